From an optimization exercise on the open Yosys and OpenROAD flow, aimed at small area; shortcuts taken in it are not production practice. Where RTL was checked, it was by simulation tests only, not by an equivalence proof against the original. Order is by start time. A run may have started before the one above it ended, and the first run may already hold edits. Some runs may be left out. An edit can pass the tests and still lose a function that they never use. Function not checked in runs 2 and 5 to 12: the RTL went through the layout flow alone.

==> design/flow/design.v <==
package mem_test_pkg;
   typedef enum logic [2:0] {
      app_cmd_write = 3'b000,
      app_cmd_read  = 3'b001
   } app_cmd_e;
   typedef enum logic [2:0] {
      st_idle       = 3'd0,
      st_write      = 3'd1,
      st_write_done = 3'd2,
      st_read       = 3'd3,
      st_read_done  = 3'd4,
      st_check      = 3'd5,
      st_park       = 3'd6
   } test_state_e;
   typedef struct packed {
      logic                          en;
      app_cmd_e                      cmd;
      logic [28-1:0] addr;
   } app_req_t;
   typedef struct packed {
      logic                          wren;
      logic [256-1:0] data;
   } app_wdata_t;
   typedef struct packed {
      logic                          valid;
      logic [256-1:0] data;
   } app_rdata_t;
endpackage
module pattern_source #(
   parameter int sweep_beats = 1048576
) (
   input  logic                          ui_clk,
   input  logic                          resetn,
   input  logic                          advance,
   output logic [256-1:0] pattern,
   output logic [28-1:0] addr,
   output logic                          sweep_start
);
   localparam int idx_w = (sweep_beats > 1) ? $clog2(sweep_beats) : 1;
   localparam logic [idx_w-1:0] last_idx = idx_w'(sweep_beats - 1);
   localparam logic [256-1:0] init_pattern = { 
   32'hcafe_babe, 
   32'h1234_5678, 
   32'haa55_aa55, 
   32'h55aa_55aa, 
   32'hdead_beef, 
   32'h8765_4321, 
   32'h55aa_55aa, 
   32'haa55_aa55  
};
   logic [idx_w-1:0] beat_idx;
   logic [4:0]       rot;
   always_ff @(posedge ui_clk or negedge resetn) begin
      if (!resetn) begin
         beat_idx <= '0;
      end else if (advance) begin
         if (beat_idx == last_idx) begin
            beat_idx <= '0;  
         end else begin
            beat_idx <= beat_idx + 1'b1;
         end
      end
   end
   generate
      if (idx_w >= 5 && sweep_beats % 32 == 0) begin : g_rot_idx
         assign rot = beat_idx[4:0];
      end else begin : g_rot_cnt
         logic [4:0] rot_q;
         always_ff @(posedge ui_clk or negedge resetn) begin
            if (!resetn) begin
               rot_q <= '0;
            end else if (advance) begin
               rot_q <= rot_q + 1'b1;
            end
         end
         assign rot = rot_q;
      end
   endgenerate
   logic [2*256-1:0] twice;
   assign twice   = {init_pattern, init_pattern} << {rot, 3'b000};
   assign pattern = twice[2*256-1 -: 256];
   assign addr = 28'(beat_idx) * 28'(256);
   assign sweep_start = (beat_idx == '0);
endmodule
module test_sequencer (
   input  logic       ui_clk,
   input  logic       resetn,
   input  logic       calib_done,
   input  logic       app_rdy,
   input  logic       app_wdf_rdy,
   input  logic       rd_valid,
   input  logic       rd_match,
   output logic       app_en,
   output logic [2:0] app_cmd,
   output logic       app_wdf_wren,
   output logic       led_fail,
   output logic       beat_pass,
   output logic       advance
);
   localparam logic [3:0] S_IDLE  = 4'd0;
   localparam logic [3:0] S_WRITE = 4'd1;
   localparam logic [3:0] S_WR_CE = 4'd2;
   localparam logic [3:0] S_WR_C  = 4'd3;
   localparam logic [3:0] S_WR_D  = 4'd4;
   localparam logic [3:0] S_WR_X  = 4'd5;
   localparam logic [3:0] S_READ  = 4'd6;
   localparam logic [3:0] S_RD_C  = 4'd7;
   localparam logic [3:0] S_RD_W  = 4'd8;
   localparam logic [3:0] S_CHK_P = 4'd9;
   localparam logic [3:0] S_CHK_F = 4'd10;
   localparam logic [3:0] S_CHK_V = 4'd11;
   localparam logic [3:0] S_PARK  = 4'd12;
   logic [3:0] state;
   logic [3:0] next;
   always_comb begin
      next = state;
      case (state)
         S_IDLE:  if (calib_done) next = S_WRITE;
         S_WRITE: if (app_rdy && app_wdf_rdy) next = S_WR_CE;
         S_WR_CE: begin
            if (app_rdy && app_wdf_rdy) next = S_WR_X;
            else if (app_rdy)           next = S_WR_D;
            else if (app_wdf_rdy)       next = S_WR_C;
         end
         S_WR_C:  if (app_rdy) next = S_WR_X;
         S_WR_D:  if (app_wdf_rdy) next = S_WR_X;
         S_WR_X:  next = S_READ;
         S_READ:  if (app_rdy) next = S_RD_C;
         S_RD_C:  if (app_rdy) next = S_RD_W;
         S_RD_W:  if (rd_valid) next = rd_match ? S_CHK_P : S_CHK_F;
         S_CHK_P: next = S_CHK_V;
         S_CHK_F: next = S_PARK;
         S_CHK_V: next = S_WRITE;
         S_PARK:  next = S_PARK;
         default: next = S_IDLE;
      endcase
   end
   always_ff @(posedge ui_clk or negedge resetn) begin
      if (!resetn) begin
         state <= S_IDLE;
      end else begin
         state <= next;
      end
   end
   assign app_en       = (state == S_WR_CE) || (state == S_WR_C) || (state == S_RD_C);
   assign app_wdf_wren = (state == S_WR_CE) || (state == S_WR_D);
   assign app_cmd      = {2'b00, state == S_RD_C};
   assign led_fail     = (state == S_PARK);
   assign beat_pass    = (state == S_CHK_P);
   assign advance      = (state == S_CHK_V);
endmodule
module result_checker (
   input  logic                          ui_clk,
   input  logic                          resetn,
   input  logic [256-1:0] rd_data,
   input  logic [256-1:0] pattern,
   input  logic                          sweep_start,
   input  logic                          beat_pass,
   output logic                          rd_match,
   output logic                          led_pass,
   output logic [32-1:0]    sweep_count
);
   assign rd_match = (rd_data == pattern);
   always_ff @(posedge ui_clk or negedge resetn) begin
      if (!resetn) begin
         sweep_count <= '0;
      end else if (beat_pass && sweep_start) begin
         sweep_count <= sweep_count + 1'b1;
      end
   end
   assign led_pass = sweep_count[0];
endmodule
module mem_tester_top #(
   parameter int sweep_beats = 1048576
) (
   input  logic                          ui_clk,
   input  logic                          resetn,
   input  logic                          calib_done,
   input  logic                          app_rdy,
   input  logic                          app_wdf_rdy,
   input  logic                          app_rd_data_valid,
   input  logic [256-1:0] app_rd_data,
   output logic                          app_en,
   output logic [2:0]                    app_cmd,
   output logic [28-1:0] app_addr,
   output logic                          app_wdf_wren,
   output logic [256-1:0] app_wdf_data,
   output logic                          led_pass,
   output logic                          led_fail,
   output logic                          led_calib,
   output logic [32-1:0]    sweep_count
);
   logic [256-1:0] pattern;
   logic                          sweep_start;
   logic                          advance;
   logic                          beat_pass;
   logic                          rd_match;
   pattern_source #(
      .sweep_beats (sweep_beats)
   ) u_pattern_source (
      .ui_clk      (ui_clk),
      .resetn      (resetn),
      .advance     (advance),
      .pattern     (pattern),
      .addr        (app_addr),
      .sweep_start (sweep_start)
   );
   assign app_wdf_data = pattern;
   test_sequencer u_test_sequencer (
      .ui_clk       (ui_clk),
      .resetn       (resetn),
      .calib_done   (calib_done),
      .app_rdy      (app_rdy),
      .app_wdf_rdy  (app_wdf_rdy),
      .rd_valid     (app_rd_data_valid),
      .rd_match     (rd_match),
      .app_en       (app_en),
      .app_cmd      (app_cmd),
      .app_wdf_wren (app_wdf_wren),
      .led_fail     (led_fail),
      .beat_pass    (beat_pass),
      .advance      (advance)
   );
   result_checker u_result_checker (
      .ui_clk      (ui_clk),
      .resetn      (resetn),
      .rd_data     (app_rd_data),
      .pattern     (pattern),
      .sweep_start (sweep_start),
      .beat_pass   (beat_pass),
      .rd_match    (rd_match),
      .led_pass    (led_pass),
      .sweep_count (sweep_count)
   );
   assign led_calib = calib_done;  
endmodule
==> design/flow/constraint.sdc <==
create_clock -name core_clock -period 10.0 [get_ports {ui_clk}]
set_input_delay 2.0000 -clock core_clock [delete_from_list [all_inputs] [get_ports {ui_clk}]]
set_output_delay 2.0000 -clock core_clock [all_outputs]
set_load 0.01 [all_outputs]
==> design/flow/config.mk <==
export PLATFORM = sky130hd
export DESIGN_NAME = mem_tester_top
export DESIGN_NICKNAME = mem_tester_top
export VERILOG_FILES = /design/flow/design.v
export SDC_FILE = /design/flow/constraint.sdc
export NUM_CORES = 4
export LEC_CHECK = 0
export CAP_MARGIN = 20
export CORE_MARGIN = 2
export CORE_UTILIZATION = 40
export SLEW_MARGIN = 20
==> design/flow/run.sh <==
#!/bin/bash
# synth_recipe.tcl (not shown) runs the flow's synth.tcl, then flattens the netlist and writes it again
# the make line also repeats each setting of config.mk as NAME=value (left out here)
make -C /OpenROAD-flow-scripts/flow DESIGN_CONFIG=/design/flow/config.mk WORK_HOME=/design/flow/orfs CLKGATE_MAP_FILE= SYNTH_SCRIPT=/design/flow/synth_recipe.tcl finish
==> impl_results.md, run 1 <==
- WL final: 102 mm
- Crit path capture type: primary output
- DR iter-0 viols: 4329
- Max-cap violations: 0
- Critical path arrival: 5.27 ns
- Vias per cell: 6.88
- Row count: 69
- Core ar.: 0.0355 mm2
- RSZ-0062 raised after global routing: no
- Yosys top cell area share: 0.0974
- Congestion Overflow GR: 0
- # Post-CTS Setup Buffers: 0
- Post-Layout Cell Count: 2953
- Number of H-tree levels: 2
- Final setup margin: 2.73 ns
- Clk root buf: clkbuf_16
- Setup violators final: 0
- Final Max Tran Viols: 0
- Placer Congestion: 1.09
- Hold EP: u_result_checker.sweep_count[31]
- Area grow syn2layout: 40.6%
- Commonest non-fill, non-tap cell in the layout: clkdlybuf4s50_1
- TritonCTS clock tree: done
- CP required: 8.00 ns
- Max Root-Sink Buffers: 2
- Clock-pin slew on the worst setup and hold paths: 0.08 ns
- Final period util: 0.727
- Via count: 20.3k
- CP startpoint kind: flop
- Cell variety after synth: 95
- Post-place setup slack: 3.48 ns
- Synth top area cells: dfrtp_1 (9.7%), xor2_1 (8.3%), xnor2_1 (8.3%)
- Min cycle time layout: 7.27 ns
- Final Hold Vio Count: 0
- Die area: 0.0375 mm2
- Hold-fix buffer count after cts: 0
- Seq/Total Area, Yosys: 0.0974
- Vias in the first global route: 18.9k
- Min-delay src: u_result_checker.sweep_count[31]
- CP max FO: 46
- Largest net degree at the start of global routing: 187
- YS warnings: 3
- Worst hold path depth: 1
- First-pass GRT wire length: 142 mm
- Clock Sink Count: 56
- Post-synth top flop: dfrtp_1
- # nets final: 2782
- #FFs+latches synth: 56
- Die Wd: 194 um
- Flop2flop setup slack: 3.41 ns
- Hold Path Class: reg -> reg
- Port bufs: 575
- Worst-margin pin slew: 1.30 ns
- # DRC: 0
- Layout cell share with drive strength beyond 1: 0.0558
- Wire per inst: 34.5 um
- Worst-Skew Late Latency: 0.31 ns
- Initial Util: 0.406
- Placed cells: 2943
- Post-DP HPWL: 79.8 mm
- CP Class: reg -> out
- Clock buffer count from CTS: 5
- I/O pins: 586
- Post-synth EDFFs: 0
- TritonRoute pass-1 iters: 10
- RR Startpoint: u_pattern_source.beat_idx[2]
- Total GRT Usage: 0.517
- Number of routed nets with antenna violations: 0
- Post_cts resized: 0
- Syn_area_per_cell: 7.01 um2
- Clock Skew: 0.00780 ns
- Post-route setup TNS: 0 ns
- Initial antenna violation count: 5
- Cell Area, Synth: 0.0144 mm2
- Share of synthesized registers carrying an async set or reset: 1.00
- Slew margin rel.: 0.131
- Reg-to-reg endpoint: u_test_sequencer.state[0]
- Mapped Cells: 2053
- Fmax: 137 MHz
- Synth area leader: dfrtp_1
- Run status: complete, no violations
- Die Y: 194 um
- Reg2reg path depth: 12
- Most frequent cells in the layout: clkdlybuf4s50_1 (574), nor2_1 (179), nand2_1 (176)
## worst max path at each step
stage / startpoint / end / slack, ns
after global placement: u_pattern_source.beat_idx[1] / app_wdf_data[73] / 3.47
after floorplan: u_pattern_source.beat_idx[2] / app_wdf_data[165] / 4.85
after global routing: u_pattern_source.beat_idx[1] / app_wdf_data[73] / 2.78
after detailed placement: u_pattern_source.beat_idx[1] / app_wdf_data[73] / 3.48
final: u_pattern_source.beat_idx[1] / app_wdf_data[73] / 2.73
after CTS: u_pattern_source.beat_idx[1] / app_wdf_data[73] / 3.13
## layer usage
layer,part of all wire,global-route usage,wire [um],vias to the layer above
met3,0.14,0.160,14000,464
li1,-,-,-,8388
met2,0.42,0.770,42300,2001
met1,0.34,0.616,35100,9462
met5,0.00059,0,60,-
met4,0.10,0.413,10300,8
## cell families after synthesis
kind of cell	after synthesis	synth area share
simple gates	742	0.260
flops	56	0.0974
mux	81	0.0676
compound gates	611	0.292
other cells	1	0.000261
buf+inv	256	0.0871
fa+ha+maj	30	0.0261
xor+xnor	276	0.170
## final cells by class
class | count | area, um2
Tap cell | 461 | 577
Clock inverter | 2 | 16.3
Timing Repair Buffer | 606 | 6010
Clock buffer | 6 | 129
Fill cell | 3420 | 15300
Antenna cell | 1 | 2.50
Inverter | 71 | 269
Multi-Input combinational cell | 1750 | 11800
Sequential cell | 56 | 1410
## cells in the mapped netlist, types with 14 or more instances
cell type and n:
a211oi_1 27, a21o_1 16, a21oi_1 133, a221oi_1 16, a31oi_1 36, and3_1 21, buf_1 16, buf_2 72
buf_4 28, clkbuf_1 56, dfrtp_1 56, ha_1 30, inv_1 68, mux2_2 29, mux2i_1 42, nand2_1 176
nand2b_1 53, nand3_1 59, nand4_1 38, nor2_1 179, nor2b_1 38, nor3_1 51, nor4_1 24, o211ai_1 29
o21ai_0 105, o221ai_1 15, o22ai_1 23, o31ai_1 32, or2_2 14, or3_1 15, xnor2_1 136, xor2_1 137
## per-stage QoR
| step | hold WS (ns) | utilization | area, um2 |
|---|---|---|---|
| after floorplan | 0.504 | - | 14400 |
| after global placement | 0.459 | 0.565 | 20000 |
| after detailed placement | 0.460 | 0.565 | 20000 |
| after CTS | 0.478 | 0.569 | 20200 |
| after global routing | 0.508 | 0.570 | 20200 |
| final | 0.481 | 0.570 | 20200 |
## sequential cells by signal, summed over array words and instances (netlist names)
name and count:
u_pattern_source.beat_idx 20, u_result_checker.sweep_count 32, u_test_sequencer.state 4
## worst max-delay path: stages (launching register included)
cell             delay (ns)
dfrtp_1                0.82
inv_1                  0.30
ha_1                   0.40
buf_4                  0.53
nor2_1                 0.39
a222oi_1               0.59
nor2_1                 0.11
a221oi_1               1.03
clkdlybuf4s50_1        0.74
Power of run 1 is not shown: the default activity estimate is doubtful for this run.
==> inputs of run 2 (changes only) <==
--- a/design/flow/design.v
+++ b/design/flow/design.v
@@ -54,10 +54,10 @@
       if (!resetn) begin
          beat_idx <= '0;
       end else if (advance) begin
-         if (beat_idx == last_idx) begin
+         if (sweep_beats != 2**idx_w && beat_idx == last_idx) begin
             beat_idx <= '0;  
          end else begin
-            beat_idx <= beat_idx + 1'b1;
+            beat_idx <= beat_idx + 1'b1;  
          end
       end
    end
==> design/flow/flow/run.sh (new file) <==
#!/bin/bash
# Layout flow: ORFS's synthesis run with a few area-mapping ABC scripts in
# place of ORFS's own, keeping the smallest netlist whose registers match the
# standard synthesis's, then the standard layout with 1x buffers on the ports.
set -euo pipefail
W=$(pwd)
R=$W/orfs/results/$FLOW_PLATFORM/mem_tester_top/base

# standard synthesis: the reference registers, and the fallback netlist
bash standard.sh synth > $W/std_synth.log 2>&1
cp $R/1_2_yosys.v $W/std_1_2_yosys.v

regs() { grep -oE "sky130_fd_sc_hd__(df|edf|sdf|dl)[a-z0-9_]* +[^ ]+" $1 | sort; }
area() { sed -n "s/^ *Chip area for module '\\\\$FLOW_TOP': \([0-9.]*\).*/\1/p" $1 | head -1; }
regs $W/std_1_2_yosys.v > $W/regs_std.txt

# the same synthesis with each area script, in its own ORFS work folder
for s in $W/flow/abc*.script; do
   n=$(basename $s .script)
   rm -rf $W/scripts_$n $W/orfs_$n
   cp -r $FLOW_HOME/scripts $W/scripts_$n
   cp $s $W/scripts_$n/abc_area.script
   sed "s#WORK_HOME=[^ ]*#WORK_HOME=$W/orfs_$n#" standard.sh > $W/std_$n.sh
   ( bash $W/std_$n.sh ABC_AREA=1 SCRIPTS_DIR=$W/scripts_$n synth > $W/synth_$n.log 2>&1 || true ) &
done
wait

best=$W/std_1_2_yosys.v
best_area=$(area $W/orfs/reports/$FLOW_PLATFORM/mem_tester_top/base/synth_stat.txt)
echo "standard: $best_area" > $W/synth_choice.txt
for s in $W/flow/abc*.script; do
   n=$(basename $s .script)
   v=$W/orfs_$n/results/$FLOW_PLATFORM/mem_tester_top/base/1_2_yosys.v
   st=$W/orfs_$n/reports/$FLOW_PLATFORM/mem_tester_top/base/synth_stat.txt
   [[ -f $v && -f $st ]] || { echo "$n: failed" >> $W/synth_choice.txt; continue; }
   regs $v > $W/regs_$n.txt
   a=$(area $st)
   if ! cmp -s $W/regs_std.txt $W/regs_$n.txt; then
      echo "$n: $a, registers differ" >> $W/synth_choice.txt; continue
   fi
   echo "$n: $a" >> $W/synth_choice.txt
   if python3 -c "import sys; sys.exit(0 if float('$a') < float('$best_area') else 1)"; then
      best=$v; best_area=$a
   fi
done
echo "chosen: $best ($best_area)" >> $W/synth_choice.txt

if [[ $best != $W/std_1_2_yosys.v ]]; then
   cp $best $R/1_2_yosys.v
   rm -f $R/1_synth.odb $R/1_synth.sdc
fi

BUFFER_PORTS_ARGS="-buffer_cell sky130_fd_sc_hd__buf_1" bash standard.sh finish > $W/layout.log 2>&1
==> design/flow/flow/abc1.script (new file) <==
strash; dch -f; amap -F 10 -A 10; strash; dch; amap -F 10 -A 10
==> design/flow/flow/abc2.script (new file) <==
strash; dch -f; amap -F 10 -A 10; strash; dch -f; amap -F 10 -A 10; strash; dch -f; amap -F 10 -A 10
==> design/flow/flow/abc3.script (new file) <==
strash; dch; amap -F 10 -A 10
==> design/flow/flow/abc4.script (new file) <==
strash; ifraig; dc2; dch -f; amap -F 10 -A 10; strash; dch; amap -F 10 -A 10
==> design/flow/standard.sh (new file) <==
#!/bin/bash
# synth_recipe.tcl (not shown) runs the flow's synth.tcl, then flattens the netlist and writes it again
# the make line also repeats each setting of config.mk as NAME=value (left out here)
make -C /OpenROAD-flow-scripts/flow DESIGN_CONFIG=/design/flow/config.mk WORK_HOME=/design/flow/orfs CLKGATE_MAP_FILE= SYNTH_SCRIPT=/design/flow/synth_recipe.tcl "${@:-finish}"
--- a/design/flow/config.mk
+++ b/design/flow/config.mk
@@ -6,6 +6,6 @@
 export NUM_CORES = 4
 export LEC_CHECK = 0
 export CAP_MARGIN = 20
-export CORE_MARGIN = 2
-export CORE_UTILIZATION = 40
+export CORE_AREA = 2 2 198 198
+export DIE_AREA = 0 0 200 200
 export SLEW_MARGIN = 20
removed: design/flow/run.sh
==> run 2 against run 1 <==
Synthesized cell count shrank 17%. First-iteration DRC count shrank 41%. Clock skew shrank 0.0047 ns. Hold slack lost 0.0056 ns. Critical path depth grew 9. Critical path type is now reg -> reg.
==> impl_results.md, run 2 <==
- Run status: complete, no violations
- Via count: 16.7k
- Initial antenna violation count: 5
- CP Class: reg -> reg
- # DRC: 0
- Final Max Tran Viols: 0
- Critical path arrival: 7.76 ns
- Initial Util: 0.267
- Min cycle time layout: 7.60 ns
- Wire per inst: 28.5 um
- Hold Path Class: reg -> reg
- # nets final: 2606
- Clock Sink Count: 56
- CP max FO: 19
- Clock buffer count from CTS: 5
- Clk root buf: clkbuf_16
- Max Root-Sink Buffers: 2
- Clock Skew: 0.00310 ns
- Vias per cell: 5.93
- Placer Congestion: 1.10
- Die area: 0.0400 mm2
- Crit-path slowest cell: dfrtp_1
- DR iter-0 viols: 2534
- I/O pins: 586
- TritonRoute pass-1 iters: 9
- Worst-Skew Late Latency: 0.29 ns
- CP startpoint kind: flop
- Clock-pin slew on the worst setup and hold paths: 0.07 ns
- First-pass GRT wire length: 107 mm
- Cell Area, Synth: 0.0101 mm2
- Most flops, register: u_result_checker.sweep_count
- Worst-margin pin slew: 1.29 ns
- Final period util: 0.760
- Max-cap violations: 0
- Final Hold Vio Count: 0
- Number of H-tree levels: 2
- YS warnings: 3
- Core ar.: 0.0378 mm2
- Vias in the first global route: 14.3k
- Commonest non-fill, non-tap cell in the layout: buf_1
- Post-DP HPWL: 68.6 mm
- Flop2flop setup slack: 2.40 ns
- CP required: 10.15 ns
- Total GRT Usage: 0.380
- Die Wd: 200 um
- FILL cells: 4456
- Syn_area_per_cell: 5.91 um2
- Regs by FF count: u_result_checker.sweep_count: 32 flops, u_pattern_source.beat_idx: 20 flops, u_test_sequencer.state: 4 flops
- Row count: 71
- Slew margin rel.: 0.134
- TritonCTS clock tree: done
- Number of routed nets with antenna violations: 0
- Max reg flops: 32
- Fmax: 131 MHz
- Setup violators final: 0
- Largest net degree at the start of global routing: 88
- Port bufs: 575
- Crit path capture type: flop
- WL final: 80.3 mm
- Post_cts resized: 0
- Mapped Cells: 1709
- CP peak stage delay: 0.75 ns
- # Post-CTS Setup Buffers: 0
- RSZ-0062 raised after global routing: no
- Area grow syn2layout: 30.3%
- CP cell instances: clkinv_1 -> ha_1 -> nor2_1 -> a21oi_1 -> or2_0 -> o21ai_0 -> o22a_1 -> nor2_1 -> a21oi_1 -> or4_1 -> or4_1 -> or4_1 -> or3_1 -> nor4_1 -> nor2_1 -> a2111oi_0 -> o22ai_1
- Die Y: 200 um
- Congestion Overflow GR: 0
- Most frequent cells in the layout: buf_1 (574), nor2_1 (391), a21oi_1 (259)
- Hold-fix buffer count after cts: 0
- Post-route setup TNS: 0 ns
- Layout cell share with drive strength beyond 1: 0.0143
-- run 2: metrics by stage --
step / instances / hold slack, ns / cell area, um2 / setup slack, ns / utilization
floorplan: 1718 / 0.504 / 10100 / 0.259 / -
global placement: 2814 / 0.459 / 13000 / 2.68 / 0.345
detailed placement: 2814 / 0.462 / 13000 / 2.61 / 0.345
CTS: 2821 / 0.475 / 13100 / 2.56 / 0.348
global route: 2822 / 0.504 / 13200 / 1.99 / 0.348
finish: 2822 / 0.475 / 13200 / 2.40 / 0.348
-- run 2: final timing paths --
check,depth (start not counted),startpoint,to
hold / removal,1,u_result_checker.sweep_count[31],u_result_checker.sweep_count[31]
hold reg to reg,1,u_result_checker.sweep_count[31],u_result_checker.sweep_count[31]
setup reg to reg,17,u_pattern_source.beat_idx[0],u_test_sequencer.state[1]
setup / recovery,17,u_pattern_source.beat_idx[0],u_test_sequencer.state[1]
min in group asynchronous,2,resetn,u_result_checker.sweep_count[21]
max in group asynchronous,2,resetn,u_pattern_source.beat_idx[4]
-- run 2: per-layer routing --
metal,vias up,GRT usage,wire (um)
met2,1153,0.589,34400
met3,178,0.0790,8990
met4,4,0.141,3710
li1,7660,-,-
met1,7726,0.518,33200
met5,-,0,16
-- run 2: cell type report --
| cell class | instances | area, um2 | area share |
|---|---|---|---|
| clock inverters | 1 | 5.00 | 0.000381 |
| multi-input cells | 1506 | 8100 | 0.616 |
| clock buffers | 6 | 129 | 0.00980 |
| flip-flops and latches | 56 | 1410 | 0.107 |
| well taps | 511 | 639 | 0.0486 |
| diodes | 1 | 2.50 | 0.000190 |
| inverters | 144 | 547 | 0.0416 |
| repair buffers | 597 | 2320 | 0.177 |
-- run 2: critical path, delay by kind of cell (launching register included) --
family          cells  cell delay (ns)
compound gates      6             1.61
simple gates        9             3.70
buf+inv             1             0.72
fa+ha+maj           1             0.68
flops               1             0.75
Power of run 2 is not shown: the default activity estimate is doubtful for this run.
==> inputs of run 3 (changes only) <==
--- a/design/flow/design.v
+++ b/design/flow/design.v
@@ -38,27 +38,22 @@
 );
    localparam int idx_w = (sweep_beats > 1) ? $clog2(sweep_beats) : 1;
    localparam logic [idx_w-1:0] last_idx = idx_w'(sweep_beats - 1);
-   localparam logic [256-1:0] init_pattern = { 
-   32'hcafe_babe, 
-   32'h1234_5678, 
-   32'haa55_aa55, 
-   32'h55aa_55aa, 
-   32'hdead_beef, 
-   32'h8765_4321, 
-   32'h55aa_55aa, 
-   32'haa55_aa55  
-};
    logic [idx_w-1:0] beat_idx;
    logic [4:0]       rot;
+   logic [idx_w:0]   carry;
+   logic [idx_w-1:0] beat_next;
+   assign carry[0] = advance;
+   for (genvar i = 0; i < idx_w; i++) begin : g_inc
+      assign beat_next[i] = beat_idx[i] ^ carry[i];
+      assign carry[i+1]   = carry[i] & beat_idx[i];
+   end
    always_ff @(posedge ui_clk or negedge resetn) begin
       if (!resetn) begin
          beat_idx <= '0;
-      end else if (advance) begin
-         if (sweep_beats != 2**idx_w && beat_idx == last_idx) begin
-            beat_idx <= '0;  
-         end else begin
-            beat_idx <= beat_idx + 1'b1;  
-         end
+      end else if (sweep_beats != 2**idx_w && advance && beat_idx == last_idx) begin
+         beat_idx <= '0;  
+      end else begin
+         beat_idx <= beat_next;  
       end
    end
    generate
@@ -76,12 +71,1178 @@
          assign rot = rot_q;
       end
    endgenerate
-   logic [2*256-1:0] twice;
-   assign twice   = {init_pattern, init_pattern} << {rot, 3'b000};
-   assign pattern = twice[2*256-1 -: 256];
+   pattern_rom u_pattern_rom (
+      .rot     (rot),
+      .pattern (pattern)
+   );
    assign addr = 28'(beat_idx) * 28'(256);
    assign sweep_start = (beat_idx == '0);
 endmodule
+module pattern_rom (
+   input  logic [4:0]                    rot,
+   output logic [256-1:0] pattern
+);
+   logic n0;
+   logic n1;
+   logic n2;
+   logic n3;
+   logic n4;
+   logic n5;
+   logic n6;
+   logic n7;
+   logic n8;
+   logic n9;
+   logic n10;
+   logic n11;
+   logic n12;
+   logic n13;
+   logic n14;
+   logic n15;
+   logic n16;
+   logic n17;
+   logic n18;
+   logic n19;
+   logic n20;
+   logic n21;
+   logic n22;
+   logic n23;
+   logic n24;
+   logic n25;
+   logic n26;
+   logic n27;
+   logic n28;
+   logic n29;
+   logic n30;
+   logic n31;
+   logic n32;
+   logic n33;
+   logic n34;
+   logic n35;
+   logic n36;
+   logic n37;
+   logic n38;
+   logic n39;
+   logic n40;
+   logic n41;
+   logic n42;
+   logic n43;
+   logic n44;
+   logic n45;
+   logic n46;
+   logic n47;
+   logic n48;
+   logic n49;
+   logic n50;
+   logic n51;
+   logic n52;
+   logic n53;
+   logic n54;
+   logic n55;
+   logic n56;
+   logic n57;
+   logic n58;
+   logic n59;
+   logic n60;
+   logic n61;
+   logic n62;
+   logic n63;
+   logic n64;
+   logic n65;
+   logic n66;
+   logic n67;
+   logic n68;
+   logic n69;
+   logic n70;
+   logic n71;
+   logic n72;
+   logic n73;
+   logic n74;
+   logic n75;
+   logic n76;
+   logic n77;
+   logic n78;
+   logic n79;
+   logic n80;
+   logic n81;
+   logic n82;
+   logic n83;
+   logic n84;
+   logic n85;
+   logic n86;
+   logic n87;
+   logic n88;
+   logic n89;
+   logic n90;
+   logic n91;
+   logic n92;
+   logic n93;
+   logic n94;
+   logic n95;
+   logic n96;
+   logic n97;
+   logic n98;
+   logic n99;
+   logic n100;
+   logic n101;
+   logic n102;
+   logic n103;
+   logic n104;
+   logic n105;
+   logic n106;
+   logic n107;
+   logic n108;
+   logic n109;
+   logic n110;
+   logic n111;
+   logic n112;
+   logic n113;
+   logic n114;
+   logic n115;
+   logic n116;
+   logic n117;
+   logic n118;
+   logic n119;
+   logic n120;
+   logic n121;
+   logic n122;
+   logic n123;
+   logic n124;
+   logic n125;
+   logic n126;
+   logic n127;
+   logic n128;
+   logic n129;
+   logic n130;
+   logic n131;
+   logic n132;
+   logic n133;
+   logic n134;
+   logic n135;
+   logic n136;
+   logic n137;
+   logic n138;
+   logic n139;
+   logic n140;
+   logic n141;
+   logic n142;
+   logic n143;
+   logic n144;
+   logic n145;
+   logic n146;
+   logic n147;
+   logic n148;
+   logic n149;
+   logic n150;
+   logic n151;
+   logic n152;
+   logic n153;
+   logic n154;
+   logic n155;
+   logic n156;
+   logic n157;
+   logic n158;
+   logic n159;
+   logic n160;
+   logic n161;
+   logic n162;
+   logic n163;
+   logic n164;
+   logic n165;
+   logic n166;
+   logic n167;
+   logic n168;
+   logic n169;
+   logic n170;
+   logic n171;
+   logic n172;
+   logic n173;
+   logic n174;
+   logic n175;
+   logic n176;
+   logic n177;
+   logic n178;
+   logic n179;
+   logic n180;
+   logic n181;
+   logic n182;
+   logic n183;
+   logic n184;
+   logic n185;
+   logic n186;
+   logic n187;
+   logic n188;
+   logic n189;
+   logic n190;
+   logic n191;
+   logic n192;
+   logic n193;
+   logic n194;
+   logic n195;
+   logic n196;
+   logic n197;
+   logic n198;
+   logic n199;
+   logic n200;
+   logic n201;
+   logic n202;
+   logic n203;
+   logic n204;
+   logic n205;
+   logic n206;
+   logic n207;
+   logic n208;
+   logic n209;
+   logic n210;
+   logic n211;
+   logic n212;
+   logic n213;
+   logic n214;
+   logic n215;
+   logic n216;
+   logic n217;
+   logic n218;
+   logic n219;
+   logic n220;
+   logic n221;
+   logic n222;
+   logic n223;
+   logic n224;
+   logic n225;
+   logic n226;
+   logic n227;
+   logic n228;
+   logic n229;
+   logic n230;
+   logic n231;
+   logic n232;
+   logic n233;
+   logic n234;
+   logic n235;
+   logic n236;
+   logic n237;
+   logic n238;
+   logic n239;
+   logic n240;
+   logic n241;
+   logic n242;
+   logic n243;
+   logic n244;
+   logic n245;
+   logic n246;
+   logic n247;
+   logic n248;
+   logic n249;
+   logic n250;
+   logic n251;
+   logic n252;
+   logic n253;
+   logic n254;
+   logic n255;
+   logic n256;
+   logic n257;
+   logic n258;
+   logic n259;
+   logic n260;
+   logic n261;
+   logic n262;
+   logic n263;
+   logic n264;
+   logic n265;
+   logic n266;
+   logic n267;
+   logic n268;
+   logic n269;
+   logic n270;
+   logic n271;
+   logic n272;
+   logic n273;
+   logic n274;
+   logic n275;
+   logic n276;
+   logic n277;
+   logic n278;
+   logic n279;
+   logic n280;
+   logic n281;
+   logic n282;
+   logic n283;
+   logic n284;
+   logic n285;
+   logic n286;
+   logic n287;
+   logic n288;
+   logic n289;
+   logic n290;
+   logic n291;
+   logic n292;
+   logic n293;
+   logic n294;
+   logic n295;
+   logic n296;
+   logic n297;
+   logic n298;
+   logic n299;
+   logic n300;
+   logic n301;
+   logic n302;
+   logic n303;
+   logic n304;
+   logic n305;
+   logic n306;
+   logic n307;
+   logic n308;
+   logic n309;
+   logic n310;
+   logic n311;
+   logic n312;
+   logic n313;
+   logic n314;
+   logic n315;
+   logic n316;
+   logic n317;
+   logic n318;
+   logic n319;
+   logic n320;
+   logic n321;
+   logic n322;
+   logic n323;
+   logic n324;
+   logic n325;
+   logic n326;
+   logic n327;
+   logic n328;
+   logic n329;
+   logic n330;
+   logic n331;
+   logic n332;
+   logic n333;
+   logic n334;
+   logic n335;
+   logic n336;
+   logic n337;
+   logic n338;
+   logic n339;
+   logic n340;
+   logic n341;
+   logic n342;
+   logic n343;
+   logic n344;
+   logic n345;
+   logic n346;
+   logic n347;
+   logic n348;
+   logic n349;
+   logic n350;
+   logic n351;
+   logic n352;
+   logic n353;
+   logic n354;
+   logic n355;
+   logic n356;
+   logic n357;
+   logic n358;
+   logic n359;
+   logic n360;
+   logic n361;
+   logic n362;
+   logic n363;
+   logic n364;
+   logic n365;
+   logic n366;
+   logic n367;
+   logic n368;
+   logic n369;
+   logic n370;
+   logic n371;
+   logic n372;
+   logic n373;
+   logic n374;
+   logic n375;
+   logic n376;
+   logic n377;
+   logic n378;
+   logic n379;
+   logic n380;
+   logic n381;
+   logic n382;
+   logic n383;
+   logic n384;
+   logic n385;
+   logic n386;
+   logic n387;
+   logic n388;
+   logic n389;
+   logic n390;
+   logic n391;
+   logic n392;
+   logic n393;
+   logic n394;
+   logic n395;
+   logic n396;
+   logic n397;
+   logic n398;
+   logic n399;
+   logic n400;
+   logic n401;
+   logic n402;
+   logic n403;
+   logic n404;
+   logic n405;
+   logic n406;
+   logic n407;
+   logic n408;
+   logic n409;
+   logic n410;
+   logic n411;
+   logic n412;
+   logic n413;
+   logic n414;
+   logic n415;
+   logic n416;
+   logic n417;
+   logic n418;
+   logic n419;
+   logic n420;
+   logic n421;
+   logic n422;
+   logic n423;
+   logic n424;
+   logic n425;
+   logic n426;
+   logic n427;
+   logic n428;
+   logic n429;
+   logic n430;
+   logic n431;
+   logic n432;
+   logic n433;
+   logic n434;
+   logic n435;
+   logic n436;
+   logic n437;
+   logic n438;
+   logic n439;
+   logic n440;
+   logic n441;
+   logic n442;
+   logic n443;
+   logic n444;
+   logic n445;
+   logic n446;
+   logic n447;
+   logic n448;
+   logic n449;
+   logic n450;
+   logic n451;
+   assign n0 = (~(rot[3]));
+   assign n1 = (~(rot[2]));
+   assign n2 = (~(rot[0]));
+   assign n3 = (~(rot[1]));
+   assign n4 = (~(rot[4]));
+   assign n5 = (~(n1)&~(n3));
+   assign n6 = (~(n5));
+   assign n7 = (~(n0)&~(rot[0]));
+   assign n8 = (~(rot[0])&~(n5));
+   assign n9 = (~(rot[0])&~(n5)&~(n0));
+   assign n10 = (~(n1)&~(rot[0]));
+   assign n11 = (~(rot[2])&~(n2));
+   assign n12 = (~(rot[3])&~(n11));
+   assign n13 = (~(n12));
+   assign n14 = (~(rot[3])&~(n2));
+   assign n15 = (~(n14));
+   assign n16 = (~(rot[3])&~(rot[2]));
+   assign n17 = (~(n16));
+   assign n18 = (~(rot[3])&~(n10));
+   assign n19 = (~(n18));
+   assign n20 = (~(n10)&~(n11));
+   assign n21 = (~(n20));
+   assign n22 = (~(rot[3])&~(n21));
+   assign n23 = (~(n22));
+   assign n24 = (~(n4)&~(n22));
+   assign n25 = (~(n24));
+   assign n26 = (~(n9)&~(n25));
+   assign n27 = (~(n1)&~(rot[1]));
+   assign n28 = (~(n27));
+   assign n29 = (~(n0)&~(rot[2]));
+   assign n30 = (~(n29));
+   assign n31 = (~(n0)&~(n5));
+   assign n32 = (~(n31));
+   assign n33 = (~(n20)&~(n32)) | (~(rot[3])&~(rot[0]));
+   assign pattern[93] = (~(rot[4])&~(n33)) | (~(n9)&~(n25));
+   assign n34 = (~(n0)&~(n11));
+   assign n35 = (~(n34));
+   assign n36 = (~(rot[0])&~(n3));
+   assign n37 = (~(n36));
+   assign n38 = (~(rot[3])&~(n36));
+   assign n39 = (~(n38));
+   assign n40 = (~(rot[2])&~(n3));
+   assign n41 = (~(n21)&~(n39)) | (~(n35));
+   assign n42 = (~(rot[4])&~(n41));
+   assign n43 = (~(n0)&~(n2));
+   assign n44 = (~(n43));
+   assign n45 = (~(rot[4])) | (~(n44));
+   assign n46 = (~(rot[2])&~(rot[0]));
+   assign n47 = (~(n10)&~(n43));
+   assign n48 = (~(n47));
+   assign pattern[95] = (~(rot[4])&~(n42)) | (~(n47)&~(n42));
+   assign n49 = (~(n1)&~(n37));
+   assign n50 = (~(rot[2])&~(rot[1]));
+   assign n51 = (~(n50));
+   assign n52 = (~(rot[0])&~(n51));
+   assign n53 = (~(n52));
+   assign n54 = (~(rot[0])&~(rot[1]));
+   assign n55 = (~(n5)&~(n50));
+   assign n56 = (~(n55));
+   assign n57 = (~(rot[0])&~(n55));
+   assign n58 = (~(n57));
+   assign n59 = (~(n11)&~(n43));
+   assign n60 = (~(n59));
+   assign n61 = (~(n44)) | (~(n58));
+   assign n62 = (~(n58)) | (~(n59));
+   assign n63 = (~(rot[0])&~(n50));
+   assign n64 = (~(rot[3])&~(n63));
+   assign n65 = (~(n64));
+   assign n66 = (~(n1)&~(n2));
+   assign n67 = (~(n66));
+   assign n68 = (~(n0)&~(n36));
+   assign n69 = (~(n68));
+   assign n70 = (~(n0)&~(n49));
+   assign n71 = (~(n1)&~(n49)) | (~(n37)&~(n49));
+   assign n72 = (~(n71));
+   assign n73 = (~(n0)&~(n72));
+   assign n74 = (~(n0)&~(n72)) | (~(n65));
+   assign pattern[97] = ((rot[4])&(n4)) | ((n62)&(n4)) | ((rot[4])&(n74)) | ((n62)&(n74));
+   assign n75 = (~(n35)&~(n50));
+   assign n76 = (~(n75));
+   assign n77 = (~(n11)&~(n39)) | (~(n76));
+   assign pattern[99] = ((rot[4])&(n4)) | ((n61)&(n4)) | ((rot[4])&(n77)) | ((n61)&(n77));
+   assign n78 = (~(n0)) | (~(n28));
+   assign n79 = (~(rot[3])&~(n46));
+   assign n80 = (~(n79));
+   assign n81 = (~(rot[3])&~(n66));
+   assign n82 = (~(n81));
+   assign n83 = (~(n20)&~(n78));
+   assign n84 = (~(n83));
+   assign n85 = (~(n2)&~(rot[1]));
+   assign n86 = (~(n85));
+   assign n87 = (~(n1)&~(n85));
+   assign n88 = (~(n87));
+   assign n89 = (~(n29)&~(n43));
+   assign n90 = (~(n0)&~(n63));
+   assign n91 = (~(n90));
+   assign n92 = (~(n6)) | (~(n90));
+   assign n93 = (~(n84)) | (~(n92)) | (~(rot[4]));
+   assign n94 = (~(n35)&~(n56)) | (~(n15));
+   assign pattern[101] = (~(rot[4])&~(n94)) | (~(n93));
+   assign n95 = (~(n43)&~(n50)&~(n49));
+   assign n96 = (~(n21)&~(n39)) | (~(n76));
+   assign n97 = (~(n4)&~(n96));
+   assign pattern[103] = (~(n4)&~(n97)) | (~(n95)&~(n97));
+   assign n98 = (~(n36)&~(n85));
+   assign n99 = (~(n98));
+   assign n100 = (~(rot[2])&~(n98)) | (~(n88));
+   assign n101 = (~(n100));
+   assign n102 = (~(n0)&~(n101));
+   assign n103 = (~(n2)&~(n3));
+   assign n104 = (~(n103));
+   assign n105 = (~(n1)&~(n98));
+   assign n106 = (~(n105));
+   assign n107 = (~(rot[2])&~(n104)) | (~(n106)) | (~(n0));
+   assign n108 = (~(n107));
+   assign n109 = (~(n102)&~(n108));
+   assign n110 = (~(n30)&~(n99));
+   assign n111 = (~(rot[2])&~(n99));
+   assign n112 = (~(n105)&~(n111));
+   assign n113 = (~(n112));
+   assign n114 = (~(n0)&~(n112));
+   assign n115 = (~(n81)&~(n114)) | (~(n104)&~(n114));
+   assign pattern[105] = (~(n4)&~(n115)) | (~(rot[4])&~(n109));
+   assign n116 = (~(rot[3])&~(n49));
+   assign n117 = (~(rot[3])&~(n55));
+   assign n118 = (~(n56)&~(n102)) | (~(n116)&~(n102));
+   assign n119 = (~(n5)&~(n66)&~(n111));
+   assign n120 = (~(n119));
+   assign n121 = (~(n50)&~(n105));
+   assign n122 = (~(n121));
+   assign n123 = (~(n0)&~(n119));
+   assign n124 = (~(n0)&~(n123)) | (~(n122)&~(n123));
+   assign pattern[107] = (~(n4)&~(n124)) | (~(rot[4])&~(n118));
+   assign n125 = (~(n0)&~(n113));
+   assign n126 = (~(n64)&~(n125));
+   assign n127 = (~(n0)&~(n66));
+   assign n128 = (~(n127));
+   assign n129 = (~(n111)&~(n128));
+   assign n130 = (~(n129));
+   assign n131 = (~(rot[2])&~(n36)) | (~(n106));
+   assign n132 = (~(n131));
+   assign n133 = (~(rot[3])&~(n131));
+   assign n134 = (~(rot[3])&~(n131)) | (~(n130));
+   assign pattern[109] = (~(n4)&~(n134)) | (~(rot[4])&~(n126));
+   assign n135 = (~(n2)&~(n6));
+   assign n136 = (~(n6)&~(n15)) | (~(n17)&~(n103));
+   assign n137 = (~(n102)&~(n136));
+   assign n138 = (~(n2)&~(n51));
+   assign n139 = (~(n138));
+   assign n140 = (~(n0)&~(n139));
+   assign n141 = (~(n56)&~(n123)) | (~(n81)&~(n123));
+   assign pattern[111] = (~(n4)&~(n141)) | (~(rot[4])&~(n137));
+   assign n142 = (~(rot[3])&~(n5));
+   assign n143 = (~(n142));
+   assign n144 = (~(n54)&~(n143));
+   assign n145 = (~(n89)&~(n138));
+   assign n146 = (~(n145));
+   assign n147 = (~(n144)&~(n145));
+   assign n148 = (~(n2)&~(n55));
+   assign n149 = (~(n88)&~(n0)) | (~(n139)&~(n0));
+   assign n150 = (~(n18)&~(n149));
+   assign pattern[113] = (~(n4)&~(n150)) | (~(rot[4])&~(n147));
+   assign n151 = (~(n17)&~(n103)) | (~(n146));
+   assign n152 = (~(rot[2])) | (~(n85));
+   assign n153 = (~(n0)&~(n87)) | (~(n80));
+   assign n154 = (~(n34)&~(n55)) | (~(n153));
+   assign pattern[115] = ((rot[4])&(n4)) | ((n151)&(n4)) | ((rot[4])&(n154)) | ((n151)&(n154));
+   assign n155 = (~(n15)&~(n56));
+   assign n156 = (~(n145)&~(n155));
+   assign n157 = (~(n0)&~(n148));
+   assign n158 = (~(n1)&~(rot[0])) | (~(n157));
+   assign n159 = (~(n82)&~(n103)) | (~(n158));
+   assign pattern[117] = ((n4)&(rot[4])) | ((n156)&(rot[4])) | ((n4)&(n159)) | ((n156)&(n159));
+   assign n160 = (~(n16)&~(n145));
+   assign n161 = (~(n136)&~(n149));
+   assign pattern[119] = (~(n4)&~(n161)) | (~(rot[4])&~(n160));
+   assign n162 = (~(n82)&~(n85));
+   assign n163 = (~(n0)&~(n20));
+   assign n164 = (~(rot[4])&~(n163));
+   assign n165 = (~(n164));
+   assign n166 = (~(n0)&~(n21));
+   assign n167 = (~(n166));
+   assign n168 = (~(n82)) | (~(n167));
+   assign pattern[121] = ((n162)&(n4)) | ((n165)&(n4)) | ((n162)&(n168)) | ((n165)&(n168));
+   assign n169 = (~(n35)&~(n10)) | (~(n78)&~(n10));
+   assign n170 = (~(n4)&~(n169));
+   assign pattern[123] = (~(n17)&~(n170)) | (~(n164)&~(n170));
+   assign n171 = (~(n4)&~(n166));
+   assign n172 = (~(n171));
+   assign pattern[125] = (~(n19)&~(n54)) | (~(n164)&~(n171));
+   assign n173 = (~(n5)&~(n66)&~(rot[3])) | (~(n0)&~(n20));
+   assign n174 = (~(rot[4])&~(n173));
+   assign pattern[127] = (~(n17)&~(n174)) | (~(n171)&~(n174));
+   assign n175 = (~(n38)&~(n73));
+   assign n176 = (~(n8)&~(n128));
+   assign n177 = (~(n0)&~(n176)) | (~(n58)&~(n176));
+   assign pattern[129] = (~(n4)&~(n177)) | (~(rot[4])&~(n175));
+   assign n178 = (~(n73)&~(n142));
+   assign n179 = (~(n0)&~(n178)) | (~(n66)&~(n178));
+   assign n180 = (~(n0)&~(n71));
+   assign n181 = (~(n57)&~(n82)) | (~(n0)&~(n71));
+   assign pattern[131] = ((rot[4])&(n4)) | ((n179)&(n4)) | ((rot[4])&(n181)) | ((n179)&(n181));
+   assign n182 = (~(n35)&~(n49));
+   assign n183 = (~(n162)&~(n182));
+   assign n184 = (~(n51)&~(n180)) | (~(n81)&~(n180));
+   assign pattern[133] = (~(n4)&~(n184)) | (~(rot[4])&~(n183));
+   assign n185 = (~(n58)&~(n176)) | (~(n81)&~(n176));
+   assign pattern[135] = (~(n4)&~(n185)) | (~(rot[4])&~(n178));
+   assign n186 = (~(n78)&~(n99)) | (~(n0)&~(n113));
+   assign n187 = (~(rot[3])&~(n148));
+   assign n188 = (~(n34)&~(n187)) | (~(n106)&~(n187));
+   assign pattern[137] = (~(n4)&~(n188)) | (~(rot[4])&~(n186));
+   assign n189 = (~(n0)&~(n148)&~(n8));
+   assign n190 = (~(n189));
+   assign n191 = (~(n53)&~(n189)) | (~(n142)&~(n189));
+   assign n192 = (~(n139)&~(n125)) | (~(n142)&~(n125));
+   assign pattern[139] = (~(n4)&~(n192)) | (~(rot[4])&~(n191));
+   assign n193 = (~(n11)&~(n105)) | (~(rot[3]));
+   assign n194 = ((n36)&(n193)) | ((n80)&(n193));
+   assign n195 = (~(rot[3])&~(n138));
+   assign n196 = (~(n37)&~(n125)) | (~(n195)&~(n125));
+   assign pattern[141] = (~(n4)&~(n196)) | (~(rot[4])&~(n194));
+   assign n197 = (~(rot[3])&~(n135));
+   assign n198 = (~(rot[3])&~(n135)&~(n52));
+   assign n199 = (~(n189)&~(n198));
+   assign n200 = (~(n139)&~(rot[3])) | (~(n139)&~(n132)) | (~(n142)&~(rot[3])) | (~(n142)&~(n132));
+   assign pattern[143] = (~(n4)&~(n200)) | (~(rot[4])&~(n199));
+   assign n201 = (~(rot[1])&~(n20)&~(rot[3])) | (~(n158));
+   assign n202 = (~(rot[0])&~(n79)) | (~(n6)&~(n79));
+   assign pattern[145] = (~(n4)&~(n202)) | (~(rot[4])&~(n201));
+   assign n203 = (~(rot[3])&~(n187)) | (~(n87)&~(n187));
+   assign n204 = (~(n80)&~(n135));
+   assign n205 = (~(n10)&~(n56));
+   assign n206 = (~(rot[3])&~(n204)) | (~(n205)&~(n204));
+   assign pattern[147] = (~(n4)&~(n206)) | (~(rot[4])&~(n203));
+   assign n207 = ((n80)&(n158)) | ((n103)&(n158));
+   assign n208 = (~(n32)&~(n2)) | (~(n78)&~(n2));
+   assign pattern[149] = (~(n4)&~(n207)) | (~(rot[4])&~(n208));
+   assign n209 = (~(n87)&~(n195));
+   assign n210 = (~(n43)&~(n204)) | (~(n55)&~(n204));
+   assign pattern[151] = (~(n4)&~(n210)) | (~(rot[4])&~(n209));
+   assign n211 = (~(rot[3])&~(n20));
+   assign n212 = (~(n211));
+   assign n213 = (~(n20)&~(n211)) | (~(n143)&~(n211));
+   assign pattern[153] = (~(n4)&~(n60)) | (~(rot[4])&~(n213));
+   assign n214 = (~(n66)&~(n79));
+   assign n215 = (~(rot[2])&~(n15));
+   assign n216 = (~(n20)&~(n50));
+   assign n217 = (~(n216));
+   assign n218 = (~(rot[3])&~(n12)) | (~(n216)&~(n12));
+   assign pattern[155] = (~(n4)&~(n218)) | (~(rot[4])&~(n214));
+   assign n219 = (~(n7)&~(n8));
+   assign n220 = (~(n20)&~(n142)) | (~(n23));
+   assign pattern[157] = ((rot[4])&(n4)) | ((n219)&(n4)) | ((rot[4])&(n220)) | ((n219)&(n220));
+   assign n221 = (~(n20)&~(n79)) | (~(n68)&~(n79));
+   assign n222 = (~(n30)) | (~(n59));
+   assign pattern[159] = (~(n4)&~(n222)) | (~(rot[4])&~(n221));
+   assign n223 = (~(rot[3])&~(n71));
+   assign n224 = (~(n73)&~(n223));
+   assign n225 = (~(n14)&~(n117));
+   assign n226 = (~(n225));
+   assign n227 = (~(n91)) | (~(n225));
+   assign pattern[161] = ((rot[4])&(n4)) | ((n224)&(n4)) | ((rot[4])&(n227)) | ((n224)&(n227));
+   assign n228 = (~(n13)&~(n50));
+   assign n229 = (~(rot[3])&~(n228)) | (~(n57)&~(n228));
+   assign n230 = (~(n34)&~(n226)) | (~(n37)&~(n226));
+   assign pattern[163] = (~(n4)&~(n230)) | (~(rot[4])&~(n229));
+   assign n231 = (~(n39)&~(n87));
+   assign n232 = (~(n231));
+   assign n233 = (~(n44)) | (~(n232));
+   assign n234 = (~(n182)&~(n215)&~(n117));
+   assign pattern[165] = (~(n4)&~(n234)) | (~(rot[4])&~(n233));
+   assign n235 = (~(n56)&~(n228)) | (~(n127)&~(n228));
+   assign n236 = (~(n20)&~(n226)) | (~(n68)&~(n226));
+   assign pattern[167] = (~(n4)&~(n236)) | (~(rot[4])&~(n235));
+   assign n237 = (~(rot[3])&~(n113));
+   assign n238 = (~(rot[3])&~(n112));
+   assign n239 = (~(rot[3])&~(n113)) | (~(n190));
+   assign n240 = (~(rot[3])&~(n101));
+   assign n241 = (~(n104)&~(n240)) | (~(n127)&~(n240));
+   assign pattern[169] = (~(n4)&~(n241)) | (~(rot[4])&~(n239));
+   assign n242 = (~(rot[3])&~(n119));
+   assign n243 = (~(n55)&~(n89));
+   assign n244 = (~(n242)&~(n243));
+   assign n245 = (~(rot[3])&~(n240)) | (~(n122)&~(n240));
+   assign pattern[171] = (~(n4)&~(n245)) | (~(rot[4])&~(n244));
+   assign n246 = (~(rot[3])&~(n139)) | (~(n1)&~(rot[0]));
+   assign n247 = (~(n1)&~(n19)) | (~(n99)&~(n19));
+   assign n248 = (~(n90)&~(n247));
+   assign n249 = (~(n0)&~(n132));
+   assign n250 = (~(n249));
+   assign n251 = (~(n237)&~(n249));
+   assign pattern[173] = (~(n4)&~(n251)) | (~(rot[4])&~(n248));
+   assign n252 = (~(rot[3])) | (~(n135));
+   assign n253 = (~(n30)&~(n103));
+   assign n254 = (~(n30)&~(n103)) | (~(n252));
+   assign n255 = (~(n242)&~(n254));
+   assign n256 = (~(n56)&~(n240)) | (~(n127)&~(n240));
+   assign pattern[175] = (~(n4)&~(n256)) | (~(rot[4])&~(n255));
+   assign n257 = (~(n87)&~(n138)) | (~(n0));
+   assign n258 = (~(n257));
+   assign n259 = (~(n32)&~(n54));
+   assign n260 = (~(n258)&~(n259));
+   assign pattern[177] = (~(n4)&~(n246)) | (~(rot[4])&~(n260));
+   assign n261 = (~(n253)&~(n258));
+   assign n262 = (~(rot[3])) | (~(n46));
+   assign n263 = (~(n0)&~(n55)) | (~(n262));
+   assign n264 = (~(n18)&~(n263)) | (~(n139)&~(n263));
+   assign pattern[179] = (~(n4)&~(n264)) | (~(rot[4])&~(n261));
+   assign n265 = (~(rot[0])&~(n17)) | (~(n2)&~(n50));
+   assign n266 = (~(n44)&~(n56)) | (~(n257));
+   assign pattern[181] = (~(n4)&~(n266)) | (~(rot[4])&~(n265));
+   assign n267 = (~(n29)&~(n258));
+   assign n268 = (~(n19)&~(n138)) | (~(n252));
+   assign n269 = (~(n253)&~(n268));
+   assign pattern[183] = (~(n4)&~(n269)) | (~(rot[4])&~(n267));
+   assign n270 = (~(n85)&~(n128)) | (~(n23));
+   assign n271 = (~(n20)) | (~(n30));
+   assign pattern[185] = ((rot[4])&(n4)) | ((n270)&(n4)) | ((rot[4])&(n271)) | ((n270)&(n271));
+   assign n272 = (~(rot[4])&~(n22));
+   assign n273 = (~(n272));
+   assign n274 = (~(n27)&~(n89)) | (~(n212));
+   assign n275 = (~(n4)&~(n274));
+   assign pattern[187] = (~(n30)&~(n275)) | (~(n272)&~(n275));
+   assign n276 = (~(n4)&~(n211));
+   assign n277 = (~(n30)&~(n54));
+   assign pattern[189] = (~(n54)&~(n89)) | (~(n272)&~(n276));
+   assign n278 = (~(n9)&~(n273));
+   assign pattern[191] = (~(n276)&~(n278)) | (~(n30));
+   assign n279 = (~(n68)&~(n83));
+   assign n280 = (~(rot[2])&~(n15)) | (~(n58));
+   assign pattern[193] = (~(n4)&~(n280)) | (~(rot[4])&~(n279));
+   assign n281 = (~(rot[3])&~(n72));
+   assign n282 = (~(n7)) | (~(n55));
+   assign n283 = (~(n58)&~(n281)) | (~(n127)&~(n281));
+   assign n284 = ((n4)) | ((n283));
+   assign n285 = (~(n31)&~(n223)) | (~(n67)&~(n223));
+   assign pattern[195] = (~(rot[4])&~(n285)) | (~(n284));
+   assign n286 = (~(n86)&~(n223)) | (~(n127)&~(n223));
+   assign n287 = (~(n13)&~(n49));
+   assign n288 = (~(n51)&~(n287)) | (~(n127)&~(n287));
+   assign pattern[197] = (~(n4)&~(n288)) | (~(rot[4])&~(n286));
+   assign n289 = (~(n31)&~(n83));
+   assign pattern[199] = (~(rot[4])&~(n289)) | (~(n284));
+   assign n290 = (~(n11)&~(n105)) | (~(n0));
+   assign n291 = (~(n89)&~(n99)) | (~(n290));
+   assign n292 = (~(n113)&~(n157));
+   assign pattern[201] = (~(n4)&~(n292)) | (~(rot[4])&~(n291));
+   assign n293 = (~(n46)&~(n55)&~(n0)) | (~(n107));
+   assign n294 = ((n4)) | ((n293));
+   assign n295 = (~(n31)&~(n237)) | (~(n53)&~(n237));
+   assign pattern[203] = (~(rot[4])&~(n295)) | (~(n294));
+   assign n296 = (~(n0)&~(n46));
+   assign n297 = (~(n37)&~(n237)) | (~(n296)&~(n237));
+   assign n298 = ((n0)&(n290)) | ((n138)&(n290)) | ((n36)&(n290));
+   assign pattern[205] = (~(n4)&~(n298)) | (~(rot[4])&~(n297));
+   assign n299 = (~(n52)&~(n135)&~(n0));
+   assign n300 = (~(n133)&~(n299));
+   assign pattern[207] = (~(rot[4])&~(n300)) | (~(n294));
+   assign n301 = (~(n13)&~(n85));
+   assign n302 = (~(n301));
+   assign n303 = (~(rot[1])&~(n20)&~(n0)) | (~(n302));
+   assign n304 = (~(n258)&~(n296));
+   assign pattern[209] = (~(n4)&~(n304)) | (~(rot[4])&~(n303));
+   assign n305 = (~(n43)&~(n87));
+   assign n306 = (~(n43)&~(n87)) | (~(n252));
+   assign n307 = ((n4)) | ((n306));
+   assign n308 = (~(n7)&~(n205));
+   assign pattern[211] = (~(rot[4])&~(n308)) | (~(n307));
+   assign n309 = (~(n27)&~(n44)) | (~(n257));
+   assign n310 = (~(n104)&~(n301)) | (~(n296)&~(n301));
+   assign pattern[213] = (~(n4)&~(n310)) | (~(rot[4])&~(n309));
+   assign n311 = (~(n139)) | (~(n302));
+   assign pattern[215] = (~(rot[4])&~(n311)) | (~(n307));
+   assign n312 = (~(n7)&~(n66));
+   assign n313 = (~(rot[4])) | (~(n312));
+   assign n314 = (~(rot[0])&~(n29)) | (~(n27)&~(n44));
+   assign pattern[217] = ((n46)&(rot[4])) | ((n313)&(rot[4])) | ((n46)&(n314)) | ((n313)&(n314));
+   assign n315 = (~(n4)) | (~(n44));
+   assign pattern[219] = ((n216)&(n313)) | ((n315)&(n313));
+   assign pattern[221] = (~(n4)&~(n33)) | (~(n9)&~(n273));
+   assign n316 = (~(n4)&~(n41));
+   assign pattern[223] = (~(n4)&~(n316)) | (~(n47)&~(n316));
+   assign pattern[225] = ((n4)&(rot[4])) | ((n62)&(rot[4])) | ((n4)&(n74)) | ((n62)&(n74));
+   assign pattern[227] = ((n4)&(rot[4])) | ((n61)&(rot[4])) | ((n4)&(n77)) | ((n61)&(n77));
+   assign n317 = (~(n84)) | (~(n92)) | (~(n4));
+   assign pattern[229] = (~(n4)&~(n94)) | (~(n317));
+   assign n318 = (~(rot[4])&~(n96));
+   assign pattern[231] = (~(rot[4])&~(n318)) | (~(n95)&~(n318));
+   assign pattern[233] = (~(n4)&~(n109)) | (~(rot[4])&~(n115));
+   assign pattern[235] = (~(n4)&~(n118)) | (~(rot[4])&~(n124));
+   assign pattern[237] = (~(n4)&~(n126)) | (~(rot[4])&~(n134));
+   assign pattern[243] = ((n4)&(rot[4])) | ((n151)&(rot[4])) | ((n4)&(n154)) | ((n151)&(n154));
+   assign pattern[245] = ((rot[4])&(n4)) | ((n156)&(n4)) | ((rot[4])&(n159)) | ((n156)&(n159));
+   assign pattern[247] = (~(n4)&~(n160)) | (~(rot[4])&~(n161));
+   assign n319 = (~(n4)&~(n163));
+   assign n320 = (~(n319));
+   assign pattern[249] = ((n162)&(rot[4])) | ((n320)&(rot[4])) | ((n162)&(n168)) | ((n320)&(n168));
+   assign n321 = (~(rot[4])&~(n169));
+   assign pattern[251] = (~(n17)&~(n321)) | (~(n319)&~(n321));
+   assign n322 = (~(rot[4])&~(n166));
+   assign n323 = (~(n322));
+   assign pattern[253] = (~(n319)&~(n322)) | (~(n19)&~(n54));
+   assign n324 = (~(n1)&~(n39)) | (~(n130));
+   assign n325 = (~(n324));
+   assign n326 = (~(n123)&~(n211));
+   assign pattern[238] = (~(n4)&~(n326)) | (~(rot[4])&~(n325));
+   assign n327 = (~(rot[3])&~(n139)) | (~(n146));
+   assign pattern[240] = (~(rot[4])&~(n158)) | (~(n4)&~(n327));
+   assign pattern[248] = (~(rot[4])&~(n164)) | (~(n80)&~(n164)) | (~(n167)&~(n164));
+   assign n328 = (~(n70)&~(n223));
+   assign n329 = (~(n0)&~(n49)) | (~(n225));
+   assign pattern[160] = (~(n4)&~(n329)) | (~(rot[4])&~(n328));
+   assign n330 = (~(n143)) | (~(n167));
+   assign n331 = (~(n4)&~(n330));
+   assign pattern[250] = (~(n164)&~(n331)) | (~(n290)&~(n331));
+   assign n332 = (~(n4)) | (~(n312));
+   assign pattern[89] = ((n46)&(n4)) | ((n332)&(n4)) | ((n46)&(n314)) | ((n332)&(n314));
+   assign n333 = (~(rot[3])&~(n226)) | (~(n217)&~(n226));
+   assign n334 = (~(rot[2])&~(n85)) | (~(n37)&~(n85));
+   assign n335 = (~(n0)&~(n334)) | (~(n65));
+   assign pattern[162] = (~(n4)&~(n335)) | (~(rot[4])&~(n333));
+   assign pattern[241] = (~(n4)&~(n147)) | (~(rot[4])&~(n150));
+   assign n336 = (~(rot[3])&~(n64)) | (~(n66)&~(n64));
+   assign n337 = (~(n0)&~(n67)) | (~(n232));
+   assign pattern[164] = (~(n4)&~(n337)) | (~(rot[4])&~(n336));
+   assign pattern[32] = (~(n4)&~(n328)) | (~(rot[4])&~(n329));
+   assign n338 = (~(rot[3])&~(n53));
+   assign pattern[252] = (~(n14)&~(n21)&~(n4)) | (~(n323)&~(n338));
+   assign pattern[239] = (~(n4)&~(n137)) | (~(rot[4])&~(n141));
+   assign n339 = (~(n0)&~(n20)) | (~(rot[3])&~(n55));
+   assign pattern[254] = ((n172)&(rot[4])) | ((n238)&(rot[4])) | ((n172)&(n339)) | ((n238)&(n339));
+   assign n340 = (~(n145)&~(n231));
+   assign n341 = (~(n36)&~(n78)) | (~(n0)&~(n216));
+   assign pattern[166] = (~(n4)&~(n341)) | (~(rot[4])&~(n340));
+   assign n342 = ((rot[4])) | ((n306));
+   assign pattern[87] = (~(n4)&~(n311)) | (~(n342));
+   assign n343 = (~(n237)&~(n299));
+   assign n344 = (~(rot[3])&~(n0)) | (~(rot[3])&~(n101)) | (~(n135)&~(n0)) | (~(n135)&~(n101));
+   assign pattern[168] = (~(n4)&~(n344)) | (~(rot[4])&~(n343));
+   assign pattern[85] = (~(n4)&~(n309)) | (~(rot[4])&~(n310));
+   assign n345 = (~(n1)&~(n69)) | (~(rot[3])&~(n100));
+   assign n346 = (~(n37)&~(n247)) | (~(n296)&~(n247)) | (~(n152)&~(n247));
+   assign pattern[170] = (~(n4)&~(n346)) | (~(rot[4])&~(n345));
+   assign pattern[83] = (~(n4)&~(n308)) | (~(n342));
+   assign pattern[81] = (~(n4)&~(n303)) | (~(rot[4])&~(n304));
+   assign n347 = ((rot[4])) | ((n293));
+   assign pattern[79] = (~(n4)&~(n300)) | (~(n347));
+   assign n348 = (~(n180)&~(n228));
+   assign n349 = (~(n73)&~(n338));
+   assign pattern[0] = (~(rot[4])&~(n349)) | (~(n4)&~(n348));
+   assign pattern[77] = (~(n4)&~(n297)) | (~(rot[4])&~(n298));
+   assign pattern[75] = (~(n4)&~(n295)) | (~(n347));
+   assign pattern[73] = (~(n4)&~(n291)) | (~(rot[4])&~(n292));
+   assign n350 = (~(rot[3])&~(n106)) | (~(n146));
+   assign n351 = (~(n338)&~(n350));
+   assign n352 = (~(n149)&~(n281));
+   assign pattern[246] = (~(n4)&~(n352)) | (~(rot[4])&~(n351));
+   assign n353 = (~(n82)&~(n111));
+   assign n354 = (~(rot[3])&~(n353)) | (~(n57)&~(n353));
+   assign n355 = (~(n70)&~(n247));
+   assign pattern[172] = (~(n4)&~(n355)) | (~(rot[4])&~(n354));
+   assign n356 = (~(n82)&~(n111)) | (~(n0)&~(n20));
+   assign n357 = (~(n1)&~(n69)) | (~(rot[3])&~(n119));
+   assign pattern[174] = ((rot[4])&(n4)) | ((n356)&(n4)) | ((rot[4])&(n357)) | ((n356)&(n357));
+   assign n358 = (~(n73)&~(n301));
+   assign n359 = (~(n176)&~(n198));
+   assign pattern[2] = (~(n4)&~(n359)) | (~(rot[4])&~(n358));
+   assign n360 = (~(rot[3])&~(n88)) | (~(n139));
+   assign n361 = (~(n40)&~(n212));
+   assign n362 = (~(n361));
+   assign pattern[176] = (~(n4)&~(n362)) | (~(rot[4])&~(n360));
+   assign n363 = (~(n0)&~(n106)) | (~(n362));
+   assign n364 = (~(n5)&~(n35)) | (~(n362));
+   assign n365 = (~(rot[4])) | (~(n364));
+   assign pattern[178] = (~(rot[4])&~(n363)) | (~(n365));
+   assign n366 = (~(n157)&~(n361));
+   assign n367 = (~(n4)) | (~(n366));
+   assign pattern[180] = (~(n4)&~(n268)) | (~(n367));
+   assign n368 = (~(n6)&~(n145)) | (~(n12)&~(n145));
+   assign pattern[242] = (~(rot[4])&~(n368)) | (~(n4)&~(n350));
+   assign n369 = ((rot[4])) | ((n283));
+   assign pattern[71] = (~(n4)&~(n289)) | (~(n369));
+   assign n370 = (~(n4)&~(n173));
+   assign pattern[255] = (~(n17)&~(n370)) | (~(n322)&~(n370));
+   assign pattern[69] = (~(n4)&~(n286)) | (~(rot[4])&~(n288));
+   assign pattern[67] = (~(n4)&~(n285)) | (~(n369));
+   assign n371 = (~(n180)&~(n361));
+   assign n372 = (~(n35)&~(n121)) | (~(n257));
+   assign pattern[182] = ((rot[4])&(n372)) | ((n4)&(n371));
+   assign pattern[91] = ((n45)&(n332)) | ((n216)&(n332));
+   assign pattern[184] = (~(n4)&~(n24)) | (~(n44)&~(n24)) | (~(n20)&~(n24));
+   assign n373 = (~(n32)) | (~(n212));
+   assign n374 = (~(rot[4])&~(n373));
+   assign pattern[186] = (~(n24)&~(n374)) | (~(n193)&~(n374));
+   assign pattern[34] = (~(n4)&~(n333)) | (~(rot[4])&~(n335));
+   assign pattern[38] = (~(n4)&~(n340)) | (~(rot[4])&~(n341));
+   assign n375 = (~(rot[4])&~(n211));
+   assign n376 = (~(n0)&~(n53)) | (~(n212));
+   assign pattern[188] = (~(n262)&~(rot[4])) | (~(n262)&~(n376)) | (~(n375)&~(rot[4])) | (~(n375)&~(n376));
+   assign pattern[65] = (~(n4)&~(n279)) | (~(rot[4])&~(n280));
+   assign pattern[63] = (~(n26)&~(n375)) | (~(n30));
+   assign pattern[61] = (~(n24)&~(n375)) | (~(n54)&~(n89));
+   assign pattern[36] = (~(n4)&~(n336)) | (~(rot[4])&~(n337));
+   assign n377 = (~(n116)&~(n129));
+   assign n378 = (~(rot[3])&~(n57)) | (~(n130));
+   assign pattern[236] = (~(n4)&~(n378)) | (~(rot[4])&~(n377));
+   assign n379 = (~(n37)&~(n102)) | (~(n79)&~(n102)) | (~(n152)&~(n102));
+   assign pattern[234] = (~(n4)&~(n324)) | (~(rot[4])&~(n379));
+   assign n380 = (~(n12)&~(n277)) | (~(n106)&~(n277));
+   assign pattern[206] = (~(n4)&~(n380)) | (~(n133)&~(n165));
+   assign n381 = (~(rot[4])&~(n274));
+   assign pattern[59] = (~(n24)&~(n381)) | (~(n30)&~(n381));
+   assign pattern[57] = ((n4)&(rot[4])) | ((n270)&(rot[4])) | ((n4)&(n271)) | ((n270)&(n271));
+   assign pattern[55] = (~(n4)&~(n267)) | (~(rot[4])&~(n269));
+   assign pattern[53] = (~(n4)&~(n265)) | (~(rot[4])&~(n266));
+   assign pattern[51] = (~(n4)&~(n261)) | (~(rot[4])&~(n264));
+   assign n382 = (~(n0)&~(n120)) | (~(n107));
+   assign n383 = (~(n108)&~(n140));
+   assign pattern[200] = (~(n4)&~(n383)) | (~(rot[4])&~(n382));
+   assign pattern[49] = (~(n4)&~(n260)) | (~(rot[4])&~(n246));
+   assign pattern[47] = (~(n4)&~(n255)) | (~(rot[4])&~(n256));
+   assign pattern[45] = (~(n4)&~(n248)) | (~(rot[4])&~(n251));
+   assign n384 = (~(rot[0])&~(n29)) | (~(n4));
+   assign pattern[216] = (~(n11)&~(n384)) | (~(n313));
+   assign n385 = (~(n28)&~(n361)) | (~(n68)&~(n361));
+   assign n386 = (~(rot[3])&~(n217)) | (~(n92));
+   assign pattern[230] = ((n4)&(rot[4])) | ((n385)&(rot[4])) | ((n4)&(n386)) | ((n385)&(n386));
+   assign n387 = (~(n81)&~(n90));
+   assign n388 = (~(n82)) | (~(n92));
+   assign pattern[228] = (~(n4)&~(n388)) | (~(rot[4])&~(n387));
+   assign n389 = (~(rot[3])&~(n334)) | (~(n282));
+   assign n390 = (~(rot[3])&~(n217)) | (~(n91));
+   assign pattern[226] = (~(n4)&~(n390)) | (~(rot[4])&~(n389));
+   assign n391 = (~(n12)&~(n127));
+   assign n392 = (~(n40)&~(n128)) | (~(n13));
+   assign n393 = (~(n392));
+   assign n394 = (~(n7)&~(n28)) | (~(n392));
+   assign n395 = (~(n13)&~(n105)) | (~(n130));
+   assign pattern[158] = ((n4)&(rot[4])) | ((n394)&(rot[4])) | ((n4)&(n395)) | ((n394)&(n395));
+   assign n396 = (~(n7)&~(n8)) | (~(n30));
+   assign pattern[156] = ((n4)&(n384)) | ((n396)&(n384));
+   assign n397 = (~(rot[0])&~(n29)) | (~(rot[4]));
+   assign pattern[154] = (~(rot[4])&~(n393)) | (~(n110)&~(n397));
+   assign pattern[152] = ((rot[4])&(n4)) | ((rot[4])&(n391)) | ((n127)&(n4)) | ((n22)&(n4)) | ((n127)&(n391)) | ((n22)&(n391));
+   assign n398 = (~(n40)&~(n82)) | (~(n193));
+   assign n399 = (~(n6)&~(n353)) | (~(n296)&~(n353));
+   assign pattern[222] = (~(n4)&~(n399)) | (~(rot[4])&~(n398));
+   assign pattern[43] = (~(n4)&~(n244)) | (~(rot[4])&~(n245));
+   assign pattern[41] = (~(n4)&~(n239)) | (~(rot[4])&~(n241));
+   assign n400 = (~(n0)&~(rot[0])) | (~(n48));
+   assign n401 = (~(n9)&~(n18));
+   assign pattern[220] = ((rot[4])&(n4)) | ((n400)&(n4)) | ((rot[4])&(n401)) | ((n400)&(n401));
+   assign pattern[39] = (~(n4)&~(n235)) | (~(rot[4])&~(n236));
+   assign n402 = (~(n145)&~(n197));
+   assign n403 = (~(rot[3])&~(n148)) | (~(n146));
+   assign pattern[244] = (~(n4)&~(n403)) | (~(rot[4])&~(n402));
+   assign n404 = (~(n85)&~(n143)) | (~(n0)&~(n101));
+   assign pattern[150] = ((n4)&(n317)) | ((n404)&(n317));
+   assign pattern[54] = ((n4)&(rot[4])) | ((n371)&(rot[4])) | ((n4)&(n372)) | ((n371)&(n372));
+   assign n405 = (~(n40)&~(n82)) | (~(n44));
+   assign n406 = (~(n17)&~(n98)) | (~(n312));
+   assign pattern[218] = ((n4)&(rot[4])) | ((n405)&(rot[4])) | ((n4)&(n406)) | ((n405)&(n406));
+   assign n407 = (~(n4)&~(n366));
+   assign pattern[52] = (~(n4)&~(n407)) | (~(n268)&~(n407));
+   assign pattern[28] = ((rot[4])&(n397)) | ((n396)&(n397));
+   assign n408 = (~(n0)&~(n125)) | (~(n135)&~(n125));
+   assign n409 = (~(rot[3])&~(n198)) | (~(n101)&~(n198));
+   assign pattern[232] = (~(n4)&~(n409)) | (~(rot[4])&~(n408));
+   assign n410 = (~(n176)&~(n240));
+   assign n411 = (~(n31)&~(n231)) | (~(n86)&~(n231));
+   assign pattern[214] = (~(n4)&~(n411)) | (~(rot[4])&~(n410));
+   assign n412 = (~(n15)&~(n56)) | (~(n35)&~(n85));
+   assign n413 = (~(n34)&~(n155));
+   assign pattern[212] = (~(n4)&~(n413)) | (~(rot[4])&~(n412));
+   assign n414 = (~(n48)&~(n117));
+   assign pattern[210] = (~(rot[4])&~(n414)) | (~(n45)&~(n240));
+   assign pattern[42] = (~(n4)&~(n345)) | (~(rot[4])&~(n346));
+   assign n415 = (~(n0)&~(n139)) | (~(n88));
+   assign pattern[208] = ((n4)&(rot[4])) | ((n305)&(rot[4])) | ((n4)&(n415)) | ((n305)&(n415));
+   assign n416 = (~(rot[3])&~(n131)) | (~(n44));
+   assign n417 = (~(n140)&~(n237));
+   assign pattern[202] = ((n4)&(rot[4])) | ((n416)&(rot[4])) | ((n4)&(n417)) | ((n416)&(n417));
+   assign n418 = (~(n17)) | (~(n72));
+   assign n419 = (~(n1)&~(n37)) | (~(n91));
+   assign pattern[224] = (~(n4)&~(n419)) | (~(rot[4])&~(n418));
+   assign pattern[46] = ((rot[4])&(n4)) | ((n357)&(n4)) | ((rot[4])&(n356)) | ((n357)&(n356));
+   assign n420 = (~(rot[4])&~(n364));
+   assign pattern[50] = (~(rot[4])&~(n420)) | (~(n363)&~(n420));
+   assign n421 = (~(n182)&~(n195));
+   assign n422 = (~(n176)&~(n215));
+   assign pattern[4] = (~(n4)&~(n422)) | (~(rot[4])&~(n421));
+   assign pattern[48] = (~(n4)&~(n360)) | (~(rot[4])&~(n362));
+   assign n423 = (~(n0)&~(n55)) | (~(n23));
+   assign pattern[190] = ((rot[4])&(n4)) | ((rot[4])&(n423)) | ((n211)&(n4)) | ((n114)&(n4)) | ((n211)&(n423)) | ((n114)&(n423));
+   assign pattern[1] = (~(n4)&~(n175)) | (~(rot[4])&~(n177));
+   assign pattern[3] = ((rot[4])&(n4)) | ((n181)&(n4)) | ((rot[4])&(n179)) | ((n181)&(n179));
+   assign pattern[5] = (~(n4)&~(n183)) | (~(rot[4])&~(n184));
+   assign pattern[26] = (~(n4)&~(n393)) | (~(n110)&~(n384));
+   assign pattern[7] = (~(n4)&~(n178)) | (~(rot[4])&~(n185));
+   assign pattern[9] = (~(n4)&~(n186)) | (~(rot[4])&~(n188));
+   assign pattern[11] = (~(n4)&~(n191)) | (~(rot[4])&~(n192));
+   assign pattern[13] = (~(n4)&~(n194)) | (~(rot[4])&~(n196));
+   assign pattern[15] = (~(n4)&~(n199)) | (~(rot[4])&~(n200));
+   assign pattern[17] = (~(n4)&~(n201)) | (~(rot[4])&~(n202));
+   assign pattern[19] = (~(n4)&~(n203)) | (~(rot[4])&~(n206));
+   assign pattern[21] = (~(n4)&~(n208)) | (~(rot[4])&~(n207));
+   assign pattern[56] = (~(rot[4])&~(n272)) | (~(n20)&~(n272)) | (~(n44)&~(n272));
+   assign n424 = (~(n4)&~(n373));
+   assign pattern[58] = (~(n193)&~(n424)) | (~(n272)&~(n424));
+   assign pattern[23] = (~(n4)&~(n209)) | (~(rot[4])&~(n210));
+   assign pattern[25] = (~(rot[4])&~(n60)) | (~(n4)&~(n213));
+   assign pattern[27] = (~(n4)&~(n214)) | (~(rot[4])&~(n218));
+   assign pattern[29] = ((n4)&(rot[4])) | ((n219)&(rot[4])) | ((n4)&(n220)) | ((n219)&(n220));
+   assign pattern[60] = (~(rot[4])&~(n376)) | (~(n25)&~(n296));
+   assign n425 = (~(rot[4])&~(n391));
+   assign pattern[24] = (~(n24)&~(n425)) | (~(n128)&~(n425));
+   assign pattern[31] = (~(n4)&~(n221)) | (~(rot[4])&~(n222));
+   assign pattern[33] = ((rot[4])&(n4)) | ((n227)&(n4)) | ((rot[4])&(n224)) | ((n227)&(n224));
+   assign pattern[35] = (~(n4)&~(n229)) | (~(rot[4])&~(n230));
+   assign n426 = (~(n149)&~(n287));
+   assign n427 = (~(n83)&~(n254));
+   assign pattern[198] = (~(n4)&~(n427)) | (~(rot[4])&~(n426));
+   assign pattern[62] = ((n4)&(rot[4])) | ((n4)&(n423)) | ((n211)&(rot[4])) | ((n114)&(rot[4])) | ((n211)&(n423)) | ((n114)&(n423));
+   assign n428 = (~(rot[3])&~(n223)) | (~(n52)&~(n223));
+   assign n429 = (~(n71)&~(n75));
+   assign pattern[64] = (~(n4)&~(n429)) | (~(rot[4])&~(n428));
+   assign n430 = (~(n34)&~(n83)) | (~(n86)&~(n83));
+   assign n431 = (~(n281)&~(n299));
+   assign pattern[66] = (~(n4)&~(n431)) | (~(rot[4])&~(n430));
+   assign pattern[22] = ((rot[4])&(n93)) | ((n404)&(n93));
+   assign n432 = (~(rot[3])&~(n83)) | (~(n139)&~(n83));
+   assign n433 = (~(rot[3])&~(n287)) | (~(n11)&~(n287));
+   assign pattern[68] = (~(n4)&~(n433)) | (~(rot[4])&~(n432));
+   assign n434 = (~(n0)&~(n55)) | (~(n60));
+   assign n435 = (~(rot[3])&~(n2)&~(n5)) | (~(n50)&~(n2)&~(n5));
+   assign pattern[20] = ((rot[4])&(n4)) | ((n434)&(n4)) | ((rot[4])&(n435)) | ((n434)&(n435));
+   assign pattern[70] = (~(n4)&~(n426)) | (~(rot[4])&~(n427));
+   assign pattern[44] = (~(n4)&~(n354)) | (~(rot[4])&~(n355));
+   assign n436 = (~(rot[0])&~(n29)) | (~(n0)&~(n55));
+   assign n437 = (~(n0)&~(n100)) | (~(n80));
+   assign pattern[18] = ((rot[4])&(n4)) | ((n436)&(n4)) | ((rot[4])&(n437)) | ((n436)&(n437));
+   assign pattern[72] = (~(n4)&~(n382)) | (~(rot[4])&~(n383));
+   assign n438 = (~(rot[3])&~(n258)) | (~(n88)&~(n258));
+   assign pattern[16] = (~(rot[4])&~(n153)) | (~(n4)&~(n438));
+   assign n439 = (~(n17)&~(n54)) | (~(n250));
+   assign n440 = (~(n35)&~(n105)) | (~(n23));
+   assign pattern[14] = ((rot[4])&(n4)) | ((n439)&(n4)) | ((rot[4])&(n440)) | ((n439)&(n440));
+   assign n441 = (~(n79)&~(n249));
+   assign n442 = (~(rot[3])&~(n8)) | (~(n250));
+   assign pattern[12] = (~(n4)&~(n442)) | (~(rot[4])&~(n441));
+   assign pattern[74] = ((rot[4])&(n4)) | ((n416)&(n4)) | ((rot[4])&(n417)) | ((n416)&(n417));
+   assign n443 = (~(n14)&~(n114));
+   assign n444 = (~(rot[3])&~(n139)) | (~(n250));
+   assign pattern[10] = (~(rot[4])&~(n443)) | (~(n4)&~(n444));
+   assign pattern[196] = (~(n4)&~(n432)) | (~(rot[4])&~(n433));
+   assign n445 = (~(n0)&~(n189)) | (~(n138)&~(n189));
+   assign n446 = (~(rot[3])&~(n120)) | (~(n190));
+   assign pattern[8] = (~(n4)&~(n446)) | (~(rot[4])&~(n445));
+   assign pattern[194] = (~(n4)&~(n430)) | (~(rot[4])&~(n431));
+   assign pattern[192] = (~(n4)&~(n428)) | (~(rot[4])&~(n429));
+   assign n447 = (~(n133)&~(n296));
+   assign n448 = (~(n0)&~(n9)) | (~(n131)&~(n9));
+   assign pattern[76] = (~(n4)&~(n448)) | (~(rot[4])&~(n447));
+   assign pattern[78] = (~(rot[4])&~(n380)) | (~(n133)&~(n320));
+   assign pattern[80] = ((rot[4])&(n4)) | ((n305)&(n4)) | ((rot[4])&(n415)) | ((n305)&(n415));
+   assign pattern[82] = (~(n4)&~(n414)) | (~(n240)&~(n315));
+   assign pattern[84] = (~(n4)&~(n412)) | (~(rot[4])&~(n413));
+   assign pattern[86] = (~(n4)&~(n410)) | (~(rot[4])&~(n411));
+   assign pattern[88] = (~(n11)&~(n397)) | (~(n332));
+   assign pattern[90] = ((rot[4])&(n4)) | ((n405)&(n4)) | ((rot[4])&(n406)) | ((n405)&(n406));
+   assign pattern[92] = ((n4)&(rot[4])) | ((n400)&(rot[4])) | ((n4)&(n401)) | ((n400)&(n401));
+   assign pattern[94] = (~(n4)&~(n398)) | (~(rot[4])&~(n399));
+   assign pattern[96] = (~(n4)&~(n418)) | (~(rot[4])&~(n419));
+   assign pattern[98] = (~(n4)&~(n389)) | (~(rot[4])&~(n390));
+   assign pattern[100] = (~(n4)&~(n387)) | (~(rot[4])&~(n388));
+   assign pattern[102] = ((rot[4])&(n4)) | ((n385)&(n4)) | ((rot[4])&(n386)) | ((n385)&(n386));
+   assign pattern[104] = (~(n4)&~(n408)) | (~(rot[4])&~(n409));
+   assign pattern[37] = (~(rot[4])&~(n234)) | (~(n4)&~(n233));
+   assign pattern[106] = (~(n4)&~(n379)) | (~(rot[4])&~(n324));
+   assign pattern[30] = ((rot[4])&(n4)) | ((n394)&(n4)) | ((rot[4])&(n395)) | ((n394)&(n395));
+   assign pattern[204] = (~(n4)&~(n447)) | (~(rot[4])&~(n448));
+   assign pattern[108] = (~(n4)&~(n377)) | (~(rot[4])&~(n378));
+   assign pattern[110] = (~(rot[4])&~(n326)) | (~(n4)&~(n325));
+   assign n449 = (~(n136)&~(n182));
+   assign n450 = (~(n176)&~(n258));
+   assign pattern[6] = (~(n4)&~(n450)) | (~(rot[4])&~(n449));
+   assign pattern[112] = (~(rot[4])&~(n327)) | (~(n4)&~(n158));
+   assign pattern[114] = (~(n4)&~(n368)) | (~(rot[4])&~(n350));
+   assign pattern[116] = (~(n4)&~(n402)) | (~(rot[4])&~(n403));
+   assign pattern[118] = (~(n4)&~(n351)) | (~(rot[4])&~(n352));
+   assign pattern[120] = (~(n80)&~(n319)) | (~(n322)&~(n319));
+   assign n451 = (~(rot[4])&~(n330));
+   assign pattern[122] = (~(n290)&~(n451)) | (~(n319)&~(n451));
+   assign pattern[124] = (~(rot[4])&~(n14)&~(n21)) | (~(n172)&~(n338));
+   assign pattern[40] = (~(n4)&~(n343)) | (~(rot[4])&~(n344));
+   assign pattern[126] = ((n238)&(n4)) | ((n323)&(n4)) | ((n238)&(n339)) | ((n323)&(n339));
+   assign pattern[128] = (~(n4)&~(n349)) | (~(rot[4])&~(n348));
+   assign pattern[130] = (~(n4)&~(n358)) | (~(rot[4])&~(n359));
+   assign pattern[132] = (~(n4)&~(n421)) | (~(rot[4])&~(n422));
+   assign pattern[134] = (~(n4)&~(n449)) | (~(rot[4])&~(n450));
+   assign pattern[136] = (~(n4)&~(n445)) | (~(rot[4])&~(n446));
+   assign pattern[138] = (~(n4)&~(n443)) | (~(rot[4])&~(n444));
+   assign pattern[140] = (~(n4)&~(n441)) | (~(rot[4])&~(n442));
+   assign pattern[142] = ((n4)&(rot[4])) | ((n439)&(rot[4])) | ((n4)&(n440)) | ((n439)&(n440));
+   assign pattern[144] = (~(rot[4])&~(n438)) | (~(n4)&~(n153));
+   assign pattern[146] = ((n4)&(rot[4])) | ((n436)&(rot[4])) | ((n4)&(n437)) | ((n436)&(n437));
+   assign pattern[148] = ((n4)&(rot[4])) | ((n434)&(rot[4])) | ((n4)&(n435)) | ((n434)&(n435));
+endmodule
 module test_sequencer (
    input  logic       ui_clk,
    input  logic       resetn,
@@ -160,16 +1321,34 @@
    output logic                          led_pass,
    output logic [32-1:0]    sweep_count
 );
-   assign rd_match = (rd_data == pattern);
+   data_compare u_data_compare (
+      .rd_data  (rd_data),
+      .pattern  (pattern),
+      .rd_match (rd_match)
+   );
+   logic [32:0]   carry;
+   logic [32-1:0] count_next;
+   assign carry[0] = beat_pass && sweep_start;
+   for (genvar i = 0; i < 32; i++) begin : g_inc
+      assign count_next[i] = sweep_count[i] ^ carry[i];
+      assign carry[i+1]    = carry[i] & sweep_count[i];
+   end
    always_ff @(posedge ui_clk or negedge resetn) begin
       if (!resetn) begin
          sweep_count <= '0;
-      end else if (beat_pass && sweep_start) begin
-         sweep_count <= sweep_count + 1'b1;
+      end else begin
+         sweep_count <= count_next;
       end
    end
    assign led_pass = sweep_count[0];
 endmodule
+module data_compare (
+   input  logic [256-1:0] rd_data,
+   input  logic [256-1:0] pattern,
+   output logic                          rd_match
+);
+   assign rd_match = (rd_data == pattern);
+endmodule
 module mem_tester_top #(
    parameter int sweep_beats = 1048576
 ) (
--- a/design/flow/flow/run.sh
+++ b/design/flow/flow/run.sh
@@ -1,7 +1,8 @@
 #!/bin/bash
-# Layout flow: ORFS's synthesis run with a few area-mapping ABC scripts in
-# place of ORFS's own, keeping the smallest netlist whose registers match the
-# standard synthesis's, then the standard layout with 1x buffers on the ports.
+# Layout flow: ORFS's synthesis, without its adder extraction and with each of
+# a few area-mapping ABC scripts in place of ORFS's own; the smallest netlist
+# whose registers match the standard synthesis's is laid out by the standard
+# flow, with 1x buffers on the ports.
 set -euo pipefail
 W=$(pwd)
 R=$W/orfs/results/$FLOW_PLATFORM/mem_tester_top/base
@@ -11,7 +12,13 @@
 cp $R/1_2_yosys.v $W/std_1_2_yosys.v
 
 regs() { grep -oE "sky130_fd_sc_hd__(df|edf|sdf|dl)[a-z0-9_]* +[^ ]+" $1 | sort; }
-area() { sed -n "s/^ *Chip area for module '\\\\$FLOW_TOP': \([0-9.]*\).*/\1/p" $1 | head -1; }
+# the whole design's area (the top module's own line when the synthesis is flat)
+area() {
+   local a
+   a=$(sed -n "s/^ *Chip area for top module '\\\\$FLOW_TOP': \([0-9.]*\).*/\1/p" $1 | head -1)
+   [[ -n $a ]] || a=$(sed -n "s/^ *Chip area for module '\\\\$FLOW_TOP': \([0-9.]*\).*/\1/p" $1 | head -1)
+   echo $a
+}
 regs $W/std_1_2_yosys.v > $W/regs_std.txt
 
 # the same synthesis with each area script, in its own ORFS work folder
@@ -21,7 +28,7 @@
    cp -r $FLOW_HOME/scripts $W/scripts_$n
    cp $s $W/scripts_$n/abc_area.script
    sed "s#WORK_HOME=[^ ]*#WORK_HOME=$W/orfs_$n#" standard.sh > $W/std_$n.sh
-   ( bash $W/std_$n.sh ABC_AREA=1 SCRIPTS_DIR=$W/scripts_$n synth > $W/synth_$n.log 2>&1 || true ) &
+   ( bash $W/std_$n.sh ABC_AREA=1 ADDER_MAP_FILE= SCRIPTS_DIR=$W/scripts_$n synth > $W/synth_$n.log 2>&1 || true ) &
 done
 wait
 
==> design/flow/flow/abc1.script (replaced) <==
strash; dch; amap -F 10 -A 10; strash; dch; amap -F 10 -A 10
==> design/flow/flow/abc2.script (replaced) <==
strash; dch -f; amap -F 10 -A 10; strash; dch; amap -F 10 -A 10
==> design/flow/flow/abc4.script (replaced) <==
strash; dch; amap -F 10 -A 10; strash; dch; amap -F 10 -A 10; strash; dch; amap -F 10 -A 10
--- a/design/flow/config.mk
+++ b/design/flow/config.mk
@@ -7,5 +7,7 @@
 export LEC_CHECK = 0
 export CAP_MARGIN = 20
 export CORE_AREA = 2 2 198 198
+export CTS_BUF_LIST = sky130_fd_sc_hd__clkbuf_4 sky130_fd_sc_hd__clkbuf_8
 export DIE_AREA = 0 0 200 200
 export SLEW_MARGIN = 20
+export SYNTH_HIERARCHICAL = 1
==> run 3 against run 2 <==
Flip-flop and latch count stayed put. Cell count is 4.7% lower. Register-to-register slack worse by 0.095 ns. Still clean on timing, DRC and antenna.
==> impl_results.md, run 3 <==
- Cell Area, Synth: 0.00890 mm2
- Worst path top cell family by delay: simple AND/OR/NAND/NOR gates
- Crit-path slowest cell: dfrtp_1
- Critical path arrival: 5.78 ns
- CP max FO: 17
- Clk root buf: clkbuf_8
- Initial Util: 0.236
- CP Class: reg -> out
- Placer Congestion: 1.09
- Number of routed nets with antenna violations: 0
- Worst-margin pin slew: 1.22 ns
- Die area: 0.0400 mm2
- Initial antenna violation count: 3
- Largest net degree at the start of global routing: 99
- Core Util, Final: 0.319
- YS warnings: 9
- Setup violators final: 0
- TritonCTS clock tree: done
- Congestion Overflow GR: 0
- Fmax: 129 MHz
- Final Max Tran Viols: 0
- Commonest non-fill, non-tap cell in the layout: buf_1
- Hold Path Class: reg -> reg
- Area grow syn2layout: 35.3%
- Clock Sink Count: 56
- RSZ-0062 raised after global routing: no
- CP peak stage delay: 0.92 ns
- Wire per inst: 29.0 um
- Row count: 71
- Clock-pin slew on the worst setup and hold paths: 0.10 ns
- Final Hold Vio Count: 0
- CP required: 8.00 ns
- Slew margin rel.: 0.177
- Hold-fix buffer count after cts: 0
- # Post-CTS Setup Buffers: 0
- CP cell instances: nor2_1 -> clkinv_1 -> nor2_1 -> nor2_1 -> clkinv_1 -> nor2_1 -> clkinv_1 -> o21ai_0 -> or2_0 -> o22a_1 -> buf_1
- Core ar.: 0.0378 mm2
- Max Root-Sink Buffers: 2
- Run status: complete, no violations
- CP startpoint kind: flop
- WP buf/inv: 4
- Final period util: 0.778
- WL final: 78.1 mm
- Max reg flops: 32
- Syn_area_per_cell: 5.72 um2
- Number of H-tree levels: 2
- Die Y: 200 um
- Most common cell on crit path: nor2_1
- Regs by FF count: u_result_checker.sweep_count: 32 flops, u_pattern_source.beat_idx: 20 flops, u_test_sequencer.state: 4 flops
- Worst-Skew Late Latency: 0.32 ns
- Post-DP Area: 0.0119 mm2
- Post-route setup TNS: 0 ns
- Vias in the first global route: 13.6k
- Post_cts resized: 0
- Min cycle time layout: 7.78 ns
- TritonRoute pass-1 iters: 5
- Clock Skew: 0.00370 ns
- Port bufs: 575
- Die Wd: 200 um
- # DRC: 0
- Via count: 15.3k
- Max-cap violations: 0
- Post-DP HPWL: 66.2 mm
- I/O pins: 586
- Most flops, register: u_result_checker.sweep_count
- DR iter-0 viols: 1823
- Clock buffer count from CTS: 5
- Crit path capture type: primary output
- # nets final: 2437
- Final instance area: 0.0121 mm2
- First-pass GRT wire length: 103 mm
- Layout cell share with drive strength beyond 1: 0.0244
- Vias per cell: 5.69
- Mapped Cells: 1558
- Total GRT Usage: 0.368
- Most frequent cells in the layout: buf_1 (574), nor2_1 (498), a21oi_1 (312)
run 3: layer usage:
metal,part of all wire,GRT usage,vias to the layer above
met5,0.00010,0,-
met4,0.064,0.206,2
met3,0.094,0.0662,199
met2,0.46,0.607,1025
met1,0.38,0.452,7034
li1,-,-,7043
run 3: cell type report:
| type | instances | area [um2] |
|---|---|---|
| fill | 4446 | 25700 |
| clock buffer | 6 | 76.3 |
| antenna | 2 | 5.00 |
| sequential | 56 | 1410 |
| timing repair buffer | 614 | 2450 |
| tap | 511 | 639 |
| inverter | 95 | 362 |
| multi-input combinational | 1403 | 7100 |
| clock inverter | 2 | 13.8 |
run 3: per-stage QoR:
stage          hold WS, ns  instances  setup slack [ns]
2_1_floorplan        0.516       1566              1.11
4_1_cts              0.505       2686              2.56
5_1_grt              0.527       2687              2.36
3_5_place_dp         0.493       2678              2.78
6_report             0.503       2689              2.22
3_3_place_gp         0.479       2678              2.69
run 3: final timing paths:
check | endpoint | slack [ns] | cells past startpoint | from
setup / recovery | app_wdf_data[118] | 2.22 | 11 | u_pattern_source.beat_idx[2]
hold / removal | u_result_checker.sweep_count[31] | 0.50 | 1 | u_result_checker.sweep_count[31]
setup reg to reg | u_test_sequencer.state[0] | 2.30 | 20 | u_pattern_source.beat_idx[2]
hold reg to reg | u_result_checker.sweep_count[31] | 0.50 | 1 | u_result_checker.sweep_count[31]
max in group asynchronous | u_pattern_source.beat_idx[4] | 7.65 | 2 | resetn
min in group asynchronous | u_result_checker.sweep_count[21] | 1.81 | 2 | resetn
Power of run 3 is not shown: the default activity estimate is doubtful for this run.
==> inputs of run 4 (changes only) <==
--- a/design/flow/config.mk
+++ b/design/flow/config.mk
@@ -9,5 +9,6 @@
 export CORE_AREA = 2 2 198 198
 export CTS_BUF_LIST = sky130_fd_sc_hd__clkbuf_4 sky130_fd_sc_hd__clkbuf_8
 export DIE_AREA = 0 0 200 200
+export GPL_TIMING_DRIVEN = 0
 export SLEW_MARGIN = 20
 export SYNTH_HIERARCHICAL = 1
==> run 4 against run 3 <==
Die area did not move. Hold slack got worse by 0.0051 ns. Utilization barely moved. First-iteration DRC count down 16%. Flip-flop and latch count is the same. Wire length decreased by 5.0%. Critical path depth up 5. Global-route usage is 2.1 points lower. Count of clock-buffer cells in the layout shrank 1. Non-clock buffer count down 19. Synthesized cell count unchanged. Via count fell by 1.3%.
==> impl_results.md, run 4 <==
- Run status: complete, no violations
- Via count: 15.1k
- RSZ-0062 raised after global routing: no
- Clock buffer count from CTS: 5
- Worst-Skew Late Latency: 0.32 ns
- Die Y: 200 um
- Critical path arrival: 8.91 ns
- Clock-pin slew on the worst setup and hold paths: 0.11 ns
- I/O pins: 586
- Number of routed nets with antenna violations: 0
- WL final: 74.2 mm
- Multi-input logic area: 0.00711 mm2
- Area grow syn2layout: 35.2%
- Clock Sink Count: 56
- Max-cap violations: 0
- Most common cell on crit path: clkinv_1
- Placer Congestion: 0.995
- CP cell instances: clkinv_1 -> nor2_2 -> clkinv_1 -> nor2_1 -> clkinv_1 -> o211ai_1 -> o21ai_0 -> o22ai_1 -> a21oi_1 -> nor4_1 -> nand4_1 -> nor4_1 -> and4_1 -> nor2_1 -> a211oi_1 -> a32oi_1
- Port bufs: 575
- Fmax: 114 MHz
- Setup violators final: 0
- CP required: 10.18 ns
- Number of H-tree levels: 2
- Final period util: 0.874
- CP peak stage delay: 1.02 ns
- # nets final: 2418
- Post_cts resized: 0
- Row count: 71
- Layout cell share with drive strength beyond 1: 0.0190
- FILL cells: 4503
- Hold-fix buffer count after cts: 0
- Worst hold path depth: 1
- Cell Area, Synth: 0.00890 mm2
- CP max FO: 17
- Clock Skew: 0.00988 ns
- # DRC: 0
- Crit-path slowest cell: dfrtp_1
- Mapped Cells: 1558
- Initial Util: 0.236
- Regs by FF count: u_result_checker.sweep_count: 32 flops, u_pattern_source.beat_idx: 20 flops, u_test_sequencer.state: 4 flops
- Wire per inst: 27.8 um
- Hold Path Class: reg -> reg
- # Post-CTS Setup Buffers: 0
- Post-DP HPWL: 62.6 mm
- Most flops, register: u_result_checker.sweep_count
- Max reg flops: 32
- First-pass GRT wire length: 97.4 mm
- Vias in the first global route: 13.3k
- Reg area: 0.00141 mm2
- Commonest non-fill, non-tap cell in the layout: buf_1
- CP startpoint kind: flop
- Ant diodes: 0
- Max Root-Sink Buffers: 2
- Core ar.: 0.0378 mm2
- Syn_area_per_cell: 5.72 um2
- Post-route setup TNS: 0 ns
- Final Max Tran Viols: 0
- TritonRoute pass-1 iters: 7
- Most frequent cells in the layout: buf_1 (574), nor2_1 (493), a21oi_1 (312)
- Worst-margin pin slew: 1.25 ns
- Slew margin rel.: 0.160
- Congestion Overflow GR: 0
- Min cycle time layout: 8.74 ns
- Die Wd: 200 um
- Total GRT Usage: 0.347
- Crit path capture type: flop
- Initial antenna violation count: 0
- Die area: 0.0400 mm2
- Vias per cell: 5.66
- Final Hold Vio Count: 0
- TritonCTS clock tree: done
- Reg2reg path depth: 16
- Largest net degree at the start of global routing: 119
- CP Class: reg -> reg
- DR iter-0 viols: 1527
- Clk root buf: clkbuf_8
- YS warnings: 9
-- run 4: cell type report --
type                            count  area share
Buffer                             12     0.00748
Clock buffer                        5     0.00571
Clock inverter                      3     0.00353
Inverter                           95      0.0301
Multi-Input combinational cell   1403       0.591
Sequential cell                    56       0.117
Tap cell                          511      0.0531
Timing Repair Buffer              583       0.193
-- run 4: through the flow --
| step | worst slack, ns | area (um2) | hold WS, ns | utilization | std cells |
|---|---|---|---|---|---|
| after floorplan | 1.11 | 8940 | 0.516 | - | 1566 |
| after global placement | -3.15 | 11700 | 0.478 | 0.311 | 2652 |
| after detailed placement | 1.85 | 11900 | 0.485 | 0.316 | 2659 |
| after CTS | 1.82 | 12000 | 0.500 | 0.319 | 2667 |
| after global routing | 1.35 | 12000 | 0.526 | 0.319 | 2668 |
| final | 1.26 | 12000 | 0.498 | 0.319 | 2668 |
-- run 4: worst paths after layout --
check	slack, ns	end	start
setup / recovery	1.26	u_test_sequencer.state[1]	u_pattern_source.beat_idx[2]
hold / removal	0.50	u_pattern_source.beat_idx[19]	u_pattern_source.beat_idx[19]
setup reg to reg	1.26	u_test_sequencer.state[1]	u_pattern_source.beat_idx[2]
hold reg to reg	0.50	u_pattern_source.beat_idx[19]	u_pattern_source.beat_idx[19]
max in group asynchronous	7.74	u_pattern_source.beat_idx[0]	resetn
min in group asynchronous	1.67	u_pattern_source.beat_idx[9]	resetn
-- run 4: per-layer routing --
layer	up-vias	share of wire	GRT usage	routed length, um
met4	0	0.065	0.198	4820
met5	-	0	0	0
met1	6986	0.40	0.431	29300
met3	187	0.084	0.0571	6240
li1	6976	-	-	-
met2	955	0.46	0.571	33800
-- run 4: critical path: cells and delay by family (launching register included) --
family,cells,cell delay [ns]
and+or+nand+nor,7,3.96
AOI/OAI and AO/OA,6,1.54
DFF,1,1.02
buffers and inverters,3,2.07
Power of run 4 is not shown: the default activity estimate is doubtful for this run.
==> inputs of run 5 (changes only) <==
==> design/flow/design.v (replaced) <==
package mem_test_pkg;
   typedef enum logic [2:0] {
      app_cmd_write = 3'b000,
      app_cmd_read  = 3'b001
   } app_cmd_e;
   typedef enum logic [2:0] {
      st_idle       = 3'd0,
      st_write      = 3'd1,
      st_write_done = 3'd2,
      st_read       = 3'd3,
      st_read_done  = 3'd4,
      st_check      = 3'd5,
      st_park       = 3'd6
   } test_state_e;
   typedef struct packed {
      logic                          en;
      app_cmd_e                      cmd;
      logic [28-1:0] addr;
   } app_req_t;
   typedef struct packed {
      logic                          wren;
      logic [256-1:0] data;
   } app_wdata_t;
   typedef struct packed {
      logic                          valid;
      logic [256-1:0] data;
   } app_rdata_t;
endpackage
module pattern_source #(
   parameter int sweep_beats = 1048576
) (
   input  logic                          ui_clk,
   input  logic                          resetn,
   input  logic                          advance,
   output logic [256-1:0] pattern,
   output logic [28-1:0] addr,
   output logic                          sweep_start
);
   localparam int idx_w = (sweep_beats > 1) ? $clog2(sweep_beats) : 1;
   localparam logic [idx_w-1:0] last_idx = idx_w'(sweep_beats - 1);
   logic [idx_w-1:0] beat_idx;
   logic [4:0]       rot;
   logic [idx_w:0]   carry;
   logic [idx_w-1:0] beat_next;
   assign carry[0] = advance;
   for (genvar i = 0; i < idx_w; i++) begin : g_inc
      assign beat_next[i] = beat_idx[i] ^ carry[i];
      assign carry[i+1]   = carry[i] & beat_idx[i];
   end
   always_ff @(posedge ui_clk or negedge resetn) begin
      if (!resetn) begin
         beat_idx <= '0;
      end else if (sweep_beats != 2**idx_w && advance && beat_idx == last_idx) begin
         beat_idx <= '0;  
      end else begin
         beat_idx <= beat_next;  
      end
   end
   generate
      if (idx_w >= 5 && sweep_beats % 32 == 0) begin : g_rot_idx
         assign rot = beat_idx[4:0];
      end else begin : g_rot_cnt
         logic [4:0] rot_q;
         always_ff @(posedge ui_clk or negedge resetn) begin
            if (!resetn) begin
               rot_q <= '0;
            end else if (advance) begin
               rot_q <= rot_q + 1'b1;
            end
         end
         assign rot = rot_q;
      end
   endgenerate
   pattern_rom u_pattern_rom (
      .rot     (rot),
      .pattern (pattern)
   );
   assign addr = 28'(beat_idx) * 28'(256);
   assign sweep_start = (beat_idx == '0);
endmodule
module pattern_rom (
   input  logic [4:0]                    rot,
   output logic [256-1:0] pattern
);
   localparam logic [256-1:0] init_pattern = { 
   32'hcafe_babe, 
   32'h1234_5678, 
   32'haa55_aa55, 
   32'h55aa_55aa, 
   32'hdead_beef, 
   32'h8765_4321, 
   32'h55aa_55aa, 
   32'haa55_aa55  
};
   logic [2*256-1:0] twice;
   assign twice   = {init_pattern, init_pattern} << {rot, 3'b000};
   assign pattern = twice[2*256-1 -: 256];
endmodule
module test_sequencer (
   input  logic       ui_clk,
   input  logic       resetn,
   input  logic       calib_done,
   input  logic       app_rdy,
   input  logic       app_wdf_rdy,
   input  logic       rd_valid,
   input  logic       rd_match,
   output logic       app_en,
   output logic [2:0] app_cmd,
   output logic       app_wdf_wren,
   output logic       led_fail,
   output logic       beat_pass,
   output logic       advance
);
   localparam logic [3:0] S_IDLE  = 4'd0;
   localparam logic [3:0] S_WRITE = 4'd1;
   localparam logic [3:0] S_WR_CE = 4'd2;
   localparam logic [3:0] S_WR_C  = 4'd3;
   localparam logic [3:0] S_WR_D  = 4'd4;
   localparam logic [3:0] S_WR_X  = 4'd5;
   localparam logic [3:0] S_READ  = 4'd6;
   localparam logic [3:0] S_RD_C  = 4'd7;
   localparam logic [3:0] S_RD_W  = 4'd8;
   localparam logic [3:0] S_CHK_P = 4'd9;
   localparam logic [3:0] S_CHK_F = 4'd10;
   localparam logic [3:0] S_CHK_V = 4'd11;
   localparam logic [3:0] S_PARK  = 4'd12;
   logic [3:0] state;
   logic [3:0] next;
   always_comb begin
      next = state;
      case (state)
         S_IDLE:  if (calib_done) next = S_WRITE;
         S_WRITE: if (app_rdy && app_wdf_rdy) next = S_WR_CE;
         S_WR_CE: begin
            if (app_rdy && app_wdf_rdy) next = S_WR_X;
            else if (app_rdy)           next = S_WR_D;
            else if (app_wdf_rdy)       next = S_WR_C;
         end
         S_WR_C:  if (app_rdy) next = S_WR_X;
         S_WR_D:  if (app_wdf_rdy) next = S_WR_X;
         S_WR_X:  next = S_READ;
         S_READ:  if (app_rdy) next = S_RD_C;
         S_RD_C:  if (app_rdy) next = S_RD_W;
         S_RD_W:  if (rd_valid) next = rd_match ? S_CHK_P : S_CHK_F;
         S_CHK_P: next = S_CHK_V;
         S_CHK_F: next = S_PARK;
         S_CHK_V: next = S_WRITE;
         S_PARK:  next = S_PARK;
         default: next = S_IDLE;
      endcase
   end
   always_ff @(posedge ui_clk or negedge resetn) begin
      if (!resetn) begin
         state <= S_IDLE;
      end else begin
         state <= next;
      end
   end
   assign app_en       = (state == S_WR_CE) || (state == S_WR_C) || (state == S_RD_C);
   assign app_wdf_wren = (state == S_WR_CE) || (state == S_WR_D);
   assign app_cmd      = {2'b00, state == S_RD_C};
   assign led_fail     = (state == S_PARK);
   assign beat_pass    = (state == S_CHK_P);
   assign advance      = (state == S_CHK_V);
endmodule
module result_checker (
   input  logic                          ui_clk,
   input  logic                          resetn,
   input  logic [256-1:0] rd_data,
   input  logic [256-1:0] pattern,
   input  logic                          sweep_start,
   input  logic                          beat_pass,
   output logic                          rd_match,
   output logic                          led_pass,
   output logic [32-1:0]    sweep_count
);
   data_compare u_data_compare (
      .rd_data  (rd_data),
      .pattern  (pattern),
      .rd_match (rd_match)
   );
   logic [32:0]   carry;
   logic [32-1:0] count_next;
   assign carry[0] = beat_pass && sweep_start;
   for (genvar i = 0; i < 32; i++) begin : g_inc
      assign count_next[i] = sweep_count[i] ^ carry[i];
      assign carry[i+1]    = carry[i] & sweep_count[i];
   end
   always_ff @(posedge ui_clk or negedge resetn) begin
      if (!resetn) begin
         sweep_count <= '0;
      end else begin
         sweep_count <= count_next;
      end
   end
   assign led_pass = sweep_count[0];
endmodule
module data_compare (
   input  logic [256-1:0] rd_data,
   input  logic [256-1:0] pattern,
   output logic                          rd_match
);
   assign rd_match = (rd_data == pattern);
endmodule
module mem_tester_top #(
   parameter int sweep_beats = 1048576
) (
   input  logic                          ui_clk,
   input  logic                          resetn,
   input  logic                          calib_done,
   input  logic                          app_rdy,
   input  logic                          app_wdf_rdy,
   input  logic                          app_rd_data_valid,
   input  logic [256-1:0] app_rd_data,
   output logic                          app_en,
   output logic [2:0]                    app_cmd,
   output logic [28-1:0] app_addr,
   output logic                          app_wdf_wren,
   output logic [256-1:0] app_wdf_data,
   output logic                          led_pass,
   output logic                          led_fail,
   output logic                          led_calib,
   output logic [32-1:0]    sweep_count
);
   logic [256-1:0] pattern;
   logic                          sweep_start;
   logic                          advance;
   logic                          beat_pass;
   logic                          rd_match;
   pattern_source #(
      .sweep_beats (sweep_beats)
   ) u_pattern_source (
      .ui_clk      (ui_clk),
      .resetn      (resetn),
      .advance     (advance),
      .pattern     (pattern),
      .addr        (app_addr),
      .sweep_start (sweep_start)
   );
   assign app_wdf_data = pattern;
   test_sequencer u_test_sequencer (
      .ui_clk       (ui_clk),
      .resetn       (resetn),
      .calib_done   (calib_done),
      .app_rdy      (app_rdy),
      .app_wdf_rdy  (app_wdf_rdy),
      .rd_valid     (app_rd_data_valid),
      .rd_match     (rd_match),
      .app_en       (app_en),
      .app_cmd      (app_cmd),
      .app_wdf_wren (app_wdf_wren),
      .led_fail     (led_fail),
      .beat_pass    (beat_pass),
      .advance      (advance)
   );
   result_checker u_result_checker (
      .ui_clk      (ui_clk),
      .resetn      (resetn),
      .rd_data     (app_rd_data),
      .pattern     (pattern),
      .sweep_start (sweep_start),
      .beat_pass   (beat_pass),
      .rd_match    (rd_match),
      .led_pass    (led_pass),
      .sweep_count (sweep_count)
   );
   assign led_calib = calib_done;  
endmodule
==> design/flow/flow/run.sh (replaced) <==
#!/bin/bash
# Layout flow. Synthesis is ORFS's (hierarchical, as config.mk asks), run
# without its adder extraction and with each of a few area-mapping ABC scripts
# in place of ORFS's own; in each run the module pattern_rom (combinational)
# is replaced by its own best area mapping. The smallest netlist whose
# registers match the standard synthesis's is laid out by the standard flow,
# with 1x buffers on the ports.
set -euo pipefail
W=$(pwd)
R=$W/orfs/results/$FLOW_PLATFORM/mem_tester_top/base
LIB=$FLOW_HOME/platforms/$FLOW_PLATFORM/lib/sky130_fd_sc_hd__tt_025C_1v80.lib
DU=$(tr '\n' ' ' < $W/flow/dont_use.txt)

# standard synthesis: the reference registers, and the fallback netlist
bash standard.sh synth > $W/std_synth.log 2>&1
cp $R/1_2_yosys.v $W/std_1_2_yosys.v

regs() { grep -oE "sky130_fd_sc_hd__(df|edf|sdf|dlx|dlr|dlc|sdl)[a-z0-9_]* +[^ ]+" $1 | sort; }
# the whole design's area (the top module's own line when the synthesis is flat)
area() {
   local a
   a=$(sed -n "s/^ *Chip area for top module '\\\\$2': \([0-9.]*\).*/\1/p" $1 | head -1)
   [[ -n $a ]] || a=$(sed -n "s/^ *Chip area for module '\\\\$2': \([0-9.]*\).*/\1/p" $1 | head -1)
   echo $a
}
less() { python3 -c "import sys; sys.exit(0 if float('$1') < float('$2') else 1)"; }
regs $W/std_1_2_yosys.v > $W/regs_std.txt
: > $W/synth_choice.txt

# pattern_rom on its own with each ROM script; keep the smallest
rom=""; rom_area=1e99
for s in $W/flow/rom/*.script; do
   n=$(basename $s .script)
   if ROM_DESIGN=$W/design.v ROM_SCRIPT=$s ROM_OUT=$W/$n.v LIB_FILE=$LIB DONT_USE="$DU" \
         yosys -c $W/flow/rom_map.tcl > $W/$n.log 2>&1; then
      a=$(area $W/$n.v.stat pattern_rom)
      echo "$n: $a" >> $W/synth_choice.txt
      if [[ -n $a ]] && less $a $rom_area; then rom=$W/$n.v; rom_area=$a; fi
   else
      echo "$n: failed" >> $W/synth_choice.txt
   fi
done
echo "pattern_rom: $rom ($rom_area)" >> $W/synth_choice.txt

# the design with each area script, in its own ORFS work folder
for s in $W/flow/abc*.script; do
   n=$(basename $s .script)
   rm -rf $W/scripts_$n $W/orfs_$n
   cp -r $FLOW_HOME/scripts $W/scripts_$n
   cp $s $W/scripts_$n/abc_area.script
   sed -i 's#^\(\s*\)log_cmd abc {\*}\$abc_args$#&\n\1source $::env(SWAP_TCL)#' $W/scripts_$n/synth.tcl
   grep -q 'SWAP_TCL' $W/scripts_$n/synth.tcl
   sed "s#WORK_HOME=[^ ]*#WORK_HOME=$W/orfs_$n#" standard.sh > $W/std_$n.sh
   ( ROM_NETLIST=$rom SWAP_TCL=$W/flow/swap.tcl \
        bash $W/std_$n.sh ABC_AREA=1 ADDER_MAP_FILE= SCRIPTS_DIR=$W/scripts_$n synth \
        > $W/synth_$n.log 2>&1 || true ) &
done
wait

best=$W/std_1_2_yosys.v
best_area=$(area $W/orfs/reports/$FLOW_PLATFORM/mem_tester_top/base/synth_stat.txt $FLOW_TOP)
echo "standard: $best_area" >> $W/synth_choice.txt
for s in $W/flow/abc*.script; do
   n=$(basename $s .script)
   v=$W/orfs_$n/results/$FLOW_PLATFORM/mem_tester_top/base/1_2_yosys.v
   st=$W/orfs_$n/reports/$FLOW_PLATFORM/mem_tester_top/base/synth_stat.txt
   [[ -f $v && -f $st ]] || { echo "$n: failed" >> $W/synth_choice.txt; continue; }
   regs $v > $W/regs_$n.txt
   a=$(area $st $FLOW_TOP)
   if ! cmp -s $W/regs_std.txt $W/regs_$n.txt; then
      echo "$n: $a, registers differ" >> $W/synth_choice.txt; continue
   fi
   echo "$n: $a" >> $W/synth_choice.txt
   if less $a $best_area; then best=$v; best_area=$a; fi
done
echo "chosen: $best ($best_area)" >> $W/synth_choice.txt

if [[ $best != $W/std_1_2_yosys.v ]]; then
   cp $best $R/1_2_yosys.v
   rm -f $R/1_synth.odb $R/1_synth.sdc
fi

BUFFER_PORTS_ARGS="-buffer_cell sky130_fd_sc_hd__buf_1" bash standard.sh finish > $W/layout.log 2>&1
==> design/flow/flow/abc2.script (replaced) <==
strash; dch; amap -F 10 -A 10; strash; dch; amap -F 10 -A 10; strash; dch; amap -F 10 -A 10
==> design/flow/flow/abc4.script (replaced) <==
strash; dch; amap -F 10 -A 10 -m; strash; dch; amap -F 10 -A 10 -m
==> design/flow/flow/dont_use.txt (new file) <==
sky130_fd_sc_hd__lpflow_bleeder_1 sky130_fd_sc_hd__lpflow_clkbufkapwr_1 sky130_fd_sc_hd__lpflow_clkbufkapwr_16 sky130_fd_sc_hd__lpflow_clkbufkapwr_2 sky130_fd_sc_hd__lpflow_clkbufkapwr_4 sky130_fd_sc_hd__lpflow_clkbufkapwr_8 sky130_fd_sc_hd__lpflow_clkinvkapwr_1 sky130_fd_sc_hd__lpflow_clkinvkapwr_16 sky130_fd_sc_hd__lpflow_clkinvkapwr_2 sky130_fd_sc_hd__lpflow_clkinvkapwr_4 sky130_fd_sc_hd__lpflow_clkinvkapwr_8 sky130_fd_sc_hd__lpflow_decapkapwr_12 sky130_fd_sc_hd__lpflow_decapkapwr_3 sky130_fd_sc_hd__lpflow_decapkapwr_4 sky130_fd_sc_hd__lpflow_decapkapwr_6 sky130_fd_sc_hd__lpflow_decapkapwr_8 sky130_fd_sc_hd__lpflow_inputiso0n_1 sky130_fd_sc_hd__lpflow_inputiso0p_1 sky130_fd_sc_hd__lpflow_inputiso1n_1 sky130_fd_sc_hd__lpflow_inputiso1p_1 sky130_fd_sc_hd__lpflow_inputisolatch_1 sky130_fd_sc_hd__lpflow_isobufsrc_1 sky130_fd_sc_hd__lpflow_isobufsrc_16 sky130_fd_sc_hd__lpflow_isobufsrc_2 sky130_fd_sc_hd__lpflow_isobufsrc_4 sky130_fd_sc_hd__lpflow_isobufsrc_8 sky130_fd_sc_hd__lpflow_isobufsrckapwr_16 sky130_fd_sc_hd__lpflow_lsbuf_lh_hl_isowell_tap_1 sky130_fd_sc_hd__lpflow_lsbuf_lh_hl_isowell_tap_2 sky130_fd_sc_hd__lpflow_lsbuf_lh_hl_isowell_tap_4 sky130_fd_sc_hd__lpflow_lsbuf_lh_isowell_4 sky130_fd_sc_hd__lpflow_lsbuf_lh_isowell_tap_1 sky130_fd_sc_hd__lpflow_lsbuf_lh_isowell_tap_2 sky130_fd_sc_hd__lpflow_lsbuf_lh_isowell_tap_4 sky130_fd_sc_hd__probe_p_8 sky130_fd_sc_hd__probec_p_8 
==> design/flow/flow/rom/rom1.script (new file) <==
strash; dch; amap -F 10 -A 10 -m; strash; dch; amap -F 10 -A 10 -m
==> design/flow/flow/rom/rom2.script (new file) <==
strash; dch; amap -F 10 -A 10; strash; dch; amap -F 10 -A 10
==> design/flow/flow/rom/rom3.script (new file) <==
strash; dch; amap -F 5 -A 5; strash; dch; amap -F 5 -A 5
==> design/flow/flow/rom_map.tcl (new file) <==
# Maps module pattern_rom on its own, for area, to a netlist of library cells.
# env: ROM_DESIGN ROM_SCRIPT ROM_OUT LIB_FILE DONT_USE
yosys -import
read_verilog -sv $::env(ROM_DESIGN)
hierarchy -top pattern_rom
synth -nofsm -noshare -top pattern_rom -flatten
set du {}
foreach c $::env(DONT_USE) { lappend du -dont_use $c }
abc -script $::env(ROM_SCRIPT) -liberty $::env(LIB_FILE) {*}$du
opt_clean -purge
tee -o $::env(ROM_OUT).stat stat -liberty $::env(LIB_FILE)
write_verilog -noattr $::env(ROM_OUT)
==> design/flow/flow/swap.tcl (new file) <==
# Sourced by synth.tcl right after its ABC mapping: replaces module
# pattern_rom with the netlist mapped on its own (combinational, no registers).
if { [info exists ::env(ROM_NETLIST)] && $::env(ROM_NETLIST) ne "" } {
  delete pattern_rom
  read_verilog -overwrite $::env(ROM_NETLIST)
  hierarchy -top $::env(DESIGN_NAME)
}
--- a/design/flow/config.mk
+++ b/design/flow/config.mk
@@ -9,6 +9,5 @@
 export CORE_AREA = 2 2 198 198
 export CTS_BUF_LIST = sky130_fd_sc_hd__clkbuf_4 sky130_fd_sc_hd__clkbuf_8
 export DIE_AREA = 0 0 200 200
-export GPL_TIMING_DRIVEN = 0
 export SLEW_MARGIN = 20
 export SYNTH_HIERARCHICAL = 1
==> run 5 against run 4 <==
Still clean. Wire length increased by 4.6%. Register-to-register slack improved by 0.99 ns. Design area rose by 0.27%. Count of clock-buffer cells in the layout is the same. Highest routed layer is now met5.
==> impl_results.md, run 5 <==
- Max Root-Sink Buffers: 2
- Initial Util: 0.235
- Die Wd: 200 um
- Clock-pin slew on the worst setup and hold paths: 0.12 ns
- Total GRT Usage: 0.366
- Syn_area_per_cell: 5.93 um2
- DR iter-0 viols: 1640
- Die area: 0.0400 mm2
- Placer Congestion: 1.03
- Max reg flops: 32
- CP max FO: 13
- Post-DP HPWL: 65.2 mm
- Final Max Tran Viols: 0
- Critical path arrival: 5.77 ns
- TritonRoute pass-1 iters: 6
- CP startpoint kind: flop
- Hold Path Class: reg -> reg
- Clock Skew: 0.0145 ns
- Clock buffer count from CTS: 5
- Wire per inst: 29.5 um
- Number of H-tree levels: 2
- I/O pins: 586
- Cell Area, Synth: 0.00888 mm2
- Clock Sink Count: 56
- Mapped Cells: 1496
- Slew margin rel.: 0.163
- Number of routed nets with antenna violations: 0
- Final period util: 0.777
- Die Y: 200 um
- Largest net degree at the start of global routing: 119
- Max-cap violations: 0
- Setup violators final: 0
- Most flops, register: u_result_checker.sweep_count
- # Post-CTS Setup Buffers: 0
- Regs by FF count: u_result_checker.sweep_count: 32 flops, u_pattern_source.beat_idx: 20 flops, u_test_sequencer.state: 4 flops
- CP required: 8.00 ns
- Fmax: 129 MHz
- Congestion Overflow GR: 0
- Final Hold Vio Count: 0
- Layout cell share with drive strength beyond 1: 0.0274
- Commonest non-fill, non-tap cell in the layout: buf_1
- Crit path capture type: primary output
- YS warnings: 9
- Most frequent cells in the layout: buf_1 (574), nor2_1 (454), a21oi_1 (271)
- # nets final: 2381
- Vias in the first global route: 13.4k
- Initial antenna violation count: 3
- Hold-fix buffer count after cts: 0
- Min Hold Slack: 0.500 ns
- Post-place setup slack: 2.59 ns
- RSZ-0062 raised after global routing: no
- Worst-margin pin slew: 1.24 ns
- Final setup margin: 2.23 ns
- Post-route setup TNS: 0 ns
- Worst-Skew Late Latency: 0.34 ns
- Clk root buf: clkbuf_8
- Min cycle time layout: 7.77 ns
- WL final: 77.6 mm
- Row count: 71
- Run status: complete, no violations
- TritonCTS clock tree: done
- Area grow syn2layout: 36.0%
- Vias per cell: 5.71
- Via count: 15.0k
- First-pass GRT wire length: 102 mm
- CP Class: reg -> out
- # DRC: 0
- Post_cts resized: 0
- Port bufs: 575
- Core ar.: 0.0378 mm2
run 5: final timing paths:
| path | startpoint | to | slack (ns) | cells past startpoint |
|---|---|---|---|---|
| worst max-delay path | u_pattern_source.beat_idx[1] | app_wdf_data[67] | 2.23 | 11 |
| worst min-delay path | u_result_checker.sweep_count[31] | u_result_checker.sweep_count[31] | 0.50 | 1 |
| worst max register to register | u_pattern_source.beat_idx[1] | u_test_sequencer.state[0] | 2.25 | 19 |
| worst min register to register | u_result_checker.sweep_count[31] | u_result_checker.sweep_count[31] | 0.50 | 1 |
| max in group asynchronous | resetn | u_pattern_source.beat_idx[4] | 7.66 | 2 |
| min in group asynchronous | resetn | u_result_checker.sweep_count[24] | 1.80 | 2 |
run 5: through the flow:
step           utilization  cells  area [um2]
2_1_floorplan            -   1504        8910
3_3_place_gp         0.317   2623       12000
3_5_place_dp         0.317   2623       12000
4_1_cts              0.320   2631       12100
5_1_grt              0.320   2631       12100
6_report             0.320   2632       12100
run 5: area by class of cell:
class	count	area, um2
Fill cell	4438	25700
Multi-Input combinational cell	1355	7120
Timing Repair Buffer	620	2500
Sequential cell	56	1410
Tap cell	511	639
Inverter	81	309
Clock buffer	5	68.8
Clock inverter	3	33.8
Antenna cell	1	2.50
run 5: routing by layer:
metal,vias to the layer above,wire length (um),GRT usage
li1,6872,-,-
met1,6964,30400,0.455
met2,988,34900,0.600
met3,214,7000,0.0583
met4,2,5300,0.209
met5,-,9,0
run 5: critical path, cell delays in order (launching register included):
cell and delay [ns]:
dfrtp_1 0.57, clkinv_1 0.30, nor2_1 0.56, clkinv_1 0.75
nor2_1 0.53, clkinv_1 0.33, o21ai_0 0.29, clkinv_1 0.29
nor2_1 0.83, nor2_1 0.18, o22ai_1 0.55, buf_1 0.24
Power of run 5 is not shown: the default activity estimate is doubtful for this run.
==> inputs of run 6 (changes only) <==
--- a/design/flow/config.mk
+++ b/design/flow/config.mk
@@ -7,7 +7,8 @@
 export LEC_CHECK = 0
 export CAP_MARGIN = 20
 export CORE_AREA = 2 2 198 198
-export CTS_BUF_LIST = sky130_fd_sc_hd__clkbuf_4 sky130_fd_sc_hd__clkbuf_8
+export CTS_BUF_LIST = sky130_fd_sc_hd__clkbuf_8
 export DIE_AREA = 0 0 200 200
+export PLACE_DENSITY = 0.8
 export SLEW_MARGIN = 20
 export SYNTH_HIERARCHICAL = 1
==> run 6 against run 5 <==
Still clean. Area after synthesis did not move. Die area is the same. Utilization shrank 0.29 points. Count of clock-buffer cells in the layout did not move. Worst setup slack improved by 0.78 ns. First-iteration DRC count grew 35%. Non-clock buffer count decreased by 15. Design area down 0.92%. Critical path depth did not move. Critical path type unchanged. Largest cell class unchanged. Highest routed layer is now met4.
==> impl_results.md, run 6 <==
- Min Hold Slack: 0.504 ns
- Die area: 0.0400 mm2
- Congestion Overflow GR: 0
- Post-DP HPWL: 62.8 mm
- Final instance area: 0.0120 mm2
- Worst-margin pin slew: 1.16 ns
- Final Hold Vio Count: 0
- First-pass GRT wire length: 97.3 mm
- Most flops, register: u_result_checker.sweep_count
- Clk root buf: clkbuf_8
- CP Class: reg -> out
- Slew margin rel.: 0.219
- DR iter-0 viols: 2212
- Row count: 71
- Worst hold path depth: 1
- I/O pins: 586
- Syn_area_per_cell: 5.93 um2
- RSZ-0062 raised after global routing: no
- Min cycle time layout: 6.98 ns
- YS warnings: 9
- # DRC: 0
- Clock buffer count from CTS: 5
- Fmax: 143 MHz
- Hold Path Class: reg -> reg
- Reg-to-reg endpoint: u_test_sequencer.state[0]
- Met1 Resource Use GR: 0.426
- Crit path capture type: primary output
- Post-route setup TNS: 0 ns
- Clock-pin slew on the worst setup and hold paths: 0.11 ns
- Area grow syn2layout: 34.8%
- TritonCTS clock tree: done
- Number of routed nets with antenna violations: 0
- Most frequent cells in the layout: buf_1 (574), nor2_1 (454), a21oi_1 (271)
- Crit path capture: app_wdf_data[192]
- Met3 Usage GRT: 0.0895
- Global route hottest layer: met2
- Mapped Cells: 1496
- Placer Congestion: 1.09
- Layout cell share with drive strength beyond 1: 0.0200
- CP startpoint kind: flop
- Number of H-tree levels: 2
- Setup violators final: 0
- Max reg flops: 32
- Final Max Tran Viols: 0
- Hold-fix buffer count after cts: 0
- Vias per cell: 5.78
- Reg2reg path depth: 18
- Max-cap violations: 0
- TritonRoute pass-1 iters: 7
- Critical path startpoint: u_pattern_source.beat_idx[1]
- Die Y: 200 um
- Max Root-Sink Buffers: 2
- Initial antenna violation count: 3
- Total GRT Usage: 0.349
- Commonest non-fill, non-tap cell in the layout: buf_1
- CP max FO: 13
- Core ar.: 0.0378 mm2
- Grt met2 use: 0.571
- Cell Area, Synth: 0.00888 mm2
- Worst-Skew Late Latency: 0.32 ns
- Initial Util: 0.235
- WL final: 74.1 mm
- RR Startpoint: u_pattern_source.beat_idx[0]
- Vias in the first global route: 13.2k
- Flop2flop setup slack: 3.05 ns
- Critical path arrival: 4.98 ns
- Wire per inst: 28.3 um
- Port bufs: 575
- # Post-CTS Setup Buffers: 0
- Final setup margin: 3.02 ns
- # nets final: 2366
- Post-place setup slack: 3.45 ns
- Clock Sink Count: 56
- Final period util: 0.698
- Run status: complete, no violations
- CP required: 8.00 ns
- Post_cts resized: 0
- Largest net degree at the start of global routing: 136
- Die Wd: 200 um
- Regs by FF count: u_result_checker.sweep_count: 32 flops, u_pattern_source.beat_idx: 20 flops, u_test_sequencer.state: 4 flops
- Post-DP Area: 0.0119 mm2
- Clock Skew: 0.00689 ns
- Via count: 15.1k
run 6: per-layer routing:
layer  up-vias  part of all wire
met2      1184              0.45
met1      6892              0.38
met3       224              0.11
li1       6819                 -
met5         -                 0
met4         0             0.062
run 6: worst max-delay path, stage by stage (launching register included):
cell      delay (ns)
dfrtp_1         0.59
clkinv_1        0.24
nor2_1          0.36
clkinv_1        0.51
nor2_1          0.46
clkinv_1        0.35
o21ai_0         0.32
clkinv_1        0.34
nor2_1          0.57
a21oi_1         0.16
o22ai_1         0.52
buf_1           0.24
run 6: layout make-up:
cell class,count,area [um2]
Antenna cell,2,5.00
Clock buffer,5,68.8
Clock inverter,3,26.3
Fill cell,4384,25800
Inverter,81,309
Multi-Input combinational cell,1355,7110
Sequential cell,56,1410
Tap cell,511,639
Timing Repair Buffer,605,2400
run 6: worst min path at each step:
stage                                             to                              from  slack [ns]
CTS                 u_result_checker.sweep_count[31]  u_result_checker.sweep_count[31]        0.52
global route        u_result_checker.sweep_count[31]  u_result_checker.sweep_count[31]        0.55
detailed placement  u_result_checker.sweep_count[31]  u_result_checker.sweep_count[31]        0.50
finish              u_result_checker.sweep_count[31]  u_result_checker.sweep_count[31]        0.50
floorplan              u_pattern_source.beat_idx[19]     u_pattern_source.beat_idx[19]        0.52
global placement    u_result_checker.sweep_count[31]  u_result_checker.sweep_count[31]        0.47
run 6: stage by stage:
step                      std cells  utilization
after floorplan                1504            -
after global placement         2608        0.314
after detailed placement       2608        0.314
after CTS                      2616        0.317
after global routing           2618        0.317
final                          2618        0.317
Power of run 6 is not shown: the default activity estimate is doubtful for this run.
==> inputs of run 7 (changes only) <==
==> design/flow/config.mk (replaced) <==
export PLATFORM = sky130hd
export DESIGN_NAME = mem_tester_top
export DESIGN_NICKNAME = mem_tester_top
export VERILOG_FILES = /design/flow/design.v
export SDC_FILE = /design/flow/constraint.sdc
export NUM_CORES = 4
export LEC_CHECK = 0
export CAP_MARGIN = 5
export CORE_AREA = 2 2 198 198
export CTS_BUF_LIST = sky130_fd_sc_hd__clkbuf_8
export DIE_AREA = 0 0 200 200
export SLEW_MARGIN = 5
export SYNTH_HIERARCHICAL = 1
==> run 7 against run 6 <==
Still clean on timing, DRC and antenna. Cell count grew 0.53%. Flip-flop and latch count unchanged. Non-clock buffer count rose by 15. Design area grew 0.88%. Critical path depth did not move. Utilization rose by 0.28 points. Synthesized cell count stayed put. Worst setup slack worse by 0.75 ns. Highest routed layer unchanged.
==> impl_results.md, run 7 <==
- Run status: complete, no violations
- # nets final: 2381
- Most flops, register: u_result_checker.sweep_count
- Port bufs: 575
- First-pass GRT wire length: 102 mm
- Die Wd: 200 um
- Vias in the first global route: 13.3k
- # Post-CTS Setup Buffers: 0
- Most frequent cells in the layout: buf_1 (574), nor2_1 (454), a21oi_1 (271)
- Min-delay src: u_result_checker.sweep_count[31]
- Hold EP: u_result_checker.sweep_count[31]
- Regs by FF count: u_result_checker.sweep_count: 32 flops, u_pattern_source.beat_idx: 20 flops, u_test_sequencer.state: 4 flops
- Row count: 71
- Max reg flops: 32
- Max-cap violations: 0
- YS warnings: 9
- CP max FO: 13
- Post-route setup TNS: 0 ns
- Placer Congestion: 1.03
- Reg2reg path depth: 19
- Initial antenna violation count: 1
- Largest net degree at the start of global routing: 119
- Clock Sink Count: 56
- Worst-Skew Late Latency: 0.34 ns
- Via count: 15.1k
- RSZ-0062 raised after global routing: no
- Wire per inst: 29.6 um
- DR iter-0 viols: 1644
- Critical path arrival: 5.73 ns
- TritonCTS clock tree: done
- Congestion Overflow GR: 0
- Hold Path Class: reg -> reg
- Total GRT Usage: 0.366
- Die Y: 200 um
- Final Hold Vio Count: 0
- Number of H-tree levels: 2
- CP Class: reg -> out
- Die area: 0.0400 mm2
- TritonRoute pass-1 iters: 5
- Clock-pin slew on the worst setup and hold paths: 0.12 ns
- Flop2flop setup slack: 2.31 ns
- CP required: 8.00 ns
- Clock buffer count from CTS: 5
- Clock Skew: 0.00996 ns
- Syn_area_per_cell: 5.93 um2
- Area grow syn2layout: 36.0%
- Fmax: 129 MHz
- CP startpoint kind: flop
- Setup violators final: 0
- Initial Util: 0.235
- Number of routed nets with antenna violations: 0
- Worst hold path depth: 1
- Crit path capture type: primary output
- Vias per cell: 5.74
- Cell Area, Synth: 0.00888 mm2
- Mapped Cells: 1496
- Core ar.: 0.0378 mm2
- Worst-margin pin slew: 1.20 ns
- Reg-to-reg endpoint: u_test_sequencer.state[0]
- I/O pins: 586
- Final period util: 0.773
- Commonest non-fill, non-tap cell in the layout: buf_1
- Max Root-Sink Buffers: 2
- Post-DP HPWL: 65.2 mm
- Slew margin rel.: 0.197
- Min cycle time layout: 7.73 ns
- Post_cts resized: 0
- Clk root buf: clkbuf_8
- Layout cell share with drive strength beyond 1: 0.0269
- Final Max Tran Viols: 0
- Hold-fix buffer count after cts: 0
- WL final: 77.9 mm
- # DRC: 0
- RR Startpoint: u_pattern_source.beat_idx[1]
## run 7: per-stage QoR
step / area (um2) / util / setup slack, ns / hold WS (ns) / instances
2_1_floorplan: 8910 / - / 0.765 / 0.516 / 1504
3_3_place_gp: 12000 / 0.317 / 2.68 / 0.474 / 2623
3_5_place_dp: 12000 / 0.317 / 2.53 / 0.480 / 2623
4_1_cts: 12100 / 0.320 / 2.50 / 0.499 / 2631
5_1_grt: 12100 / 0.320 / 1.96 / 0.519 / 2632
6_report: 12100 / 0.320 / 2.27 / 0.502 / 2632
## run 7: metal layers
metal,vias up,track usage,wire [um]
met3,182,0.0585,6640
met5,-,0,0
met4,0,0.207,4990
li1,6884,-,-
met1,7062,0.458,31000
met2,970,0.600,35300
## run 7: how the worst max path moves through the flow
| stage | endpoint | cells past startpoint | slack (ns) | startpoint |
|---|---|---|---|---|
| after floorplan | app_wdf_data[83] | 2 | 0.77 | u_pattern_source.beat_idx[4] |
| after global placement | u_test_sequencer.state[0] | 19 | 2.68 | u_pattern_source.beat_idx[1] |
| after detailed placement | u_test_sequencer.state[0] | 20 | 2.53 | u_pattern_source.beat_idx[0] |
| after CTS | u_test_sequencer.state[0] | 20 | 2.50 | u_pattern_source.beat_idx[0] |
| after global routing | u_test_sequencer.state[0] | 20 | 1.96 | u_pattern_source.beat_idx[0] |
| final | app_wdf_data[67] | 11 | 2.27 | u_pattern_source.beat_idx[1] |
## run 7: area by class of cell
cell class	instances	area [um2]
Timing Repair Buffer	620	2500
Sequential cell	56	1410
Multi-Input combinational cell	1355	7110
Clock inverter	3	33.8
Fill cell	4467	25700
Antenna cell	1	2.50
Inverter	81	309
Tap cell	511	639
Clock buffer	5	68.8
## run 7: critical path, cell delays in order (launching register included)
cell and delay, ns:
dfrtp_1 0.56, clkinv_1 0.29, nor2_1 0.54, clkinv_1 0.75, nor2_1 0.52, clkinv_1 0.32
o21ai_0 0.28, clkinv_1 0.27, nor2_1 0.84, nor2_1 0.17, o22ai_1 0.57, buf_1 0.26
Power of run 7 is not shown: the default activity estimate is doubtful for this run.
==> inputs of run 8 (changes only) <==
--- a/design/flow/config.mk
+++ b/design/flow/config.mk
@@ -5,9 +5,10 @@
 export SDC_FILE = /design/flow/constraint.sdc
 export NUM_CORES = 4
 export LEC_CHECK = 0
-export CAP_MARGIN = 5
+export CAP_MARGIN = 20
 export CORE_AREA = 2 2 198 198
 export CTS_BUF_LIST = sky130_fd_sc_hd__clkbuf_8
 export DIE_AREA = 0 0 200 200
-export SLEW_MARGIN = 5
+export PLACE_DENSITY = 0.9
+export SLEW_MARGIN = 20
 export SYNTH_HIERARCHICAL = 1
==> run 8 against run 7 <==
Still clean. Synthesized cell count stayed put. Clock skew is 0.0065 ns higher. Hold slack hardly changed. Critical endpoint is now app_wdf_data[97].
==> impl_results.md, run 8 <==
- Clock-pin slew on the worst setup and hold paths: 0.11 ns
- Final Max Tran Viols: 0
- Regs by FF count: u_result_checker.sweep_count: 32 flops, u_pattern_source.beat_idx: 20 flops, u_test_sequencer.state: 4 flops
- Via count: 15.0k
- CP max FO: 13
- Clock Sink Count: 56
- Slew margin rel.: 0.196
- Run status: complete, no violations
- Reg area: 0.00141 mm2
- Max Root-Sink Buffers: 2
- Number of routed nets with antenna violations: 0
- Total GRT Usage: 0.350
- TritonCTS clock tree: done
- TritonRoute pass-1 iters: 7
- Placer Congestion: 1.12
- Clk root buf: clkbuf_8
- # nets final: 2367
- Post-place setup slack: 3.32 ns
- Final setup margin: 2.84 ns
- Worst-margin pin slew: 1.20 ns
- Syn_area_per_cell: 5.93 um2
- Wire per inst: 28.4 um
- Commonest non-fill, non-tap cell in the layout: buf_1
- Vias per cell: 5.73
- # DRC: 0
- Die Wd: 200 um
- Congestion Overflow GR: 0
- YS warnings: 9
- Crit path capture type: primary output
- Post-route setup TNS: 0 ns
- Hold Path Class: reg -> reg
- RSZ-0062 raised after global routing: no
- Number of H-tree levels: 2
- Core ar.: 0.0378 mm2
- Row count: 71
- Hold-fix buffer count after cts: 0
- DR iter-0 viols: 2117
- Max-cap violations: 0
- Vias in the first global route: 13.2k
- Post_cts resized: 0
- WL final: 74.2 mm
- Clock buffer count from CTS: 5
- CP required: 8.00 ns
- CP Class: reg -> out
- Initial antenna violation count: 3
- Mapped Cells: 1496
- Clock Skew: 0.0165 ns
- Layout cell share with drive strength beyond 1: 0.0214
- Area grow syn2layout: 34.7%
- Min cycle time layout: 7.16 ns
- Max reg flops: 32
- Multi-input logic area: 0.00712 mm2
- Most flops, register: u_result_checker.sweep_count
- Fmax: 140 MHz
- # Post-CTS Setup Buffers: 0
- Final period util: 0.716
- Die area: 0.0400 mm2
- I/O pins: 586
- Die Y: 200 um
- FILL cells: 4267
- Largest net degree at the start of global routing: 87
- Most frequent cells in the layout: buf_1 (574), nor2_1 (453), a21oi_1 (271)
- Setup violators final: 0
- First-pass GRT wire length: 97.8 mm
- Critical path arrival: 5.16 ns
- Final Hold Vio Count: 0
- CP startpoint kind: flop
- Cell Area, Synth: 0.00888 mm2
- Initial Util: 0.235
- Worst-Skew Late Latency: 0.32 ns
- Post-DP HPWL: 62.6 mm
- Port bufs: 575
## run 8: critical path: stages (launching register included)
cell      delay, ns
dfrtp_1        0.62
clkinv_1       0.25
nor2_1         0.43
clkinv_1       0.57
nor2_1         0.47
clkinv_1       0.37
o21ai_0        0.33
clkinv_1       0.28
nor2_1         0.57
nor2_1         0.15
o22ai_1        0.57
buf_1          0.23
## run 8: metrics by stage
step,cell area [um2],hold slack (ns),util,instances
after floorplan,8910,0.516,-,1504
after global placement,11900,0.484,0.314,2608
after detailed placement,11900,0.493,0.314,2609
after CTS,12000,0.504,0.317,2617
after global routing,12000,0.535,0.317,2618
final,12000,0.503,0.317,2618
## run 8: layout make-up
type,count,area share
antenna,1,0.000209
clock buffer,6,0.00691
clock inverter,2,0.000837
inverter,81,0.0258
multi-input combinational,1355,0.595
sequential,56,0.118
tap,511,0.0535
timing repair buffer,606,0.200
## run 8: final timing paths
kind,startpoint,to,slack [ns],cells past startpoint
min in group asynchronous,resetn,u_result_checker.sweep_count[22],1.80,2
min reg2reg,u_result_checker.sweep_count[31],u_result_checker.sweep_count[31],0.50,1
max,u_pattern_source.beat_idx[1],app_wdf_data[97],2.84,11
max reg2reg,u_pattern_source.beat_idx[2],u_test_sequencer.state[0],2.88,18
max in group asynchronous,resetn,u_pattern_source.beat_idx[4],7.67,2
min,u_result_checker.sweep_count[31],u_result_checker.sweep_count[31],0.50,1
## run 8: per-layer routing
| layer | routed length [um] | global-route usage | part of all wire | vias to the layer above |
|---|---|---|---|---|
| met3 | 7840 | 0.0763 | 0.11 | 231 |
| met5 | 13 | 0 | 0.00018 | - |
| li1 | - | - | - | 6835 |
| met4 | 4430 | 0.165 | 0.060 | 2 |
| met1 | 28800 | 0.436 | 0.39 | 6766 |
| met2 | 33100 | 0.574 | 0.45 | 1180 |
Power of run 8 is not shown: the default activity estimate is doubtful for this run.
==> inputs of run 9 (changes only) <==
--- a/design/flow/config.mk
+++ b/design/flow/config.mk
@@ -9,6 +9,6 @@
 export CORE_AREA = 2 2 198 198
 export CTS_BUF_LIST = sky130_fd_sc_hd__clkbuf_8
 export DIE_AREA = 0 0 200 200
-export PLACE_DENSITY = 0.9
+export PLACE_DENSITY = 0.95
 export SLEW_MARGIN = 20
 export SYNTH_HIERARCHICAL = 1
==> run 9 against run 8 <==
Still clean. Count of clock-buffer cells in the layout is 1 lower. Clock skew decreased by 0.0043 ns. Synthesized cell count unchanged. Sequential share of layout area fell by 0.094 points. Worst setup slack better by 0.21 ns. Maximum frequency grew 3.0%. Register-to-register slack better by 0.17 ns. Critical path depth is 7 higher. Global-route usage grew 1.5 points. Non-clock buffer count is 5 higher. Utilization up 0.26 points. Critical path type is now reg -> reg. Largest cell class unchanged.
==> impl_results.md, run 9 <==
- Post-Layout Cell Count: 2626
- Slew margin rel.: 0.264
- CP cell instances: clkinv_1 -> nor2_2 -> nor2_1 -> nor2_1 -> clkinv_1 -> nor2_1 -> buf_4 -> nor2_1 -> o22ai_1 -> a21oi_1 -> nor4_1 -> nand4_1 -> nor4_1 -> and4_1 -> clkinv_1 -> o22ai_1 -> nor4_1 -> a32oi_1
- DR iter-0 viols: 2374
- Number of routed nets with antenna violations: 0
- Critical path arrival: 7.19 ns
- Final Hold Vio Count: 0
- Crit-path slowest cell: nor2_1
- Most frequent cells in the layout: buf_1 (574), nor2_1 (452), a21oi_1 (271)
- Post-route setup TNS: 0 ns
- Clock Sink Count: 56
- Clock Skew: 0.0122 ns
- Number of H-tree levels: 2
- # DRC: 0
- Cell Area, Synth: 0.00888 mm2
- Layout cell share with drive strength beyond 1: 0.0232
- Final Max Tran Viols: 0
- Max reg flops: 32
- Min cycle time layout: 6.95 ns
- I/O pins: 586
- Area grow syn2layout: 35.8%
- Worst-Skew Late Latency: 0.31 ns
- Most common cell on crit path: nor2_1
- Die Wd: 200 um
- CP Class: reg -> reg
- CP required: 10.24 ns
- Setup violators final: 0
- WL final: 77.2 mm
- Placed cells: 2614
- Max-cap violations: 0
- WP buf/inv: 4
- Die Y: 200 um
- FILL cells: 4231
- RSZ-0062 raised after global routing: no
- Congestion Overflow GR: 0
- Post-DP HPWL: 64.6 mm
- Max Root-Sink Buffers: 2
- Wire per inst: 29.4 um
- Final period util: 0.695
- Largest net degree at the start of global routing: 153
- Die area: 0.0400 mm2
- Hold-fix buffer count after cts: 0
- Initial antenna violation count: 6
- Regs by FF count: u_result_checker.sweep_count: 32 flops, u_pattern_source.beat_idx: 20 flops, u_test_sequencer.state: 4 flops
- Vias per cell: 5.92
- Clk root buf: clkbuf_8
- Total GRT Usage: 0.365
- Core ar.: 0.0378 mm2
- Mapped Cells: 1496
- Most flops, register: u_result_checker.sweep_count
- Post-DP Area: 0.0119 mm2
- TritonRoute pass-1 iters: 9
- # nets final: 2372
- Syn_area_per_cell: 5.93 um2
- Crit path capture type: flop
- Final setup margin: 3.05 ns
- CP peak stage delay: 0.87 ns
- CP max FO: 14
- Row count: 71
- Clock buffer count from CTS: 5
- CP startpoint kind: flop
- Post-place setup slack: 3.04 ns
- First-pass GRT wire length: 102 mm
- Commonest non-fill, non-tap cell in the layout: buf_1
- # Post-CTS Setup Buffers: 0
- Vias in the first global route: 13.8k
- Placer Congestion: 1.18
- Via count: 15.5k
- Final instance area: 0.0121 mm2
- Fmax: 144 MHz
- Worst path top cell family by delay: simple AND/OR/NAND/NOR gates
- Post_cts resized: 0
- Worst-margin pin slew: 1.09 ns
- TritonCTS clock tree: done
- Port bufs: 575
- Hold Path Class: reg -> reg
- Clock-pin slew on the worst setup and hold paths: 0.10 ns
- Run status: complete, no violations
- YS warnings: 9
- Initial Util: 0.235
-- run 9: cell types whose count changed in the layout (fill, tap and decap cells not counted), moves of 2 or more --
cell,delta
buf_4,+5
diode_2,+4
bufinv_16,+2
clkinv_2,-2
-- run 9: final timing paths --
check                                                  from                               end  slack, ns  cells past startpoint
setup reg to reg               u_pattern_source.beat_idx[2]         u_test_sequencer.state[0]       3.05                     18
max in group asynchronous                            resetn      u_pattern_source.beat_idx[4]       7.66                      2
min in group asynchronous                            resetn  u_result_checker.sweep_count[31]       1.80                      2
setup / recovery               u_pattern_source.beat_idx[2]         u_test_sequencer.state[0]       3.05                     18
hold reg to reg            u_result_checker.sweep_count[31]  u_result_checker.sweep_count[31]       0.50                      1
hold / removal             u_result_checker.sweep_count[31]  u_result_checker.sweep_count[31]       0.50                      1
-- run 9: area by class of cell --
type | instances | area (um2) | share of cell area
diodes | 5 | 12.5 | 0.00104
clock buffers | 5 | 68.8 | 0.00571
clock inverters | 2 | 60.1 | 0.00498
inverters | 81 | 309 | 0.0256
multi-input cells | 1355 | 7120 | 0.590
flip-flops and latches | 56 | 1410 | 0.117
well taps | 511 | 639 | 0.0530
repair buffers | 611 | 2440 | 0.203
-- run 9: per-stage QoR --
stage	hold WS (ns)	utilization
CTS	0.503	0.319
global placement	0.473	0.315
floorplan	0.516	-
detailed placement	0.488	0.315
finish	0.503	0.319
global route	0.538	0.319
-- run 9: layer usage --
metal,track usage,vias to the layer above,part of all wire
met5,0.0111,-,0.00017
met1,0.442,7042,0.37
met4,0.216,2,0.074
met2,0.578,1351,0.43
li1,-,6851,-
met3,0.0986,295,0.12
-- run 9: worst register-to-register path, cell delays in order, from the launching register on --
cell and delay, ns:
dfrtp_1 0.38, clkinv_1 0.39, nor2_2 0.76, nor2_1 0.47
nor2_1 0.87, clkinv_1 0.39, nor2_1 0.19, buf_4 0.19
nor2_1 0.13, o22ai_1 0.49, a21oi_1 0.13, nor4_1 0.59
nand4_1 0.40, nor4_1 0.54, and4_1 0.43, clkinv_1 0.10
o22ai_1 0.17, nor4_1 0.06, a32oi_1 0.20
Power of run 9 is not shown: the default activity estimate is doubtful for this run.
==> inputs of run 10 (changes only) <==
--- a/design/flow/design.v
+++ b/design/flow/design.v
@@ -112,18 +112,18 @@
    output logic       advance
 );
    localparam logic [3:0] S_IDLE  = 4'd0;
-   localparam logic [3:0] S_WRITE = 4'd1;
-   localparam logic [3:0] S_WR_CE = 4'd2;
-   localparam logic [3:0] S_WR_C  = 4'd3;
-   localparam logic [3:0] S_WR_D  = 4'd4;
-   localparam logic [3:0] S_WR_X  = 4'd5;
-   localparam logic [3:0] S_READ  = 4'd6;
-   localparam logic [3:0] S_RD_C  = 4'd7;
-   localparam logic [3:0] S_RD_W  = 4'd8;
-   localparam logic [3:0] S_CHK_P = 4'd9;
-   localparam logic [3:0] S_CHK_F = 4'd10;
+   localparam logic [3:0] S_WRITE = 4'd5;
+   localparam logic [3:0] S_WR_CE = 4'd14;
+   localparam logic [3:0] S_WR_C  = 4'd4;
+   localparam logic [3:0] S_WR_D  = 4'd12;
+   localparam logic [3:0] S_WR_X  = 4'd13;
+   localparam logic [3:0] S_READ  = 4'd8;
+   localparam logic [3:0] S_RD_C  = 4'd3;
+   localparam logic [3:0] S_RD_W  = 4'd2;
+   localparam logic [3:0] S_CHK_P = 4'd6;
+   localparam logic [3:0] S_CHK_F = 4'd1;
    localparam logic [3:0] S_CHK_V = 4'd11;
-   localparam logic [3:0] S_PARK  = 4'd12;
+   localparam logic [3:0] S_PARK  = 4'd7;
    logic [3:0] state;
    logic [3:0] next;
    always_comb begin
--- a/design/flow/config.mk
+++ b/design/flow/config.mk
@@ -9,6 +9,6 @@
 export CORE_AREA = 2 2 198 198
 export CTS_BUF_LIST = sky130_fd_sc_hd__clkbuf_8
 export DIE_AREA = 0 0 200 200
-export PLACE_DENSITY = 0.95
+export PLACE_DENSITY = 0.85
 export SLEW_MARGIN = 20
 export SYNTH_HIERARCHICAL = 1
==> run 10 against run 9 <==
Utilization is 0.19 points lower. Register-to-register slack better by 0.15 ns. Critical path depth is 9 lower. Design area is 0.59% lower. Via count is 2.0% lower. Maximum frequency is 3.0% lower. Sequential share of layout area is 0.069 points higher. Clock skew is 0.0014 ns lower. Worst setup slack worse by 0.21 ns.
==> impl_results.md, run 10 <==
- Setup violators final: 0
- Worst path top cell family by delay: buffers and inverters
- Reg-to-reg endpoint: u_test_sequencer.state[2]
- Vias in the first global route: 13.0k
- Max Root-Sink Buffers: 2
- Clock Skew: 0.0108 ns
- Clock-pin slew on the worst setup and hold paths: 0.11 ns
- Run status: complete, no violations
- Wire per inst: 28.5 um
- Min cycle time layout: 7.16 ns
- Clk root buf: clkbuf_8
- Die area: 0.0400 mm2
- Layout cell share with drive strength beyond 1: 0.0229
- Crit-path slowest cell: nor2_1
- Number of routed nets with antenna violations: 0
- TritonCTS clock tree: done
- Reg2reg path depth: 16
- Syn_area_per_cell: 5.80 um2
- Final period util: 0.716
- CP peak stage delay: 1.01 ns
- Total GRT Usage: 0.356
- # DRC: 0
- CP Class: reg -> out
- Crit path capture type: primary output
- RR Startpoint: u_pattern_source.beat_idx[2]
- Hold-fix buffer count after cts: 0
- Hold Path Class: reg -> reg
- Crit path depth: 9
- Number of H-tree levels: 2
- Slew margin rel.: 0.108
- Met3 Usage GRT: 0.0938
- WL final: 75.5 mm
- Met1 Resource Use GR: 0.451
- Crit path capture: app_wdf_data[214]
- Clock Sink Count: 56
- Post-place setup slack: 3.58 ns
- Largest net degree at the start of global routing: 125
- Mapped Cells: 1525
- First-pass GRT wire length: 99.1 mm
- Final Hold Vio Count: 0
- Max reg flops: 32
- Cell Area, Synth: 0.00884 mm2
- Global route hottest layer: met2
- Post-route setup TNS: 0 ns
- Post-DP HPWL: 63.1 mm
- YS warnings: 9
- Critical path startpoint: u_pattern_source.beat_idx[3]
- Port bufs: 575
- # Post-CTS Setup Buffers: 0
- Most common cell on crit path: nor2_1
- Area grow syn2layout: 35.5%
- Grt met2 use: 0.568
- DR iter-0 viols: 2351
- CP cell instances: buf_4 -> clkinv_1 -> buf_4 -> nor2_1 -> clkinv_1 -> nor2_1 -> nor2_1 -> o22ai_1 -> buf_1
- Regs by FF count: u_result_checker.sweep_count: 32 flops, u_pattern_source.beat_idx: 20 flops, u_test_sequencer.state: 4 flops
- Via count: 15.2k
- CP startpoint kind: flop
- Fmax: 140 MHz
- CP required: 8.00 ns
- Die Y: 200 um
- FILL cells: 4284
- Congestion Overflow GR: 0
- Core ar.: 0.0378 mm2
- Critical path arrival: 5.16 ns
- Commonest non-fill, non-tap cell in the layout: buf_1
- Worst-margin pin slew: 1.33 ns
- WP buf/inv: 5
- Initial antenna violation count: 7
- Placer Congestion: 1.11
- TritonRoute pass-1 iters: 6
- Most frequent cells in the layout: buf_1 (574), nor2_1 (484), a21oi_1 (316)
- Final Max Tran Viols: 0
- Row count: 71
- Clock buffer count from CTS: 5
- Worst-Skew Late Latency: 0.32 ns
- Initial Util: 0.234
- Flop2flop setup slack: 3.20 ns
- Die Wd: 200 um
- Vias per cell: 5.74
- CP max FO: 50
- # nets final: 2401
- Most flops, register: u_result_checker.sweep_count
- Post_cts resized: 0
- Final setup margin: 2.84 ns
- RSZ-0062 raised after global routing: no
- I/O pins: 586
- Max-cap violations: 0
run 10: per-stage QoR:
step	hold WS, ns	utilization	area (um2)	std cells
finish	0.517	0.317	12000	2655
global route	0.535	0.317	12000	2651
CTS	0.523	0.317	12000	2651
detailed placement	0.506	0.315	11900	2643
global placement	0.478	0.315	11900	2643
floorplan	0.516	-	8880	1533
run 10: how the worst min path moves through the flow:
stage	start	to	slack, ns	cells past startpoint
after detailed placement	u_result_checker.sweep_count[31]	u_result_checker.sweep_count[31]	0.51	1
after CTS	u_result_checker.sweep_count[31]	u_result_checker.sweep_count[31]	0.52	1
after floorplan	u_pattern_source.beat_idx[19]	u_pattern_source.beat_idx[19]	0.52	1
after global routing	u_result_checker.sweep_count[31]	u_result_checker.sweep_count[31]	0.53	1
after global placement	u_result_checker.sweep_count[31]	u_result_checker.sweep_count[31]	0.48	1
final	u_result_checker.sweep_count[31]	u_result_checker.sweep_count[31]	0.52	1
run 10: metal layers:
layer / wire length [um] / part of all wire / up-vias
met5: 38 / 0.00050 / -
met4: 4250 / 0.056 / 6
met3: 8710 / 0.12 / 232
met2: 33000 / 0.44 / 1170
met1: 29600 / 0.39 / 6842
li1: - / - / 6978
run 10: final cells by class:
| type | count | area (um2) | share of cell area |
|---|---|---|---|
| inverters | 78 | 298 | 0.0248 |
| clock inverters | 3 | 26.3 | 0.00219 |
| repair buffers | 611 | 2440 | 0.204 |
| diodes | 4 | 10.0 | 0.000835 |
| flip-flops and latches | 56 | 1410 | 0.117 |
| well taps | 511 | 639 | 0.0534 |
| multi-input cells | 1387 | 7090 | 0.592 |
| clock buffers | 5 | 68.8 | 0.00574 |
Power of run 10 is not shown: the default activity estimate is doubtful for this run.
==> inputs of run 11 (changes only) <==
--- a/design/flow/config.mk
+++ b/design/flow/config.mk
@@ -7,7 +7,8 @@
 export LEC_CHECK = 0
 export CAP_MARGIN = 20
 export CORE_AREA = 2 2 198 198
-export CTS_BUF_LIST = sky130_fd_sc_hd__clkbuf_8
+export CTS_CLUSTER_DIAMETER = 150
+export CTS_CLUSTER_SIZE = 50
 export DIE_AREA = 0 0 200 200
 export PLACE_DENSITY = 0.85
 export SLEW_MARGIN = 20
==> run 11 against run 10 <==
Die area stayed put. Cell count decreased by 0.11%. Count of clock-buffer cells in the layout is the same. Worst setup slack improved by 0.010 ns. First-iteration DRC count up 12%. Sequential share of layout area is essentially flat. Wire length down 0.18%. Area after synthesis unchanged. Utilization increased by 0.13 points. Hold slack got worse by 0.0049 ns. Maximum frequency is 0.14% higher. Global-route usage about the same.
==> impl_results.md, run 11 <==
- FILL cells: 4282
- Final Max Tran Viols: 0
- Flop2flop setup slack: 3.21 ns
- WP buf/inv: 5
- Post-Layout Cell Count: 2652
- Placed cells: 2643
- Area grow syn2layout: 36.1%
- Most common cell on crit path: nor2_1
- Hold EP: u_result_checker.sweep_count[31]
- First-pass GRT wire length: 99.0 mm
- Mapped Cells: 1525
- CP startpoint kind: flop
- Clock Sink Count: 56
- Critical path arrival: 5.15 ns
- DR iter-0 viols: 2627
- Crit path capture type: primary output
- Setup violators final: 0
- Crit-path slowest cell: nor2_1
- Post-DP HPWL: 63.1 mm
- # nets final: 2401
- Vias per cell: 5.72
- Clock buffer count from CTS: 5
- Most flops, register: u_result_checker.sweep_count
- Reg2reg path depth: 17
- Post-route setup TNS: 0 ns
- Worst path top cell family by delay: buffers and inverters
- Wire per inst: 28.4 um
- Max Root-Sink Buffers: 2
- CP peak stage delay: 0.99 ns
- Number of H-tree levels: 2
- Worst-Skew Late Latency: 0.30 ns
- Reg-to-reg endpoint: u_test_sequencer.state[2]
- CP Class: reg -> out
- Layout cell share with drive strength beyond 1: 0.0229
- Clock Skew: 0.00816 ns
- Die Y: 200 um
- Placer Congestion: 1.11
- CP required: 8.00 ns
- Worst-margin pin slew: 1.31 ns
- Run status: complete, no violations
- RR Startpoint: u_pattern_source.beat_idx[3]
- Final period util: 0.715
- CP max FO: 50
- Commonest non-fill, non-tap cell in the layout: buf_1
- Post_cts resized: 0
- Number of routed nets with antenna violations: 0
- I/O pins: 586
- TritonCTS clock tree: done
- Die Wd: 200 um
- Most frequent cells in the layout: buf_1 (574), nor2_1 (484), a21oi_1 (316)
- Fmax: 140 MHz
- TritonRoute pass-1 iters: 8
- Min cycle time layout: 7.15 ns
- Max-cap violations: 0
- Syn_area_per_cell: 5.80 um2
- Max reg flops: 32
- Cell Area, Synth: 0.00884 mm2
- Die area: 0.0400 mm2
- Congestion Overflow GR: 0
- Regs by FF count: u_result_checker.sweep_count: 32 flops, u_pattern_source.beat_idx: 20 flops, u_test_sequencer.state: 4 flops
- Initial Util: 0.234
- WL final: 75.4 mm
- YS warnings: 9
- Via count: 15.2k
- Core ar.: 0.0378 mm2
- Worst hold path depth: 1
- Hold-fix buffer count after cts: 0
- Largest net degree at the start of global routing: 125
- Clock-pin slew on the worst setup and hold paths: 0.08 ns
- Clk root buf: clkbuf_16
- Final Hold Vio Count: 0
- Row count: 71
- Total GRT Usage: 0.357
- # Post-CTS Setup Buffers: 0
- CP cell instances: buf_4 -> clkinv_1 -> buf_4 -> nor2_1 -> clkinv_1 -> nor2_1 -> nor2_1 -> o22ai_1 -> buf_1
- Hold Path Class: reg -> reg
- Slew margin rel.: 0.122
- Min-delay src: u_result_checker.sweep_count[31]
- Port bufs: 575
- Vias in the first global route: 13.0k
- # DRC: 0
- RSZ-0062 raised after global routing: no
- Initial antenna violation count: 5
[run 11: how the worst max path moves through the flow]
stage                                  from                        end  slack [ns]  depth (start not counted)
5_1_grt        u_pattern_source.beat_idx[1]           app_wdf_data[32]        2.83                         11
3_5_place_dp   u_pattern_source.beat_idx[2]  u_test_sequencer.state[2]        3.58                         17
6_report       u_pattern_source.beat_idx[3]          app_wdf_data[214]        2.85                          9
4_1_cts        u_pattern_source.beat_idx[3]          app_wdf_data[214]        3.31                          9
3_3_place_gp   u_pattern_source.beat_idx[2]  u_test_sequencer.state[2]        3.47                         17
2_1_floorplan  u_pattern_source.beat_idx[4]           app_wdf_data[83]        0.77                          2
[run 11: layout make-up]
| class | count | area, um2 | area share |
|---|---|---|---|
| multi-input combinational | 1387 | 7090 | 0.589 |
| timing repair buffer | 611 | 2440 | 0.203 |
| sequential | 56 | 1410 | 0.117 |
| tap | 511 | 639 | 0.0531 |
| inverter | 78 | 298 | 0.0247 |
| clock buffer | 5 | 125 | 0.0104 |
| clock inverter | 3 | 26.3 | 0.00218 |
| antenna | 1 | 2.50 | 0.000208 |
[run 11: worst reg2reg max path, cell delays in order (launching register included)]
cell and delay [ns]:
dfrtp_2 0.35, buf_4 0.37, clkinv_1 0.67, buf_4 0.54
nor2_1 1.01, clkinv_1 0.23, nor2_1 0.46, nor2_1 0.14
o22ai_1 0.75, a21oi_1 0.13, nor4_1 0.75, nand4_1 0.23
nor4_1 0.26, and4_1 0.33, nor2b_1 0.19, or4_1 0.13
nor2_1 0.04, a21oi_1 0.14
[run 11: layer usage]
metal	part of all wire	vias up	GRT usage	wire length, um
met1	0.40	6799	0.457	29900
met2	0.44	1165	0.569	33100
met5	0.00069	-	0	52
li1	-	6977	-	-
met3	0.11	216	0.0890	8380
met4	0.053	8	0.153	4000
[run 11: stage by stage]
stage	worst slack [ns]	util	hold slack (ns)	area, um2
finish	2.85	0.319	0.512	12000
global placement	3.47	0.315	0.478	11900
CTS	3.31	0.319	0.518	12000
floorplan	0.765	-	0.516	8880
detailed placement	3.58	0.315	0.506	11900
global route	2.83	0.319	0.529	12000
Power of run 11 is not shown: the default activity estimate is doubtful for this run.
==> inputs of run 12 (changes only) <==
--- a/design/flow/config.mk
+++ b/design/flow/config.mk
@@ -7,9 +7,8 @@
 export LEC_CHECK = 0
 export CAP_MARGIN = 20
 export CORE_AREA = 2 2 198 198
-export CTS_CLUSTER_DIAMETER = 150
-export CTS_CLUSTER_SIZE = 50
+export CTS_BUF_LIST = sky130_fd_sc_hd__clkbuf_8
 export DIE_AREA = 0 0 200 200
-export PLACE_DENSITY = 0.85
+export PLACE_DENSITY = 0.9
 export SLEW_MARGIN = 20
 export SYNTH_HIERARCHICAL = 1
==> run 12 against run 11 <==
Still clean. Highest routed layer is now met4. Clock skew increased by 0.0019 ns. Synthesized cell count unchanged. Critical path type unchanged. Cell count increased by 0.41%. Critical endpoint is now app_wdf_data[97]. Area after synthesis unchanged. Via count increased by 4.1%. Sequential share of layout area about the same. Design area about the same.
==> impl_results.md, run 12 <==
- Clock-pin slew on the worst setup and hold paths: 0.12 ns
- Hold Path Class: reg -> reg
- Hold-fix buffer count after cts: 0
- Number of routed nets with antenna violations: 0
- Post_cts resized: 0
- DR iter-0 viols: 2546
- # nets final: 2402
- Die Wd: 200 um
- Min cycle time layout: 7.01 ns
- CP required: 8.00 ns
- Die Y: 200 um
- WL final: 77.7 mm
- Cell Area, Synth: 0.00884 mm2
- Final Hold Vio Count: 0
- Max-cap violations: 0
- Number of H-tree levels: 2
- TritonRoute pass-1 iters: 7
- Run status: complete, no violations
- TritonCTS clock tree: done
- Row count: 71
- Post-DP HPWL: 64.9 mm
- Max Root-Sink Buffers: 2
- Max reg flops: 32
- Fmax: 143 MHz
- Clock buffer count from CTS: 5
- Port bufs: 575
- Mapped Cells: 1525
- Final Max Tran Viols: 0
- Commonest non-fill, non-tap cell in the layout: buf_1
- CP Class: reg -> out
- Core ar.: 0.0378 mm2
- Largest net degree at the start of global routing: 137
- Crit path capture type: primary output
- Via count: 15.8k
- Initial Util: 0.234
- YS warnings: 9
- Wire per inst: 29.2 um
- Slew margin rel.: 0.221
- Critical path arrival: 5.01 ns
- Worst-margin pin slew: 1.16 ns
- Clock Skew: 0.0101 ns
- Layout cell share with drive strength beyond 1: 0.0238
- First-pass GRT wire length: 101 mm
- Placer Congestion: 1.09
- Total GRT Usage: 0.365
- # Post-CTS Setup Buffers: 0
- RSZ-0062 raised after global routing: no
- Die area: 0.0400 mm2
- Worst-Skew Late Latency: 0.32 ns
- Regs by FF count: u_result_checker.sweep_count: 32 flops, u_pattern_source.beat_idx: 20 flops, u_test_sequencer.state: 4 flops
- Vias in the first global route: 13.5k
- CP max FO: 13
- Congestion Overflow GR: 0
- Area grow syn2layout: 36.0%
- Most flops, register: u_result_checker.sweep_count
- Syn_area_per_cell: 5.80 um2
- Clock Sink Count: 56
- Post-route setup TNS: 0 ns
- Most frequent cells in the layout: buf_1 (574), nor2_1 (484), a21oi_1 (316)
- # DRC: 0
- Vias per cell: 5.93
- CP startpoint kind: flop
- Clk root buf: clkbuf_8
- Final period util: 0.701
- I/O pins: 586
- Initial antenna violation count: 8
- Setup violators final: 0
==> run 12: cell types whose count changed in the layout (fill, tap and decap cells not counted), sizes merged <==
| cell | delta |
|---|---|
| clkinvlp | -2 |
| diode | +10 |
| clkinv | +2 |
| buf | +1 |
==> run 12: metrics by stage <==
stage / util / std cells / setup WS, ns / instance area (um2) / hold slack, ns
4_1_cts: 0.317 / 2652 / 3.30 / 12000 / 0.506
3_5_place_dp: 0.315 / 2644 / 3.67 / 11900 / 0.489
6_report: 0.318 / 2663 / 2.99 / 12000 / 0.506
2_1_floorplan: - / 1533 / 0.765 / 8880 / 0.516
3_3_place_gp: 0.315 / 2644 / 3.75 / 11900 / 0.480
5_1_grt: 0.318 / 2657 / 2.91 / 12000 / 0.522
==> run 12: final timing paths <==
path | startpoint | slack [ns] | cells after the start | end
hold / removal | u_result_checker.sweep_count[31] | 0.51 | 1 | u_result_checker.sweep_count[31]
setup reg to reg | u_pattern_source.beat_idx[1] | 3.27 | 19 | u_test_sequencer.state[2]
max in group asynchronous | resetn | 7.65 | 2 | u_pattern_source.beat_idx[4]
min in group asynchronous | resetn | 1.81 | 2 | u_result_checker.sweep_count[16]
hold reg to reg | u_result_checker.sweep_count[31] | 0.51 | 1 | u_result_checker.sweep_count[31]
setup / recovery | u_pattern_source.beat_idx[1] | 2.99 | 12 | app_wdf_data[97]
==> run 12: layer usage <==
metal | global-route usage | share of wire | vias to the layer above
li1 | - | - | 7004
met1 | 0.437 | 0.37 | 7089
met2 | 0.572 | 0.43 | 1388
met3 | 0.104 | 0.12 | 305
met4 | 0.240 | 0.081 | 0
met5 | 0 | 0 | -
==> run 12: final cells by class <==
class                      count  area [um2]
clock inverter                 3        33.8
inverter                      78         298
timing repair buffer         612        2450
fill                        4290       25700
tap                          511         639
clock buffer                   5        68.8
sequential                    56        1410
multi-input combinational   1387        7100
antenna                       11        27.5
==> run 12: critical path: stages, from the launching register on <==
cell	delay (ns)
dfrtp_1	0.58
clkinv_1	0.23
nor2_1	0.36
clkinv_1	0.59
nor2_1	0.53
clkinv_1	0.34
o21ai_0	0.36
clkinv_1	0.35
nor2_1	0.21
buf_4	0.18
nor2_1	0.08
o22ai_1	0.65
buf_1	0.22
Power of run 12 is not shown: the default activity estimate is doubtful for this run.
==> inputs of run 13 (changes only) <==
--- a/design/flow/design.v
+++ b/design/flow/design.v
@@ -124,6 +124,7 @@
    localparam logic [3:0] S_CHK_F = 4'd1;
    localparam logic [3:0] S_CHK_V = 4'd11;
    localparam logic [3:0] S_PARK  = 4'd7;
+   localparam logic [3:0] S_CHK_VV = 4'd9;
    logic [3:0] state;
    logic [3:0] next;
    always_comb begin
@@ -142,9 +143,10 @@
          S_READ:  if (app_rdy) next = S_RD_C;
          S_RD_C:  if (app_rdy) next = S_RD_W;
          S_RD_W:  if (rd_valid) next = rd_match ? S_CHK_P : S_CHK_F;
-         S_CHK_P: next = S_CHK_V;
+         S_CHK_P: next = (rd_valid && rd_match) ? S_CHK_VV : S_CHK_V;
          S_CHK_F: next = S_PARK;
          S_CHK_V: next = S_WRITE;
+         S_CHK_VV: next = S_WRITE;
          S_PARK:  next = S_PARK;
          default: next = S_IDLE;
       endcase
@@ -160,8 +162,8 @@
    assign app_wdf_wren = (state == S_WR_CE) || (state == S_WR_D);
    assign app_cmd      = {2'b00, state == S_RD_C};
    assign led_fail     = (state == S_PARK);
-   assign beat_pass    = (state == S_CHK_P);
-   assign advance      = (state == S_CHK_V);
+   assign beat_pass    = (state == S_CHK_P) || (state == S_CHK_VV);
+   assign advance      = (state == S_CHK_V) || (state == S_CHK_VV);
 endmodule
 module result_checker (
    input  logic                          ui_clk,
--- a/design/flow/config.mk
+++ b/design/flow/config.mk
@@ -9,6 +9,6 @@
 export CORE_AREA = 2 2 198 198
 export CTS_BUF_LIST = sky130_fd_sc_hd__clkbuf_8
 export DIE_AREA = 0 0 200 200
-export PLACE_DENSITY = 0.9
+export PLACE_DENSITY = 0.85
 export SLEW_MARGIN = 20
 export SYNTH_HIERARCHICAL = 1
==> run 13 against run 12 <==
Count of clock-buffer cells in the layout unchanged. Clock skew grew 0.0082 ns. Via count is 1.6% lower. Area after synthesis is 0.20% higher. Worst setup slack better by 0.0044 ns. Critical endpoint is now u_test_sequencer.state[0].
==> impl_results.md, run 13 <==
- Hold Path Class: reg -> reg
- Clock-pin slew on the worst setup and hold paths: 0.12 ns
- Placer Congestion: 1.18
- Total GRT Usage: 0.363
- Commonest non-fill, non-tap cell in the layout: buf_1
- Worst hold path depth: 1
- Post_cts resized: 0
- Final Hold Vio Count: 0
- CP Class: reg -> reg
- Cell Area, Synth: 0.00886 mm2
- Congestion Overflow GR: 0
- Die area: 0.0400 mm2
- Core ar.: 0.0378 mm2
- Crit-path slowest cell: nor2_1
- Critical path arrival: 7.22 ns
- Number of H-tree levels: 2
- Flop2flop setup slack: 3.00 ns
- Min Hold Slack: 0.496 ns
- Wire per inst: 28.9 um
- Syn_area_per_cell: 5.81 um2
- Initial antenna violation count: 5
- Number of routed nets with antenna violations: 0
- Layout cell share with drive strength beyond 1: 0.0220
- Most frequent cells in the layout: buf_1 (574), nor2_1 (477), a21oi_1 (315)
- Crit path capture type: flop
- Via count: 15.5k
- Min cycle time layout: 7.00 ns
- Fmax: 143 MHz
- Clk root buf: clkbuf_8
- Min-delay src: u_result_checker.sweep_count[31]
- Vias in the first global route: 13.5k
- WP buf/inv: 4
- Met3 Usage GRT: 0.0944
- DR iter-0 viols: 2582
- Regs by FF count: u_result_checker.sweep_count: 32 flops, u_pattern_source.beat_idx: 20 flops, u_test_sequencer.state: 4 flops
- Hold EP: u_result_checker.sweep_count[31]
- Mapped Cells: 1525
- Row count: 71
- CP max FO: 13
- Most flops, register: u_result_checker.sweep_count
- Worst-Skew Late Latency: 0.34 ns
- Core Util, Final: 0.317
- Hold-fix buffer count after cts: 0
- Final period util: 0.700
- Reg2reg path depth: 19
- # Post-CTS Setup Buffers: 0
- Final Max Tran Viols: 0
- Largest net degree at the start of global routing: 115
- WL final: 76.8 mm
- Reg-to-reg endpoint: u_test_sequencer.state[0]
- Port bufs: 575
- Most common cell on crit path: nor2_1
- Grt met2 use: 0.583
- CP peak stage delay: 0.80 ns
- RSZ-0062 raised after global routing: no
- Max-cap violations: 0
- Post-DP HPWL: 63.8 mm
- # DRC: 0
- Reg area: 0.00141 mm2
- I/O pins: 586
- Clock Sink Count: 56
- Run status: complete, no violations
- Die Wd: 200 um
- Max reg flops: 32
- CP required: 10.22 ns
- TritonRoute pass-1 iters: 10
- Area grow syn2layout: 35.2%
- Initial Util: 0.235
- FILL cells: 4291
- Clock buffer count from CTS: 5
- Worst path top cell family by delay: simple AND/OR/NAND/NOR gates
- # nets final: 2400
- First-pass GRT wire length: 101 mm
- Max Root-Sink Buffers: 2
- Setup violators final: 0
- Multi-input logic area: 0.00709 mm2
- CP startpoint kind: flop
- Global route hottest layer: met2
- CP cell instances: clkinv_1 -> nor2_1 -> buf_4 -> nor2_1 -> nor2_1 -> clkinv_1 -> o21ai_0 -> nor2_1 -> clkinv_1 -> o21ai_0 -> o22a_1 -> xor2_1 -> nor4_1 -> nand4_1 -> nor4_1 -> and4_1 -> o221ai_1 -> nor3_1 -> a21oi_1
- Vias per cell: 5.85
- Worst-margin pin slew: 1.19 ns
- Post-route setup TNS: 0 ns
- Die Y: 200 um
- Slew margin rel.: 0.203
- TritonCTS clock tree: done
- YS warnings: 9
- RR Startpoint: u_pattern_source.beat_idx[0]
- Clock Skew: 0.0182 ns
- Met1 Resource Use GR: 0.436
-- run 13: through the flow --
step	cells	area [um2]	worst slack [ns]
2_1_floorplan	1533	8890	0.765
3_3_place_gp	2642	11900	3.08
3_5_place_dp	2642	11900	3.35
4_1_cts	2650	12000	3.36
5_1_grt	2653	12000	2.99
6_report	2654	12000	3.00
-- run 13: final cells by class --
cell class              count  share of cell area
repair buffers            610               0.202
clock inverters             3             0.00240
clock buffers               5             0.00574
inverters                  81              0.0258
multi-input cells        1384               0.592
flip-flops and latches     56               0.117
well taps                 511              0.0534
diodes                      4            0.000836
-- run 13: layer usage --
layer,wire [um],share of wire
met5,38,0.00049
met4,5640,0.073
met3,8850,0.12
met2,33700,0.44
met1,28500,0.37
-- run 13: worst max path at each step --
stage	endpoint	start	cells after the start	slack [ns]
final	u_test_sequencer.state[0]	u_pattern_source.beat_idx[0]	19	3.00
after global routing	u_test_sequencer.state[0]	u_pattern_source.beat_idx[0]	19	2.99
after CTS	u_test_sequencer.state[0]	u_pattern_source.beat_idx[0]	19	3.36
after detailed placement	u_test_sequencer.state[0]	u_pattern_source.beat_idx[0]	19	3.35
after global placement	u_test_sequencer.state[0]	u_pattern_source.beat_idx[0]	19	3.08
after floorplan	app_wdf_data[83]	u_pattern_source.beat_idx[4]	2	0.77
Power of run 13 is left out: the tool's default activity adds up to more than one toggle a clock period on the data nets, which glitch-free logic cannot reach.
==> inputs of run 14 (changes only) <==
--- a/design/flow/design.v
+++ b/design/flow/design.v
@@ -112,19 +112,19 @@
    output logic       advance
 );
    localparam logic [3:0] S_IDLE  = 4'd0;
-   localparam logic [3:0] S_WRITE = 4'd5;
-   localparam logic [3:0] S_WR_CE = 4'd14;
-   localparam logic [3:0] S_WR_C  = 4'd4;
-   localparam logic [3:0] S_WR_D  = 4'd12;
-   localparam logic [3:0] S_WR_X  = 4'd13;
-   localparam logic [3:0] S_READ  = 4'd8;
-   localparam logic [3:0] S_RD_C  = 4'd3;
-   localparam logic [3:0] S_RD_W  = 4'd2;
-   localparam logic [3:0] S_CHK_P = 4'd6;
+   localparam logic [3:0] S_WRITE = 4'd10;
+   localparam logic [3:0] S_WR_CE = 4'd9;
+   localparam logic [3:0] S_WR_C  = 4'd3;
+   localparam logic [3:0] S_WR_D  = 4'd7;
+   localparam logic [3:0] S_WR_X  = 4'd15;
+   localparam logic [3:0] S_READ  = 4'd11;
+   localparam logic [3:0] S_RD_C  = 4'd2;
+   localparam logic [3:0] S_RD_W  = 4'd12;
+   localparam logic [3:0] S_CHK_P = 4'd8;
    localparam logic [3:0] S_CHK_F = 4'd1;
-   localparam logic [3:0] S_CHK_V = 4'd11;
-   localparam logic [3:0] S_PARK  = 4'd7;
-   localparam logic [3:0] S_CHK_VV = 4'd9;
+   localparam logic [3:0] S_CHK_V = 4'd14;
+   localparam logic [3:0] S_PARK  = 4'd5;
+   localparam logic [3:0] S_CHK_VV = 4'd6;
    logic [3:0] state;
    logic [3:0] next;
    always_comb begin
--- a/design/flow/config.mk
+++ b/design/flow/config.mk
@@ -8,6 +8,8 @@
 export CAP_MARGIN = 20
 export CORE_AREA = 2 2 198 198
 export CTS_BUF_LIST = sky130_fd_sc_hd__clkbuf_8
+export CTS_CLUSTER_DIAMETER = 50
+export CTS_CLUSTER_SIZE = 10
 export DIE_AREA = 0 0 200 200
 export PLACE_DENSITY = 0.85
 export SLEW_MARGIN = 20
==> run 14 against run 13 <==
Still clean on timing, DRC and antenna. Count of clock-buffer cells in the layout is the same. Critical path depth is the same. Sequential share of layout area is essentially flat. Via count grew 0.42%. Design area shrank 0.12%. Cell count is essentially flat. Die area is the same. Flip-flop and latch count is the same. Clock skew shrank 0.0073 ns. Critical path type unchanged. Largest cell class unchanged. Highest routed layer unchanged.
==> impl_results.md, run 14 <==
- Port bufs: 575
- Placer Congestion: 1.12
- CP required: 10.18 ns
- YS warnings: 9
- # Post-CTS Setup Buffers: 0
- Slew margin rel.: 0.126
- Congestion Overflow GR: 0
- Clk root buf: clkbuf_8
- Final Hold Vio Count: 0
- Max-cap violations: 0
- Number of H-tree levels: 2
- Mapped Cells: 1529
- Hold Path Class: reg -> reg
- Critical path arrival: 8.69 ns
- Vias per cell: 5.88
- Layout cell share with drive strength beyond 1: 0.0206
- Largest net degree at the start of global routing: 104
- Min cycle time layout: 8.51 ns
- DR iter-0 viols: 2253
- Number of routed nets with antenna violations: 0
- Hold-fix buffer count after cts: 0
- Post-DP HPWL: 64.2 mm
- Clock-pin slew on the worst setup and hold paths: 0.11 ns
- Die area: 0.0400 mm2
- Initial antenna violation count: 4
- WL final: 77.1 mm
- Initial Util: 0.235
- Placed cells: 2643
- TritonRoute pass-1 iters: 6
- Clock Skew: 0.0110 ns
- Fmax: 118 MHz
- Worst-Skew Late Latency: 0.32 ns
- CP max FO: 13
- Final period util: 0.851
- Row count: 71
- Most flops, register: u_result_checker.sweep_count
- Post_cts resized: 0
- Max Root-Sink Buffers: 2
- I/O pins: 586
- Final Max Tran Viols: 0
- Crit path capture type: flop
- RSZ-0062 raised after global routing: no
- Syn_area_per_cell: 5.80 um2
- Die Y: 200 um
- First-pass GRT wire length: 101 mm
- CP startpoint kind: flop
- Clock buffer count from CTS: 5
- Die Wd: 200 um
- Via count: 15.6k
- Vias in the first global route: 13.2k
- Core ar.: 0.0378 mm2
- Worst-margin pin slew: 1.30 ns
- Run status: complete, no violations
- Post-Layout Cell Count: 2655
- Max reg flops: 32
- Clock Sink Count: 56
- Regs by FF count: u_result_checker.sweep_count: 32 flops, u_pattern_source.beat_idx: 20 flops, u_test_sequencer.state: 4 flops
- Commonest non-fill, non-tap cell in the layout: buf_1
- # DRC: 0
- Setup violators final: 0
- CP Class: reg -> reg
- Cell Area, Synth: 0.00887 mm2
- Wire per inst: 29.0 um
- Total GRT Usage: 0.362
- Most frequent cells in the layout: buf_1 (574), nor2_1 (483), a21oi_1 (313)
- Post-route setup TNS: 0 ns
- # nets final: 2401
- TritonCTS clock tree: done
- Area grow syn2layout: 34.9%
[run 14: cell count changes in the layout (fill, tap and decap cells not counted), moves of 3 or more]
cell / change
nor2_1: +6
nor4_1: +4
o211ai_1: -4
buf_4: -3
clkinv_1: +3
[run 14: critical path, stage by stage (launching register included)]
cell	delay [ns]
dfrtp_1	0.55
clkinv_1	0.24
nor2_1	0.44
clkinv_1	0.75
nor2_1	0.70
clkinv_1	0.49
o21ai_0	0.39
clkinv_1	0.39
nor2_1	0.69
a21oi_1	0.17
o22ai_1	0.76
a21oi_1	0.17
nor4_1	0.48
nand4_1	0.20
nor4_1	0.74
and4_1	0.42
nand2_1	0.08
a222oi_1	0.31
nor4b_1	0.27
o22ai_1	0.10
[run 14: routing by layer]
| layer | share of wire | wire [um] | GRT usage | vias up |
|---|---|---|---|---|
| li1 | - | - | - | 6971 |
| met2 | 0.43 | 33400 | 0.570 | 1313 |
| met5 | 0.00078 | 60 | 0.00864 | - |
| met1 | 0.38 | 29000 | 0.444 | 7038 |
| met3 | 0.12 | 9300 | 0.0969 | 274 |
| met4 | 0.069 | 5360 | 0.209 | 4 |
[run 14: worst paths after layout]
kind / startpoint / to / slack (ns) / depth (start not counted)
max: u_pattern_source.beat_idx[1] / u_test_sequencer.state[3] / 1.49 / 19
min: u_result_checker.sweep_count[31] / u_result_checker.sweep_count[31] / 0.50 / 1
max reg2reg: u_pattern_source.beat_idx[1] / u_test_sequencer.state[3] / 1.49 / 19
min reg2reg: u_result_checker.sweep_count[31] / u_result_checker.sweep_count[31] / 0.50 / 1
max in group asynchronous: resetn / u_pattern_source.beat_idx[4] / 7.64 / 2
min in group asynchronous: resetn / u_result_checker.sweep_count[10] / 1.81 / 2
[run 14: final cells by class]
| cell class | instances | area, um2 |
|---|---|---|
| Fill cell | 4350 | 25800 |
| Clock inverter | 3 | 26.3 |
| Clock buffer | 5 | 68.8 |
| Timing Repair Buffer | 607 | 2400 |
| Antenna cell | 4 | 10.0 |
| Sequential cell | 56 | 1410 |
| Tap cell | 511 | 639 |
| Multi-Input combinational cell | 1385 | 7090 |
| Inverter | 84 | 320 |
[run 14: stage by stage]
step | instance area [um2] | setup WS, ns | hold slack, ns | util
after floorplan | 8900 | 0.765 | 0.516 | -
after global placement | 11900 | 1.71 | 0.478 | 0.314
after detailed placement | 11900 | 1.91 | 0.483 | 0.314
after CTS | 12000 | 1.92 | 0.502 | 0.317
after global routing | 12000 | 1.35 | 0.548 | 0.317
final | 12000 | 1.49 | 0.499 | 0.317
Power of run 14 is left out for the same reason.
==> inputs of run 15 (changes only) <==
--- a/design/flow/config.mk
+++ b/design/flow/config.mk
@@ -7,9 +7,9 @@
 export LEC_CHECK = 0
 export CAP_MARGIN = 20
 export CORE_AREA = 2 2 198 198
-export CTS_BUF_LIST = sky130_fd_sc_hd__clkbuf_8
-export CTS_CLUSTER_DIAMETER = 50
-export CTS_CLUSTER_SIZE = 10
+export CTS_BUF_LIST = sky130_fd_sc_hd__clkbuf_16
+export CTS_CLUSTER_DIAMETER = 100
+export CTS_CLUSTER_SIZE = 30
 export DIE_AREA = 0 0 200 200
 export PLACE_DENSITY = 0.85
 export SLEW_MARGIN = 20
==> run 15 against run 14 <==
Sequential share of layout area down 0.062 points. Critical endpoint unchanged. First-iteration DRC count increased by 2.6%. Still clean. Clock skew shrank 0.0028 ns. Wire length barely moved. Flip-flop and latch count unchanged. Critical path depth unchanged. Utilization up 0.17 points.
==> impl_results.md, run 15 <==
- Most flops, register: u_result_checker.sweep_count
- Largest net degree at the start of global routing: 104
- Total GRT Usage: 0.363
- # nets final: 2401
- Core ar.: 0.0378 mm2
- Final Hold Vio Count: 0
- TritonRoute pass-1 iters: 6
- Via count: 15.5k
- DR iter-0 viols: 2311
- CP max FO: 13
- First-pass GRT wire length: 101 mm
- Final Max Tran Viols: 0
- Vias per cell: 5.84
- Row count: 71
- CP startpoint kind: flop
- Die Y: 200 um
- Commonest non-fill, non-tap cell in the layout: buf_1
- Reg2reg path depth: 19
- Die area: 0.0400 mm2
- CP Class: reg -> reg
- Initial Util: 0.235
- # Post-CTS Setup Buffers: 0
- Crit path capture type: flop
- Final period util: 0.879
- Post-route setup TNS: 0 ns
- Area grow syn2layout: 35.6%
- Number of H-tree levels: 2
- Post-DP HPWL: 64.2 mm
- Clock-pin slew on the worst setup and hold paths: 0.08 ns
- Max Root-Sink Buffers: 2
- Mapped Cells: 1529
- Vias in the first global route: 13.3k
- Regs by FF count: u_result_checker.sweep_count: 32 flops, u_pattern_source.beat_idx: 20 flops, u_test_sequencer.state: 4 flops
- Initial antenna violation count: 6
- Hold Path Class: reg -> reg
- Wire per inst: 29.0 um
- Post_cts resized: 0
- Min cycle time layout: 8.79 ns
- Worst-margin pin slew: 1.28 ns
- Cell Area, Synth: 0.00887 mm2
- Port bufs: 575
- Worst-Skew Late Latency: 0.30 ns
- Layout cell share with drive strength beyond 1: 0.0206
- CP required: 10.15 ns
- Clock Skew: 0.00813 ns
- Flop2flop setup slack: 1.21 ns
- Run status: complete, no violations
- Max-cap violations: 0
- Core Util, Final: 0.319
- Max reg flops: 32
- Clk root buf: clkbuf_16
- Die Wd: 200 um
- Worst hold path depth: 1
- YS warnings: 9
- Clock buffer count from CTS: 5
- I/O pins: 586
- Setup violators final: 0
- TritonCTS clock tree: done
- Number of routed nets with antenna violations: 0
- # DRC: 0
- Hold-fix buffer count after cts: 0
- Placer Congestion: 1.12
- Most frequent cells in the layout: buf_1 (574), nor2_1 (483), a21oi_1 (313)
- Syn_area_per_cell: 5.80 um2
- Critical path arrival: 8.94 ns
- Congestion Overflow GR: 0
- WL final: 77.1 mm
- RSZ-0062 raised after global routing: no
- Clock Sink Count: 56
- Fmax: 114 MHz
- Slew margin rel.: 0.145
## run 15: cell types whose count changed in the layout (fill, tap and decap cells not counted), sizes merged
| cell | change |
|---|---|
| diode | +3 |
## run 15: final cells by class
class	instances	area (um2)
fill	4347	25700
multi-input combinational	1385	7090
timing repair buffer	607	2400
sequential	56	1410
tap	511	639
inverter	84	320
clock buffer	5	125
clock inverter	3	26.3
antenna	7	17.5
## run 15: stage by stage
step	cell area (um2)	worst slack [ns]	hold WS, ns	instances
floorplan	8900	0.765	0.516	1537
global placement	11900	1.71	0.478	2643
detailed placement	11900	1.91	0.483	2643
CTS	12000	1.92	0.497	2651
global route	12000	1.19	0.543	2655
finish	12000	1.21	0.497	2658
## run 15: worst paths after layout
| check | start | end |
|---|---|---|
| max | u_pattern_source.beat_idx[1] | u_test_sequencer.state[3] |
| min | u_result_checker.sweep_count[31] | u_result_checker.sweep_count[31] |
| max reg2reg | u_pattern_source.beat_idx[1] | u_test_sequencer.state[3] |
| min reg2reg | u_result_checker.sweep_count[31] | u_result_checker.sweep_count[31] |
| max in group asynchronous | resetn | u_pattern_source.beat_idx[4] |
| min in group asynchronous | resetn | u_result_checker.sweep_count[9] |
## run 15: critical path, cell delays in order, from the launching register on
cell and delay [ns]:
dfrtp_1 0.54, clkinv_1 0.24, nor2_1 0.44, clkinv_1 0.78, nor2_1 0.69, clkinv_1 0.48, o21ai_0 0.39, clkinv_1 0.39
nor2_1 0.66, a21oi_1 0.18, o22ai_1 0.75, a21oi_1 0.17, nor4_1 0.52, nand4_1 0.19, nor4_1 0.96, and4_1 0.45
nand2_1 0.08, a222oi_1 0.32, nor4b_1 0.28, o22ai_1 0.11
## run 15: layer usage
layer,wire length (um),global-route usage,vias up
li1,-,-,7000
met1,29300,0.447,6956
met2,33500,0.573,1298
met3,8950,0.0926,267
met4,5280,0.204,8
met5,132,0.0210,-
Power of run 15 is left out for the same reason.
==> inputs of run 16 (changes only) <==
--- a/design/flow/flow/run.sh
+++ b/design/flow/flow/run.sh
@@ -80,4 +80,4 @@
    rm -f $R/1_synth.odb $R/1_synth.sdc
 fi
 
-BUFFER_PORTS_ARGS="-buffer_cell sky130_fd_sc_hd__buf_1" bash standard.sh finish > $W/layout.log 2>&1
+BUFFER_PORTS_ARGS="-buffer_cell sky130_fd_sc_hd__buf_1" bash standard.sh MATCH_CELL_FOOTPRINT=0 finish > $W/layout.log 2>&1
--- a/design/flow/config.mk
+++ b/design/flow/config.mk
@@ -7,9 +7,9 @@
 export LEC_CHECK = 0
 export CAP_MARGIN = 20
 export CORE_AREA = 2 2 198 198
-export CTS_BUF_LIST = sky130_fd_sc_hd__clkbuf_16
-export CTS_CLUSTER_DIAMETER = 100
-export CTS_CLUSTER_SIZE = 30
+export CTS_BUF_LIST = sky130_fd_sc_hd__clkbuf_8
+export CTS_CLUSTER_DIAMETER = 50
+export CTS_CLUSTER_SIZE = 10
 export DIE_AREA = 0 0 200 200
 export PLACE_DENSITY = 0.85
 export SLEW_MARGIN = 20
==> run 16 against run 15 <==
Still clean on timing, DRC and antenna. Critical path depth stayed put. Cell count is 0.11% lower. Die area stayed put. Wire length is essentially flat. Area after synthesis unchanged. Largest cell class unchanged.
==> impl_results.md, run 16 <==
- Most flops, register: u_result_checker.sweep_count
- Largest net degree at the start of global routing: 104
- RR Startpoint: u_pattern_source.beat_idx[1]
- TritonRoute pass-1 iters: 6
- Final Max Tran Viols: 0
- Max Root-Sink Buffers: 2
- Via count: 15.6k
- Area grow syn2layout: 34.9%
- Min-delay src: u_result_checker.sweep_count[31]
- Max reg flops: 32
- Clock Sink Count: 56
- Vias per cell: 5.88
- Layout cell share with drive strength beyond 1: 0.0206
- I/O pins: 586
- # DRC: 0
- Initial antenna violation count: 4
- Number of routed nets with antenna violations: 0
- Total GRT Usage: 0.362
- Syn_area_per_cell: 5.80 um2
- Wire per inst: 29.0 um
- Most common cell on crit path: clkinv_1
- Post_cts resized: 0
- WL final: 77.1 mm
- Die area: 0.0400 mm2
- Critical path startpoint: u_pattern_source.beat_idx[1]
- CP max FO: 13
- Congestion Overflow GR: 0
- Setup violators final: 0
- Vias in the first global route: 13.2k
- YS warnings: 9
- Critical path arrival: 8.69 ns
- FILL cells: 4350
- Fmax: 118 MHz
- Post-DP HPWL: 64.2 mm
- Run status: complete, no violations
- Placer Congestion: 1.12
- Most frequent cells in the layout: buf_1 (574), nor2_1 (483), a21oi_1 (313)
- Clock buffer count from CTS: 5
- CP cell instances: clkinv_1 -> nor2_1 -> clkinv_1 -> nor2_1 -> clkinv_1 -> o21ai_0 -> clkinv_1 -> nor2_1 -> a21oi_1 -> o22ai_1 -> a21oi_1 -> nor4_1 -> nand4_1 -> nor4_1 -> and4_1 -> nand2_1 -> a222oi_1 -> nor4b_1 -> o22ai_1
- Max-cap violations: 0
- Crit path capture type: flop
- Core ar.: 0.0378 mm2
- Initial Util: 0.235
- Slew margin rel.: 0.126
- Min cycle time layout: 8.51 ns
- # Post-CTS Setup Buffers: 0
- Cell Area, Synth: 0.00887 mm2
- Worst-Skew Late Latency: 0.32 ns
- Clk root buf: clkbuf_8
- Final period util: 0.851
- TritonCTS clock tree: done
- Hold Path Class: reg -> reg
- Die Wd: 200 um
- Core Util, Final: 0.317
- First-pass GRT wire length: 101 mm
- Number of H-tree levels: 2
- Row count: 71
- Mapped Cells: 1529
- Regs by FF count: u_result_checker.sweep_count: 32 flops, u_pattern_source.beat_idx: 20 flops, u_test_sequencer.state: 4 flops
- Commonest non-fill, non-tap cell in the layout: buf_1
- DR iter-0 viols: 2253
- CP Class: reg -> reg
- CP startpoint kind: flop
- Clock-pin slew on the worst setup and hold paths: 0.11 ns
- Port bufs: 575
- Post-route setup TNS: 0 ns
- RSZ-0062 raised after global routing: no
- Final Hold Vio Count: 0
- Crit-path slowest cell: o22ai_1
- CP peak stage delay: 0.76 ns
- CP required: 10.18 ns
- Die Y: 200 um
- Worst-margin pin slew: 1.30 ns
- Clock Skew: 0.0110 ns
- # nets final: 2401
- Hold-fix buffer count after cts: 0
==> run 16: cell types whose count changed in the layout (fill, tap and decap cells not counted) <==
| cell | change |
|---|---|
| clkbuf_8 | +5 |
| clkbuf_16 | -5 |
| diode_2 | -3 |
==> run 16: final timing paths <==
check                                                   end  slack [ns]  depth (start not counted)
setup / recovery                  u_test_sequencer.state[3]        1.49                         19
hold / removal             u_result_checker.sweep_count[31]        0.50                          1
setup reg to reg                  u_test_sequencer.state[3]        1.49                         19
hold reg to reg            u_result_checker.sweep_count[31]        0.50                          1
max in group asynchronous      u_pattern_source.beat_idx[4]        7.64                          2
min in group asynchronous  u_result_checker.sweep_count[10]        1.81                          2
==> run 16: worst max-delay path: cells and delay by family, from the launching register on <==
kind / cells / cell delay [ns]
and+or+nand+nor: 9 / 4.02
AOI/OAI and AO/OA: 6 / 1.90
buffers and inverters: 4 / 1.87
DFF: 1 / 0.55
==> run 16: metrics by stage <==
| stage | area [um2] | cells | setup slack, ns | hold slack, ns |
|---|---|---|---|---|
| global placement | 11900 | 2643 | 1.71 | 0.478 |
| global route | 12000 | 2654 | 1.35 | 0.548 |
| CTS | 12000 | 2651 | 1.92 | 0.502 |
| finish | 12000 | 2655 | 1.49 | 0.499 |
| detailed placement | 11900 | 2643 | 1.91 | 0.483 |
| floorplan | 8900 | 1537 | 0.765 | 0.516 |
==> run 16: per-layer routing <==
metal  share of wire  vias up  global-route usage  routed length, um
met5         0.00078        -             0.00864                 60
met4           0.069        4               0.209               5360
met1            0.38     7038               0.444              29000
li1                -     6971                   -                  -
met2            0.43     1313               0.570              33400
met3            0.12      274              0.0969               9300
==> run 16: layout make-up <==
cell class	count	area [um2]	share of cell area
flip-flops and latches	56	1410	0.118
inverters	84	320	0.0268
diodes	4	10.0	0.000837
multi-input cells	1385	7090	0.593
well taps	511	639	0.0534
clock inverters	3	26.3	0.00220
repair buffers	607	2400	0.201
clock buffers	5	68.8	0.00575
Power of run 16 is left out for the same reason.
==> inputs of run 17 (changes only) <==
--- a/design/flow/flow/run.sh
+++ b/design/flow/flow/run.sh
@@ -80,4 +80,6 @@
    rm -f $R/1_synth.odb $R/1_synth.sdc
 fi
 
-BUFFER_PORTS_ARGS="-buffer_cell sky130_fd_sc_hd__buf_1" bash standard.sh MATCH_CELL_FOOTPRINT=0 finish > $W/layout.log 2>&1
+# the layout repairs with 1x and 2x buffers only
+DU_LAYOUT="$DU sky130_fd_sc_hd__buf_4 sky130_fd_sc_hd__buf_6 sky130_fd_sc_hd__buf_8 sky130_fd_sc_hd__buf_12 sky130_fd_sc_hd__buf_16 sky130_fd_sc_hd__bufbuf_8 sky130_fd_sc_hd__bufbuf_16"
+BUFFER_PORTS_ARGS="-buffer_cell sky130_fd_sc_hd__buf_1" bash standard.sh "DONT_USE_CELLS=$DU_LAYOUT" finish > $W/layout.log 2>&1
==> run 17 against run 16 <==
Die area did not move. Utilization fell by 0.089 points. Design area is 0.28% lower. Area after synthesis stayed put. Global-route usage rose by 0.58 points. Sequential share of layout area about the same. Critical path type unchanged.
==> impl_results.md, run 17 <==
- I/O pins: 586
- Hold-fix buffer count after cts: 0
- TritonRoute pass-1 iters: 8
- CP required: 10.19 ns
- Worst-margin pin slew: 1.26 ns
- Max Root-Sink Buffers: 2
- First-pass GRT wire length: 103 mm
- WP buf/inv: 1
- Run status: complete, no violations
- Post-route setup TNS: 0 ns
- Slew margin rel.: 0.155
- CP startpoint kind: flop
- Met3 Usage GRT: 0.112
- Clk root buf: clkbuf_8
- Final Max Tran Viols: 0
- Via count: 15.8k
- Worst path top cell family by delay: simple AND/OR/NAND/NOR gates
- Post-DP Area: 0.0118 mm2
- Layout cell share with drive strength beyond 1: 0.0139
- YS warnings: 9
- Max reg flops: 32
- Port bufs: 575
- Setup violators final: 0
- Initial antenna violation count: 5
- CP cell instances: clkinv_1 -> nor2_1 -> nor2_1 -> nor2_1 -> nor2_1 -> nor2_1 -> nor2_1 -> o22ai_1 -> a21oi_1 -> nor4_1 -> nand4_1 -> nor4_1 -> and4_1 -> nand2_1 -> a222oi_1 -> nor4b_1 -> o22ai_1
- Clock-pin slew on the worst setup and hold paths: 0.11 ns
- Final instance area: 0.0119 mm2
- Final Hold Vio Count: 0
- Global route hottest layer: met2
- Area grow syn2layout: 34.5%
- Cell Area, Synth: 0.00887 mm2
- Reg2reg path depth: 17
- Wire per inst: 29.3 um
- Core ar.: 0.0378 mm2
- Met1 Resource Use GR: 0.452
- Row count: 71
- Reg area: 0.00141 mm2
- Number of H-tree levels: 2
- Final period util: 0.734
- # Post-CTS Setup Buffers: 0
- Initial Util: 0.235
- Placer Congestion: 1.16
- Vias in the first global route: 13.6k
- Critical path arrival: 7.52 ns
- Post-place setup slack: 3.08 ns
- Total GRT Usage: 0.368
- CP Class: reg -> reg
- CP peak stage delay: 0.94 ns
- Grt met2 use: 0.581
- Min cycle time layout: 7.34 ns
- DR iter-0 viols: 2512
- Commonest non-fill, non-tap cell in the layout: buf_1
- Multi-input logic area: 0.00710 mm2
- Crit path capture type: flop
- Most common cell on crit path: nor2_1
- Most frequent cells in the layout: buf_1 (602), nor2_1 (483), a21oi_1 (313)
- Syn_area_per_cell: 5.80 um2
- Number of routed nets with antenna violations: 0
- Die Wd: 200 um
- Largest net degree at the start of global routing: 56
- CP max FO: 9
- WL final: 78.2 mm
- TritonCTS clock tree: done
- Clock Skew: 0.0112 ns
- Die area: 0.0400 mm2
- # DRC: 0
- Die Y: 200 um
- Crit path depth: 17
- Regs by FF count: u_result_checker.sweep_count: 32 flops, u_pattern_source.beat_idx: 20 flops, u_test_sequencer.state: 4 flops
- Vias per cell: 5.91
- Clock Sink Count: 56
- Crit-path slowest cell: nor2_1
- Worst-Skew Late Latency: 0.32 ns
- Most flops, register: u_result_checker.sweep_count
- Clock buffer count from CTS: 5
- Final setup margin: 2.66 ns
- Post_cts resized: 0
- Fmax: 136 MHz
- Max-cap violations: 0
- # nets final: 2414
- RSZ-0062 raised after global routing: no
- Post-DP HPWL: 65.4 mm
- Mapped Cells: 1529
- Worst hold path depth: 1
- Congestion Overflow GR: 0
- Hold Path Class: reg -> reg
- FILL cells: 4374
==> run 17: worst paths after layout <==
path	from	endpoint	slack (ns)
worst max-delay path	u_pattern_source.beat_idx[1]	u_test_sequencer.state[3]	2.66
worst min-delay path	u_result_checker.sweep_count[30]	u_result_checker.sweep_count[30]	0.53
worst max register to register	u_pattern_source.beat_idx[1]	u_test_sequencer.state[3]	2.66
worst min register to register	u_result_checker.sweep_count[30]	u_result_checker.sweep_count[30]	0.53
max in group asynchronous	resetn	u_pattern_source.beat_idx[4]	7.15
min in group asynchronous	resetn	u_result_checker.sweep_count[8]	1.81
==> run 17: layout make-up <==
class                   count  area share
clock buffers               5     0.00577
well taps                 511      0.0536
inverters                  84      0.0268
clock inverters             3     0.00241
repair buffers            620       0.197
multi-input cells        1385       0.595
flip-flops and latches     56       0.118
diodes                      7     0.00147
==> run 17: stage by stage <==
step	std cells	util	hold WS (ns)
floorplan	1537	-	0.516
global placement	2656	0.313	0.473
detailed placement	2656	0.313	0.504
CTS	2664	0.315	0.522
global route	2668	0.316	0.555
finish	2671	0.316	0.529
==> run 17: layer usage <==
metal / vias to the layer above / routed length (um)
met5: - / 0
li1: 7038 / -
met1: 7086 / 29200
met4: 0 / 5240
met3: 288 / 10200
met2: 1367 / 33600
Power of run 17 is left out for the same reason.
==> inputs of run 18 (changes only) <==
--- a/design/flow/flow/run.sh
+++ b/design/flow/flow/run.sh
@@ -4,7 +4,7 @@
 # in place of ORFS's own; in each run the module pattern_rom (combinational)
 # is replaced by its own best area mapping. The smallest netlist whose
 # registers match the standard synthesis's is laid out by the standard flow,
-# with 1x buffers on the ports.
+# with 1x buffers on the ports and 1x/2x buffers for the layout's repairs.
 set -euo pipefail
 W=$(pwd)
 R=$W/orfs/results/$FLOW_PLATFORM/mem_tester_top/base
==> run 18 against run 17 <==
Still clean. Synthesized cell count stayed put. Sequential share of layout area stayed put. Cell count stayed put. Clock skew stayed put.
==> impl_results.md, run 18 <==
- Cell Area, Synth: 0.00887 mm2
- Core ar.: 0.0378 mm2
- CP max FO: 9
- Final Max Tran Viols: 0
- Crit path depth: 17
- Commonest non-fill, non-tap cell in the layout: buf_1
- Max Root-Sink Buffers: 2
- Crit path capture type: flop
- Max reg flops: 32
- Reg-to-reg endpoint: u_test_sequencer.state[3]
- # nets final: 2414
- Most common cell on crit path: nor2_1
- Reg2reg path depth: 17
- Post-DP Area: 0.0118 mm2
- Worst path top cell family by delay: simple AND/OR/NAND/NOR gates
- Vias per cell: 5.91
- Setup violators final: 0
- Final instance area: 0.0119 mm2
- Wire per inst: 29.3 um
- Hold EP: u_result_checker.sweep_count[30]
- Placer Congestion: 1.16
- Hold-fix buffer count after cts: 0
- Post-DP HPWL: 65.4 mm
- Final period util: 0.734
- Post-place setup slack: 3.08 ns
- Number of routed nets with antenna violations: 0
- FILL cells: 4374
- Post-route setup TNS: 0 ns
- Mapped Cells: 1529
- Hold Path Class: reg -> reg
- Run status: complete, no violations
- Die area: 0.0400 mm2
- Flop2flop setup slack: 2.66 ns
- Post-Layout Cell Count: 2671
- Syn_area_per_cell: 5.80 um2
- TritonCTS clock tree: done
- # DRC: 0
- WL final: 78.2 mm
- Die Wd: 200 um
- Final Hold Vio Count: 0
- Post_cts resized: 0
- Crit-path slowest cell: nor2_1
- Worst hold path depth: 1
- Number of H-tree levels: 2
- DR iter-0 viols: 2512
- Port bufs: 575
- CP required: 10.19 ns
- Clock Skew: 0.0112 ns
- CP startpoint kind: flop
- CP Class: reg -> reg
- Slew margin rel.: 0.155
- Min cycle time layout: 7.34 ns
- Initial Util: 0.235
- Final setup margin: 2.66 ns
- Via count: 15.8k
- Most frequent cells in the layout: buf_1 (602), nor2_1 (483), a21oi_1 (313)
- Regs by FF count: u_result_checker.sweep_count: 32 flops, u_pattern_source.beat_idx: 20 flops, u_test_sequencer.state: 4 flops
- Fmax: 136 MHz
- Clk root buf: clkbuf_8
- Max-cap violations: 0
- Min-delay src: u_result_checker.sweep_count[30]
- Total GRT Usage: 0.368
- I/O pins: 586
- WP buf/inv: 1
- Layout cell share with drive strength beyond 1: 0.0139
- Critical path arrival: 7.52 ns
- RSZ-0062 raised after global routing: no
- Most flops, register: u_result_checker.sweep_count
- YS warnings: 9
- Congestion Overflow GR: 0
- Placed cells: 2656
- CP cell instances: clkinv_1 -> nor2_1 -> nor2_1 -> nor2_1 -> nor2_1 -> nor2_1 -> nor2_1 -> o22ai_1 -> a21oi_1 -> nor4_1 -> nand4_1 -> nor4_1 -> and4_1 -> nand2_1 -> a222oi_1 -> nor4b_1 -> o22ai_1
- TritonRoute pass-1 iters: 8
- Clock Sink Count: 56
- CP peak stage delay: 0.94 ns
- Die Y: 200 um
- First-pass GRT wire length: 103 mm
- Clock-pin slew on the worst setup and hold paths: 0.11 ns
- Vias in the first global route: 13.6k
- RR Startpoint: u_pattern_source.beat_idx[1]
- # Post-CTS Setup Buffers: 0
- Initial antenna violation count: 5
- Largest net degree at the start of global routing: 56
- Worst-margin pin slew: 1.26 ns
- Worst-Skew Late Latency: 0.32 ns
- Row count: 71
- Area grow syn2layout: 34.5%
- Clock buffer count from CTS: 5
-- run 18: how the worst max path moves through the flow --
stage / from / slack (ns) / to
finish: u_pattern_source.beat_idx[1] / 2.66 / u_test_sequencer.state[3]
detailed placement: u_pattern_source.beat_idx[0] / 3.08 / u_test_sequencer.state[3]
CTS: u_pattern_source.beat_idx[0] / 3.07 / u_test_sequencer.state[3]
global route: u_pattern_source.beat_idx[0] / 2.52 / u_test_sequencer.state[3]
floorplan: u_pattern_source.beat_idx[4] / 0.77 / app_wdf_data[83]
global placement: u_pattern_source.beat_idx[2] / 2.90 / u_test_sequencer.state[3]
-- run 18: worst reg2reg max path, cell delays in order (launching register included) --
cell      delay, ns
dfrtp_1        0.56
clkinv_1       0.21
nor2_1         0.90
nor2_1         0.47
nor2_1         0.42
nor2_1         0.20
nor2_1         0.94
nor2_1         0.27
o22ai_1        0.46
a21oi_1        0.14
nor4_1         0.93
nand4_1        0.20
nor4_1         0.34
and4_1         0.37
nand2_1        0.09
a222oi_1       0.31
nor4b_1        0.27
o22ai_1        0.11
-- run 18: metrics by stage --
stage               hold slack, ns  utilization
CTS                          0.522        0.315
global placement             0.473        0.313
finish                       0.529        0.316
detailed placement           0.504        0.313
global route                 0.555        0.316
floorplan                    0.516            -
-- run 18: layer usage --
metal,track usage,vias to the layer above,wire (um)
met5,0,-,0
met4,0.186,0,5240
met3,0.112,288,10200
met2,0.581,1367,33600
met1,0.452,7086,29200
li1,-,7038,-
-- run 18: area by class of cell --
type / instances / area, um2 / area share
flip-flops and latches: 56 / 1410 / 0.118
clock buffers: 5 / 68.8 / 0.00577
well taps: 511 / 639 / 0.0536
diodes: 7 / 17.5 / 0.00147
multi-input cells: 1385 / 7100 / 0.595
inverters: 84 / 320 / 0.0268
clock inverters: 3 / 28.8 / 0.00241
repair buffers: 620 / 2350 / 0.197
Power of run 18 is left out for the same reason.
==> inputs of run 19 (changes only) <==
--- a/design/flow/flow/run.sh
+++ b/design/flow/flow/run.sh
@@ -81,5 +81,5 @@
 fi
 
 # the layout repairs with 1x and 2x buffers only
-DU_LAYOUT="$DU sky130_fd_sc_hd__buf_4 sky130_fd_sc_hd__buf_6 sky130_fd_sc_hd__buf_8 sky130_fd_sc_hd__buf_12 sky130_fd_sc_hd__buf_16 sky130_fd_sc_hd__bufbuf_8 sky130_fd_sc_hd__bufbuf_16"
+DU_LAYOUT="$DU sky130_fd_sc_hd__inv_6 sky130_fd_sc_hd__inv_8 sky130_fd_sc_hd__inv_12 sky130_fd_sc_hd__inv_16 sky130_fd_sc_hd__buf_4 sky130_fd_sc_hd__buf_6 sky130_fd_sc_hd__buf_8 sky130_fd_sc_hd__buf_12 sky130_fd_sc_hd__buf_16 sky130_fd_sc_hd__bufbuf_8 sky130_fd_sc_hd__bufbuf_16"
 BUFFER_PORTS_ARGS="-buffer_cell sky130_fd_sc_hd__buf_1" bash standard.sh "DONT_USE_CELLS=$DU_LAYOUT" finish > $W/layout.log 2>&1
==> run 19 against run 18 <==
Non-clock buffer count rose by 1. Wire length rose by 0.35%. Design area barely moved. Cell count barely moved. Sequential share of layout area barely moved. Clock skew rose by 0.0036 ns. Maximum frequency fell by 1.8%. First-iteration DRC count fell by 3.9%. Global-route usage rose by 0.095 points. Area after synthesis did not move. Flip-flop and latch count did not move. Count of clock-buffer cells in the layout did not move.
==> impl_results.md, run 19 <==
- CP peak stage delay: 0.95 ns
- Crit path capture type: flop
- Clock Skew: 0.0149 ns
- Vias per cell: 5.91
- Worst-margin pin slew: 1.24 ns
- Fmax: 134 MHz
- Most frequent cells in the layout: buf_1 (606), nor2_1 (481), a21oi_1 (313)
- Hold Path Class: reg -> reg
- Crit-path slowest cell: nor2_1
- Post-DP Area: 0.0118 mm2
- Area grow syn2layout: 34.6%
- Placer Congestion: 1.17
- FILL cells: 4329
- Grt met2 use: 0.569
- Congestion Overflow GR: 0
- Core ar.: 0.0378 mm2
- RSZ-0062 raised after global routing: no
- Min cycle time layout: 7.47 ns
- Max reg flops: 32
- Met1 Resource Use GR: 0.446
- # DRC: 0
- Post-DP HPWL: 65.8 mm
- Commonest non-fill, non-tap cell in the layout: buf_1
- I/O pins: 586
- Final Max Tran Viols: 0
- Number of routed nets with antenna violations: 0
- Die area: 0.0400 mm2
- Max-cap violations: 0
- Regs by FF count: u_result_checker.sweep_count: 32 flops, u_pattern_source.beat_idx: 20 flops, u_test_sequencer.state: 4 flops
- Run status: complete, no violations
- WL final: 78.5 mm
- Worst-Skew Late Latency: 0.32 ns
- Layout cell share with drive strength beyond 1: 0.0139
- CP startpoint kind: flop
- TritonRoute pass-1 iters: 6
- Global route hottest layer: met2
- Hold-fix buffer count after cts: 0
- Die Y: 200 um
- Die Wd: 200 um
- # Post-CTS Setup Buffers: 0
- Slew margin rel.: 0.167
- Final Hold Vio Count: 0
- Most flops, register: u_result_checker.sweep_count
- Core Util, Final: 0.316
- Worst path top cell family by delay: simple AND/OR/NAND/NOR gates
- Initial antenna violation count: 6
- Cell Area, Synth: 0.00887 mm2
- Critical path arrival: 7.65 ns
- Vias in the first global route: 13.5k
- TritonCTS clock tree: done
- Reg area: 0.00141 mm2
- Initial Util: 0.235
- Largest net degree at the start of global routing: 80
- CP max FO: 21
- Clk root buf: clkbuf_8
- Mapped Cells: 1529
- Flop2flop setup slack: 2.53 ns
- Via count: 15.8k
- Final instance area: 0.0119 mm2
- Wire per inst: 29.4 um
- Final period util: 0.747
- Total GRT Usage: 0.369
- CP Class: reg -> reg
- Setup violators final: 0
- Met3 Usage GRT: 0.122
- Max Root-Sink Buffers: 2
- Multi-input logic area: 0.00711 mm2
- DR iter-0 viols: 2415
- Number of H-tree levels: 2
- Clock-pin slew on the worst setup and hold paths: 0.11 ns
- WP buf/inv: 3
- # nets final: 2415
- Syn_area_per_cell: 5.80 um2
- YS warnings: 9
- Clock Sink Count: 56
- First-pass GRT wire length: 102 mm
- Clock buffer count from CTS: 5
- Post_cts resized: 0
- Row count: 71
- Post-route setup TNS: 0 ns
- CP required: 10.18 ns
- CP cell instances: buf_2 -> nor2_2 -> nor2_1 -> clkinv_1 -> nor2_1 -> clkinv_1 -> o21ai_0 -> o22a_1 -> a21oi_1 -> nor4_1 -> nand4_1 -> nor4_1 -> and4_1 -> nand2_1 -> a222oi_1 -> nor4b_1 -> o22ai_1
- Port bufs: 575
run 19: worst register-to-register path, delay by kind of cell, from the launching register on:
| kind | cells | cell delay (ns) |
|---|---|---|
| compound gates | 5 | 1.16 |
| flops | 1 | 0.37 |
| simple gates | 9 | 4.31 |
| buf+inv | 3 | 1.51 |
run 19: worst paths after layout:
| kind | start | end | cells after the start |
|---|---|---|---|
| worst min-delay path | u_result_checker.sweep_count[31] | u_result_checker.sweep_count[31] | 1 |
| worst max-delay path | u_pattern_source.beat_idx[0] | u_test_sequencer.state[3] | 17 |
| worst max register to register | u_pattern_source.beat_idx[0] | u_test_sequencer.state[3] | 17 |
| max in group asynchronous | resetn | u_pattern_source.beat_idx[4] | 2 |
| min in group asynchronous | resetn | u_result_checker.sweep_count[7] | 1 |
| worst min register to register | u_result_checker.sweep_count[31] | u_result_checker.sweep_count[31] | 1 |
run 19: final cells by class:
| class | instances | area share |
|---|---|---|
| antenna | 4 | 0.000838 |
| clock buffer | 5 | 0.00576 |
| clock inverter | 3 | 0.00283 |
| inverter | 84 | 0.0268 |
| multi-input combinational | 1385 | 0.596 |
| sequential | 56 | 0.118 |
| tap | 511 | 0.0536 |
| timing repair buffer | 621 | 0.197 |
run 19: per-layer routing:
layer  routed length [um]  vias up
met5                   22        -
met4                 6180        4
met3                10500      343
met2                33100     1379
met1                28600     7024
li1                     -     7027
run 19: stage by stage:
| step | hold WS (ns) | cells | setup slack, ns |
|---|---|---|---|
| after global placement | 0.474 | 2657 | 3.08 |
| after global routing | 0.548 | 2669 | 2.76 |
| after CTS | 0.514 | 2665 | 3.20 |
| final | 0.512 | 2669 | 2.53 |
| after floorplan | 0.516 | 1537 | 0.765 |
| after detailed placement | 0.497 | 2657 | 3.24 |
Power of run 19 is left out for the same reason.
==> inputs of run 20 (changes only) <==
--- a/design/flow/flow/run.sh
+++ b/design/flow/flow/run.sh
@@ -81,5 +81,5 @@
 fi
 
 # the layout repairs with 1x and 2x buffers only
-DU_LAYOUT="$DU sky130_fd_sc_hd__inv_6 sky130_fd_sc_hd__inv_8 sky130_fd_sc_hd__inv_12 sky130_fd_sc_hd__inv_16 sky130_fd_sc_hd__buf_4 sky130_fd_sc_hd__buf_6 sky130_fd_sc_hd__buf_8 sky130_fd_sc_hd__buf_12 sky130_fd_sc_hd__buf_16 sky130_fd_sc_hd__bufbuf_8 sky130_fd_sc_hd__bufbuf_16"
+DU_LAYOUT="$DU sky130_fd_sc_hd__buf_4 sky130_fd_sc_hd__buf_6 sky130_fd_sc_hd__buf_8 sky130_fd_sc_hd__buf_12 sky130_fd_sc_hd__buf_16 sky130_fd_sc_hd__bufbuf_8 sky130_fd_sc_hd__bufbuf_16"
 BUFFER_PORTS_ARGS="-buffer_cell sky130_fd_sc_hd__buf_1" bash standard.sh "DONT_USE_CELLS=$DU_LAYOUT" finish > $W/layout.log 2>&1
--- a/design/flow/config.mk
+++ b/design/flow/config.mk
@@ -7,7 +7,7 @@
 export LEC_CHECK = 0
 export CAP_MARGIN = 20
 export CORE_AREA = 2 2 198 198
-export CTS_BUF_LIST = sky130_fd_sc_hd__clkbuf_8
+export CTS_BUF_LIST = sky130_fd_sc_hd__clkbuf_16
 export CTS_CLUSTER_DIAMETER = 50
 export CTS_CLUSTER_SIZE = 10
 export DIE_AREA = 0 0 200 200
==> run 20 against run 19 <==
Utilization grew 0.13 points. Die area did not move. Maximum frequency is 0.86% higher. Critical path type unchanged.
==> impl_results.md, run 20 <==
- CP startpoint kind: flop
- Slew margin rel.: 0.156
- Run status: complete, no violations
- FILL cells: 4367
- Most flops, register: u_result_checker.sweep_count
- YS warnings: 9
- Setup violators final: 0
- Port bufs: 575
- Clock Sink Count: 56
- Via count: 15.9k
- Post_cts resized: 0
- Hold-fix buffer count after cts: 0
- Die area: 0.0400 mm2
- TritonCTS clock tree: done
- Most frequent cells in the layout: buf_1 (602), nor2_1 (483), a21oi_1 (313)
- Initial Util: 0.235
- Number of H-tree levels: 2
- # DRC: 0
- Congestion Overflow GR: 0
- CP required: 10.16 ns
- Core ar.: 0.0378 mm2
- Commonest non-fill, non-tap cell in the layout: buf_1
- Worst-Skew Late Latency: 0.30 ns
- Crit path capture type: flop
- Max Root-Sink Buffers: 2
- Clock Skew: 0.00738 ns
- Post-DP HPWL: 65.4 mm
- # nets final: 2414
- Min cycle time layout: 7.41 ns
- Placer Congestion: 1.16
- Layout cell share with drive strength beyond 1: 0.0139
- Final Hold Vio Count: 0
- Final Max Tran Viols: 0
- Mapped Cells: 1529
- Syn_area_per_cell: 5.80 um2
- Post-route setup TNS: 0 ns
- Regs by FF count: u_result_checker.sweep_count: 32 flops, u_pattern_source.beat_idx: 20 flops, u_test_sequencer.state: 4 flops
- CP max FO: 13
- Area grow syn2layout: 35.1%
- Fmax: 135 MHz
- Max reg flops: 32
- Number of routed nets with antenna violations: 0
- WL final: 78.3 mm
- Clock buffer count from CTS: 5
- Total GRT Usage: 0.368
- Clock-pin slew on the worst setup and hold paths: 0.08 ns
- Multi-input logic area: 0.00710 mm2
- Max-cap violations: 0
- Hold Path Class: reg -> reg
- Worst-margin pin slew: 1.26 ns
- Die Wd: 200 um
- I/O pins: 586
- First-pass GRT wire length: 103 mm
- Largest net degree at the start of global routing: 56
- Die Y: 200 um
- Initial antenna violation count: 5
- Reg area: 0.00141 mm2
- Row count: 71
- Vias in the first global route: 13.6k
- Clk root buf: clkbuf_16
- CP Class: reg -> reg
- Critical path arrival: 7.56 ns
- Vias per cell: 5.95
- Wire per inst: 29.3 um
- TritonRoute pass-1 iters: 10
- Final period util: 0.741
- RSZ-0062 raised after global routing: no
- # Post-CTS Setup Buffers: 0
- DR iter-0 viols: 2474
- Cell Area, Synth: 0.00887 mm2
==> run 20: layout make-up <==
| type | count | area share |
|---|---|---|
| multi-input combinational | 1385 | 0.592 |
| timing repair buffer | 620 | 0.196 |
| sequential | 56 | 0.117 |
| tap | 511 | 0.0533 |
| inverter | 84 | 0.0267 |
| clock buffer | 5 | 0.0104 |
| clock inverter | 3 | 0.00240 |
| antenna | 7 | 0.00146 |
==> run 20: metrics by stage <==
stage / util / hold WS (ns) / setup slack (ns) / std cells / cell area, um2
4_1_cts: 0.317 / 0.516 / 3.08 / 2664 / 12000
3_5_place_dp: 0.313 / 0.504 / 3.08 / 2656 / 11800
3_3_place_gp: 0.313 / 0.473 / 2.90 / 2656 / 11800
6_report: 0.318 / 0.522 / 2.59 / 2671 / 12000
2_1_floorplan: - / 0.516 / 0.765 / 1537 / 8900
5_1_grt: 0.317 / 0.546 / 2.53 / 2668 / 12000
==> run 20: worst paths after layout <==
kind	cells past startpoint	start	to	slack, ns
setup / recovery	20	u_pattern_source.beat_idx[0]	u_test_sequencer.state[3]	2.59
hold / removal	1	u_result_checker.sweep_count[30]	u_result_checker.sweep_count[30]	0.52
setup reg to reg	20	u_pattern_source.beat_idx[0]	u_test_sequencer.state[3]	2.59
hold reg to reg	1	u_result_checker.sweep_count[30]	u_result_checker.sweep_count[30]	0.52
max in group asynchronous	2	resetn	u_pattern_source.beat_idx[4]	7.12
min in group asynchronous	1	resetn	u_result_checker.sweep_count[8]	1.84
==> run 20: per-layer routing <==
metal,track usage,wire length [um],up-vias
li1,-,-,7035
met3,0.112,10100,299
met2,0.581,33700,1394
met5,0,0,-
met1,0.452,29100,7166
met4,0.186,5230,0
==> run 20: critical path: stages (launching register included) <==
cell and delay (ns):
dfrtp_1 0.61, clkinv_1 0.55, nor2_1 0.85, nor2_1 0.26, nor2_1 0.52, clkinv_1 0.32, o21ai_0 0.28, buf_1 0.30
nor2_1 0.16, clkinv_1 0.12, o21ai_0 0.17, o22a_1 0.32, xor2_1 0.19, nor4_1 0.83, nand4_1 0.28, nor4_1 0.33
and4_1 0.37, nand2_1 0.09, a222oi_1 0.31, nor4b_1 0.27, o22ai_1 0.11
Power of run 20 is left out for the same reason.

==> re-timing with driven ports <==
The results above use ideal ports. As a check the final layouts listed here were re-extracted and re-timed, cells and wires unchanged.
Step 1: set_driving_cell puts a clkbuf_16 on ui_clk and a buf_2 on each other input, an assumption about the parent block.
Step 2 also shifts input and output timing later by t, the mid clock arrival at the registers, as if the neighbouring blocks saw the same clock.
Three values: no drivers, after step 1, after step 2; two values: the first two.
| run | shift t [ns] | setup WS [ns] | cell pins on the clock port's net |
|---|---|---|---|
| run 1 | 0.347 | 2.725 / 2.681 / 3.028 | 1 |
| run 2 | 0.318 | 2.395 / 2.395 / 2.395 | 1 |
| run 3 | 0.346 | 2.223 / 2.194 / 2.301 | 1 |
| run 4 | 0.339 | 1.265 / 1.265 / 1.265 | 1 |
| run 5 | 0.357 | 2.234 / 2.205 / 2.252 | 1 |
| run 6 | 0.348 | 3.015 / 2.985 / 3.050 | 1 |
| run 7 | 0.365 | 2.267 / 2.240 / 2.305 | 1 |
| run 8 | 0.334 | 2.843 / 2.818 / 2.884 | 1 |
| run 9 | 0.337 | 3.050 / 3.050 / 3.050 | 1 |
| run 10 | 0.341 | 2.839 / 2.809 / 3.150 | 1 |
| run 11 | 0.326 | 2.849 / 2.815 / 3.141 | 1 |
| run 12 | 0.347 | 2.993 / 2.965 / 3.267 | 1 |
| run 13 | 0.370 | 2.998 / 2.998 / 2.998 | 1 |
| run 14 | 0.344 | 1.491 / 1.491 / 1.491 | 1 |
| run 15 | 0.329 | 1.214 / 1.214 / 1.214 | 1 |
| run 16 | 0.344 | 1.491 / 1.491 / 1.491 | 1 |
| run 17 | 0.343 | 2.662 / 2.662 / 2.662 | 1 |
| run 18 | 0.343 | 2.662 / 2.662 / 2.662 | 1 |
| run 19 | 0.341 | 2.531 / 2.531 / 2.531 | 1 |
| run 20 | 0.325 | 2.594 / 2.594 / 2.594 | 1 |
After both steps setup and hold are still met in every run listed.
